Context: an optimization exercise on an open-source flow, tuned for small area, a short achievable clock period and few clock cycles per item. The choices shown serve that exercise and are no tape-out recipe.
At most, simulation tests tie the RTL to the original design; equivalence was not proved.
Order is by start time. A run may have started before the one above it ended, and the first run may already hold edits.
Not every run is shown, and edits may drop behaviour that the tests do not exercise.
For runs 5 to 7, only the layout was checked, not whether the RTL still works.
No activity file was given, so power comes from the tool's default toggle rates.

$ cat design/flow/design.v
package pttl_pkg;
	localparam int MAX_ENTRIES_DEF = 16;
	localparam int ADDR_BITS_DEF   = 16;
	localparam int PS_W        = 16;
	localparam int CNT_CFG_W   = 5;
	localparam int FRAME_OUT_W = 4;
	localparam int PHYS_W      = 20;
	localparam int CFG_IDX_W   = 2;
	localparam int CFG_DATA_W  = 16;
	localparam int QUEUE_DEPTH = 2;
	localparam logic [PS_W-1:0]      PS_RESET      = PS_W'(256);
	localparam logic [CNT_CFG_W-1:0] ENTRIES_RESET = CNT_CFG_W'(16);
	typedef enum logic [CFG_IDX_W-1:0] {
		REG_PAGE_SIZE = 2'd0,
		REG_ENTRIES   = 2'd1,
		REG_POLICY    = 2'd2
	} cfg_reg_t;
	localparam logic POLICY_LRU  = 1'b0;
	localparam logic POLICY_FIFO = 1'b1;
	typedef struct packed {
		logic                   fault;
		logic [FRAME_OUT_W-1:0] frame;
		logic [PHYS_W-1:0]      phys;
	} res_t;
endpackage
module pttl_queue #(
	parameter int W = 8
) (
	input  logic         clk,
	input  logic         arst_n,
	input  logic         push,
	input  logic [W-1:0] wdata,
	output logic         full,
	input  logic         pop,
	output logic [W-1:0] rdata,
	output logic         empty
);
	localparam int PW = (pttl_pkg::QUEUE_DEPTH > 1) ? $clog2(pttl_pkg::QUEUE_DEPTH) : 1;
	localparam int CW = $clog2(pttl_pkg::QUEUE_DEPTH + 1);
	logic [W-1:0]  data_q [pttl_pkg::QUEUE_DEPTH];
	logic [PW-1:0] wr_ptr_q;
	logic [PW-1:0] rd_ptr_q;
	logic [CW-1:0] cnt_q;
	logic          do_push;
	logic          do_pop;
	assign full    = (cnt_q == CW'(pttl_pkg::QUEUE_DEPTH));
	assign empty   = (cnt_q == '0);
	assign do_push = push && !full;
	assign do_pop  = pop && !empty;
	assign rdata   = data_q[rd_ptr_q];
	always_ff @(posedge clk) begin
		if (do_push) begin
			data_q[wr_ptr_q] <= wdata;
		end
	end
	always_ff @(posedge clk or negedge arst_n) begin
		if (!arst_n) begin
			wr_ptr_q <= '0;
			rd_ptr_q <= '0;
			cnt_q    <= '0;
		end else begin
			if (do_push) begin
				wr_ptr_q <= (wr_ptr_q == PW'(pttl_pkg::QUEUE_DEPTH - 1)) ? '0 : wr_ptr_q + PW'(1);
			end
			if (do_pop) begin
				rd_ptr_q <= (rd_ptr_q == PW'(pttl_pkg::QUEUE_DEPTH - 1)) ? '0 : rd_ptr_q + PW'(1);
			end
			if (do_push && !do_pop) begin
				cnt_q <= cnt_q + CW'(1);
			end else if (do_pop && !do_push) begin
				cnt_q <= cnt_q - CW'(1);
			end
		end
	end
endmodule
module pttl_front #(
	parameter int ADDR_BITS = pttl_pkg::ADDR_BITS_DEF
) (
	input  logic                                   clk,
	input  logic                                   arst_n,
	input  logic                                   push,
	input  logic [ADDR_BITS-1:0]                   virtual_address,
	output logic                                   full,
	input  logic [pttl_pkg::PS_W-1:0]              page_size,
	output logic                                   out_push,
	output logic [ADDR_BITS+2*pttl_pkg::PS_W-1:0]  out_data,
	input  logic                                   out_full
);
	localparam int PS_W = pttl_pkg::PS_W;
	localparam int NW   = $clog2(ADDR_BITS + 1);
	typedef enum logic [1:0] {
		F_IDLE,
		F_DIV,
		F_PUSH
	} fstate_t;
	fstate_t              state_q;
	logic [NW-1:0]        cnt_q;
	logic [ADDR_BITS-1:0] dvd_q;
	logic [PS_W-1:0]      rem_q;
	logic [PS_W-1:0]      ps_q;
	logic [PS_W:0]        trial;
	logic [PS_W:0]        diff;
	logic                 ge;
	assign trial = {rem_q, dvd_q[ADDR_BITS-1]};
	assign diff  = trial - {1'b0, ps_q};
	assign ge    = (trial >= {1'b0, ps_q});
	assign full     = (state_q != F_IDLE);
	assign out_push = (state_q == F_PUSH);
	assign out_data = {dvd_q, rem_q, ps_q};
	always_ff @(posedge clk or negedge arst_n) begin
		if (!arst_n) begin
			state_q <= F_IDLE;
			cnt_q   <= '0;
		end else begin
			case (state_q)
				F_IDLE: begin
					if (push) begin
						dvd_q   <= virtual_address;
						rem_q   <= '0;
						ps_q    <= (page_size == '0) ? PS_W'(1) : page_size;
						cnt_q   <= NW'(ADDR_BITS);
						state_q <= F_DIV;
					end
				end
				F_DIV: begin
					dvd_q <= {dvd_q[ADDR_BITS-2:0], ge};
					rem_q <= ge ? diff[PS_W-1:0] : trial[PS_W-1:0];
					cnt_q <= cnt_q - NW'(1);
					if (cnt_q == NW'(1)) begin
						state_q <= F_PUSH;
					end
				end
				F_PUSH: begin
					if (!out_full) begin
						state_q <= F_IDLE;
					end
				end
				default: begin
					state_q <= F_IDLE;
				end
			endcase
		end
	end
endmodule
module pttl_table #(
	parameter int MAX_ENTRIES = pttl_pkg::MAX_ENTRIES_DEF,
	parameter int ADDR_BITS   = pttl_pkg::ADDR_BITS_DEF
) (
	input  logic                                  clk,
	input  logic                                  arst_n,
	input  logic                                  in_empty,
	input  logic [ADDR_BITS+2*pttl_pkg::PS_W-1:0] in_data,
	output logic                                  in_pop,
	input  logic [$clog2(MAX_ENTRIES+1)-1:0]      slots,
	input  logic                                  policy,
	output logic                                  out_push,
	output pttl_pkg::res_t                        out_res,
	input  logic                                  out_full
);
	localparam int PS_W = pttl_pkg::PS_W;
	localparam int CW   = $clog2(MAX_ENTRIES + 1);
	localparam int CW1  = CW + 1;
	localparam int FOW  = pttl_pkg::FRAME_OUT_W;
	localparam int PHW  = pttl_pkg::PHYS_W;
	localparam int FW   = (MAX_ENTRIES > 1) ? $clog2(MAX_ENTRIES) : 1;
	localparam int EW   = ADDR_BITS + FW;
	localparam int MW   = FW + PS_W + 1;
	typedef enum logic [2:0] {
		ST_IDLE,
		ST_CHECK,
		ST_CMP,
		ST_MUL,
		ST_EVICT,
		ST_SH_RD,
		ST_SH_WR,
		ST_DONE
	} bstate_t;
	bstate_t              state_q;
	logic [CW-1:0]        idx_q;
	logic [CW-1:0]        vc_q;
	logic [ADDR_BITS-1:0] page_q;
	logic [PS_W-1:0]      off_q;
	logic [PS_W-1:0]      ps_q;
	logic [FW-1:0]        keep_q;
	pttl_pkg::res_t       res_q;
	logic [EW-1:0] mem [MAX_ENTRIES];
	logic [EW-1:0] rd_q;
	logic [FW-1:0] rd_addr;
	logic          wr_en;
	logic [FW-1:0] wr_addr;
	logic [EW-1:0] wr_data;
	logic [CW-1:0]        lim;
	logic [CW:0]          nxt;
	logic [ADDR_BITS-1:0] rd_page;
	logic [FW-1:0]        rd_frame;
	logic [MW-1:0]        phys_full;
	assign lim      = (vc_q < slots) ? vc_q : slots;
	assign nxt      = CW1'(idx_q) + CW1'(1);
	assign rd_page  = rd_q[EW-1:FW];
	assign rd_frame = rd_q[FW-1:0];
	assign phys_full = MW'(keep_q) * MW'(ps_q) + MW'(off_q);
	assign in_pop   = (state_q == ST_IDLE) && !in_empty;
	assign out_push = (state_q == ST_DONE) && !out_full;
	assign out_res  = res_q;
	always_comb begin
		rd_addr = idx_q[FW-1:0];
		wr_en   = 1'b0;
		wr_addr = idx_q[FW-1:0];
		wr_data = {page_q, keep_q};
		case (state_q)
			ST_CHECK: begin
				if (idx_q == slots) begin
					rd_addr = '0;
				end else if (idx_q >= vc_q) begin
					wr_en   = 1'b1;
					wr_data = {page_q, idx_q[FW-1:0]};
				end
			end
			ST_SH_RD: begin
				if (nxt < CW1'(lim)) begin
					rd_addr = FW'(nxt);
				end else begin
					wr_en = 1'b1;
				end
			end
			ST_SH_WR: begin
				wr_en   = 1'b1;
				wr_data = rd_q;
			end
			default: begin
			end
		endcase
	end
	always_ff @(posedge clk) begin
		if (wr_en) begin
			mem[wr_addr] <= wr_data;
		end
		rd_q <= mem[rd_addr];
	end
	always_ff @(posedge clk or negedge arst_n) begin
		if (!arst_n) begin
			state_q <= ST_IDLE;
			vc_q    <= '0;
			idx_q   <= '0;
		end else begin
			case (state_q)
				ST_IDLE: begin
					if (!in_empty) begin
						page_q  <= in_data[ADDR_BITS+2*PS_W-1:2*PS_W];
						off_q   <= in_data[2*PS_W-1:PS_W];
						ps_q    <= in_data[PS_W-1:0];
						idx_q   <= '0;
						state_q <= ST_CHECK;
					end
				end
				ST_CHECK: begin
					if (idx_q == slots) begin
						state_q <= ST_EVICT;
					end else if (idx_q >= vc_q) begin
						vc_q    <= vc_q + CW'(1);
						res_q   <= {1'b1, FOW'(idx_q), PHW'(0)};
						state_q <= ST_DONE;
					end else begin
						state_q <= ST_CMP;
					end
				end
				ST_CMP: begin
					if (rd_page == page_q) begin
						keep_q  <= rd_frame;
						state_q <= ST_MUL;
					end else begin
						idx_q   <= idx_q + CW'(1);
						state_q <= ST_CHECK;
					end
				end
				ST_MUL: begin
					res_q   <= {1'b0, FOW'(keep_q), PHW'(phys_full)};
					state_q <= (policy == pttl_pkg::POLICY_LRU) ? ST_SH_RD : ST_DONE;
				end
				ST_EVICT: begin
					keep_q  <= rd_frame;
					res_q   <= {1'b1, FOW'(rd_frame), PHW'(0)};
					idx_q   <= '0;
					state_q <= ST_SH_RD;
				end
				ST_SH_RD: begin
					state_q <= (nxt < CW1'(lim)) ? ST_SH_WR : ST_DONE;
				end
				ST_SH_WR: begin
					idx_q   <= idx_q + CW'(1);
					state_q <= ST_SH_RD;
				end
				ST_DONE: begin
					if (!out_full) begin
						state_q <= ST_IDLE;
					end
				end
				default: begin
					state_q <= ST_IDLE;
				end
			endcase
		end
	end
endmodule
module page_table_translate_lru_fifo_core #(
	parameter int MAX_ENTRIES = pttl_pkg::MAX_ENTRIES_DEF,
	parameter int ADDR_BITS   = pttl_pkg::ADDR_BITS_DEF
) (
	input  logic                              clk,
	input  logic                              arst_n,
	input  logic                              push,
	output logic                              full,
	input  logic [ADDR_BITS-1:0]              virtual_address,
	output logic                              empty,
	input  logic                              pop,
	output logic                              fault,
	output logic [pttl_pkg::FRAME_OUT_W-1:0]  frame,
	output logic [pttl_pkg::PHYS_W-1:0]       physical_address,
	input  logic                              cfg_valid,
	output logic                              cfg_ready,
	input  logic [pttl_pkg::CFG_IDX_W-1:0]    cfg_index,
	input  logic [pttl_pkg::CFG_DATA_W-1:0]   cfg_data
);
	localparam int PS_W  = pttl_pkg::PS_W;
	localparam int CW    = $clog2(MAX_ENTRIES + 1);
	localparam int MID_W = ADDR_BITS + 2 * PS_W;
	localparam int RES_W = 1 + pttl_pkg::FRAME_OUT_W + pttl_pkg::PHYS_W;
	logic [PS_W-1:0]                page_size_q;
	logic [pttl_pkg::CNT_CFG_W-1:0] entries_q;
	logic                           policy_q;
	logic [CW-1:0]                  slots;
	logic             mid_push;
	logic [MID_W-1:0] mid_wdata;
	logic             mid_full;
	logic             mid_pop;
	logic [MID_W-1:0] mid_rdata;
	logic             mid_empty;
	logic             res_push;
	pttl_pkg::res_t   res_wdata;
	logic             res_full;
	logic [RES_W-1:0] res_rdata;
	pttl_pkg::res_t   res_head;
	assign cfg_ready = 1'b1;
	always_ff @(posedge clk or negedge arst_n) begin
		if (!arst_n) begin
			page_size_q <= pttl_pkg::PS_RESET;
			entries_q   <= pttl_pkg::ENTRIES_RESET;
			policy_q    <= pttl_pkg::POLICY_LRU;
		end else if (cfg_valid) begin
			case (cfg_index)
				pttl_pkg::REG_PAGE_SIZE: page_size_q <= cfg_data[PS_W-1:0];
				pttl_pkg::REG_ENTRIES:   entries_q   <= cfg_data[pttl_pkg::CNT_CFG_W-1:0];
				pttl_pkg::REG_POLICY:    policy_q    <= cfg_data[0];
				default: begin
				end
			endcase
		end
	end
	always_comb begin
		if (entries_q == '0) begin
			slots = CW'(1);
		end else if (32'(entries_q) > MAX_ENTRIES) begin
			slots = CW'(MAX_ENTRIES);
		end else begin
			slots = CW'(entries_q);
		end
	end
	pttl_front #(
		.ADDR_BITS(ADDR_BITS)
	) u_front (
		.clk            (clk),
		.arst_n         (arst_n),
		.push           (push),
		.virtual_address(virtual_address),
		.full           (full),
		.page_size      (page_size_q),
		.out_push       (mid_push),
		.out_data       (mid_wdata),
		.out_full       (mid_full)
	);
	pttl_queue #(
		.W(MID_W)
	) u_mid_queue (
		.clk   (clk),
		.arst_n(arst_n),
		.push  (mid_push),
		.wdata (mid_wdata),
		.full  (mid_full),
		.pop   (mid_pop),
		.rdata (mid_rdata),
		.empty (mid_empty)
	);
	pttl_table #(
		.MAX_ENTRIES(MAX_ENTRIES),
		.ADDR_BITS  (ADDR_BITS)
	) u_table (
		.clk     (clk),
		.arst_n  (arst_n),
		.in_empty(mid_empty),
		.in_data (mid_rdata),
		.in_pop  (mid_pop),
		.slots   (slots),
		.policy  (policy_q),
		.out_push(res_push),
		.out_res (res_wdata),
		.out_full(res_full)
	);
	pttl_queue #(
		.W(RES_W)
	) u_res_queue (
		.clk   (clk),
		.arst_n(arst_n),
		.push  (res_push),
		.wdata (res_wdata),
		.full  (res_full),
		.pop   (pop),
		.rdata (res_rdata),
		.empty (empty)
	);
	assign res_head         = res_rdata;
	assign fault            = res_head.fault;
	assign frame            = res_head.frame;
	assign physical_address = res_head.phys;
endmodule
$ cat design/flow/run.sh
#!/bin/bash
# synth_recipe.tcl (not shown) runs the flow's synth.tcl, then flattens the netlist and writes it again
# the make line also repeats each setting of config.mk as NAME=value (left out here)
make -C /OpenROAD-flow-scripts/flow DESIGN_CONFIG=/design/flow/config.mk WORK_HOME=/design/flow/orfs CLKGATE_MAP_FILE= SYNTH_SCRIPT=/design/flow/synth_recipe.tcl finish
$ cat design/flow/config.mk
export PLATFORM = sky130hd
export DESIGN_NAME = page_table_translate_lru_fifo_core
export DESIGN_NICKNAME = page_table_translate_lru_fifo_core
export VERILOG_FILES = /design/flow/design.v
export SDC_FILE = /design/flow/constraint.sdc
export NUM_CORES = 4
export LEC_CHECK = 0
export CAP_MARGIN = 20
export CORE_MARGIN = 2
export CORE_UTILIZATION = 40
export SLEW_MARGIN = 20
$ cat design/flow/constraint.sdc
create_clock -name core_clock -period 6.5 [get_ports {clk}]
set_input_delay 1.3000 -clock core_clock [delete_from_list [all_inputs] [get_ports {clk}]]
set_output_delay 1.3000 -clock core_clock [all_outputs]
set_load 0.01 [all_outputs]
==> results.yml, run 1 <==
critical_path:
  critical_path.endpoint_type: "flop"
  startpoint_class_of_the_critical_path: "flop"
  cp_data_arrival_time_ps: 5810
  timing.critical_path.required_ps: 6980
  longest_individual_stage_delay_on_the_worst_path_ps: 900
  worst_path_dominant_cell_family: "compound AO/OA/AOI/OAI gates"
  crit_path_cell_trace: "inv_1 > ha_1 > a21oi_1 > and2_1 > o21ai_1 > nor2_1 > a31oi_1 > ha_1 > a21o_1 > a221oi_1 > o31a_1 > a21oi_1 > o31ai_4 > buf_4 > mux4_1 > a22oi_1 > o211ai_1"
  critical_path_class: "flop to flop"
  crit_slowest_cell: "sky130_fd_sc_hd__o31ai_4"
  crit_fanout: 13
  path_buf_inv: 2
detailed_routing:
  viasPerCell: 5.32
  dr.pass1.iters: 7
  avgRoutedWirePerCell_um: 21.5
  routed_wirelength_um: 63200
  routed-via-count: 15625
  antenna_left: 0
  detail_route.drc_violations: 0
  drt_iter0_markers: 1441
clocking:
  clock_latency_ps: 610
  cts-root-buf: "sky130_fd_sc_hd__clkbuf_16"
  cts-root-to-sink-buffers: 3
  cts_num_sinks: 661
  hold_buffers: 0
  cts.htree.levels: 3
  cts_buffers: 70
  tritoncts: "done"
  post_cts_resized: 0
  clk_transition_reported_paths_ps: 60
  post_cts.repair.setup_buffers: 0
die:
  die-area_mm2: 0.0743
  width_of_the_die_um: 273
  initial_utilization_pct: 40.4
  die-height_um: 273
  fp.coreArea_mm2: 0.0715
  boundaryPins: 67
  core.rowCount: 98
sta:
  clock.fmax_ghz: 0.187
  finalWorstSetupSlack_ps: 1160
  grt_setup_unrepaired: "false"
  timing.max_slew.rel_slack_pct: 25.2
  hold_viol: 0
  final.min_clock_period_ps: 5340
  drv_slew: 0
  worst_slew_pin_slew_ps: 1120
  setup_viol: 0
  share_of_the_clock_period_used_by_the_worst_path_after_layout_pct: 82.1
  worst_clock_skew_ps: 31.4
  setup_tns_ps: 0
finish:
  register_area_mm2: 0.0194
  stdcell_count: 2935
  insertedDiodeCount: 0
  drive_above_1_share_pct: 18.9
  filler_cell_count: 6068
  area_used_by_multi_input_combinational_logic_mm2: 0.00879
  area_growth_pct: 15.1
  nets: 2077
global_routing:
  grt_overflow_total: 0
  grt_pass1_vias: 16063
  grt_start_max_net_pins: 53
  grt.total_usage_pct: 17.3
  number_of_antenna_violations_at_the_first_check_in_global_routing: 0
  first_pass_grt_wire_length_um: 97200
synth:
  synth.ff_latch_count: 661
  most_frequently_used_flop_master_after_synthesis: "sky130_fd_sc_hd__edfxtp_1"
  postSynthCellCount: 1820
  synthesis.area_mm2: 0.0289
  synth_enable_flop_cells: 591
  synth_sequential_area_ratio_pct: 67.2
  syn_nets: 1969
  synth.lib_cells_used.distinct: 78
  post_synth.cell_area_avg_um2: 15.9
  ys.warnings.count: 5
  async_flop_share_pct: 7.56
placement:
  port_buffers: 65
  routabilityCongestion: 0.810
  dp_hpwl_um: 41100
  place_worst_setup_slack_ps: 1230
  post-place-cells: 2806
pwr:
  p_leak_uw: 0.0118
  peakVddDrop_v: 0.000249
  power_density_mw_per_mm2: 467
  finalPower_uw: 15500
hold_path:
  hold_crit_class: "flop to flop"
run:
  cap_viol_max_count: 0
run_status:
  run_status: "timing/DRC/antenna clean"
[cell families (layout without fill, tap and decap cells)]
family / Yosys count / after routing / share of synthesized area (%)
fa+ha+maj: 110 / 110 / 5.92
flops: 661 / 661 / 67.2
xor+xnor: 54 / 54 / 1.64
simple gates: 415 / 415 / 6.97
compound gates: 197 / 197 / 4.64
buf+inv: 191 / 356 / 2.95
mux: 191 / 191 / 10.6
other cells: 1 / 1 / 0.0130
[cells in the mapped netlist, drive strengths merged, types with 6 or more instances]
master | number | area [µm²]
clkbuf | 49 | 184
mux4 | 79 | 1820
o22ai | 9 | 56.3
or3 | 10 | 62.6
o211ai | 25 | 188
mux2 | 96 | 1080
buf | 35 | 249
nor3 | 20 | 100
mux2i | 16 | 160
a21oi | 40 | 200
nor2 | 58 | 218
edfxtp | 591 | 17700
nand4 | 9 | 56.3
or2 | 6 | 37.5
dfrtp | 48 | 1200
o21ai | 27 | 135
a211oi | 7 | 52.6
nand3 | 37 | 185
a22oi | 20 | 150
nor2b | 10 | 62.6
dfxtp | 20 | 400
fa | 44 | 881
inv | 103 | 387
a21o | 19 | 143
nand2b | 10 | 62.6
xor2 | 28 | 245
and3 | 10 | 62.6
nand2 | 177 | 672
xnor2 | 26 | 228
nor3b | 12 | 90.1
nor4 | 11 | 68.8
ha | 66 | 826
and2 | 26 | 163
o21a | 8 | 60.1
[through the flow]
stage          hold slack (ps)  util [%]  instance area [µm²]
2_1_floorplan              421         -                28900
3_3_place_gp               424      43.2                30900
3_5_place_dp               434      43.2                30900
4_1_cts                    447      46.4                33200
5_1_grt                    459      46.5                33200
6_report                   446      46.5                33200
[layout make-up]
class | instances | area share, %
multi-input cells | 968 | 26.5
repair buffers | 122 | 3.37
clock inverters | 37 | 1.11
inverters | 105 | 1.19
well taps | 950 | 3.58
flip-flops and latches | 661 | 58.4
clock buffers | 92 | 5.87
[power breakdown]
group	total (µW)	leakage, µW	switching [µW]	internal [µW]
Combinational	5430	0.00451	2970	2450
Sequential	6100	0.00614	450	5650
Clock	3970	0.00112	1630	2340
Total	15500	0.0118	5060	10400
[registers in the layout (all words and copies together), names as in the netlist, 20 cells and up]
register            flops
u_mid_queue.data_q     96
u_res_queue.data_q     50
u_table.rd_q           20
u_table.mem           320
u_table.res_q          25
[per-layer routing]
layer  vias to the layer above  share of wire (%)  GRT usage, %
li1                       7091                  -             -
met2                       401                 46          26.9
met4                         0                2.3          5.29
met1                      8040                 46          25.1
met3                        93                5.0          2.61
met5                         -                  0             0
[worst paths after layout]
| check | from | end | slack (ps) | depth (start not counted) |
|---|---|---|---|---|
| worst max-delay path | entries_q[4] | u_table.rd_q[4] | 1160 | 17 |
| worst min-delay path | u_table.res_q[1] | u_res_queue.data_q[0][1] | 450 | 0 |
| worst max register to register | entries_q[4] | u_table.rd_q[4] | 1160 | 17 |
| worst min register to register | u_table.res_q[1] | u_res_queue.data_q[0][1] | 450 | 0 |
| max in group asynchronous | arst_n | u_mid_queue.rd_ptr_q | 5130 | 2 |
| min in group asynchronous | arst_n | u_front.cnt_q[4] | 860 | 2 |
[cell usage in the layout, fill, tap and decap left out, types with 44 or more instances in the layout]
master                            netlist  routed
sky130_fd_sc_hd__buf_4                  6      53
sky130_fd_sc_hd__clkbuf_16              0      75
sky130_fd_sc_hd__clkdlybuf4s50_1        0      64
sky130_fd_sc_hd__dfrtp_1               48      47
sky130_fd_sc_hd__edfxtp_1             591     591
sky130_fd_sc_hd__fa_1                  44      44
sky130_fd_sc_hd__ha_1                  66      66
sky130_fd_sc_hd__inv_1                103     103
sky130_fd_sc_hd__mux2_2                96      96
sky130_fd_sc_hd__mux4_2                67      67
sky130_fd_sc_hd__nand2_1              176     176
sky130_fd_sc_hd__nor2_1                58      56
Testbench counts, summed over its fixed seeds: cycles 238,364, items 7,251.
==> run 2: changes to the inputs <==
==> design/flow/design.v (replaced) <==
module page_table_translate_lru_fifo_core #(
	parameter int MAX_ENTRIES = 16,
	parameter int ADDR_BITS   = 16
) (
	input  logic        clk,
	input  logic        arst_n,
	input  logic        push,
	output logic        full,
	input  logic [15:0] virtual_address,
	output logic        empty,
	input  logic        pop,
	output logic        fault,
	output logic [3:0]  frame,
	output logic [19:0] physical_address,
	input  logic        cfg_valid,
	output logic        cfg_ready,
	input  logic [1:0]  cfg_index,
	input  logic [15:0] cfg_data
);
	localparam int NS = 8;  
	logic [15:0] ps_q;    
	logic [4:0]  n_q;     
	logic        pol_q;   
	logic [17:0] ps3_q;   
	assign cfg_ready = 1'b1;
	always_ff @(posedge clk or negedge arst_n) begin
		if (!arst_n) begin
			ps_q  <= 16'd256;
			n_q   <= 5'd16;
			pol_q <= 1'b0;
		end else if (cfg_valid) begin
			case (cfg_index)
				2'd0: ps_q <= (cfg_data == 16'd0) ? 16'd1 : cfg_data;
				2'd1: n_q <= (cfg_data[4:0] == 5'd0) ? 5'd1 :
				             (cfg_data[4] && (cfg_data[3:0] != 4'd0)) ? 5'd16 : cfg_data[4:0];
				2'd2: pol_q <= cfg_data[0];
				default: begin
				end
			endcase
		end
	end
	always_ff @(posedge clk) begin
		ps3_q <= {2'b00, ps_q} + {1'b0, ps_q, 1'b0};
	end
	logic [16:0] ps2;
	assign ps2 = {ps_q, 1'b0};
	logic adv;       
	logic hv_q, kv_q;
	assign adv   = !kv_q;
	assign full  = kv_q;
	assign empty = !hv_q;
	logic        v_q [NS+1];
	logic [15:0] x_q [NS+1];
	logic [15:0] q_q [NS+1];
	logic [15:0] x_d [NS+1];
	logic [15:0] q_d [NS+1];
	assign x_d[0] = virtual_address;
	assign q_d[0] = 16'd0;
	genvar k;
	generate
		for (k = 1; k <= NS; k++) begin : g_div
			localparam int J = 16 - 2 * k;  
			localparam int W = 2 * k;       
			logic [W-1:0] t;
			logic [W:0]   d1, d2, d3;
			logic         c1, c2, c3;
			logic         z1, z2, z3;
			logic [W-1:0] nt;
			logic [1:0]   qb;
			assign t  = x_q[k-1][15:J];
			assign z1 = (W >= 16) ? 1'b1 : (ps_q  >> W) == 16'd0;
			assign z2 = (ps2 >> W) == 17'd0;
			assign z3 = (ps3_q >> W) == 18'd0;
			assign d1 = {1'b0, t} - {1'b0, ps_q[W-1:0]};
			assign d2 = {1'b0, t} - {1'b0, ps2[W-1:0]};
			assign d3 = {1'b0, t} - {1'b0, ps3_q[W-1:0]};
			assign c1 = z1 && !d1[W];
			assign c2 = z2 && !d2[W];
			assign c3 = z3 && !d3[W];
			assign qb = c3 ? 2'd3 : c2 ? 2'd2 : c1 ? 2'd1 : 2'd0;
			assign nt = c3 ? d3[W-1:0] : c2 ? d2[W-1:0] : c1 ? d1[W-1:0] : t;
			if (J > 0) begin : g_lo
				assign x_d[k] = {nt, x_q[k-1][J-1:0]};
			end else begin : g_last
				assign x_d[k] = nt;
			end
			assign q_d[k] = q_q[k-1] | (16'(qb) << J);
		end
	endgenerate
	logic [15:0] e_pg [16];
	logic [3:0]  e_fr [16];
	logic [4:0]  vc_q;      
	logic [15:0] vm_q;      
	logic        ft_q;      
	logic [15:0] pre_d;
	logic        prv_d;
	logic [15:0] pre_q;
	logic        prv_q;
	logic [15:0] ush_q;     
	logic [15:0] uwt_q;     
	logic [15:0] pg_t;
	assign pg_t = q_q[NS];
	genvar j;
	generate
		for (j = 0; j < 16; j++) begin : g_pre
			assign pre_d[j] = (e_pg[j] == q_d[NS]);
		end
	endgenerate
	assign prv_d = (pg_t == q_d[NS]);
	logic        tp;        
	logic [15:0] eq, ge, first, top, inst, sh, wt;
	logic        hit, lru_hit, evict, install, rot;
	logic [3:0]  hf, nf;
	assign tp = adv && v_q[NS];
	always_comb begin
		for (int i = 0; i < 16; i++) begin
			if (ush_q[i]) eq[i] = pre_q[(i + 1) % 16];
			else if (uwt_q[i]) eq[i] = prv_q;
			else eq[i] = pre_q[i];
		end
		eq = eq & vm_q;
		ge[0] = eq[0];
		for (int i = 1; i < 16; i++) ge[i] = ge[i-1] | eq[i];
		first[0] = eq[0];
		for (int i = 1; i < 16; i++) first[i] = eq[i] & !ge[i-1];
		for (int i = 0; i < 15; i++) top[i] = vm_q[i] & !vm_q[i+1];
		top[15] = vm_q[15];
		inst[0] = !vm_q[0];
		for (int i = 1; i < 16; i++) inst[i] = vm_q[i-1] & !vm_q[i];
		hit     = ge[15];
		lru_hit = hit && !pol_q;
		evict   = !hit && ft_q;
		install = !hit && !ft_q;
		rot     = lru_hit || evict;
		for (int i = 0; i < 15; i++) sh[i] = tp && vm_q[i+1] && (evict || (lru_hit && ge[i]));
		sh[15] = 1'b0;
		for (int i = 0; i < 16; i++) wt[i] = tp && ((rot && top[i]) || (install && inst[i]));
		hf = 4'd0;
		for (int i = 0; i < 16; i++) hf = hf | (first[i] ? e_fr[i] : 4'd0);
		nf = install ? vc_q[3:0] : (hit ? hf : e_fr[0]);
	end
	always_ff @(posedge clk) begin
		for (int i = 0; i < 16; i++) begin
			if (sh[i]) begin
				e_pg[i] <= e_pg[(i + 1) % 16];
				e_fr[i] <= e_fr[(i + 1) % 16];
			end else if (wt[i]) begin
				e_pg[i] <= pg_t;
				e_fr[i] <= nf;
			end
		end
	end
	logic [4:0]  vc_inc;
	logic [15:0] vm_same, vm_inc;
	assign vc_inc = vc_q + 5'd1;
	always_comb begin
		for (int i = 0; i < 16; i++) begin
			vm_same[i] = (5'(i) < vc_q)   && (5'(i) < n_q);
			vm_inc[i]  = (5'(i) < vc_inc) && (5'(i) < n_q);
		end
	end
	always_ff @(posedge clk or negedge arst_n) begin
		if (!arst_n) begin
			vc_q <= 5'd0;
			vm_q <= 16'd0;
			ft_q <= 1'b0;
		end else if (tp && install) begin
			vc_q <= vc_inc;
			vm_q <= vm_inc;
			ft_q <= (vc_inc >= n_q);
		end else begin
			vm_q <= vm_same;
			ft_q <= (vc_q >= n_q);
		end
	end
	logic        r_v_q, r_fault_q;
	logic [3:0]  r_frame_q;
	logic [15:0] r_off_q;
	always_ff @(posedge clk or negedge arst_n) begin
		if (!arst_n) begin
			for (int i = 0; i <= NS; i++) v_q[i] <= 1'b0;
			r_v_q <= 1'b0;
		end else if (adv) begin
			v_q[0] <= push;
			for (int i = 1; i <= NS; i++) v_q[i] <= v_q[i-1];
			r_v_q <= v_q[NS];
		end
	end
	always_ff @(posedge clk) begin
		if (adv) begin
			for (int i = 0; i <= NS; i++) begin
				x_q[i] <= x_d[i];
				q_q[i] <= q_d[i];
			end
			pre_q     <= pre_d;
			prv_q     <= prv_d;
			ush_q     <= sh;
			uwt_q     <= wt;
			r_fault_q <= !hit;
			r_frame_q <= nf;
			r_off_q   <= x_q[NS];
		end
	end
	logic [19:0] phys_d;
	assign phys_d = r_fault_q ? 20'd0 :
		((r_frame_q[0] ? {4'd0, ps_q}       : 20'd0) +
		 (r_frame_q[1] ? {3'd0, ps_q, 1'b0} : 20'd0) +
		 (r_frame_q[2] ? {2'd0, ps_q, 2'b0} : 20'd0) +
		 (r_frame_q[3] ? {1'd0, ps_q, 3'b0} : 20'd0) +
		 {4'd0, r_off_q});
	logic        h_fault_q, k_fault_q;
	logic [3:0]  h_frame_q, k_frame_q;
	logic [19:0] h_phys_q, k_phys_q;
	logic        rpush, hpop;
	assign rpush = adv && r_v_q;
	assign hpop  = pop && hv_q;
	always_ff @(posedge clk or negedge arst_n) begin
		if (!arst_n) begin
			hv_q <= 1'b0;
			kv_q <= 1'b0;
		end else begin
			if (hpop) begin
				hv_q <= kv_q || rpush;
				kv_q <= 1'b0;
			end else if (rpush) begin
				hv_q <= 1'b1;
				kv_q <= hv_q;
			end
		end
	end
	always_ff @(posedge clk) begin
		if (hpop && kv_q) begin
			h_fault_q <= k_fault_q;
			h_frame_q <= k_frame_q;
			h_phys_q  <= k_phys_q;
		end else if (rpush && (hpop || !hv_q)) begin
			h_fault_q <= r_fault_q;
			h_frame_q <= r_frame_q;
			h_phys_q  <= phys_d;
		end
		if (rpush && hv_q && !hpop) begin
			k_fault_q <= r_fault_q;
			k_frame_q <= r_frame_q;
			k_phys_q  <= phys_d;
		end
	end
	assign fault            = h_fault_q;
	assign frame            = h_frame_q;
	assign physical_address = h_phys_q;
endmodule
==> results.yml, run 2 <==
critical_path:
  crit_fanout: 18
  crit_slowest_cell: "sky130_fd_sc_hd__edfxtp_1"
  crit_path_cell_trace: "and2_1 > fa_1 > fa_1 > inv_1 > fa_1 > inv_1 > ha_1 > a211oi_1 > o21ai_0 > and4_1 > a211oi_1 > a21oi_1 > a31oi_1 > o21ai_0 > xnor2_1 > o31ai_1"
  longest_individual_stage_delay_on_the_worst_path_ps: 630
  path_common_cell: "sky130_fd_sc_hd__fa_1"
  startpoint_class_of_the_critical_path: "flop"
  cp_data_arrival_time_ps: 5610
  critical_path_class: "flop to flop"
  critical_path.endpoint_type: "flop"
  timing.critical_path.required_ps: 6920
synth:
  synth_enable_flop_cells: 655
  synth_sequential_area_ratio_pct: 46.7
  most_frequently_used_flop_master_after_synthesis: "sky130_fd_sc_hd__edfxtp_1"
  synth.lib_cells_used.distinct: 93
  postSynthCellCount: 4054
  synth_commonest_cells: "655 x sky130_fd_sc_hd__edfxtp_1, 272 x sky130_fd_sc_hd__ha_1, 262 x sky130_fd_sc_hd__nor2_1"
  syn_nets: 4434
  synth_largest_area_cell: "sky130_fd_sc_hd__edfxtp_1"
  synth.ff_latch_count: 729
  async_flop_share_pct: 7.68
  synthesis.area_mm2: 0.0459
  post_synth.cell_area_avg_um2: 11.3
  synth.most_common_cell: "sky130_fd_sc_hd__edfxtp_1"
  yosysTopAreaCellShare_pct: 42.9
  synth.top_cells.by_area: "sky130_fd_sc_hd__edfxtp_1 43%, sky130_fd_sc_hd__ha_1 7.4%, sky130_fd_sc_hd__xor2_1 4.5%"
  ys.warnings.count: 8
detailed_routing:
  antenna_left: 0
  routed_wirelength_um: 119000
  drt_iter0_markers: 2275
  detail_route.drc_violations: 0
  routed-via-count: 31289
  avgRoutedWirePerCell_um: 20.9
  viasPerCell: 5.49
  dr.pass1.iters: 6
clocking:
  post_cts_resized: 0
  cts-root-to-sink-buffers: 3
  hold_buffers: 0
  clock_latency_ps: 690
  cts_buffers: 84
  post_cts.repair.setup_buffers: 0
  cts-root-buf: "sky130_fd_sc_hd__clkbuf_16"
  tritoncts: "done"
  cts_num_sinks: 729
  cts.htree.levels: 3
  clk_transition_reported_paths_ps: 60
sta:
  worst_slew_pin_slew_ps: 1130
  clock.fmax_ghz: 0.193
  share_of_the_clock_period_used_by_the_worst_path_after_layout_pct: 79.9
  drv_slew: 0
  final.min_clock_period_ps: 5190
  setup_viol: 0
  grt_setup_unrepaired: "false"
  hold_viol: 0
  setup_tns_ps: 0
  timing.max_slew.rel_slack_pct: 24.3
  worst_clock_skew_ps: 47.4
die:
  core.rowCount: 124
  boundaryPins: 67
  die-area_mm2: 0.117
  initial_utilization_pct: 40.2
  width_of_the_die_um: 343
  fp.coreArea_mm2: 0.114
  die-height_um: 343
placement:
  port_buffers: 65
  routabilityCongestion: 0.860
  dp_hpwl_um: 83900
global_routing:
  number_of_antenna_violations_at_the_first_check_in_global_routing: 2
  grt_overflow_total: 0
  first_pass_grt_wire_length_um: 185000
  grt_pass1_vias: 31394
  grt_start_max_net_pins: 144
  grt.total_usage_pct: 20.2
finish:
  mostFrequentLayoutCell: "sky130_fd_sc_hd__edfxtp_1"
  largest_reg_flops: 256
  layout.cells.most_common_list: "655 x sky130_fd_sc_hd__edfxtp_1, 272 x sky130_fd_sc_hd__ha_1, 261 x sky130_fd_sc_hd__nor2_1"
  drive_above_1_share_pct: 12.8
  area_growth_pct: 11.8
  largest-register: "e_pg"
  nets: 4499
  reg.largest.list: "e_pg x256, x_q x144, q_q x72"
hold_path:
  hold_crit_class: "flop to flop"
run:
  cap_viol_max_count: 0
run_status:
  run_status: "timing/DRC/antenna clean"
run 2: critical path: cells and delay by family (launching register included):
family / cells / cell delay [ps]
xor gates and xnor gates: 1 / 220
AOI/OAI and AO/OA: 7 / 1560
DFF: 1 / 630
buffers and inverters: 2 / 110
adders and majority gates: 4 / 1920
and+or+nand+nor: 2 / 490
run 2: worst paths after layout:
check | start | end | slack (ps) | depth (start not counted)
worst max-delay path | r_frame_q[0] | h_phys_q[18] | 1310 | 16
min in group asynchronous | arst_n | ps_q[3] | 790 | 2
worst min-delay path | x_q[8][2] | r_off_q[2] | 390 | 0
worst min register to register | x_q[8][2] | r_off_q[2] | 390 | 0
max in group asynchronous | arst_n | ps_q[1] | 5150 | 2
worst max register to register | r_frame_q[0] | h_phys_q[18] | 1310 | 16
run 2: cell families after synthesis:
kind of cell | Yosys count | synth area share [%]
AO/OA/AOI/OAI | 852 | 12.2
adder cells (fa/ha/maj) | 341 | 10.4
XOR/XNOR | 393 | 7.50
other | 1 | 0.00817
AND/OR/NAND/NOR | 1012 | 11.0
buffers and inverters | 392 | 3.45
flip-flops | 729 | 46.7
multiplexers | 334 | 8.74
run 2: layout make-up:
cell class / count / area [µm²]
flip-flops and latches: 729 / 21400
clock inverters: 57 / 708
inverters: 235 / 886
diodes: 2 / 5.00
repair buffers: 136 / 1220
fillers: 10501 / 62700
multi-input cells: 2933 / 23000
well taps: 1512 / 1890
clock buffers: 99 / 2160
run 2: per-stage QoR:
| stage | hold slack (ps) | worst slack [ps] | instances | instance area [µm²] | util (%) |
|---|---|---|---|---|---|
| after floorplan | 400 | -336 | 4054 | 45900 | - |
| after global placement | 402 | 1380 | 5543 | 48400 | 42.4 |
| after detailed placement | 405 | 1290 | 5543 | 48400 | 42.4 |
| after CTS | 394 | 1270 | 5699 | 51200 | 44.9 |
| after global routing | 408 | 962 | 5701 | 51300 | 45.0 |
| final | 388 | 1310 | 5703 | 51300 | 45.0 |
run 2: per-layer routing:
layer / share of wire (%) / GRT usage (%) / up-vias
met5: 0 / 0 / -
met4: 2.6 / 5.73 / 0
met3: 4.8 / 2.78 / 185
met2: 49 / 34.6 / 802
met1: 44 / 26.6 / 15334
li1: - / - / 14968
Testbench counts for the RTL of run 2, summed over its fixed seeds: cycles 8,371, items 7,251.
Power of run 2 is not shown: the default activity estimate is doubtful for this run.
==> run 3: changes to the inputs <==
--- a/design/flow/config.mk
+++ b/design/flow/config.mk
@@ -6,6 +6,8 @@
 export NUM_CORES = 4
 export LEC_CHECK = 0
+export ABC_CLOCK_PERIOD_IN_PS = 3500
 export CAP_MARGIN = 20
 export CORE_MARGIN = 2
 export CORE_UTILIZATION = 40
+export SETUP_SLACK_MARGIN = 3.0
 export SLEW_MARGIN = 20
==> results.yml, run 3 <==
run_status:
  run_status: "timing/DRC/antenna clean"
clocking:
  cts.htree.levels: 3
  clk_transition_reported_paths_ps: 60
  hold_buffers: 0
  cts-root-buf: "sky130_fd_sc_hd__clkbuf_16"
  clock_latency_ps: 680
  cts-root-to-sink-buffers: 3
  tritoncts: "done"
  cts_buffers: 82
  cts_num_sinks: 729
sta:
  clock.fmax_ghz: 0.223
  finalWorstSetupSlack_ps: 2020
  hold_viol: 0
  holdWs_ps: 417
  grt_setup_unrepaired: "true"
  worst_slew_pin_slew_ps: 1070
  share_of_the_clock_period_used_by_the_worst_path_after_layout_pct: 68.9
  final.min_clock_period_ps: 4480
  worst_clock_skew_ps: 34.4
  timing.max_slew.rel_slack_pct: 28.0
  setup_tns_ps: 0
  setup_viol: 0
  drv_slew: 0
placement:
  routabilityCongestion: 0.871
  dp_hpwl_um: 86100
  place_worst_setup_slack_ps: 1410
  post-place-cells: 5557
  port_buffers: 65
synth:
  postSynthCellCount: 4054
  synth_commonest_cells: "655 x sky130_fd_sc_hd__edfxtp_1, 272 x sky130_fd_sc_hd__ha_1, 262 x sky130_fd_sc_hd__nor2_1"
  synthesis.area_mm2: 0.0459
  post_synth.cell_area_avg_um2: 11.3
  synth.lib_cells_used.distinct: 93
  synth.ff_latch_count: 729
  syn_nets: 4434
  yosysTopAreaCellShare_pct: 42.9
  synth_comb_area_leader: "compound AO/OA/AOI/OAI gates"
  synth_largest_area_cell: "sky130_fd_sc_hd__edfxtp_1"
  synth.top_cells.by_area: "sky130_fd_sc_hd__edfxtp_1 43%, sky130_fd_sc_hd__ha_1 7.4%, sky130_fd_sc_hd__xor2_1 4.5%"
  synth.most_common_cell: "sky130_fd_sc_hd__edfxtp_1"
  most_frequently_used_flop_master_after_synthesis: "sky130_fd_sc_hd__edfxtp_1"
  async_flop_share_pct: 7.68
  post_synth_fa_ha_maj_area_fraction_pct: 10.4
  mux_share_of_post_synthesis_cell_area_pct: 8.74
  compound_gate_fraction_of_synth_area_pct: 12.2
  yosys.area_share.xor_xnor_pct: 7.50
  synthSimpleGateAreaFrac_pct: 11.0
  ys.warnings.count: 8
  synth_enable_flop_cells: 655
  synth_sequential_area_ratio_pct: 46.7
critical_path:
  startpoint_class_of_the_critical_path: "flop"
  path_common_cell: "sky130_fd_sc_hd__fa_1"
  crit_path_cell_trace: "buf_6 > buf_6 > and2_4 > fa_1 > fa_1 > inv_2 > fa_1 > inv_2 > ha_4 > or2_4 > o311a_1 > and4_1 > a211oi_2 > a21oi_2 > a31oi_2 > buf_4 > xor2_2 > o31ai_1"
  path_buf_inv: 5
  crit_fanout: 5
  worst_path_dominant_cell_family: "adder cells"
  cp.depth: 18
  logic_depth_of_the_worst_register_to_register_path: 18
  timing.critical_path.required_ps: 6910
  critical_path_class: "flop to flop"
  critical_path.endpoint_type: "flop"
  longest_individual_stage_delay_on_the_worst_path_ps: 530
  crit_slowest_cell: "sky130_fd_sc_hd__fa_1"
  cp_data_arrival_time_ps: 4890
hold_path:
  hold_crit_class: "flop to flop"
  number_of_stages_on_the_worst_hold_path: 0
die:
  boundaryPins: 67
  fp.coreArea_mm2: 0.114
  core.rowCount: 124
  die-height_um: 343
  initial_utilization_pct: 40.2
  width_of_the_die_um: 343
  die-area_mm2: 0.117
detailed_routing:
  antenna_left: 0
  dr.pass1.iters: 6
  routed-via-count: 33859
  detail_route.drc_violations: 0
  drt_iter0_markers: 2704
  avgRoutedWirePerCell_um: 22.9
  routed_wirelength_um: 138000
  viasPerCell: 5.63
global_routing:
  grt_pass1_vias: 32359
  grt_start_max_net_pins: 80
  grt_overflow_total: 0
  first_pass_grt_wire_length_um: 196000
  number_of_antenna_violations_at_the_first_check_in_global_routing: 1
  grt.total_usage_pct: 21.7
finish:
  layout.cells.most_common_list: "655 x sky130_fd_sc_hd__edfxtp_1, 255 x sky130_fd_sc_hd__ha_1, 232 x sky130_fd_sc_hd__xor2_1"
  area_growth_pct: 23.8
  largest_reg_flops: 256
  nets: 4810
  mostFrequentLayoutCell: "sky130_fd_sc_hd__edfxtp_1"
  largest-register: "e_pg"
  stdcell_count: 6012
  reg.largest.list: "e_pg x256, x_q x144, q_q x72"
  drive_above_1_share_pct: 24.7
run:
  cap_viol_max_count: 0
[run 3: cell counts after synthesis]
No cell type changed its count.
[run 3: area by class of cell]
cell class | instances | area, µm²
Sequential cell | 729 | 21400
Clock inverter | 34 | 398
Timing Repair inverter | 1 | 5.00
Multi-Input combinational cell | 2983 | 25600
Inverter | 235 | 908
Fill cell | 9916 | 57200
Antenna cell | 2 | 5.00
Tap cell | 1512 | 1890
Clock buffer | 118 | 2320
Timing Repair Buffer | 398 | 4230
[run 3: final timing paths]
| kind | start | slack (ps) | endpoint |
|---|---|---|---|
| max in group asynchronous | arst_n | 5140 | ps_q[5] |
| min reg2reg | x_q[0][12] | 420 | x_q[1][12] |
| min | x_q[0][12] | 420 | x_q[1][12] |
| max reg2reg | r_frame_q[1] | 2020 | h_phys_q[16] |
| min in group asynchronous | arst_n | 790 | n_q[0] |
| max | r_frame_q[1] | 2020 | h_phys_q[16] |
[run 3: what timing repair did]
| item | 4_1_cts | 5_1_grt |
|---|---|---|
| resized for setup | 229 | 301 |
| gates cloned | 24 | 49 |
| pin swaps | 96 | 108 |
| endpoints found under the setup margin | 866 | 647 |
| setup buffers | 104 | 124 |
| hold endpoints to repair | 0 | 0 |
[run 3: metrics by stage]
stage / cell area (µm²) / utilization (%)
global placement: 49000 / 42.9
finish: 56800 / 49.8
floorplan: 46600 / -
CTS: 53900 / 47.3
detailed placement: 49000 / 43.0
global route: 56800 / 49.8
[run 3: cell families after synthesis]
kind of cell / after synthesis
simple gates: 1012
compound gates: 852
flops: 729
xor+xnor: 393
buf+inv: 392
fa+ha+maj: 341
mux: 334
other cells: 1
[run 3: per-layer routing]
metal	global-route usage [%]	routed length [µm]	vias up
met4	8.62	7820	0
met1	28.0	56400	16634
met5	0	0	-
li1	-	-	15678
met3	2.62	7190	343
met2	37.0	66500	1204
Power of run 3 is not shown: the default activity estimate is doubtful for this run.
==> run 4: changes to the inputs <==
--- a/design/flow/config.mk
+++ b/design/flow/config.mk
@@ -6,8 +6,8 @@
 export NUM_CORES = 4
 export LEC_CHECK = 0
-export ABC_CLOCK_PERIOD_IN_PS = 3500
+export ABC_CLOCK_PERIOD_IN_PS = 3000
 export CAP_MARGIN = 20
 export CORE_MARGIN = 2
-export CORE_UTILIZATION = 40
-export SETUP_SLACK_MARGIN = 3.0
+export CORE_UTILIZATION = 55
+export SETUP_SLACK_MARGIN = 3.5
 export SLEW_MARGIN = 20
==> results.yml, run 4 <==
clocking:
  tritoncts: "done"
  cts-root-to-sink-buffers: 3
  cts.htree.levels: 3
  cts-root-buf: "sky130_fd_sc_hd__clkbuf_16"
  clock_latency_ps: 680
  cts_buffers: 83
  cts_num_sinks: 729
  clk_transition_reported_paths_ps: 70
  hold_buffers: 0
run_status:
  layout.failed_checks: "capacitance limit, slew limit"
  run_status: "failed layout checks"
critical_path:
  timing.reg2reg.setup_slack_ps: 1870
  worst_r2r_startpoint: "r_frame_q[2]"
  crit_path_cell_trace: "buf_6 > and2_4 > fa_2 > fa_1 > inv_1 > fa_1 > inv_2 > ha_4 > inv_2 > fa_2 > nor2b_4 > o31a_1 > o41a_1 > nand4_1 > a31o_2 > o21ai_2 > a31oi_1 > xnor2_1 > o31ai_1"
  timing.rr.end: "h_phys_q[19]"
  path_buf_inv: 4
  logic_depth_of_the_worst_register_to_register_path: 19
  timing.critical_path.required_ps: 6910
  critical_path_class: "flop to flop"
  crit_fanout: 4
  worst_path_dominant_cell_family: "adder cells"
  crit_slowest_cell: "sky130_fd_sc_hd__fa_1"
  cp_data_arrival_time_ps: 5040
  longest_individual_stage_delay_on_the_worst_path_ps: 540
  critical_path.endpoint_type: "flop"
  startpoint_class_of_the_critical_path: "flop"
detailed_routing:
  drt_iter0_markers: 3986
  detail_route.drc_violations: 0
  routed-via-count: 38831
  dr.pass1.iters: 9
  avgRoutedWirePerCell_um: 29.9
  viasPerCell: 6.58
  routed_wirelength_um: 176000
  antenna_left: 0
synth:
  synth_largest_area_cell: "sky130_fd_sc_hd__edfxtp_1"
  ys.warnings.count: 8
  synth_enable_flop_cells: 655
  syn_nets: 4434
  most_frequently_used_flop_master_after_synthesis: "sky130_fd_sc_hd__edfxtp_1"
  synth_sequential_area_ratio_pct: 46.7
  synth.most_common_cell: "sky130_fd_sc_hd__edfxtp_1"
  synth.ff_latch_count: 729
  post_synth.cell_area_avg_um2: 11.3
  yosysTopAreaCellShare_pct: 42.9
  postSynthCellCount: 4054
  synth_commonest_cells: "655 x sky130_fd_sc_hd__edfxtp_1, 272 x sky130_fd_sc_hd__ha_1, 262 x sky130_fd_sc_hd__nor2_1"
  synth.lib_cells_used.distinct: 93
  synth.top_cells.by_area: "sky130_fd_sc_hd__edfxtp_1 43%, sky130_fd_sc_hd__ha_1 7.4%, sky130_fd_sc_hd__xor2_1 4.5%"
  synthesis.area_mm2: 0.0459
  async_flop_share_pct: 7.68
die:
  die-area_mm2: 0.0857
  boundaryPins: 67
  core.rowCount: 105
  initial_utilization_pct: 55.7
  fp.coreArea_mm2: 0.0824
  die-height_um: 293
  width_of_the_die_um: 293
sta:
  hold_viol: 0
  worst_clock_skew_ps: 70.0
  grt_setup_unrepaired: "true"
  timing.max_slew.rel_slack_pct: -2.98
  worst_slew_pin_slew_ps: 1540
  drv_slew: 11
  final.min_clock_period_ps: 4630
  clock.fmax_ghz: 0.216
  setup_viol: 0
  share_of_the_clock_period_used_by_the_worst_path_after_layout_pct: 71.2
hold_path:
  min_delay_worst_endpoint: "r_off_q[9]"
  hold_crit_class: "flop to flop"
  hold_path_startpoint: "x_q[8][9]"
  number_of_stages_on_the_worst_hold_path: 0
finish:
  drive_above_1_share_pct: 37.5
  area_growth_pct: 38.6
  reg.largest.list: "e_pg x256, x_q x144, q_q x72"
  layout.cells.most_common_list: "655 x sky130_fd_sc_hd__edfxtp_1, 259 x sky130_fd_sc_hd__buf_4, 244 x sky130_fd_sc_hd__ha_1"
  nets: 5137
  largest_reg_flops: 256
  largest-register: "e_pg"
  mostFrequentLayoutCell: "sky130_fd_sc_hd__edfxtp_1"
  fin_area_mm2: 0.0636
global_routing:
  grt_start_max_net_pins: 90
  grt_overflow_total: 0
  grt.total_usage_pct: 36.2
  grt_pass1_vias: 38272
  first_pass_grt_wire_length_um: 234000
  number_of_antenna_violations_at_the_first_check_in_global_routing: 7
placement:
  port_buffers: 65
  dp_hpwl_um: 92000
  routabilityCongestion: 0.911
  placed_cell_area_mm2: 0.0484
run:
  cap_viol_max_count: 1
[run 4: cell types whose count changed in the layout (fill, tap and decap cells not counted), moves of 27 or more]
cell                      change
sky130_fd_sc_hd__nand2_1     -28
sky130_fd_sc_hd__a21oi_2     +42
sky130_fd_sc_hd__buf_6      +159
sky130_fd_sc_hd__buf_4       +56
sky130_fd_sc_hd__buf_8       +27
sky130_fd_sc_hd__a21oi_1     -55
sky130_fd_sc_hd__buf_12      +56
sky130_fd_sc_hd__o21ai_0     -58
sky130_fd_sc_hd__o21ai_2     +37
sky130_fd_sc_hd__nor2_1      -38
[run 4: cells by family (layout without fill, tap and decap cells)]
family,count (synthesis),count (layout),share of synthesized area (%)
other cells,1,8,0.00817
flops,729,729,46.7
compound gates,852,870,12.2
mux,334,334,8.74
xor+xnor,393,393,7.50
simple gates,1012,1047,11.0
buf+inv,392,1107,3.45
fa+ha+maj,341,341,10.4
[run 4: metrics by stage]
stage	utilization, %	std cells	TNS, ps	hold WS (ps)	setup slack, ps
global route	77.2	5892	0	379	1750
floorplan	-	4054	-68010	400	-336
finish	77.2	5899	0	360	1870
global placement	58.7	5100	0	401	1370
detailed placement	58.7	5101	0	405	1310
CTS	72.6	5742	0	382	1940
[run 4: worst max-delay path by stage]
stage	start	end	slack (ps)	depth (start not counted)
final	r_frame_q[2]	h_phys_q[19]	1870	19
after detailed placement	r_frame_q[0]	h_phys_q[18]	1310	16
after global placement	r_frame_q[0]	h_phys_q[18]	1370	16
after global routing	r_frame_q[2]	h_phys_q[19]	1750	19
after floorplan	kv_q	h_fault_q	-340	2
after CTS	r_frame_q[2]	h_phys_q[19]	1940	19
[run 4: area by class of cell]
type	count	area [µm²]
clock inverters	54	697
multi-input cells	2986	28200
inverters	235	977
clock buffers	96	2180
well taps	1070	1340
flip-flops and latches	729	21400
fillers	4725	18800
diodes	7	17.5
repair buffers	722	8770
[run 4: what timing repair did]
action,in CTS,in global routing
setup endpoints to repair,975,828
gates resized for setup,919,503
endpoints found under the hold margin,0,0
pin swaps,252,236
setup buffers,409,130
cloned,82,18
[run 4: per-layer routing]
| metal | wire length [µm] | vias up | GRT usage (%) |
|---|---|---|---|
| met2 | 81800 | 2415 | 61.5 |
| met3 | 17600 | 1067 | 7.38 |
| met4 | 18900 | 6 | 26.9 |
| met1 | 57800 | 19006 | 40.4 |
| met5 | 44 | - | 0 |
| li1 | - | 16337 | - |
Power of run 4 is not shown: the default activity estimate is doubtful for this run.
==> run 5: changes to the inputs <==
--- a/design/flow/design.v
+++ b/design/flow/design.v
@@ -18,5 +18,4 @@
 	input  logic [15:0] cfg_data
 );
-	localparam int NS = 8;  
 	logic [15:0] ps_q;    
 	logic [4:0]  n_q;     
@@ -50,14 +49,11 @@
 	assign full  = kv_q;
 	assign empty = !hv_q;
-	logic        v_q [NS+1];
-	logic [15:0] x_q [NS+1];
-	logic [15:0] q_q [NS+1];
-	logic [15:0] x_d [NS+1];
-	logic [15:0] q_d [NS+1];
-	assign x_d[0] = virtual_address;
-	assign q_d[0] = 16'd0;
+	localparam logic [8:1] REGM = 8'b1111_1101;
+	logic [15:0] xi [1:8], xs [1:8], xr [1:8];
+	logic [15:0] qi [1:8], qs [1:8], qr [1:8];
+	logic        vi [1:8], vr [1:8];
 	genvar k;
 	generate
-		for (k = 1; k <= NS; k++) begin : g_div
+		for (k = 1; k <= 8; k++) begin : g_div
 			localparam int J = 16 - 2 * k;  
 			localparam int W = 2 * k;       
@@ -68,11 +64,32 @@
 			logic [W-1:0] nt;
 			logic [1:0]   qb;
-			assign t  = x_q[k-1][15:J];
+			if (k == 1) begin : g_in
+				assign xi[k] = virtual_address;
+				assign qi[k] = 16'd0;
+				assign vi[k] = push;
+			end else if (REGM[k-1]) begin : g_reg
+				assign xi[k] = xr[k-1];
+				assign qi[k] = qr[k-1];
+				assign vi[k] = vr[k-1];
+			end else begin : g_comb
+				assign xi[k] = xs[k-1];
+				assign qi[k] = qs[k-1];
+				assign vi[k] = vi[k-1];
+			end
+			assign t  = xi[k][15:J];
 			assign z1 = (W >= 16) ? 1'b1 : (ps_q  >> W) == 16'd0;
 			assign z2 = (ps2 >> W) == 17'd0;
-			assign z3 = (ps3_q >> W) == 18'd0;
+			if (k == 1) begin : g_z3
+				assign z3 = (ps_q[15:1] == 15'd0);
+			end else begin : g_z3r
+				assign z3 = (ps3_q >> W) == 18'd0;
+			end
 			assign d1 = {1'b0, t} - {1'b0, ps_q[W-1:0]};
 			assign d2 = {1'b0, t} - {1'b0, ps2[W-1:0]};
-			assign d3 = {1'b0, t} - {1'b0, ps3_q[W-1:0]};
+			if (k == 1) begin : g_d3
+				assign d3 = {1'b0, t} - {1'b0, ps_q[1] ^ ps_q[0], ps_q[0]};
+			end else begin : g_d3r
+				assign d3 = {1'b0, t} - {1'b0, ps3_q[W-1:0]};
+			end
 			assign c1 = z1 && !d1[W];
 			assign c2 = z2 && !d2[W];
@@ -81,9 +98,24 @@
 			assign nt = c3 ? d3[W-1:0] : c2 ? d2[W-1:0] : c1 ? d1[W-1:0] : t;
 			if (J > 0) begin : g_lo
-				assign x_d[k] = {nt, x_q[k-1][J-1:0]};
+				assign xs[k] = {nt, xi[k][J-1:0]};
 			end else begin : g_last
-				assign x_d[k] = nt;
-			end
-			assign q_d[k] = q_q[k-1] | (16'(qb) << J);
+				assign xs[k] = nt;
+			end
+			assign qs[k] = qi[k] | (16'(qb) << J);
+			if (REGM[k]) begin : g_ff
+				always_ff @(posedge clk or negedge arst_n) begin
+					if (!arst_n) begin
+						vr[k] <= 1'b0;
+					end else if (adv) begin
+						vr[k] <= vi[k];
+					end
+				end
+				always_ff @(posedge clk) begin
+					if (adv) begin
+						xr[k] <= xs[k];
+						qr[k] <= qs[k];
+					end
+				end
+			end
 		end
 	endgenerate
@@ -100,17 +132,17 @@
 	logic [15:0] uwt_q;     
 	logic [15:0] pg_t;
-	assign pg_t = q_q[NS];
+	assign pg_t = qr[8];
 	genvar j;
 	generate
 		for (j = 0; j < 16; j++) begin : g_pre
-			assign pre_d[j] = (e_pg[j] == q_d[NS]);
+			assign pre_d[j] = (e_pg[j] == qs[8]);
 		end
 	endgenerate
-	assign prv_d = (pg_t == q_d[NS]);
+	assign prv_d = (pg_t == qs[8]);
 	logic        tp;        
 	logic [15:0] eq, ge, first, top, inst, sh, wt;
 	logic        hit, lru_hit, evict, install, rot;
 	logic [3:0]  hf, nf;
-	assign tp = adv && v_q[NS];
+	assign tp = adv && vr[8];
 	always_comb begin
 		for (int i = 0; i < 16; i++) begin
@@ -179,18 +211,11 @@
 	always_ff @(posedge clk or negedge arst_n) begin
 		if (!arst_n) begin
-			for (int i = 0; i <= NS; i++) v_q[i] <= 1'b0;
 			r_v_q <= 1'b0;
 		end else if (adv) begin
-			v_q[0] <= push;
-			for (int i = 1; i <= NS; i++) v_q[i] <= v_q[i-1];
-			r_v_q <= v_q[NS];
+			r_v_q <= vr[8];
 		end
 	end
 	always_ff @(posedge clk) begin
 		if (adv) begin
-			for (int i = 0; i <= NS; i++) begin
-				x_q[i] <= x_d[i];
-				q_q[i] <= q_d[i];
-			end
 			pre_q     <= pre_d;
 			prv_q     <= prv_d;
@@ -199,14 +224,24 @@
 			r_fault_q <= !hit;
 			r_frame_q <= nf;
-			r_off_q   <= x_q[NS];
+			r_off_q   <= xr[8];
 		end
 	end
 	logic [19:0] phys_d;
-	assign phys_d = r_fault_q ? 20'd0 :
-		((r_frame_q[0] ? {4'd0, ps_q}       : 20'd0) +
-		 (r_frame_q[1] ? {3'd0, ps_q, 1'b0} : 20'd0) +
-		 (r_frame_q[2] ? {2'd0, ps_q, 2'b0} : 20'd0) +
-		 (r_frame_q[3] ? {1'd0, ps_q, 3'b0} : 20'd0) +
-		 {4'd0, r_off_q});
+	logic [17:0] m_lo, m_hi;
+	always_comb begin
+		case (r_frame_q[1:0])
+			2'd0: m_lo = 18'd0;
+			2'd1: m_lo = {2'b00, ps_q};
+			2'd2: m_lo = {1'b0, ps2};
+			default: m_lo = ps3_q;
+		endcase
+		case (r_frame_q[3:2])
+			2'd0: m_hi = 18'd0;
+			2'd1: m_hi = {2'b00, ps_q};
+			2'd2: m_hi = {1'b0, ps2};
+			default: m_hi = ps3_q;
+		endcase
+	end
+	assign phys_d = r_fault_q ? 20'd0 : ({4'd0, r_off_q} + {2'd0, m_lo} + {m_hi, 2'b00});
 	logic        h_fault_q, k_fault_q;
 	logic [3:0]  h_frame_q, k_frame_q;
--- a/design/flow/config.mk
+++ b/design/flow/config.mk
@@ -6,8 +6,8 @@
 export NUM_CORES = 4
 export LEC_CHECK = 0
-export ABC_CLOCK_PERIOD_IN_PS = 3000
+export ABC_CLOCK_PERIOD_IN_PS = 2500
 export CAP_MARGIN = 20
 export CORE_MARGIN = 2
 export CORE_UTILIZATION = 55
-export SETUP_SLACK_MARGIN = 3.5
+export SETUP_SLACK_MARGIN = 3.7
 export SLEW_MARGIN = 20
==> results.yml, run 5 <==
finish:
  largest_reg_flops: 256
  area_growth_pct: 35.7
  largest-register: "e_pg"
  mostFrequentLayoutCell: "sky130_fd_sc_hd__edfxtp_1"
  register_area_mm2: 0.0203
  fin_area_mm2: 0.0597
  nets: 4846
  reg.largest.list: "e_pg x256, xr x112, qr x68"
  filler_cell_count: 4878
  area_used_by_multi_input_combinational_logic_mm2: 0.0272
  drive_above_1_share_pct: 36.4
  layout.cells.most_common_list: "619 x sky130_fd_sc_hd__edfxtp_1, 278 x sky130_fd_sc_hd__xnor2_1, 262 x sky130_fd_sc_hd__buf_4"
synth:
  postSynthCellCount: 3889
  synth_sequential_area_ratio_pct: 46.1
  syn_nets: 4236
  synth.ff_latch_count: 691
  synthesis.area_mm2: 0.0440
  synth.top_cells.by_area: "sky130_fd_sc_hd__edfxtp_1 42%, sky130_fd_sc_hd__mux2_2 8.7%, sky130_fd_sc_hd__ha_1 7.6%"
  synth.most_common_cell: "sky130_fd_sc_hd__edfxtp_1"
  yosysTopAreaCellShare_pct: 42.2
  synth_largest_area_cell: "sky130_fd_sc_hd__edfxtp_1"
  async_flop_share_pct: 7.81
  synth.lib_cells_used.distinct: 91
  ys.warnings.count: 11
  post_synth.cell_area_avg_um2: 11.3
  most_frequently_used_flop_master_after_synthesis: "sky130_fd_sc_hd__edfxtp_1"
  synth_enable_flop_cells: 619
  synth_commonest_cells: "619 x sky130_fd_sc_hd__edfxtp_1, 339 x sky130_fd_sc_hd__mux2_2, 286 x sky130_fd_sc_hd__xnor2_1"
run_status:
  run_status: "timing/DRC/antenna clean"
sta:
  share_of_the_clock_period_used_by_the_worst_path_after_layout_pct: 64.9
  hold_viol: 0
  setup_tns_ps: 0
  worst_clock_skew_ps: 36.5
  finalWorstSetupSlack_ps: 2280
  timing.max_slew.rel_slack_pct: 23.5
  grt_setup_unrepaired: "true"
  final.min_clock_period_ps: 4220
  setup_viol: 0
  holdWs_ps: 400
  clock.fmax_ghz: 0.237
  worst_slew_pin_slew_ps: 1150
  drv_slew: 0
die:
  die-height_um: 287
  core.rowCount: 103
  die-area_mm2: 0.0823
  width_of_the_die_um: 287
  fp.coreArea_mm2: 0.0791
  boundaryPins: 67
  initial_utilization_pct: 55.7
run:
  cap_viol_max_count: 0
placement:
  dp_hpwl_um: 90400
  routabilityCongestion: 0.929
  placed_cell_area_mm2: 0.0464
  port_buffers: 65
  place_worst_setup_slack_ps: 976
clocking:
  clock_latency_ps: 650
  cts_buffers: 79
  tritoncts: "done"
  cts.htree.levels: 3
  cts_num_sinks: 691
  clk_transition_reported_paths_ps: 70
  cts-root-to-sink-buffers: 3
  cts-root-buf: "sky130_fd_sc_hd__clkbuf_16"
global_routing:
  grt_pass1_vias: 36263
  first_pass_grt_wire_length_um: 233000
  grt.total_usage_pct: 38.1
  number_of_antenna_violations_at_the_first_check_in_global_routing: 3
  grt_start_max_net_pins: 179
  grt_overflow_total: 0
critical_path:
  cp_data_arrival_time_ps: 4620
  crit_fanout: 8
  timing.critical_path.required_ps: 6900
  critical_path.endpoint_type: "flop"
  startpoint_class_of_the_critical_path: "flop"
  critical_path_class: "flop to flop"
detailed_routing:
  avgRoutedWirePerCell_um: 30.2
  routed_wirelength_um: 170000
  detail_route.drc_violations: 0
  antenna_left: 0
  drt_iter0_markers: 3945
  dr.pass1.iters: 6
  routed-via-count: 37089
  viasPerCell: 6.61
hold_path:
  hold_crit_class: "flop to flop"
run 5: worst paths after layout:
check | slack, ps | endpoint | startpoint | depth (start not counted)
max | 2280 | xr[3][13] | xr[1][12] | 20
max reg2reg | 2280 | xr[3][13] | xr[1][12] | 20
min in group asynchronous | 790 | vc_q[3] | arst_n | 2
min | 400 | xr[3][6] | xr[1][6] | 0
min reg2reg | 400 | xr[3][6] | xr[1][6] | 0
max in group asynchronous | 5030 | ps_q[1] | arst_n | 2
run 5: repair_timing:
item	4_1_cts	5_1_grt
cloned	94	19
pin swaps	216	246
resized for setup	738	439
setup endpoints to repair	932	823
hold buffers	0	0
setup buffers	306	145
run 5: layer usage:
| layer | GRT usage (%) | wire (µm) | up-vias |
|---|---|---|---|
| met5 | 0 | 11 | - |
| met3 | 6.99 | 15200 | 776 |
| met1 | 43.2 | 58700 | 18200 |
| met4 | 28.5 | 15600 | 2 |
| li1 | - | - | 15826 |
| met2 | 64.1 | 80200 | 2285 |
run 5: cell type report:
cell class	instances	share of cell area, %
multi-input cells	2928	45.5
flip-flops and latches	691	34.0
repair buffers	630	12.3
clock buffers	90	3.38
well taps	1050	2.20
clock inverters	53	1.35
inverters	166	1.18
repair inverters	3	0.0482
diodes	3	0.0126
run 5: cells by family (layout without fill, tap and decap cells):
kind of cell	Yosys count	after routing	synth area share, %
AOI/OAI and AO/OA	782	806	11.8
xor gates and xnor gates	408	408	8.11
adders and majority gates	308	308	9.42
buffers and inverters	337	942	3.17
DFF	691	691	46.1
muxes	412	412	10.4
other	1	4	0.00852
and+or+nand+nor	950	993	11.0
run 5: worst max-delay path, cell delays in order (launching register included):
cell and delay (ps):
sky130_fd_sc_hd__edfxtp_1 420, sky130_fd_sc_hd__inv_1 150, sky130_fd_sc_hd__ha_1 160, sky130_fd_sc_hd__inv_1 60
sky130_fd_sc_hd__fa_1 410, sky130_fd_sc_hd__a21o_1 190, sky130_fd_sc_hd__a21oi_1 260, sky130_fd_sc_hd__nor2_4 110
sky130_fd_sc_hd__nand2b_4 90, sky130_fd_sc_hd__mux2_4 310, sky130_fd_sc_hd__mux2i_4 300, sky130_fd_sc_hd__ha_4 180
sky130_fd_sc_hd__nor2b_4 140, sky130_fd_sc_hd__o21ai_2 80, sky130_fd_sc_hd__a21boi_2 180, sky130_fd_sc_hd__o21ai_2 90
sky130_fd_sc_hd__a21oi_4 310, sky130_fd_sc_hd__nand2_1 90, sky130_fd_sc_hd__o21ai_1 110, sky130_fd_sc_hd__a21oi_2 70
sky130_fd_sc_hd__mux2_2 250
run 5: stage by stage:
step                utilization (%)  cells
global placement               58.7   4902
finish                         75.5   5614
global route                   75.5   5611
detailed placement             58.7   4902
floorplan                         -   3889
CTS                            71.0   5445
Power of run 5 is not shown: the default activity estimate is doubtful for this run.
==> run 6: changes to the inputs <==
--- a/design/flow/config.mk
+++ b/design/flow/config.mk
@@ -6,8 +6,7 @@
 export NUM_CORES = 4
 export LEC_CHECK = 0
-export ABC_CLOCK_PERIOD_IN_PS = 2500
+export ABC_CLOCK_PERIOD_IN_PS = 4000
 export CAP_MARGIN = 20
 export CORE_MARGIN = 2
 export CORE_UTILIZATION = 55
-export SETUP_SLACK_MARGIN = 3.7
 export SLEW_MARGIN = 20
==> results.yml, run 6 <==
run_status:
  run_status: "timing/DRC/antenna clean"
finish:
  fin_area_mm2: 0.0484
  layout.cells.most_common_list: "619 x sky130_fd_sc_hd__edfxtp_1, 339 x sky130_fd_sc_hd__mux2_2, 286 x sky130_fd_sc_hd__xnor2_1"
  mostFrequentLayoutCell: "sky130_fd_sc_hd__edfxtp_1"
  largest-register: "e_pg"
  drive_above_1_share_pct: 14.9
  area_growth_pct: 9.89
  reg.largest.list: "e_pg x256, xr x112, qr x68"
  largest_reg_flops: 256
  insertedDiodeCount: 0
  nets: 4276
synth:
  synth.top_cells.by_area: "sky130_fd_sc_hd__edfxtp_1 42%, sky130_fd_sc_hd__mux2_2 8.7%, sky130_fd_sc_hd__ha_1 7.6%"
  synth_commonest_cells: "619 x sky130_fd_sc_hd__edfxtp_1, 339 x sky130_fd_sc_hd__mux2_2, 286 x sky130_fd_sc_hd__xnor2_1"
  postSynthCellCount: 3889
  synth_largest_area_cell: "sky130_fd_sc_hd__edfxtp_1"
  synth.most_common_cell: "sky130_fd_sc_hd__edfxtp_1"
  synth.lib_cells_used.distinct: 91
  syn_nets: 4236
  synthesis.area_mm2: 0.0440
  async_flop_share_pct: 7.81
  most_frequently_used_flop_master_after_synthesis: "sky130_fd_sc_hd__edfxtp_1"
  yosysTopAreaCellShare_pct: 42.2
  ys.warnings.count: 11
  synth.ff_latch_count: 691
  post_synth.cell_area_avg_um2: 11.3
  synth_enable_flop_cells: 619
  synth_sequential_area_ratio_pct: 46.1
detailed_routing:
  antenna_left: 0
  drt_iter0_markers: 2693
  routed-via-count: 31476
  avgRoutedWirePerCell_um: 25.1
  detail_route.drc_violations: 0
  viasPerCell: 6.25
  routed_wirelength_um: 126000
  dr.pass1.iters: 5
sta:
  drv_slew: 0
  grt_setup_unrepaired: "false"
  worst_slew_pin_slew_ps: 1100
  setup_tns_ps: 0
  worst_clock_skew_ps: 23.8
  timing.max_slew.rel_slack_pct: 25.8
  share_of_the_clock_period_used_by_the_worst_path_after_layout_pct: 86.3
  holdWs_ps: 397
  final.min_clock_period_ps: 5610
  hold_viol: 0
  setup_viol: 0
  clock.fmax_ghz: 0.178
clocking:
  hold_buffers: 0
  clock_latency_ps: 640
  post_cts.repair.setup_buffers: 0
  cts-root-buf: "sky130_fd_sc_hd__clkbuf_16"
  cts-root-to-sink-buffers: 3
  cts_buffers: 78
  tritoncts: "done"
  cts_num_sinks: 691
  cts.htree.levels: 3
  clk_transition_reported_paths_ps: 60
  post_cts_resized: 0
global_routing:
  busiest_layer: "met2"
  number_of_antenna_violations_at_the_first_check_in_global_routing: 2
  grt_overflow_total: 0
  grt.total_usage_pct: 30.7
  first_pass_grt_wire_length_um: 192000
  met3_use_gr_pct: 3.56
  grt_pass1_vias: 32130
  grt_util_met1_pct: 38.2
  grt_util_met2_pct: 53.1
  grt_start_max_net_pins: 141
placement:
  routabilityCongestion: 0.932
  placed_cell_area_mm2: 0.0458
  port_buffers: 65
  dp_hpwl_um: 89400
critical_path:
  crit_fanout: 8
  critical_path.endpoint_type: "flop"
  critical_path_class: "flop to flop"
  startpoint_class_of_the_critical_path: "flop"
  cp_data_arrival_time_ps: 5980
  timing.critical_path.required_ps: 6870
run:
  cap_viol_max_count: 0
die:
  core.rowCount: 103
  boundaryPins: 67
  die-area_mm2: 0.0823
  width_of_the_die_um: 287
  die-height_um: 287
  fp.coreArea_mm2: 0.0791
  initial_utilization_pct: 55.7
hold_path:
  hold_crit_class: "flop to flop"
[run 6: final cells by class]
type | count | area [µm²]
timing repair buffer | 131 | 1160
tap | 1050 | 1310
clock buffer | 102 | 2120
sequential | 691 | 20300
multi-input combinational | 2861 | 22500
clock inverter | 38 | 382
inverter | 166 | 629
fill | 6410 | 30700
[run 6: per-layer routing]
layer  share of wire, %  wire length (µm)  up-vias
li1                   -                 -    14521
met1                 40             50900    15648
met2                 50             62800     1015
met3                4.9              6220      292
met4                5.1              6480        0
met5                  0                 0        -
[run 6: worst paths after layout]
| check | start | slack (ps) | cells after the start | endpoint |
|---|---|---|---|---|
| hold reg to reg | qr[6][4] | 400 | 0 | qr[7][4] |
| setup / recovery | ps3_q[16] | 890 | 17 | xr[3][13] |
| min in group asynchronous | arst_n | 800 | 2 | vm_q[1] |
| setup reg to reg | ps3_q[16] | 890 | 17 | xr[3][13] |
| hold / removal | qr[6][4] | 400 | 0 | qr[7][4] |
| max in group asynchronous | arst_n | 5100 | 2 | ps_q[4] |
[run 6: critical path: stages (launching register included)]
cell                       delay (ps)
sky130_fd_sc_hd__dfxtp_1          360
sky130_fd_sc_hd__nor4_1           570
sky130_fd_sc_hd__nand4_1          520
sky130_fd_sc_hd__or3_1            510
sky130_fd_sc_hd__or3_1            440
sky130_fd_sc_hd__nor4_4           450
sky130_fd_sc_hd__mux2i_1          130
sky130_fd_sc_hd__buf_4            180
sky130_fd_sc_hd__ha_1             320
sky130_fd_sc_hd__nor2b_1          180
sky130_fd_sc_hd__o21ai_0          120
sky130_fd_sc_hd__a21boi_0         250
sky130_fd_sc_hd__o21ai_0          110
sky130_fd_sc_hd__a21oi_1          580
sky130_fd_sc_hd__nand2_1          100
sky130_fd_sc_hd__o21ai_1          110
sky130_fd_sc_hd__a21oi_1           90
sky130_fd_sc_hd__mux2_2           300
[run 6: logic make-up after synthesis]
| kind of cell | after synthesis | synth area share (%) |
|---|---|---|
| buffers and inverters | 337 | 3.17 |
| adders and majority gates | 308 | 9.42 |
| muxes | 412 | 10.4 |
| AOI/OAI and AO/OA | 782 | 11.8 |
| DFF | 691 | 46.1 |
| other | 1 | 0.00852 |
| and+or+nand+nor | 950 | 11.0 |
| xor gates and xnor gates | 408 | 8.11 |
[run 6: stage by stage]
stage                     setup slack, ps  std cells  utilization [%]
after CTS                            1020       5037             61.1
after global placement               1120       4895             57.9
after floorplan                       114       3889                -
after detailed placement             1020       4897             57.9
after global routing                  342       5039             61.2
final                                 893       5039             61.2
Power of run 6 is not shown: the default activity estimate is doubtful for this run.
==> run 7: changes to the inputs <==
--- a/design/flow/config.mk
+++ b/design/flow/config.mk
@@ -10,3 +10,5 @@
 export CORE_MARGIN = 2
 export CORE_UTILIZATION = 55
+export SETUP_SLACK_MARGIN = 2.0
 export SLEW_MARGIN = 20
+export TNS_END_PERCENT = 5
==> results.yml, run 7 <==
die:
  width_of_the_die_um: 287
  boundaryPins: 67
  fp.coreArea_mm2: 0.0791
  die-height_um: 287
  initial_utilization_pct: 55.7
  die-area_mm2: 0.0823
  core.rowCount: 103
critical_path:
  critical_path.endpoint_type: "flop"
  path_buf_inv: 3
  crit_slowest_cell: "sky130_fd_sc_hd__o311ai_1"
  timing.critical_path.required_ps: 6900
  longest_individual_stage_delay_on_the_worst_path_ps: 680
  path_common_cell: "sky130_fd_sc_hd__buf_4"
  cp_data_arrival_time_ps: 4870
  worst_path_dominant_cell_family: "compound AO/OA/AOI/OAI gates"
  crit_fanout: 58
  crit_path_cell_trace: "inv_1 > buf_4 > ha_1 > o21a_1 > o31a_1 > nor4_1 > o311ai_1 > nand3_1 > a211oi_4 > buf_4 > nand4b_1 > o211ai_1"
  startpoint_class_of_the_critical_path: "flop"
  critical_path_class: "flop to flop"
global_routing:
  grt_start_max_net_pins: 157
  grt_overflow_total: 0
  grt.total_usage_pct: 30.8
  grt_pass1_vias: 32336
  first_pass_grt_wire_length_um: 193000
  number_of_antenna_violations_at_the_first_check_in_global_routing: 0
finish:
  nets: 4322
  largest_reg_flops: 256
  reg.largest.list: "e_pg x256, xr x112, qr x68"
  mostFrequentLayoutCell: "sky130_fd_sc_hd__edfxtp_1"
  filler_cell_count: 6349
  drive_above_1_share_pct: 16.6
  area_growth_pct: 11.2
  largest-register: "e_pg"
  register_area_mm2: 0.0203
  layout.cells.most_common_list: "619 x sky130_fd_sc_hd__edfxtp_1, 339 x sky130_fd_sc_hd__mux2_2, 286 x sky130_fd_sc_hd__xnor2_1"
  area_used_by_multi_input_combinational_logic_mm2: 0.0226
placement:
  port_buffers: 65
  dp_hpwl_um: 89800
  place_worst_setup_slack_ps: 741
  routabilityCongestion: 0.920
synth:
  most_frequently_used_flop_master_after_synthesis: "sky130_fd_sc_hd__edfxtp_1"
  synth.top_cells.by_area: "sky130_fd_sc_hd__edfxtp_1 42%, sky130_fd_sc_hd__mux2_2 8.7%, sky130_fd_sc_hd__ha_1 7.6%"
  postSynthCellCount: 3889
  synth.lib_cells_used.distinct: 91
  synthesis.area_mm2: 0.0440
  synth.ff_latch_count: 691
  syn_nets: 4236
  yosysTopAreaCellShare_pct: 42.2
  synth_enable_flop_cells: 619
  synth_commonest_cells: "619 x sky130_fd_sc_hd__edfxtp_1, 339 x sky130_fd_sc_hd__mux2_2, 286 x sky130_fd_sc_hd__xnor2_1"
  synth_sequential_area_ratio_pct: 46.1
  post_synth.cell_area_avg_um2: 11.3
  ys.warnings.count: 11
  async_flop_share_pct: 7.81
  synth_largest_area_cell: "sky130_fd_sc_hd__edfxtp_1"
  synth.most_common_cell: "sky130_fd_sc_hd__edfxtp_1"
clocking:
  cts_num_sinks: 691
  tritoncts: "done"
  cts-root-to-sink-buffers: 3
  clock_latency_ps: 660
  clk_transition_reported_paths_ps: 60
  cts_buffers: 79
  cts.htree.levels: 3
  hold_buffers: 0
  cts-root-buf: "sky130_fd_sc_hd__clkbuf_16"
detailed_routing:
  wl_met2_um: 63200
  antenna_left: 0
  routed_wirelength_um: 128000
  routed-via-count: 31652
  detail_route.drc_violations: 0
  routed_metal_1_wire_length_um: 51400
  avgRoutedWirePerCell_um: 25.1
  wl_met3_um: 6360
  viasPerCell: 6.22
  dr.pass1.iters: 6
  drt_iter0_markers: 2517
  highest_layer: "met4"
run_status:
  run_status: "timing/DRC/antenna clean"
sta:
  worst_clock_skew_ps: 50.1
  final.min_clock_period_ps: 4470
  share_of_the_clock_period_used_by_the_worst_path_after_layout_pct: 68.7
  setup_viol: 0
  setup_tns_ps: 0
  grt_setup_unrepaired: "true"
  drv_slew: 0
  timing.max_slew.rel_slack_pct: 17.2
  clock.fmax_ghz: 0.224
  finalWorstSetupSlack_ps: 2030
  hold_viol: 0
  worst_slew_pin_slew_ps: 1230
run:
  cap_viol_max_count: 0
hold_path:
  hold_crit_class: "flop to flop"
## run 7: layout make-up
type                    count  share of cell area [%]
diodes                      2                  0.0102
flip-flops and latches    691                    41.5
clock inverters            47                   0.933
well taps                1050                    2.68
repair buffers            175                    3.09
clock buffers              98                    4.31
multi-input cells        2862                    46.2
inverters                 166                    1.33
## run 7: what timing repair did
| item | 4_1_cts | 5_1_grt |
|---|---|---|
| endpoints found under the setup margin | 399 | 519 |
| gates resized for setup | 30 | 26 |
| setup buffers | 14 | 20 |
| pin swaps | 5 | 7 |
| cloned | 0 | 1 |
## run 7: cells by family after synthesis
logic type,after synthesis,synth area share [%]
AO/OA/AOI/OAI,782,11.8
adder cells (fa/ha/maj),308,9.42
buffers and inverters,337,3.17
flip-flops,691,46.1
other,1,0.00852
AND/OR/NAND/NOR,950,11.0
multiplexers,412,10.4
XOR/XNOR,408,8.11
## run 7: per-layer routing
layer | vias to the layer above | GRT usage [%]
li1 | 14629 | -
met1 | 15675 | 37.6
met2 | 1040 | 53.9
met3 | 308 | 4.08
met4 | 0 | 14.6
met5 | - | 0
## run 7: stage by stage
step | area [µm²] | util (%) | hold slack, ps | std cells
final | 49000 | 61.9 | 390 | 5091
after global routing | 49000 | 61.9 | 398 | 5089
after CTS | 48700 | 61.5 | 384 | 5067
after detailed placement | 45900 | 58.0 | 405 | 4908
after global placement | 45900 | 58.0 | 401 | 4907
after floorplan | 44000 | - | 400 | 3889
## run 7: worst paths after layout
| path | start | cells past startpoint | endpoint | slack [ps] |
|---|---|---|---|---|
| setup reg to reg | ps_q[2] | 12 | pre_q[14] | 2030 |
| hold reg to reg | qr[6][5] | 0 | qr[7][5] | 390 |
| max in group asynchronous | arst_n | 2 | ps_q[3] | 5050 |
| min in group asynchronous | arst_n | 2 | vr[6] | 800 |
| setup / recovery | ps_q[2] | 12 | pre_q[14] | 2030 |
| hold / removal | qr[6][5] | 0 | qr[7][5] | 390 |
Power of run 7 is not shown: the default activity estimate is doubtful for this run.
==> run 8: changes to the inputs <==
--- a/design/flow/design.v
+++ b/design/flow/design.v
@@ -49,5 +49,5 @@
 	assign full  = kv_q;
 	assign empty = !hv_q;
-	localparam logic [8:1] REGM = 8'b1111_1101;
+	localparam logic [8:1] REGM = 8'b1111_1110;
 	logic [15:0] xi [1:8], xs [1:8], xr [1:8];
 	logic [15:0] qi [1:8], qs [1:8], qr [1:8];
@@ -64,4 +64,5 @@
 			logic [W-1:0] nt;
 			logic [1:0]   qb;
+			logic [W-1:0] p3;   
 			if (k == 1) begin : g_in
 				assign xi[k] = virtual_address;
@@ -80,16 +81,14 @@
 			assign z1 = (W >= 16) ? 1'b1 : (ps_q  >> W) == 16'd0;
 			assign z2 = (ps2 >> W) == 17'd0;
-			if (k == 1) begin : g_z3
-				assign z3 = (ps_q[15:1] == 15'd0);
+			if (k <= 2) begin : g_z3
+				assign p3 = ps_q[W-1:0] + {ps_q[W-2:0], 1'b0};
+				assign z3 = (ps_q <= 16'(((1 << W) - 1) / 3));
 			end else begin : g_z3r
 				assign z3 = (ps3_q >> W) == 18'd0;
+				assign p3 = ps3_q[W-1:0];
 			end
 			assign d1 = {1'b0, t} - {1'b0, ps_q[W-1:0]};
 			assign d2 = {1'b0, t} - {1'b0, ps2[W-1:0]};
-			if (k == 1) begin : g_d3
-				assign d3 = {1'b0, t} - {1'b0, ps_q[1] ^ ps_q[0], ps_q[0]};
-			end else begin : g_d3r
-				assign d3 = {1'b0, t} - {1'b0, ps3_q[W-1:0]};
-			end
+			assign d3 = {1'b0, t} - {1'b0, p3};
 			assign c1 = z1 && !d1[W];
 			assign c2 = z2 && !d2[W];
--- a/design/flow/config.mk
+++ b/design/flow/config.mk
@@ -6,9 +6,9 @@
 export NUM_CORES = 4
 export LEC_CHECK = 0
-export ABC_CLOCK_PERIOD_IN_PS = 4000
+export ABC_CLOCK_PERIOD_IN_PS = 3500
 export CAP_MARGIN = 20
 export CORE_MARGIN = 2
 export CORE_UTILIZATION = 55
-export SETUP_SLACK_MARGIN = 2.0
+export SETUP_SLACK_MARGIN = 3.2
 export SLEW_MARGIN = 20
 export TNS_END_PERCENT = 5
==> results.yml, run 8 <==
run_status:
  run_status: "timing/DRC/antenna clean"
sta:
  grt_setup_unrepaired: "true"
  clock.fmax_ghz: 0.259
  drv_slew: 0
  setup_viol: 0
  share_of_the_clock_period_used_by_the_worst_path_after_layout_pct: 59.5
  final.min_clock_period_ps: 3870
  worst_slew_pin_slew_ps: 1110
  setup_tns_ps: 0
  worst_clock_skew_ps: 30.8
  hold_viol: 0
  timing.max_slew.rel_slack_pct: 26.3
synth:
  async_flop_share_pct: 7.79
  most_frequently_used_flop_master_after_synthesis: "sky130_fd_sc_hd__edfxtp_1"
  ys.warnings.count: 11
  synth_enable_flop_cells: 621
  synth.top_cells.by_area: "sky130_fd_sc_hd__edfxtp_1 42%, sky130_fd_sc_hd__ha_1 7.8%, sky130_fd_sc_hd__mux2_2 6.7%"
  synth_sequential_area_ratio_pct: 45.9
  post_synth.cell_area_avg_um2: 11.5
  synth_largest_area_cell: "sky130_fd_sc_hd__edfxtp_1"
  synth.ff_latch_count: 693
  yosysTopAreaCellShare_pct: 42.1
  synth.most_common_cell: "sky130_fd_sc_hd__edfxtp_1"
  synth_commonest_cells: "621 x sky130_fd_sc_hd__edfxtp_1, 275 x sky130_fd_sc_hd__ha_1, 264 x sky130_fd_sc_hd__mux2_2"
  postSynthCellCount: 3855
  syn_nets: 4208
  synthesis.area_mm2: 0.0443
  synth.lib_cells_used.distinct: 94
die:
  boundaryPins: 67
  initial_utilization_pct: 55.3
  core.rowCount: 104
  width_of_the_die_um: 288
  fp.coreArea_mm2: 0.0802
  die-area_mm2: 0.0829
  die-height_um: 288
detailed_routing:
  detail_route.drc_violations: 0
  dr.pass1.iters: 5
  routed-via-count: 32000
  routed_wirelength_um: 129000
  viasPerCell: 6.09
  drt_iter0_markers: 2148
  antenna_left: 0
  avgRoutedWirePerCell_um: 24.6
clocking:
  cts.htree.levels: 3
  clk_transition_reported_paths_ps: 60
  cts_num_sinks: 693
  tritoncts: "done"
  hold_buffers: 0
  clock_latency_ps: 640
  cts_buffers: 79
  cts-root-to-sink-buffers: 3
  cts-root-buf: "sky130_fd_sc_hd__clkbuf_16"
finish:
  filler_cell_count: 6141
  layout.cells.most_common_list: "621 x sky130_fd_sc_hd__edfxtp_1, 261 x sky130_fd_sc_hd__mux2_2, 249 x sky130_fd_sc_hd__ha_1"
  largest_reg_flops: 256
  insertedDiodeCount: 0
  nets: 4480
  reg.largest.list: "e_pg x256, xr x112, qr x70"
  mostFrequentLayoutCell: "sky130_fd_sc_hd__edfxtp_1"
  drive_above_1_share_pct: 24.1
  area_growth_pct: 17.4
  largest-register: "e_pg"
critical_path:
  path_common_cell: "sky130_fd_sc_hd__mux2_4"
  critPathLaunch: "prv_q"
  crit_path_cell_trace: "buf_6 > mux2_4 > o211ai_1 > and4b_1 > buf_4 > and4_4 > and3_4 > mux2_4 > nor2_4 > buf_12 > o311a_2 > mux2_2"
  timing.critical_path.required_ps: 6880
  critical_path_class: "flop to flop"
  crit_slowest_cell: "sky130_fd_sc_hd__o311a_2"
  path_buf_inv: 3
  startpoint_class_of_the_critical_path: "flop"
  worst_r2r_startpoint: "prv_q"
  crit_fanout: 11
  longest_individual_stage_delay_on_the_worst_path_ps: 440
  cp_data_arrival_time_ps: 4250
  worst_path_dominant_cell_family: "multiplexers"
  critical_path.endpoint_type: "flop"
global_routing:
  grt_util_met1_pct: 36.3
  busiest_layer: "met2"
  first_pass_grt_wire_length_um: 190000
  grt_start_max_net_pins: 85
  grt_overflow_total: 0
  grt_util_met2_pct: 53.5
  met3_use_gr_pct: 3.56
  number_of_antenna_violations_at_the_first_check_in_global_routing: 0
  grt.total_usage_pct: 29.9
  grt_pass1_vias: 32432
run:
  cap_viol_max_count: 0
placement:
  port_buffers: 65
  dp_hpwl_um: 86000
  routabilityCongestion: 0.918
hold_path:
  hold_path_startpoint: "xr[8][6]"
  hold_crit_class: "flop to flop"
==> run 8: cell count changes in the layout (fill, tap and decap cells not counted), sizes merged, moves of 14 or more <==
| cell | before | now |
|---|---|---|
| xnor2 | 286 | 184 |
| buf | 111 | 252 |
| a21oi | 160 | 143 |
| nand2 | 230 | 247 |
| nand4b | 18 | 3 |
| xor2 | 122 | 247 |
| mux2i | 59 | 73 |
| nand4 | 58 | 28 |
| o211ai | 55 | 31 |
| nor3b | 18 | 1 |
==> run 8: worst paths after layout <==
| check | cells past startpoint | slack [ps] | endpoint |
|---|---|---|---|
| setup / recovery | 12 | 2630 | e_fr[4][3] |
| hold / removal | 0 | 400 | r_off_q[6] |
| setup reg to reg | 12 | 2630 | e_fr[4][3] |
| hold reg to reg | 0 | 400 | r_off_q[6] |
| max in group asynchronous | 2 | 5050 | ps_q[0] |
| min in group asynchronous | 2 | 800 | hv_q |
==> run 8: kinds of logic (layout without fill, tap and decap cells) <==
kind of cell | count (synthesis) | in the layout | synth area share, %
simple gates | 914 | 930 | 10.1
compound gates | 741 | 748 | 11.0
flops | 693 | 693 | 45.9
xor+xnor | 431 | 431 | 8.51
mux | 429 | 429 | 11.5
buf+inv | 332 | 646 | 3.34
fa+ha+maj | 314 | 314 | 9.52
other cells | 1 | 1 | 0.00846
==> run 8: what timing repair did <==
action	in CTS	in global routing
endpoints found under the setup margin	901	882
gates cloned	19	18
pin swaps	53	70
setup buffers	93	83
gates resized for setup	198	168
==> run 8: metal layers <==
layer / wire, µm / share of wire (%)
met5: 0 / 0
met1: 51400 / 40
met3: 5860 / 4.5
met4: 6010 / 4.7
met2: 65800 / 51
==> run 8: stage by stage <==
step / area, µm² / hold slack, ps / setup WS (ps) / cells / util [%]
global placement: 46100 / 401 / 1460 / 4893 / 57.5
global route: 52000 / 413 / 2530 / 5252 / 64.9
CTS: 50300 / 406 / 2580 / 5151 / 62.8
floorplan: 44400 / 400 / 876 / 3855 / -
finish: 52000 / 402 / 2630 / 5252 / 64.9
detailed placement: 46100 / 405 / 1410 / 4893 / 57.5
==> run 8: cell type report <==
cell class              count  area [µm²]  area share [%]
clock buffers              99        2090            4.03
clock inverters            47         443           0.851
inverters                 170         679            1.31
repair inverters            1        7.51          0.0144
repair buffers            329        3250            6.25
well taps                1060        1330            2.55
multi-input cells        2853       23800            45.8
flip-flops and latches    693       20400            39.2
Testbench counts for the RTL of run 8, summed over its fixed seeds: cycles 8,211, items 7,251.
Power of run 8 is not shown: the default activity estimate is doubtful for this run.
==> run 9: changes to the inputs <==
--- a/design/flow/design.v
+++ b/design/flow/design.v
@@ -49,5 +49,5 @@
 	assign full  = kv_q;
 	assign empty = !hv_q;
-	localparam logic [8:1] REGM = 8'b1111_1110;
+	localparam logic [8:1] REGM = 8'b1111_1100;
 	logic [15:0] xi [1:8], xs [1:8], xr [1:8];
 	logic [15:0] qi [1:8], qs [1:8], qr [1:8];
@@ -81,5 +81,5 @@
 			assign z1 = (W >= 16) ? 1'b1 : (ps_q  >> W) == 16'd0;
 			assign z2 = (ps2 >> W) == 17'd0;
-			if (k <= 2) begin : g_z3
+			if (k <= 3) begin : g_z3
 				assign p3 = ps_q[W-1:0] + {ps_q[W-2:0], 1'b0};
 				assign z3 = (ps_q <= 16'(((1 << W) - 1) / 3));
--- a/design/flow/config.mk
+++ b/design/flow/config.mk
@@ -6,9 +6,9 @@
 export NUM_CORES = 4
 export LEC_CHECK = 0
-export ABC_CLOCK_PERIOD_IN_PS = 3500
+export ABC_CLOCK_PERIOD_IN_PS = 4000
 export CAP_MARGIN = 20
 export CORE_MARGIN = 2
 export CORE_UTILIZATION = 55
-export SETUP_SLACK_MARGIN = 3.2
+export SETUP_SLACK_MARGIN = 2.7
 export SLEW_MARGIN = 20
 export TNS_END_PERCENT = 5
==> results.yml, run 9 <==
synth:
  synth.most_common_cell: "sky130_fd_sc_hd__edfxtp_1"
  synth_commonest_cells: "601 x sky130_fd_sc_hd__edfxtp_1, 290 x sky130_fd_sc_hd__mux2_2, 275 x sky130_fd_sc_hd__ha_1"
  yosys.area_share.xor_xnor_pct: 8.24
  mux_share_of_post_synthesis_cell_area_pct: 9.74
  compound_gate_fraction_of_synth_area_pct: 12.2
  synthSimpleGateAreaFrac_pct: 11.4
  postSynthCellCount: 3923
  synth.ff_latch_count: 672
  ys.warnings.count: 11
  synth.top_cells.by_area: "sky130_fd_sc_hd__edfxtp_1 42%, sky130_fd_sc_hd__ha_1 7.9%, sky130_fd_sc_hd__mux2_2 7.5%"
  most_frequently_used_flop_master_after_synthesis: "sky130_fd_sc_hd__edfxtp_1"
  synth_largest_area_cell: "sky130_fd_sc_hd__edfxtp_1"
  synth_sequential_area_ratio_pct: 45.4
  synth_comb_area_leader: "compound AO/OA/AOI/OAI gates"
  async_flop_share_pct: 7.89
  synthesis.area_mm2: 0.0435
  synth_enable_flop_cells: 601
  post_synth.cell_area_avg_um2: 11.1
  syn_nets: 4276
  yosysTopAreaCellShare_pct: 41.5
  post_synth_fa_ha_maj_area_fraction_pct: 9.72
  synth.lib_cells_used.distinct: 97
run:
  cap_viol_max_count: 0
die:
  fp.coreArea_mm2: 0.0786
  width_of_the_die_um: 285
  boundaryPins: 67
  core.rowCount: 103
  die-area_mm2: 0.0813
  initial_utilization_pct: 55.3
  die-height_um: 285
clocking:
  cts_buffers: 78
  clk_transition_reported_paths_ps: 60
  cts_num_sinks: 672
  cts-root-buf: "sky130_fd_sc_hd__clkbuf_16"
  cts-root-to-sink-buffers: 3
  clock_latency_ps: 650
  hold_buffers: 0
  cts.htree.levels: 3
  tritoncts: "done"
finish:
  largest-register: "e_pg"
  area_growth_pct: 14.8
  drive_above_1_share_pct: 19.8
  layout.cells.most_common_list: "601 x sky130_fd_sc_hd__edfxtp_1, 286 x sky130_fd_sc_hd__mux2_2, 261 x sky130_fd_sc_hd__ha_1"
  filler_cell_count: 6258
  mostFrequentLayoutCell: "sky130_fd_sc_hd__edfxtp_1"
  final_cell_utilization_of_the_core_pct: 63.4
  nets: 4462
  reg.largest.list: "e_pg x256, xr x96, qr x66"
  insertedDiodeCount: 0
  largest_reg_flops: 256
critical_path:
  critical_path.endpoint_type: "flop"
  timing.critical_path.required_ps: 6890
  critical_path_class: "input port to flop"
  cp_data_arrival_time_ps: 5550
  crit_fanout: 4
  startpoint_class_of_the_critical_path: "input port"
sta:
  grt_setup_unrepaired: "true"
  drv_slew: 0
  worst_clock_skew_ps: 31.6
  setup_viol: 0
  final.min_clock_period_ps: 5160
  worst_slew_pin_slew_ps: 1010
  clock.fmax_ghz: 0.194
  share_of_the_clock_period_used_by_the_worst_path_after_layout_pct: 79.4
  hold_viol: 0
  timing.max_slew.rel_slack_pct: 32.2
placement:
  routabilityCongestion: 0.933
  dp_hpwl_um: 92800
  port_buffers: 65
detailed_routing:
  drt_iter0_markers: 2786
  routed-via-count: 32601
  dr.pass1.iters: 6
  avgRoutedWirePerCell_um: 25.3
  routed_wirelength_um: 132000
  detail_route.drc_violations: 0
  viasPerCell: 6.24
  antenna_left: 0
global_routing:
  grt.total_usage_pct: 31.7
  grt_start_max_net_pins: 132
  number_of_antenna_violations_at_the_first_check_in_global_routing: 1
  grt_overflow_total: 0
  grt_pass1_vias: 33044
  first_pass_grt_wire_length_um: 197000
hold_path:
  hold_crit_class: "flop to flop"
run_status:
  run_status: "timing/DRC/antenna clean"
[run 9: cell types whose count changed after synthesis, moves of 18 or more]
cell,change
sky130_fd_sc_hd__a21oi_1,+37
sky130_fd_sc_hd__edfxtp_1,-20
sky130_fd_sc_hd__mux2_1,+29
sky130_fd_sc_hd__mux2_2,+26
sky130_fd_sc_hd__mux2_4,-74
sky130_fd_sc_hd__mux2i_1,-35
sky130_fd_sc_hd__o21ai_0,+25
sky130_fd_sc_hd__or3_1,+18
sky130_fd_sc_hd__xnor2_1,-22
[run 9: worst max-delay path: stages]
cell and delay, ps:
sky130_fd_sc_hd__clkdlybuf4s15_1 240, sky130_fd_sc_hd__buf_4 180, sky130_fd_sc_hd__fa_2 370, sky130_fd_sc_hd__o21ai_2 80, sky130_fd_sc_hd__a21bo_4 260, sky130_fd_sc_hd__mux2i_4 210
sky130_fd_sc_hd__ha_4 250, sky130_fd_sc_hd__a21oi_4 140, sky130_fd_sc_hd__nor2b_4 50, sky130_fd_sc_hd__o211ai_1 160, sky130_fd_sc_hd__buf_4 160, sky130_fd_sc_hd__mux2_4 300
sky130_fd_sc_hd__nor2_2 80, sky130_fd_sc_hd__a21oi_1 50, sky130_fd_sc_hd__mux2_4 330, sky130_fd_sc_hd__ha_4 250, sky130_fd_sc_hd__a21oi_4 150, sky130_fd_sc_hd__nor2b_1 60
sky130_fd_sc_hd__o21a_1 200, sky130_fd_sc_hd__o21ai_4 190, sky130_fd_sc_hd__inv_2 70, sky130_fd_sc_hd__nor2_4 90, sky130_fd_sc_hd__inv_2 50, sky130_fd_sc_hd__o41a_1 300
[run 9: path summary, 6_finish.rpt]
kind / startpoint / end / slack [ps] / depth (start not counted)
worst max-delay path: virtual_address[15] / xr[3][14] / 1340 / 24
worst min-delay path: qr[6][9] / qr[7][9] / 400 / 0
worst max register to register: ps_q[14] / xr[3][14] / 1350 / 27
worst min register to register: qr[6][9] / qr[7][9] / 400 / 0
max in group asynchronous: arst_n / ps_q[1] / 5010 / 2
min in group asynchronous: arst_n / vc_q[2] / 800 / 2
[run 9: cell families after synthesis]
logic type,Yosys count
compound gates,816
simple gates,999
fa+ha+maj,314
xor+xnor,409
flops,672
mux,374
other cells,1
buf+inv,338
[run 9: final cells by class]
class / instances / area [µm²] / share of cell area, %
multi-input cells: 2922 / 23300 / 46.7
flip-flops and latches: 672 / 19800 / 39.6
repair buffers: 256 / 2310 / 4.64
clock buffers: 96 / 2080 / 4.17
well taps: 1050 / 1310 / 2.63
inverters: 178 / 707 / 1.42
clock inverters: 49 / 433 / 0.868
repair inverters: 1 / 5.00 / 0.0100
[run 9: repair_timing]
item | in CTS | in global routing
pin swaps | 28 | 50
setup buffers | 28 | 45
gates resized for setup | 97 | 109
endpoints found under the setup margin | 695 | 699
cloned | 3 | 9
[run 9: per-stage QoR]
| step | std cells | TNS (ps) | cell area [µm²] | hold WS [ps] | setup WS, ps |
|---|---|---|---|---|---|
| 2_1_floorplan | 3923 | 0 | 43700 | 400 | 805 |
| 3_3_place_gp | 4994 | -15.8 | 45900 | 400 | -15.8 |
| 3_5_place_dp | 4994 | -113 | 45900 | 405 | -70.5 |
| 4_1_cts | 5170 | 0 | 48900 | 401 | 1320 |
| 5_1_grt | 5224 | 0 | 49900 | 411 | 1130 |
| 6_report | 5224 | 0 | 49900 | 395 | 1340 |
[run 9: metal layers]
metal | track usage, % | up-vias | wire length, µm
li1 | - | 14894 | -
met5 | 0 | - | 0
met1 | 37.4 | 16053 | 50600
met2 | 56.3 | 1264 | 67100
met4 | 16.3 | 0 | 7720
met3 | 4.22 | 390 | 6950
Testbench counts for the RTL of run 9, summed over its fixed seeds: cycles 8,131, items 7,251.
Power of run 9 is not shown: the default activity estimate is doubtful for this run.
==> run 10: changes to the inputs <==
--- a/design/flow/config.mk
+++ b/design/flow/config.mk
@@ -6,5 +6,5 @@
 export NUM_CORES = 4
 export LEC_CHECK = 0
-export ABC_CLOCK_PERIOD_IN_PS = 4000
+export ABC_AREA = 1
 export CAP_MARGIN = 20
 export CORE_MARGIN = 2
==> results.yml, run 10 <==
critical_path:
  crit_slowest_cell: "sky130_fd_sc_hd__fa_2"
  crit_fanout: 5
  critical_path.endpoint_type: "flop"
  cp.depth: 33
  timing.critical_path.required_ps: 6870
  worst_path_dominant_cell_family: "compound AO/OA/AOI/OAI gates"
  critical_path_class: "input port to flop"
  startpoint_class_of_the_critical_path: "input port"
  longest_individual_stage_delay_on_the_worst_path_ps: 510
  path_buf_inv: 7
  cp_data_arrival_time_ps: 5290
  logic_depth_of_the_worst_register_to_register_path: 37
finish:
  largest_reg_flops: 256
  reg.largest.list: "e_pg x256, xr x96, qr x66"
  drive_above_1_share_pct: 9.77
  filler_cell_count: 6974
  nets: 5743
  area_growth_pct: 13.2
  layout.cells.most_common_list: "1403 x sky130_fd_sc_hd__nand2_1, 601 x sky130_fd_sc_hd__edfxtp_1, 499 x sky130_fd_sc_hd__inv_1"
  largest-register: "e_pg"
  mostFrequentLayoutCell: "sky130_fd_sc_hd__nand2_1"
global_routing:
  number_of_antenna_violations_at_the_first_check_in_global_routing: 0
  grt_pass1_vias: 36642
  first_pass_grt_wire_length_um: 212000
  grt_overflow_total: 0
  busiest_layer: "met2"
  grt_util_met2_pct: 58.6
  grt_util_met1_pct: 41.3
  met3_use_gr_pct: 3.34
  grt_start_max_net_pins: 124
  grt.total_usage_pct: 33.5
synth:
  synth.ff_latch_count: 672
  postSynthCellCount: 5272
  synth_enable_flop_cells: 601
  synthesis.area_mm2: 0.0443
  ys.warnings.count: 11
  synth_sequential_area_ratio_pct: 44.5
  post_synth.cell_area_avg_um2: 8.41
  synth_largest_area_cell: "sky130_fd_sc_hd__edfxtp_1"
  synth.top_cells.by_area: "sky130_fd_sc_hd__edfxtp_1 41%, sky130_fd_sc_hd__nand2_1 12%, sky130_fd_sc_hd__ha_1 7.8%"
  async_flop_share_pct: 7.89
  most_frequently_used_flop_master_after_synthesis: "sky130_fd_sc_hd__edfxtp_1"
  synth.lib_cells_used.distinct: 67
  synth.most_common_cell: "sky130_fd_sc_hd__nand2_1"
  yosysTopAreaCellShare_pct: 40.7
  synth_commonest_cells: "1426 x sky130_fd_sc_hd__nand2_1, 601 x sky130_fd_sc_hd__edfxtp_1, 526 x sky130_fd_sc_hd__inv_1"
  syn_nets: 5625
clocking:
  hold_buffers: 0
  cts-root-to-sink-buffers: 3
  cts-root-buf: "sky130_fd_sc_hd__clkbuf_16"
  clock_latency_ps: 640
  cts_num_sinks: 672
  cts_buffers: 78
  cts.htree.levels: 3
  tritoncts: "done"
  clk_transition_reported_paths_ps: 60
die:
  boundaryPins: 67
  width_of_the_die_um: 288
  die-height_um: 288
  fp.coreArea_mm2: 0.0802
  core.rowCount: 104
  die-area_mm2: 0.0829
  initial_utilization_pct: 55.3
sta:
  share_of_the_clock_period_used_by_the_worst_path_after_layout_pct: 75.7
  setup_tns_ps: 0
  worst_slew_pin_slew_ps: 1200
  timing.max_slew.rel_slack_pct: 20.0
  setup_viol: 0
  clock.fmax_ghz: 0.203
  final.min_clock_period_ps: 4920
  hold_viol: 0
  worst_clock_skew_ps: 30.3
  drv_slew: 0
  grt_setup_unrepaired: "true"
placement:
  dp_hpwl_um: 98400
  port_buffers: 65
  routabilityCongestion: 0.974
hold_path:
  hold_crit_class: "flop to flop"
  number_of_stages_on_the_worst_hold_path: 0
detailed_routing:
  routed-via-count: 37886
  antenna_left: 0
  viasPerCell: 5.81
  drt_iter0_markers: 3109
  dr.pass1.iters: 8
  detail_route.drc_violations: 0
  routed_wirelength_um: 139000
  avgRoutedWirePerCell_um: 21.4
run_status:
  run_status: "timing/DRC/antenna clean"
run:
  cap_viol_max_count: 0
run 10: cell type report:
type	count	area (µm²)	share of cell area, %
repair buffers	252	2190	4.36
clock inverters	45	413	0.823
inverters	542	2130	4.25
clock buffers	100	2120	4.22
repair inverters	1	5.00	0.00997
diodes	1	2.50	0.00499
flip-flops and latches	672	19700	39.4
multi-input cells	3843	22200	44.3
well taps	1060	1330	2.64
run 10: logic make-up (layout without fill, tap and decap cells):
logic type | count (synthesis) | in the layout | share of synthesized area, %
other | 1 | 2 | 0.00846
XOR/XNOR | 262 | 262 | 5.17
AND/OR/NAND/NOR | 2445 | 2445 | 23.5
multiplexers | 3 | 3 | 0.0677
adder cells (fa/ha/maj) | 314 | 314 | 9.52
flip-flops | 672 | 672 | 44.5
AO/OA/AOI/OAI | 818 | 818 | 10.5
buffers and inverters | 757 | 940 | 6.69
run 10: path summary, 6_finish.rpt:
kind	start	to	slack (ps)
min in group asynchronous	arst_n	vr[5]	810
hold / removal	xr[6][1]	xr[7][1]	410
setup / recovery	virtual_address[14]	xr[3][14]	1580
max in group asynchronous	arst_n	ps_q[1]	5060
setup reg to reg	ps_q[13]	xr[3][14]	1630
hold reg to reg	xr[6][1]	xr[7][1]	410
run 10: metrics by stage:
stage	hold WS (ps)	std cells	worst slack, ps	cell area [µm²]	util, %
floorplan	400	5272	1370	44500	-
global placement	400	6280	175	46300	57.7
finish	411	6516	1580	50200	62.6
global route	421	6515	1360	50200	62.6
CTS	413	6484	1550	49600	61.8
detailed placement	405	6280	107	46300	57.7
run 10: per-layer routing:
metal  part of all wire, %  routed length (µm)  vias up
li1                      -                   -    18120
met1                    40               55300    17947
met2                    49               68200     1449
met3                   6.0                8340      370
met4                   5.5                7630        0
met5                     0                   0        -
run 10: what timing repair did:
action | in CTS | in global routing
setup buffers | 59 | 29
endpoints found under the setup margin | 731 | 698
resized for setup | 107 | 94
gates cloned | 0 | 2
pin swaps | 35 | 41
Power of run 10 is not shown: the default activity estimate is doubtful for this run.
==> run 11: changes to the inputs <==
--- a/design/flow/design.v
+++ b/design/flow/design.v
@@ -19,16 +19,45 @@
 );
 	logic [15:0] ps_q;    
+	logic [15:0] psn_q;   
+	logic [17:0] ps3_q;   
+	logic [8:1]  z1_q, z2_q, z3_q;
 	logic [4:0]  n_q;     
 	logic        pol_q;   
-	logic [17:0] ps3_q;   
+	logic [15:0] ps_d;
+	logic [17:0] ps3_d;
+	logic [8:1]  z1_d, z2_d, z3_d, z1_r, z2_r, z3_r;
+	assign ps_d  = (cfg_data == 16'd0) ? 16'd1 : cfg_data;
+	assign ps3_d = {2'b00, ps_d} + {1'b0, ps_d, 1'b0};
+	always_comb begin
+		for (int i = 1; i <= 8; i++) begin
+			z1_d[i] = ((ps_d >> (2 * i)) == 16'd0);
+			z2_d[i] = ((ps_d >> (2 * i - 1)) == 16'd0);
+			z3_d[i] = ((ps3_d >> (2 * i)) == 18'd0);
+			z1_r[i] = ((16'd256 >> (2 * i)) == 16'd0);
+			z2_r[i] = ((16'd256 >> (2 * i - 1)) == 16'd0);
+			z3_r[i] = ((18'd768 >> (2 * i)) == 18'd0);
+		end
+	end
 	assign cfg_ready = 1'b1;
 	always_ff @(posedge clk or negedge arst_n) begin
 		if (!arst_n) begin
 			ps_q  <= 16'd256;
+			psn_q <= ~16'd256;
+			ps3_q <= 18'd768;
+			z1_q  <= z1_r;
+			z2_q  <= z2_r;
+			z3_q  <= z3_r;
 			n_q   <= 5'd16;
 			pol_q <= 1'b0;
 		end else if (cfg_valid) begin
 			case (cfg_index)
-				2'd0: ps_q <= (cfg_data == 16'd0) ? 16'd1 : cfg_data;
+				2'd0: begin
+					ps_q  <= ps_d;
+					psn_q <= ~ps_d;
+					ps3_q <= ps3_d;
+					z1_q  <= z1_d;
+					z2_q  <= z2_d;
+					z3_q  <= z3_d;
+				end
 				2'd1: n_q <= (cfg_data[4:0] == 5'd0) ? 5'd1 :
 				             (cfg_data[4] && (cfg_data[3:0] != 4'd0)) ? 5'd16 : cfg_data[4:0];
@@ -38,7 +67,4 @@
 			endcase
 		end
-	end
-	always_ff @(posedge clk) begin
-		ps3_q <= {2'b00, ps_q} + {1'b0, ps_q, 1'b0};
 	end
 	logic [16:0] ps2;
@@ -49,5 +75,5 @@
 	assign full  = kv_q;
 	assign empty = !hv_q;
-	localparam logic [8:1] REGM = 8'b1111_1100;
+	localparam logic [8:1] REGM = 8'b1111_1110;
 	logic [15:0] xi [1:8], xs [1:8], xr [1:8];
 	logic [15:0] qi [1:8], qs [1:8], qr [1:8];
@@ -64,5 +90,4 @@
 			logic [W-1:0] nt;
 			logic [1:0]   qb;
-			logic [W-1:0] p3;   
 			if (k == 1) begin : g_in
 				assign xi[k] = virtual_address;
@@ -78,17 +103,17 @@
 				assign vi[k] = vi[k-1];
 			end
+			logic [15:0] pk;    
+			if (k >= 6) begin : g_psn
+				assign pk = ~psn_q;
+			end else begin : g_ps
+				assign pk = ps_q;
+			end
 			assign t  = xi[k][15:J];
-			assign z1 = (W >= 16) ? 1'b1 : (ps_q  >> W) == 16'd0;
-			assign z2 = (ps2 >> W) == 17'd0;
-			if (k <= 3) begin : g_z3
-				assign p3 = ps_q[W-1:0] + {ps_q[W-2:0], 1'b0};
-				assign z3 = (ps_q <= 16'(((1 << W) - 1) / 3));
-			end else begin : g_z3r
-				assign z3 = (ps3_q >> W) == 18'd0;
-				assign p3 = ps3_q[W-1:0];
-			end
-			assign d1 = {1'b0, t} - {1'b0, ps_q[W-1:0]};
-			assign d2 = {1'b0, t} - {1'b0, ps2[W-1:0]};
-			assign d3 = {1'b0, t} - {1'b0, p3};
+			assign z1 = z1_q[k];
+			assign z2 = z2_q[k];
+			assign z3 = z3_q[k];
+			assign d1 = {1'b0, t} - {1'b0, pk[W-1:0]};
+			assign d2 = {1'b0, t} - {1'b0, pk[W-2:0], 1'b0};
+			assign d3 = {1'b0, t} - {1'b0, ps3_q[W-1:0]};
 			assign c1 = z1 && !d1[W];
 			assign c2 = z2 && !d2[W];
--- a/design/flow/config.mk
+++ b/design/flow/config.mk
@@ -6,5 +6,5 @@
 export NUM_CORES = 4
 export LEC_CHECK = 0
-export ABC_AREA = 1
+export ABC_CLOCK_PERIOD_IN_PS = 4000
 export CAP_MARGIN = 20
 export CORE_MARGIN = 2
==> results.yml, run 11 <==
run_status:
  run_status: "timing/DRC/antenna clean"
critical_path:
  logic_depth_of_the_worst_register_to_register_path: 13
  critical_path.endpoint_type: "flop"
  timing.rr.end: "e_pg[6][2]"
  timing.reg2reg.setup_slack_ps: 2630
  worst_r2r_startpoint: "prv_q"
  timing.critical_path.required_ps: 7050
  startpoint_class_of_the_critical_path: "input port"
  critical_path_class: "input port to flop"
  crit_fanout: 5
  cp_data_arrival_time_ps: 4680
sta:
  grt_setup_unrepaired: "true"
  timing.max_slew.rel_slack_pct: 22.2
  share_of_the_clock_period_used_by_the_worst_path_after_layout_pct: 63.5
  hold_viol: 0
  setup_tns_ps: 0
  clock.fmax_ghz: 0.242
  finalWorstSetupSlack_ps: 2370
  worst_slew_pin_slew_ps: 1170
  drv_slew: 0
  worst_clock_skew_ps: 24.8
  setup_viol: 0
  final.min_clock_period_ps: 4130
detailed_routing:
  routed_wirelength_um: 134000
  antenna_left: 0
  drt_iter0_markers: 2424
  routed-via-count: 33214
  viasPerCell: 6.14
  detail_route.drc_violations: 0
  avgRoutedWirePerCell_um: 24.8
  dr.pass1.iters: 7
synth:
  synth.ff_latch_count: 730
  yosys.area_share.xor_xnor_pct: 7.75
  mux_share_of_post_synthesis_cell_area_pct: 10.2
  post_synth.cell_area_avg_um2: 11.3
  synth.top_cells.by_area: "sky130_fd_sc_hd__edfxtp_1 41%, sky130_fd_sc_hd__mux2_2 8.1%, sky130_fd_sc_hd__ha_1 7.4%"
  ys.warnings.count: 11
  synth_enable_flop_cells: 621
  synth.lib_cells_used.distinct: 92
  syn_nets: 4414
  yosysTopAreaCellShare_pct: 40.7
  synth_largest_area_cell: "sky130_fd_sc_hd__edfxtp_1"
  synth.most_common_cell: "sky130_fd_sc_hd__edfxtp_1"
  synthSimpleGateAreaFrac_pct: 10.3
  most_frequently_used_flop_master_after_synthesis: "sky130_fd_sc_hd__edfxtp_1"
  synth_commonest_cells: "621 x sky130_fd_sc_hd__edfxtp_1, 331 x sky130_fd_sc_hd__mux2_2, 277 x sky130_fd_sc_hd__xnor2_1"
  synthesis.area_mm2: 0.0458
  synth_comb_area_leader: "compound AO/OA/AOI/OAI gates"
  compound_gate_fraction_of_synth_area_pct: 12.7
  postSynthCellCount: 4067
  synth_sequential_area_ratio_pct: 46.8
  post_synth_fa_ha_maj_area_fraction_pct: 9.06
  async_flop_share_pct: 14.9
die:
  die-height_um: 293
  initial_utilization_pct: 55.7
  core.rowCount: 105
  width_of_the_die_um: 293
  fp.coreArea_mm2: 0.0822
  boundaryPins: 67
  die-area_mm2: 0.0856
finish:
  fin_area_mm2: 0.0528
  reg.largest.list: "e_pg x256, xr x112, qr x70"
  largest_reg_flops: 256
  layout.cells.most_common_list: "621 x sky130_fd_sc_hd__edfxtp_1, 330 x sky130_fd_sc_hd__mux2_2, 277 x sky130_fd_sc_hd__xnor2_1"
  nets: 4622
  largest-register: "e_pg"
  drive_above_1_share_pct: 22.3
  mostFrequentLayoutCell: "sky130_fd_sc_hd__edfxtp_1"
  area_growth_pct: 15.3
global_routing:
  number_of_antenna_violations_at_the_first_check_in_global_routing: 6
  grt_pass1_vias: 33810
  grt_overflow_total: 0
  first_pass_grt_wire_length_um: 202000
  grt.total_usage_pct: 30.9
  grt_start_max_net_pins: 158
placement:
  dp_hpwl_um: 93900
  routabilityCongestion: 0.950
  place_worst_setup_slack_ps: 303
  port_buffers: 65
  placed_cell_area_mm2: 0.0480
hold_path:
  min_delay_worst_endpoint: "r_off_q[4]"
  number_of_stages_on_the_worst_hold_path: 0
  hold_path_startpoint: "xr[8][4]"
  hold_crit_class: "flop to flop"
clocking:
  clk_transition_reported_paths_ps: 60
  cts.htree.levels: 3
  clock_latency_ps: 650
  cts-root-to-sink-buffers: 3
  cts_num_sinks: 730
  tritoncts: "done"
  cts-root-buf: "sky130_fd_sc_hd__clkbuf_16"
  cts_buffers: 82
run:
  cap_viol_max_count: 0
[run 11: kinds of logic (layout without fill, tap and decap cells)]
| group | after synthesis | in the layout |
|---|---|---|
| buffers and inverters | 385 | 657 |
| other | 1 | 2 |
| muxes | 412 | 412 |
| DFF | 730 | 730 |
| xor gates and xnor gates | 405 | 405 |
| adders and majority gates | 308 | 308 |
| AOI/OAI and AO/OA | 883 | 883 |
| and+or+nand+nor | 943 | 944 |
[run 11: how the worst max path moves through the flow]
stage / start / end
CTS: virtual_address[14] / xr[2][14]
global route: cfg_data[2] / z3_q[1]
detailed placement: cfg_data[2] / z3_q[3]
finish: cfg_data[2] / z3_q[3]
global placement: cfg_data[2] / z3_q[3]
floorplan: kv_q / h_fault_q
[run 11: stage by stage]
stage / hold WS [ps] / cells / utilization (%)
6_report: 415 / 5411 / 64.2
3_3_place_gp: 400 / 5127 / 58.3
3_5_place_dp: 405 / 5128 / 58.3
4_1_cts: 415 / 5366 / 63.2
5_1_grt: 412 / 5410 / 64.2
2_1_floorplan: 400 / 4067 / -
[run 11: cell type report]
type                       count  area (µm²)
multi-input combinational   2953       23900
tap                         1070        1340
inverter                     207         822
antenna                        1        2.50
sequential                   730       21400
clock inverter                48         504
timing repair buffer         301        2610
fill                        6360       29400
clock buffer                 101        2170
[run 11: timing repair]
item | CTS | global route
setup buffers | 88 | 38
resized for setup | 223 | 116
setup endpoints to repair | 794 | 595
gates cloned | 1 | 5
hold buffers | 0 | 0
pin swaps | 45 | 48
[run 11: critical path: stages]
cell,delay (ps)
sky130_fd_sc_hd__buf_8,100
sky130_fd_sc_hd__inv_4,50
sky130_fd_sc_hd__ha_4,120
sky130_fd_sc_hd__or3b_4,400
sky130_fd_sc_hd__or3_4,490
sky130_fd_sc_hd__nand2b_4,110
sky130_fd_sc_hd__ha_4,130
sky130_fd_sc_hd__inv_2,40
sky130_fd_sc_hd__fa_2,370
sky130_fd_sc_hd__nor2b_4,160
sky130_fd_sc_hd__o31ai_4,80
sky130_fd_sc_hd__a31oi_2,210
sky130_fd_sc_hd__o21a_1,240
sky130_fd_sc_hd__o211ai_1,140
sky130_fd_sc_hd__and4bb_4,410
sky130_fd_sc_hd__nand3_4,80
sky130_fd_sc_hd__o31ai_1,240
[run 11: layer usage]
layer / GRT usage, % / wire [µm]
met4: 16.5 / 7350
met3: 3.54 / 6920
met2: 54.3 / 67100
met1: 37.4 / 52500
met5: 0 / 62
Testbench counts for the RTL of run 11, summed over its fixed seeds: cycles 8,211, items 7,251.
Power of run 11 is not shown: the default activity estimate is doubtful for this run.
==> run 12: changes to the inputs <==
--- a/design/flow/config.mk
+++ b/design/flow/config.mk
@@ -9,5 +9,6 @@
 export CAP_MARGIN = 20
 export CORE_MARGIN = 2
-export CORE_UTILIZATION = 55
+export CORE_UTILIZATION = 65
+export PLACE_DENSITY = 0.72
 export SETUP_SLACK_MARGIN = 2.7
 export SLEW_MARGIN = 20
==> results.yml, run 12 <==
run_status:
  run_status: "timing/DRC/antenna clean"
finish:
  nets: 4592
  filler_cell_count: 4543
  stdcell_count: 5250
  area_growth_pct: 14.5
  reg.largest.list: "e_pg x256, xr x112, qr x70"
  drive_above_1_share_pct: 21.9
  layout.cells.most_common_list: "621 x sky130_fd_sc_hd__edfxtp_1, 331 x sky130_fd_sc_hd__mux2_2, 277 x sky130_fd_sc_hd__xnor2_1"
  largest-register: "e_pg"
  mostFrequentLayoutCell: "sky130_fd_sc_hd__edfxtp_1"
  fin_area_mm2: 0.0524
  largest_reg_flops: 256
synth:
  most_frequently_used_flop_master_after_synthesis: "sky130_fd_sc_hd__edfxtp_1"
  synth_largest_area_cell: "sky130_fd_sc_hd__edfxtp_1"
  post_synth.cell_area_avg_um2: 11.3
  synth.most_common_cell: "sky130_fd_sc_hd__edfxtp_1"
  async_flop_share_pct: 14.9
  syn_nets: 4414
  yosysTopAreaCellShare_pct: 40.7
  synth_commonest_cells: "621 x sky130_fd_sc_hd__edfxtp_1, 331 x sky130_fd_sc_hd__mux2_2, 277 x sky130_fd_sc_hd__xnor2_1"
  postSynthCellCount: 4067
  synth.lib_cells_used.distinct: 92
  synth.top_cells.by_area: "sky130_fd_sc_hd__edfxtp_1 41%, sky130_fd_sc_hd__mux2_2 8.1%, sky130_fd_sc_hd__ha_1 7.4%"
  synth_sequential_area_ratio_pct: 46.8
  ys.warnings.count: 11
  synthesis.area_mm2: 0.0458
  synth_enable_flop_cells: 621
  synth.ff_latch_count: 730
clocking:
  clock_latency_ps: 660
  cts.htree.levels: 3
  clk_transition_reported_paths_ps: 60
  tritoncts: "done"
  hold_buffers: 0
  cts_num_sinks: 730
  cts_buffers: 79
  cts-root-to-sink-buffers: 3
  cts-root-buf: "sky130_fd_sc_hd__clkbuf_16"
critical_path:
  timing.critical_path.required_ps: 7070
  crit_fanout: 4
  longest_individual_stage_delay_on_the_worst_path_ps: 460
  crit_slowest_cell: "sky130_fd_sc_hd__or3_4"
  logic_depth_of_the_worst_register_to_register_path: 13
  worst_r2r_startpoint: "psn_q[0]"
  cp_data_arrival_time_ps: 4770
  critical_path_class: "input port to flop"
  timing.rr.end: "pre_q[12]"
  crit_path_cell_trace: "clkdlybuf4s15_1 > or3b_4 > or3_4 > buf_12 > nand2_8 > buf_4 > fa_2 > nor2b_4 > o31ai_4 > a31oi_2 > buf_4 > o211ai_1 > o211ai_1 > and4bb_4 > buf_6 > nand4_1 > o21ai_1"
  startpoint_class_of_the_critical_path: "input port"
  critical_path.endpoint_type: "flop"
  timing.reg2reg.setup_slack_ps: 2480
die:
  initial_utilization_pct: 65.5
  die-area_mm2: 0.0726
  core.rowCount: 97
  width_of_the_die_um: 269
  boundaryPins: 67
  die-height_um: 269
  fp.coreArea_mm2: 0.0699
detailed_routing:
  routed_wirelength_um: 135000
  detail_route.drc_violations: 0
  routed-via-count: 34447
  drt_iter0_markers: 3621
  viasPerCell: 6.56
  avgRoutedWirePerCell_um: 25.8
  dr.pass1.iters: 6
  antenna_left: 0
run:
  cap_viol_max_count: 0
sta:
  holdWs_ps: 416
  share_of_the_clock_period_used_by_the_worst_path_after_layout_pct: 64.7
  drv_slew: 0
  grt_setup_unrepaired: "true"
  clock.fmax_ghz: 0.238
  hold_viol: 0
  setup_viol: 0
  worst_slew_pin_slew_ps: 1120
  worst_clock_skew_ps: 27.9
  timing.max_slew.rel_slack_pct: 25.5
  setup_tns_ps: 0
  final.min_clock_period_ps: 4200
global_routing:
  grt_pass1_vias: 34777
  grt.total_usage_pct: 36.0
  grt_overflow_total: 0
  grt_start_max_net_pins: 162
  first_pass_grt_wire_length_um: 201000
  number_of_antenna_violations_at_the_first_check_in_global_routing: 4
placement:
  dp_hpwl_um: 91900
  port_buffers: 65
  post-place-cells: 4990
  routabilityCongestion: 0.947
  placed_cell_area_mm2: 0.0477
hold_path:
  hold_crit_class: "flop to flop"
  number_of_stages_on_the_worst_hold_path: 0
  hold_path_startpoint: "qr[4][8]"
  min_delay_worst_endpoint: "qr[5][8]"
[run 12: worst max-delay path by stage]
stage / startpoint / endpoint / slack [ps] / cells past startpoint
CTS: ps3_q[9] / pre_q[15] / 2340 / 13
global placement: cfg_data[2] / z3_q[3] / 510 / 17
floorplan: kv_q / h_fault_q / 240 / 2
detailed placement: cfg_data[3] / z3_q[3] / 430 / 17
global route: cfg_data[2] / z3_q[1] / 2230 / 18
finish: cfg_data[0] / z3_q[1] / 2300 / 17
[run 12: cell families after synthesis]
| family | Yosys count | share of synthesized area [%] |
|---|---|---|
| buffers and inverters | 385 | 3.33 |
| other | 1 | 0.00819 |
| XOR/XNOR | 405 | 7.75 |
| adder cells (fa/ha/maj) | 308 | 9.06 |
| AO/OA/AOI/OAI | 883 | 12.7 |
| multiplexers | 412 | 10.2 |
| AND/OR/NAND/NOR | 943 | 10.3 |
| flip-flops | 730 | 46.8 |
[run 12: worst max-delay path: cells and delay by family]
family,cells,cell delay (ps)
simple gates,6,1490
compound gates,5,950
buf+inv,5,800
fa+ha+maj,1,230
[run 12: what timing repair did]
item	in CTS	in global routing
gates cloned	2	2
endpoints found under the setup margin	791	678
setup buffers	60	49
gates resized for setup	198	135
pin swaps	40	33
[run 12: metal layers]
metal | vias up | GRT usage (%) | part of all wire (%)
li1 | 15436 | - | -
met1 | 16919 | 42.3 | 37
met2 | 1583 | 61.1 | 49
met3 | 503 | 5.38 | 6.5
met4 | 6 | 24.9 | 7.5
met5 | - | 0 | 0.024
[run 12: final cells by class]
class,instances,area [µm²],share of cell area [%]
multi-input cells,2955,24000,45.7
flip-flops and latches,730,21400,40.9
inverters,207,832,1.59
repair buffers,272,2370,4.51
well taps,940,1180,2.24
clock buffers,100,2070,3.94
diodes,1,2.50,0.00477
clock inverters,45,596,1.14
[run 12: metrics by stage]
stage / setup WS [ps] / util, %
detailed placement: 427 / 68.3
CTS: 2340 / 73.5
floorplan: 244 / -
global placement: 505 / 68.3
global route: 2230 / 75.0
finish: 2300 / 75.0
Power of run 12 is not shown: the default activity estimate is doubtful for this run.
==> run 13: changes to the inputs <==
==> design/flow/design.v: back to that of run 8 <==
--- a/design/flow/config.mk
+++ b/design/flow/config.mk
@@ -9,6 +9,5 @@
 export CAP_MARGIN = 20
 export CORE_MARGIN = 2
-export CORE_UTILIZATION = 65
-export PLACE_DENSITY = 0.72
+export CORE_UTILIZATION = 55
 export SETUP_SLACK_MARGIN = 2.7
 export SLEW_MARGIN = 20
==> results.yml, run 13 <==
synth:
  async_flop_share_pct: 7.79
  most_frequently_used_flop_master_after_synthesis: "sky130_fd_sc_hd__edfxtp_1"
  postSynthCellCount: 3855
  post_synth.cell_area_avg_um2: 11.5
  synth.most_common_cell: "sky130_fd_sc_hd__edfxtp_1"
  ys.warnings.count: 11
  synth_largest_area_cell: "sky130_fd_sc_hd__edfxtp_1"
  synth.top_cells.by_area: "sky130_fd_sc_hd__edfxtp_1 42%, sky130_fd_sc_hd__ha_1 7.8%, sky130_fd_sc_hd__mux2_2 6.7%"
  synth_commonest_cells: "621 x sky130_fd_sc_hd__edfxtp_1, 275 x sky130_fd_sc_hd__ha_1, 264 x sky130_fd_sc_hd__mux2_2"
  synthesis.area_mm2: 0.0443
  synth_enable_flop_cells: 621
  synth.lib_cells_used.distinct: 94
  synth_sequential_area_ratio_pct: 45.9
  syn_nets: 4208
  yosysTopAreaCellShare_pct: 42.1
  synth.ff_latch_count: 693
detailed_routing:
  routed_metal_1_wire_length_um: 50400
  dr.pass1.iters: 7
  avgRoutedWirePerCell_um: 24.1
  wl_met2_um: 62400
  routed_wirelength_um: 123000
  drt_iter0_markers: 1977
  detail_route.drc_violations: 0
  routed-via-count: 31025
  viasPerCell: 6.08
  antenna_left: 0
  wl_met3_um: 4820
  highest_layer: "met5"
finish:
  area_growth_pct: 13.1
  area_used_by_multi_input_combinational_logic_mm2: 0.0231
  drive_above_1_share_pct: 19.3
  layout.cells.most_common_list: "621 x sky130_fd_sc_hd__edfxtp_1, 267 x sky130_fd_sc_hd__ha_1, 263 x sky130_fd_sc_hd__mux2_2"
  largest-register: "e_pg"
  reg.largest.list: "e_pg x256, xr x112, qr x70"
  mostFrequentLayoutCell: "sky130_fd_sc_hd__edfxtp_1"
  nets: 4330
  largest_reg_flops: 256
  register_area_mm2: 0.0204
  insertedDiodeCount: 0
  filler_cell_count: 6436
global_routing:
  grt.total_usage_pct: 29.1
  first_pass_grt_wire_length_um: 186000
  grt_pass1_vias: 31984
  grt_start_max_net_pins: 67
  number_of_antenna_violations_at_the_first_check_in_global_routing: 1
  grt_overflow_total: 0
die:
  fp.coreArea_mm2: 0.0802
  width_of_the_die_um: 288
  initial_utilization_pct: 55.3
  die-area_mm2: 0.0829
  die-height_um: 288
  core.rowCount: 104
  boundaryPins: 67
placement:
  dp_hpwl_um: 86500
  port_buffers: 65
  routabilityCongestion: 0.917
clocking:
  cts-root-to-sink-buffers: 3
  tritoncts: "done"
  clk_transition_reported_paths_ps: 60
  cts_buffers: 79
  cts_num_sinks: 693
  cts.htree.levels: 3
  hold_buffers: 0
  clock_latency_ps: 640
  cts-root-buf: "sky130_fd_sc_hd__clkbuf_16"
critical_path:
  cp_data_arrival_time_ps: 4280
  timing.critical_path.required_ps: 6840
  startpoint_class_of_the_critical_path: "flop"
  crit_fanout: 7
  critical_path.endpoint_type: "flop"
  critical_path_class: "flop to flop"
run_status:
  run_status: "timing/DRC/antenna clean"
sta:
  share_of_the_clock_period_used_by_the_worst_path_after_layout_pct: 60.6
  setup_tns_ps: 0
  drv_slew: 0
  holdWs_ps: 413
  grt_setup_unrepaired: "true"
  clock.fmax_ghz: 0.254
  timing.max_slew.rel_slack_pct: 26.3
  setup_viol: 0
  worst_slew_pin_slew_ps: 1110
  worst_clock_skew_ps: 37.3
  final.min_clock_period_ps: 3940
  hold_viol: 0
hold_path:
  hold_crit_class: "flop to flop"
run:
  cap_viol_max_count: 0
run 13: metal layers:
layer  global-route usage [%]  vias up
met5                        0        -
met4                     12.6        2
met3                     3.42      284
met2                     51.8      820
met1                     35.4    15442
li1                         -    14477
run 13: final cells by class:
type                       instances  share of cell area, %
inverter                         170                   1.32
sequential                       693                   40.6
multi-input combinational       2837                   46.1
clock inverter                    48                   1.40
tap                             1060                   2.64
clock buffer                      99                   4.24
timing repair buffer             196                   3.67
run 13: worst max-delay path: stages, from the launching register on:
cell and delay, ps:
sky130_fd_sc_hd__edfxtp_1 440, sky130_fd_sc_hd__buf_12 170, sky130_fd_sc_hd__nor2b_4 120, sky130_fd_sc_hd__buf_6 140
sky130_fd_sc_hd__a22oi_2 180, sky130_fd_sc_hd__fa_1 470, sky130_fd_sc_hd__inv_1 130, sky130_fd_sc_hd__ha_4 230
sky130_fd_sc_hd__a211oi_4 290, sky130_fd_sc_hd__o211ai_1 200, sky130_fd_sc_hd__a311oi_2 370, sky130_fd_sc_hd__o21a_1 200
sky130_fd_sc_hd__o31ai_2 90, sky130_fd_sc_hd__a21o_1 200, sky130_fd_sc_hd__a21oi_2 160, sky130_fd_sc_hd__xor2_2 160
sky130_fd_sc_hd__o31ai_1 70
run 13: what timing repair did:
item	CTS	global route
setup buffers	37	18
setup endpoints to repair	710	652
gates resized for setup	91	86
pin swaps	27	38
cloned	3	7
run 13: cells by family after synthesis:
| kind of cell | after synthesis | synth area share [%] |
|---|---|---|
| adders and majority gates | 314 | 9.52 |
| xor gates and xnor gates | 431 | 8.51 |
| and+or+nand+nor | 914 | 10.1 |
| DFF | 693 | 45.9 |
| muxes | 429 | 11.5 |
| AOI/OAI and AO/OA | 741 | 11.0 |
| buffers and inverters | 332 | 3.34 |
| other | 1 | 0.00846 |
run 13: worst paths after layout:
| kind | startpoint | end | slack, ps | depth (start not counted) |
|---|---|---|---|---|
| setup / recovery | r_frame_q[0] | h_phys_q[18] | 2560 | 16 |
| hold / removal | qr[6][15] | qr[7][15] | 410 | 0 |
| setup reg to reg | r_frame_q[0] | h_phys_q[18] | 2560 | 16 |
| hold reg to reg | qr[6][15] | qr[7][15] | 410 | 0 |
| max in group asynchronous | arst_n | ps_q[0] | 5050 | 2 |
| min in group asynchronous | arst_n | vr[2] | 810 | 2 |
run 13: through the flow:
stage	cells	setup WS, ps	instance area (µm²)	util, %
global route	5103	2430	50200	62.6
global placement	4891	1480	46100	57.5
detailed placement	4891	1370	46100	57.5
CTS	5078	2460	49600	61.9
finish	5103	2560	50200	62.6
floorplan	3855	876	44400	-
Testbench counts for the RTL of run 13, summed over its fixed seeds: cycles 8,211, items 7,251.
Power of run 13 is not shown: the default activity estimate is doubtful for this run.
==> run 14: changes to the inputs <==
--- a/design/flow/design.v
+++ b/design/flow/design.v
@@ -21,5 +21,18 @@
 	logic [4:0]  n_q;     
 	logic        pol_q;   
+	logic        psw_q;   
+	logic [15:0] psn_q;   
 	logic [17:0] ps3_q;   
+	logic [8:1]  z1_q, z2_q, z3_q;
+	logic [17:0] ps3_d;
+	logic [8:1]  z1_d, z2_d, z3_d;
+	assign ps3_d = {2'b00, ps_q} + {1'b0, ps_q, 1'b0};
+	always_comb begin
+		for (int i = 1; i <= 8; i++) begin
+			z1_d[i] = ((ps_q >> (2 * i)) == 16'd0);
+			z2_d[i] = ((ps_q >> (2 * i - 1)) == 16'd0);
+			z3_d[i] = ((ps3_d >> (2 * i)) == 18'd0);
+		end
+	end
 	assign cfg_ready = 1'b1;
 	always_ff @(posedge clk or negedge arst_n) begin
@@ -28,17 +41,25 @@
 			n_q   <= 5'd16;
 			pol_q <= 1'b0;
-		end else if (cfg_valid) begin
-			case (cfg_index)
-				2'd0: ps_q <= (cfg_data == 16'd0) ? 16'd1 : cfg_data;
-				2'd1: n_q <= (cfg_data[4:0] == 5'd0) ? 5'd1 :
-				             (cfg_data[4] && (cfg_data[3:0] != 4'd0)) ? 5'd16 : cfg_data[4:0];
-				2'd2: pol_q <= cfg_data[0];
-				default: begin
-				end
-			endcase
+			psw_q <= 1'b0;
+		end else begin
+			psw_q <= cfg_valid && (cfg_index == 2'd0);
+			if (cfg_valid) begin
+				case (cfg_index)
+					2'd0: ps_q <= (cfg_data == 16'd0) ? 16'd1 : cfg_data;
+					2'd1: n_q <= (cfg_data[4:0] == 5'd0) ? 5'd1 :
+					             (cfg_data[4] && (cfg_data[3:0] != 4'd0)) ? 5'd16 : cfg_data[4:0];
+					2'd2: pol_q <= cfg_data[0];
+					default: begin
+					end
+				endcase
+			end
 		end
 	end
 	always_ff @(posedge clk) begin
-		ps3_q <= {2'b00, ps_q} + {1'b0, ps_q, 1'b0};
+		psn_q <= ~ps_q;
+		ps3_q <= ps3_d;
+		z1_q  <= z1_d;
+		z2_q  <= z2_d;
+		z3_q  <= z3_d;
 	end
 	logic [16:0] ps2;
@@ -47,5 +68,5 @@
 	logic hv_q, kv_q;
 	assign adv   = !kv_q;
-	assign full  = kv_q;
+	assign full  = kv_q || psw_q;
 	assign empty = !hv_q;
 	localparam logic [8:1] REGM = 8'b1111_1110;
@@ -64,9 +85,8 @@
 			logic [W-1:0] nt;
 			logic [1:0]   qb;
-			logic [W-1:0] p3;   
 			if (k == 1) begin : g_in
 				assign xi[k] = virtual_address;
 				assign qi[k] = 16'd0;
-				assign vi[k] = push;
+				assign vi[k] = push && !psw_q;
 			end else if (REGM[k-1]) begin : g_reg
 				assign xi[k] = xr[k-1];
@@ -78,17 +98,17 @@
 				assign vi[k] = vi[k-1];
 			end
+			logic [15:0] pk;    
+			if (k >= 6) begin : g_psn
+				assign pk = ~psn_q;
+			end else begin : g_ps
+				assign pk = ps_q;
+			end
 			assign t  = xi[k][15:J];
-			assign z1 = (W >= 16) ? 1'b1 : (ps_q  >> W) == 16'd0;
-			assign z2 = (ps2 >> W) == 17'd0;
-			if (k <= 2) begin : g_z3
-				assign p3 = ps_q[W-1:0] + {ps_q[W-2:0], 1'b0};
-				assign z3 = (ps_q <= 16'(((1 << W) - 1) / 3));
-			end else begin : g_z3r
-				assign z3 = (ps3_q >> W) == 18'd0;
-				assign p3 = ps3_q[W-1:0];
-			end
-			assign d1 = {1'b0, t} - {1'b0, ps_q[W-1:0]};
-			assign d2 = {1'b0, t} - {1'b0, ps2[W-1:0]};
-			assign d3 = {1'b0, t} - {1'b0, p3};
+			assign z1 = z1_q[k];
+			assign z2 = z2_q[k];
+			assign z3 = z3_q[k];
+			assign d1 = {1'b0, t} - {1'b0, pk[W-1:0]};
+			assign d2 = {1'b0, t} - {1'b0, pk[W-2:0], 1'b0};
+			assign d3 = {1'b0, t} - {1'b0, ps3_q[W-1:0]};
 			assign c1 = z1 && !d1[W];
 			assign c2 = z2 && !d2[W];
@@ -130,4 +150,6 @@
 	logic [15:0] ush_q;     
 	logic [15:0] uwt_q;     
+	logic        uev_q;     
+	logic        uin_q;     
 	logic [15:0] pg_t;
 	assign pg_t = qr[8];
@@ -159,5 +181,7 @@
 		inst[0] = !vm_q[0];
 		for (int i = 1; i < 16; i++) inst[i] = vm_q[i-1] & !vm_q[i];
-		hit     = ge[15];
+		if (uev_q) hit = (|(pre_q[15:1] & vm_q[15:1])) || prv_q;
+		else if (uin_q) hit = (|(pre_q & vm_q & ~uwt_q)) || prv_q;
+		else hit = |(pre_q & vm_q);
 		lru_hit = hit && !pol_q;
 		evict   = !hit && ft_q;
@@ -221,4 +245,6 @@
 			ush_q     <= sh;
 			uwt_q     <= wt;
+			uev_q     <= tp && evict;
+			uin_q     <= tp && install;
 			r_fault_q <= !hit;
 			r_frame_q <= nf;
==> results.yml, run 14 <==
sta:
  timing.max_slew.rel_slack_pct: 25.5
  worst_clock_skew_ps: 29.0
  finalWorstSetupSlack_ps: 2560
  clock.fmax_ghz: 0.254
  worst_slew_pin_slew_ps: 1120
  setup_tns_ps: 0
  drv_slew: 0
  grt_setup_unrepaired: "true"
  share_of_the_clock_period_used_by_the_worst_path_after_layout_pct: 60.6
  final.min_clock_period_ps: 3940
  hold_viol: 0
  setup_viol: 0
global_routing:
  grt.total_usage_pct: 30.4
  grt_overflow_total: 0
  grt_pass1_vias: 33692
  number_of_antenna_violations_at_the_first_check_in_global_routing: 1
  first_pass_grt_wire_length_um: 199000
  grt_start_max_net_pins: 106
synth:
  synth_commonest_cells: "623 x sky130_fd_sc_hd__edfxtp_1, 270 x sky130_fd_sc_hd__ha_1, 249 x sky130_fd_sc_hd__xor2_1"
  synth_enable_flop_cells: 623
  synth_comb_area_leader: "compound AO/OA/AOI/OAI gates"
  most_frequently_used_flop_master_after_synthesis: "sky130_fd_sc_hd__edfxtp_1"
  async_flop_share_pct: 7.49
  synth_sequential_area_ratio_pct: 46.7
  synthSimpleGateAreaFrac_pct: 11.1
  synth_largest_area_cell: "sky130_fd_sc_hd__edfxtp_1"
  postSynthCellCount: 4008
  post_synth.cell_area_avg_um2: 11.3
  yosysTopAreaCellShare_pct: 41.2
  syn_nets: 4356
  synth.ff_latch_count: 734
  mux_share_of_post_synthesis_cell_area_pct: 9.80
  synthesis.area_mm2: 0.0455
  post_synth_fa_ha_maj_area_fraction_pct: 9.15
  synth.top_cells.by_area: "sky130_fd_sc_hd__edfxtp_1 41%, sky130_fd_sc_hd__ha_1 7.4%, sky130_fd_sc_hd__mux2_2 6.1%"
  synth.lib_cells_used.distinct: 101
  compound_gate_fraction_of_synth_area_pct: 12.5
  ys.warnings.count: 11
  synth.most_common_cell: "sky130_fd_sc_hd__edfxtp_1"
  yosys.area_share.xor_xnor_pct: 7.67
finish:
  reg.largest.list: "e_pg x256, xr x112, qr x70"
  layout.cells.most_common_list: "623 x sky130_fd_sc_hd__edfxtp_1, 263 x sky130_fd_sc_hd__ha_1, 249 x sky130_fd_sc_hd__xor2_1"
  largest-register: "e_pg"
  nets: 4483
  drive_above_1_share_pct: 16.5
  mostFrequentLayoutCell: "sky130_fd_sc_hd__edfxtp_1"
  area_growth_pct: 12.8
  filler_cell_count: 6511
  largest_reg_flops: 256
  stdcell_count: 5273
die:
  boundaryPins: 67
  initial_utilization_pct: 55.4
  width_of_the_die_um: 291
  die-height_um: 291
  die-area_mm2: 0.0850
  fp.coreArea_mm2: 0.0820
  core.rowCount: 105
placement:
  routabilityCongestion: 0.917
  dp_hpwl_um: 92800
  place_worst_setup_slack_ps: 1360
  post-place-cells: 5046
  port_buffers: 65
detailed_routing:
  routed-via-count: 32748
  antenna_left: 0
  avgRoutedWirePerCell_um: 24.7
  routed_wirelength_um: 130000
  detail_route.drc_violations: 0
  drt_iter0_markers: 2434
  dr.pass1.iters: 6
  viasPerCell: 6.21
critical_path:
  worst_r2r_startpoint: "psn_q[0]"
  timing.reg2reg.setup_slack_ps: 2560
  logic_depth_of_the_worst_register_to_register_path: 14
  cp_data_arrival_time_ps: 4410
  crit_fanout: 8
  startpoint_class_of_the_critical_path: "flop"
  critical_path_class: "flop to flop"
  timing.rr.end: "pre_q[15]"
  critical_path.endpoint_type: "flop"
  timing.critical_path.required_ps: 6970
  critical_path.endpoint: "pre_q[15]"
  critPathLaunch: "psn_q[0]"
clocking:
  clock_latency_ps: 660
  cts.htree.levels: 3
  clk_transition_reported_paths_ps: 60
  tritoncts: "done"
  cts_num_sinks: 734
  cts_buffers: 83
  cts-root-to-sink-buffers: 3
  cts-root-buf: "sky130_fd_sc_hd__clkbuf_16"
  hold_buffers: 0
hold_path:
  hold_crit_class: "flop to flop"
run_status:
  run_status: "timing/DRC/antenna clean"
run:
  cap_viol_max_count: 0
-- run 14: cell types whose count changed after synthesis, sizes merged, moves of 17 or more --
cell    delta
mux2i     -22
a221oi    +22
nand2     -26
a211oi    +27
nor2      -19
and3      +17
xnor2     -35
dfxtp     +38
or3       +24
-- run 14: what timing repair did --
action | 4_1_cts | 5_1_grt
pin swaps | 17 | 10
setup endpoints to repair | 639 | 568
gates resized for setup | 105 | 55
cloned | 9 | 1
setup buffers | 50 | 13
-- run 14: worst min-delay path by stage --
stage,to,slack (ps),cells past startpoint,from
after floorplan,qr[3][12],400,0,qr[2][12]
after global placement,xr[4][0],400,0,xr[3][0]
after detailed placement,qr[4][12],400,0,qr[3][12]
after CTS,r_off_q[10],420,0,xr[8][10]
after global routing,qr[7][7],420,0,qr[6][7]
final,r_off_q[13],420,0,xr[8][13]
-- run 14: cell type report --
type | count | area (µm²) | area share (%)
Antenna cell | 1 | 2.50 | 0.00488
Sequential cell | 734 | 21200 | 41.4
Tap cell | 1070 | 1340 | 2.61
Clock inverter | 47 | 450 | 0.878
Multi-Input combinational cell | 2936 | 23400 | 45.7
Clock buffer | 105 | 2230 | 4.35
Inverter | 177 | 711 | 1.39
Timing Repair Buffer | 203 | 1890 | 3.69
-- run 14: logic make-up after synthesis --
kind of cell,count (synthesis)
AND/OR/NAND/NOR,983
AO/OA/AOI/OAI,846
flip-flops,734
XOR/XNOR,398
multiplexers,395
buffers and inverters,342
adder cells (fa/ha/maj),309
other,1
-- run 14: metal layers --
layer	part of all wire [%]	vias to the layer above	global-route usage, %
met1	40	16142	38.0
li1	-	15236	-
met3	4.8	315	3.23
met2	49	1055	52.3
met5	0	-	0
met4	5.3	0	15.7
-- run 14: through the flow --
step           hold WS (ps)  cell area, µm²  util [%]
3_5_place_dp            405           47300      57.7
2_1_floorplan           400           45500         -
4_1_cts                 416           51000      62.2
6_report                416           51300      62.6
3_3_place_gp            401           47300      57.7
5_1_grt                 421           51300      62.6
-- run 14: worst max-delay path: stages, from the launching register on --
cell and delay [ps]:
sky130_fd_sc_hd__dfxtp_1 320, sky130_fd_sc_hd__clkinvlp_4 180, sky130_fd_sc_hd__buf_4 150, sky130_fd_sc_hd__ha_4 130, sky130_fd_sc_hd__inv_1 50, sky130_fd_sc_hd__fa_2 340
sky130_fd_sc_hd__a211o_1 300, sky130_fd_sc_hd__a21boi_2 270, sky130_fd_sc_hd__o31ai_4 120, sky130_fd_sc_hd__o311a_1 390, sky130_fd_sc_hd__o41a_4 570, sky130_fd_sc_hd__buf_12 200
sky130_fd_sc_hd__xor2_1 130, sky130_fd_sc_hd__or3_1 350, sky130_fd_sc_hd__a21oi_4 250
Testbench counts for the RTL of run 14, summed over its fixed seeds: cycles 8,211, items 7,251.
Power of run 14 is not shown: the default activity estimate is doubtful for this run.
==> run 15: changes to the inputs <==
--- a/design/flow/config.mk
+++ b/design/flow/config.mk
@@ -10,4 +10,5 @@
 export CORE_MARGIN = 2
 export CORE_UTILIZATION = 55
+export CTS_BUF_LIST = sky130_fd_sc_hd__clkbuf_4 sky130_fd_sc_hd__clkbuf_8
 export SETUP_SLACK_MARGIN = 2.7
 export SLEW_MARGIN = 20
==> results.yml, run 15 <==
run_status:
  run_status: "timing/DRC/antenna clean"
clocking:
  cts_buffers: 130
  cts-root-buf: "sky130_fd_sc_hd__clkbuf_8"
  tritoncts: "done"
  hold_buffers: 0
  clk_transition_reported_paths_ps: 60
  cts_num_sinks: 734
  cts-root-to-sink-buffers: 3
  clock_latency_ps: 820
  cts.htree.levels: 4
critical_path:
  timing.reg2reg.setup_slack_ps: 2500
  critical_path.endpoint_type: "flop"
  crit_path_cell_trace: "inv_2 > ha_2 > inv_1 > fa_2 > a211o_1 > a21boi_4 > o31ai_4 > o311a_4 > o41a_4 > buf_12 > buf_16 > xor2_1 > or3_1 > a21oi_1"
  crit_slowest_cell: "sky130_fd_sc_hd__o41a_4"
  crit_fanout: 5
  critical_path_class: "flop to flop"
  timing.critical_path.required_ps: 7080
  longest_individual_stage_delay_on_the_worst_path_ps: 530
  cp_data_arrival_time_ps: 4590
  startpoint_class_of_the_critical_path: "flop"
detailed_routing:
  drt_iter0_markers: 2440
  antenna_left: 0
  dr.pass1.iters: 6
  viasPerCell: 6.20
  detail_route.drc_violations: 0
  avgRoutedWirePerCell_um: 24.6
  routed_wirelength_um: 132000
  routed-via-count: 33233
sta:
  timing.max_slew.rel_slack_pct: 29.1
  grt_setup_unrepaired: "true"
  clock.fmax_ghz: 0.250
  hold_viol: 0
  final.min_clock_period_ps: 4000
  worst_clock_skew_ps: 83.1
  setup_tns_ps: 0
  drv_slew: 0
  worst_slew_pin_slew_ps: 1060
  share_of_the_clock_period_used_by_the_worst_path_after_layout_pct: 61.6
  setup_viol: 0
finish:
  layout.cells.most_common_list: "623 x sky130_fd_sc_hd__edfxtp_1, 264 x sky130_fd_sc_hd__ha_1, 249 x sky130_fd_sc_hd__xor2_1"
  largest-register: "e_pg"
  largest_reg_flops: 256
  reg.largest.list: "e_pg x256, xr x112, qr x70"
  drive_above_1_share_pct: 18.1
  mostFrequentLayoutCell: "sky130_fd_sc_hd__edfxtp_1"
  filler_cell_count: 6562
  register_area_mm2: 0.0212
  fin_area_mm2: 0.0513
  area_growth_pct: 12.8
  nets: 4538
  area_used_by_multi_input_combinational_logic_mm2: 0.0235
run:
  cap_viol_max_count: 0
synth:
  post_synth.cell_area_avg_um2: 11.3
  synth_largest_area_cell: "sky130_fd_sc_hd__edfxtp_1"
  most_frequently_used_flop_master_after_synthesis: "sky130_fd_sc_hd__edfxtp_1"
  postSynthCellCount: 4008
  syn_nets: 4356
  yosysTopAreaCellShare_pct: 41.2
  synth_enable_flop_cells: 623
  synth.most_common_cell: "sky130_fd_sc_hd__edfxtp_1"
  ys.warnings.count: 11
  synthesis.area_mm2: 0.0455
  async_flop_share_pct: 7.49
  synth_sequential_area_ratio_pct: 46.7
  synth.ff_latch_count: 734
  synth.top_cells.by_area: "sky130_fd_sc_hd__edfxtp_1 41%, sky130_fd_sc_hd__ha_1 7.4%, sky130_fd_sc_hd__mux2_2 6.1%"
  synth.lib_cells_used.distinct: 101
  synth_commonest_cells: "623 x sky130_fd_sc_hd__edfxtp_1, 270 x sky130_fd_sc_hd__ha_1, 249 x sky130_fd_sc_hd__xor2_1"
global_routing:
  first_pass_grt_wire_length_um: 200000
  number_of_antenna_violations_at_the_first_check_in_global_routing: 2
  grt_overflow_total: 0
  grt_pass1_vias: 34178
  grt_start_max_net_pins: 106
  grt.total_usage_pct: 30.7
die:
  core.rowCount: 105
  fp.coreArea_mm2: 0.0820
  boundaryPins: 67
  width_of_the_die_um: 291
  initial_utilization_pct: 55.4
  die-height_um: 291
  die-area_mm2: 0.0850
placement:
  port_buffers: 65
  routabilityCongestion: 0.917
  placed_cell_area_mm2: 0.0473
  dp_hpwl_um: 92800
hold_path:
  hold_crit_class: "flop to flop"
[run 15: final cells by class]
cell class              count  share of cell area [%]
clock buffers             165                    4.08
diodes                      2                 0.00976
well taps                1070                    2.61
flip-flops and latches    734                    41.4
inverters                 177                    1.38
clock inverters            63                   0.937
repair buffers            208                    3.83
multi-input cells        2939                    45.8
[run 15: timing repair]
| item | in CTS | in global routing |
|---|---|---|
| endpoints found under the setup margin | 636 | 560 |
| setup buffers | 53 | 16 |
| resized for setup | 102 | 49 |
| pin swaps | 16 | 11 |
| gates cloned | 9 | 3 |
[run 15: path summary, 6_finish.rpt]
check                          from  endpoint  depth (start not counted)
max                        xr[7][0]     prv_q                         14
min                        qr[6][9]  qr[7][9]                          0
max reg2reg                xr[7][0]     prv_q                         14
min reg2reg                qr[6][9]  qr[7][9]                          0
max in group asynchronous    arst_n   ps_q[4]                          2
min in group asynchronous    arst_n   vc_q[3]                          1
[run 15: metal layers]
layer / wire (µm) / global-route usage, %
met5: 0 / 0
met2: 64700 / 51.9
met4: 7660 / 17.5
met1: 52800 / 37.9
met3: 6930 / 4.13
[run 15: critical path, delay by kind of cell, from the launching register on]
family                     cells  cell delay (ps)
xor gates and xnor gates       1              130
AOI/OAI and AO/OA              6             1870
buffers and inverters          4              460
DFF                            1              490
adders and majority gates      2              560
and+or+nand+nor                1              320
[run 15: kinds of logic (layout without fill, tap and decap cells)]
kind of cell | after synthesis | in the layout | share of synthesized area [%]
buffers and inverters | 342 | 613 | 3.10
AO/OA/AOI/OAI | 846 | 850 | 12.5
flip-flops | 734 | 734 | 46.7
XOR/XNOR | 398 | 398 | 7.67
multiplexers | 395 | 395 | 9.80
other | 1 | 3 | 0.00825
AND/OR/NAND/NOR | 983 | 986 | 11.1
adder cells (fa/ha/maj) | 309 | 309 | 9.15
[run 15: per-stage QoR]
stage	hold WS, ps	setup WS [ps]	std cells	utilization, %
3_5_place_dp	405	1360	5046	57.7
2_1_floorplan	400	2280	4008	-
4_1_cts	382	2430	5336	62.1
6_report	393	2500	5358	62.5
3_3_place_gp	401	1360	5046	57.7
5_1_grt	400	2480	5357	62.5
Power of run 15 is not shown: the default activity estimate is doubtful for this run.
==> run 16: changes to the inputs <==
==> design/flow/design.v: back to that of run 8 <==
--- a/design/flow/config.mk
+++ b/design/flow/config.mk
@@ -6,10 +6,9 @@
 export NUM_CORES = 4
 export LEC_CHECK = 0
-export ABC_CLOCK_PERIOD_IN_PS = 4000
+export ABC_CLOCK_PERIOD_IN_PS = 3800
 export CAP_MARGIN = 20
 export CORE_MARGIN = 2
 export CORE_UTILIZATION = 55
-export CTS_BUF_LIST = sky130_fd_sc_hd__clkbuf_4 sky130_fd_sc_hd__clkbuf_8
-export SETUP_SLACK_MARGIN = 2.7
+export SETUP_SLACK_MARGIN = 2.9
 export SLEW_MARGIN = 20
 export TNS_END_PERCENT = 5
==> results.yml, run 16 <==
finish:
  area_growth_pct: 16.0
  largest-register: "e_pg"
  largest_reg_flops: 256
  stdcell_count: 5184
  nets: 4411
  drive_above_1_share_pct: 22.0
  insertedDiodeCount: 0
  mostFrequentLayoutCell: "sky130_fd_sc_hd__edfxtp_1"
  reg.largest.list: "e_pg x256, xr x112, qr x70"
  layout.cells.most_common_list: "621 x sky130_fd_sc_hd__edfxtp_1, 262 x sky130_fd_sc_hd__mux2_2, 257 x sky130_fd_sc_hd__ha_1"
synth:
  synth.top_cells.by_area: "sky130_fd_sc_hd__edfxtp_1 42%, sky130_fd_sc_hd__ha_1 7.8%, sky130_fd_sc_hd__mux2_2 6.7%"
  synth.lib_cells_used.distinct: 94
  synth.ff_latch_count: 693
  synthesis.area_mm2: 0.0443
  synth_sequential_area_ratio_pct: 45.9
  synth.most_common_cell: "sky130_fd_sc_hd__edfxtp_1"
  synth_enable_flop_cells: 621
  postSynthCellCount: 3855
  yosysTopAreaCellShare_pct: 42.1
  syn_nets: 4208
  most_frequently_used_flop_master_after_synthesis: "sky130_fd_sc_hd__edfxtp_1"
  async_flop_share_pct: 7.79
  synth_commonest_cells: "621 x sky130_fd_sc_hd__edfxtp_1, 275 x sky130_fd_sc_hd__ha_1, 264 x sky130_fd_sc_hd__mux2_2"
  post_synth.cell_area_avg_um2: 11.5
  ys.warnings.count: 11
  synth_largest_area_cell: "sky130_fd_sc_hd__edfxtp_1"
clocking:
  clock_latency_ps: 650
  cts_num_sinks: 693
  cts-root-buf: "sky130_fd_sc_hd__clkbuf_16"
  cts.htree.levels: 3
  hold_buffers: 0
  tritoncts: "done"
  cts_buffers: 79
  cts-root-to-sink-buffers: 3
  clk_transition_reported_paths_ps: 60
sta:
  worst_clock_skew_ps: 38.4
  hold_viol: 0
  share_of_the_clock_period_used_by_the_worst_path_after_layout_pct: 58.9
  setup_viol: 0
  worst_slew_pin_slew_ps: 1060
  final.min_clock_period_ps: 3830
  timing.max_slew.rel_slack_pct: 29.2
  grt_setup_unrepaired: "true"
  clock.fmax_ghz: 0.261
  setup_tns_ps: 0
  drv_slew: 0
critical_path:
  crit_fanout: 7
  crit_slowest_cell: "sky130_fd_sc_hd__fa_2"
  worst_path_dominant_cell_family: "compound AO/OA/AOI/OAI gates"
  timing.critical_path.required_ps: 6850
  cp_data_arrival_time_ps: 4180
  crit_path_cell_trace: "buf_12 > nor2b_4 > buf_6 > a22oi_2 > fa_2 > inv_2 > ha_4 > a211oi_4 > o211ai_1 > a311oi_2 > o21a_1 > o31ai_2 > a21o_1 > a21oi_2 > xor2_1 > o31ai_1"
  cp.depth: 16
  path_buf_inv: 3
  startpoint_class_of_the_critical_path: "flop"
  longest_individual_stage_delay_on_the_worst_path_ps: 500
  critical_path_class: "flop to flop"
  critical_path.endpoint_type: "flop"
  logic_depth_of_the_worst_register_to_register_path: 16
die:
  die-area_mm2: 0.0829
  die-height_um: 288
  fp.coreArea_mm2: 0.0802
  width_of_the_die_um: 288
  boundaryPins: 67
  core.rowCount: 104
  initial_utilization_pct: 55.3
global_routing:
  grt_start_max_net_pins: 67
  first_pass_grt_wire_length_um: 189000
  grt.total_usage_pct: 29.6
  grt_overflow_total: 0
  grt_pass1_vias: 32316
  number_of_antenna_violations_at_the_first_check_in_global_routing: 1
detailed_routing:
  drt_iter0_markers: 1862
  antenna_left: 0
  detail_route.drc_violations: 0
  routed-via-count: 31560
  dr.pass1.iters: 5
  avgRoutedWirePerCell_um: 24.3
  routed_wirelength_um: 126000
  viasPerCell: 6.09
placement:
  routabilityCongestion: 0.917
  port_buffers: 65
  dp_hpwl_um: 86500
  post-place-cells: 4891
hold_path:
  hold_crit_class: "flop to flop"
  number_of_stages_on_the_worst_hold_path: 0
run:
  cap_viol_max_count: 0
run_status:
  run_status: "timing/DRC/antenna clean"
[run 16: cells by family after synthesis]
group                      synth area share (%)
adders and majority gates                  9.52
buffers and inverters                      3.34
DFF                                        45.9
and+or+nand+nor                            10.1
AOI/OAI and AO/OA                          11.0
xor gates and xnor gates                   8.51
muxes                                      11.5
other                                   0.00846
[run 16: worst paths after layout]
path / start / to / slack (ps)
max: r_frame_q[0] / h_phys_q[18] / 2670
min: xr[4][1] / xr[5][1] / 410
max reg2reg: r_frame_q[0] / h_phys_q[18] / 2670
min reg2reg: xr[4][1] / xr[5][1] / 410
max in group asynchronous: arst_n / ps_q[0] / 5050
min in group asynchronous: arst_n / vr[2] / 810
[run 16: layout make-up]
type	instances	area [µm²]
well taps	1060	1330
fillers	6298	28700
repair buffers	272	2640
flip-flops and latches	693	20400
multi-input cells	2842	23600
clock buffers	99	2120
clock inverters	48	704
inverters	170	677
[run 16: repair_timing]
action | in CTS | in global routing
endpoints found under the setup margin | 777 | 668
gates cloned | 10 | 10
setup buffers | 60 | 66
pin swaps | 51 | 41
gates resized for setup | 180 | 108
[run 16: metrics by stage]
step	instance area (µm²)	setup slack, ps	utilization, %	hold WS, ps
after floorplan	44400	876	-	400
after global placement	46100	1480	57.5	400
after detailed placement	46100	1370	57.5	405
after CTS	50300	2740	62.8	416
after global routing	51400	2450	64.2	419
final	51400	2670	64.2	414
[run 16: routing by layer]
layer	share of wire (%)	routed length, µm	GRT usage (%)	up-vias
met2	51	64200	52.8	954
met1	40	50300	35.8	15665
met4	4.7	5980	13.5	2
met3	4.5	5620	3.63	311
li1	-	-	-	14628
met5	0.012	15	0	-
Testbench counts for the RTL of run 16, summed over its fixed seeds: cycles 8,211, items 7,251.
Power of run 16 is not shown: the default activity estimate is doubtful for this run.
==> run 17: changes to the inputs <==
--- a/design/flow/config.mk
+++ b/design/flow/config.mk
@@ -6,9 +6,11 @@
 export NUM_CORES = 4
 export LEC_CHECK = 0
-export ABC_CLOCK_PERIOD_IN_PS = 3800
+export ABC_CLOCK_PERIOD_IN_PS = 4000
 export CAP_MARGIN = 20
 export CORE_MARGIN = 2
 export CORE_UTILIZATION = 55
-export SETUP_SLACK_MARGIN = 2.9
+export CTS_CLUSTER_DIAMETER = 100
+export CTS_CLUSTER_SIZE = 30
+export SETUP_SLACK_MARGIN = 2.7
 export SLEW_MARGIN = 20
 export TNS_END_PERCENT = 5
==> results.yml, run 17 <==
run:
  cap_viol_max_count: 0
global_routing:
  grt_pass1_vias: 31606
  grt_start_max_net_pins: 67
  grt_util_met1_pct: 35.4
  number_of_antenna_violations_at_the_first_check_in_global_routing: 2
  grt_overflow_total: 0
  grt.total_usage_pct: 28.7
  first_pass_grt_wire_length_um: 184000
  met3_use_gr_pct: 2.12
  grt_util_met2_pct: 51.8
  busiest_layer: "met2"
sta:
  setup_viol: 0
  worst_slew_pin_slew_ps: 1100
  drv_slew: 0
  finalWorstSetupSlack_ps: 2590
  worst_clock_skew_ps: 36.9
  grt_setup_unrepaired: "true"
  clock.fmax_ghz: 0.256
  final.min_clock_period_ps: 3910
  hold_viol: 0
  setup_tns_ps: 0
  timing.max_slew.rel_slack_pct: 26.8
  share_of_the_clock_period_used_by_the_worst_path_after_layout_pct: 60.1
die:
  die-height_um: 288
  width_of_the_die_um: 288
  boundaryPins: 67
  core.rowCount: 104
  initial_utilization_pct: 55.3
  die-area_mm2: 0.0829
  fp.coreArea_mm2: 0.0802
placement:
  routabilityCongestion: 0.917
  place_worst_setup_slack_ps: 1370
  port_buffers: 65
  dp_hpwl_um: 86500
synth:
  ys.warnings.count: 11
  post_synth.cell_area_avg_um2: 11.5
  synth_enable_flop_cells: 621
  synth_commonest_cells: "621 x sky130_fd_sc_hd__edfxtp_1, 275 x sky130_fd_sc_hd__ha_1, 264 x sky130_fd_sc_hd__mux2_2"
  async_flop_share_pct: 7.79
  synth.ff_latch_count: 693
  synthesis.area_mm2: 0.0443
  synth.top_cells.by_area: "sky130_fd_sc_hd__edfxtp_1 42%, sky130_fd_sc_hd__ha_1 7.8%, sky130_fd_sc_hd__mux2_2 6.7%"
  most_frequently_used_flop_master_after_synthesis: "sky130_fd_sc_hd__edfxtp_1"
  synth.lib_cells_used.distinct: 94
  yosysTopAreaCellShare_pct: 42.1
  postSynthCellCount: 3855
  synth_sequential_area_ratio_pct: 45.9
  synth.most_common_cell: "sky130_fd_sc_hd__edfxtp_1"
  synth_largest_area_cell: "sky130_fd_sc_hd__edfxtp_1"
  syn_nets: 4208
clocking:
  cts.htree.levels: 1
  clock_latency_ps: 680
  cts_buffers: 31
  tritoncts: "done"
  cts-root-to-sink-buffers: 3
  cts-root-buf: "sky130_fd_sc_hd__clkbuf_16"
  hold_buffers: 0
  cts_num_sinks: 693
  clk_transition_reported_paths_ps: 110
critical_path:
  critical_path.endpoint_type: "flop"
  logic_depth_of_the_worst_register_to_register_path: 14
  cp_data_arrival_time_ps: 4330
  critical_path_class: "flop to flop"
  worst_r2r_startpoint: "ps_q[1]"
  crit_fanout: 12
  startpoint_class_of_the_critical_path: "flop"
  timing.critical_path.required_ps: 6930
  timing.reg2reg.setup_slack_ps: 2590
  timing.rr.end: "xr[8][15]"
detailed_routing:
  viasPerCell: 6.09
  antenna_left: 0
  detail_route.drc_violations: 0
  dr.pass1.iters: 5
  routed-via-count: 30614
  avgRoutedWirePerCell_um: 24.1
  drt_iter0_markers: 1932
  routed_wirelength_um: 121000
finish:
  nets: 4296
  mostFrequentLayoutCell: "sky130_fd_sc_hd__edfxtp_1"
  reg.largest.list: "e_pg x256, xr x112, qr x70"
  area_used_by_multi_input_combinational_logic_mm2: 0.0231
  largest_reg_flops: 256
  filler_cell_count: 6599
  largest-register: "e_pg"
  register_area_mm2: 0.0204
  drive_above_1_share_pct: 17.9
  layout.cells.most_common_list: "621 x sky130_fd_sc_hd__edfxtp_1, 265 x sky130_fd_sc_hd__ha_1, 264 x sky130_fd_sc_hd__mux2_2"
  insertedDiodeCount: 0
  area_growth_pct: 9.29
hold_path:
  hold_crit_class: "flop to flop"
  number_of_stages_on_the_worst_hold_path: 0
  min_delay_worst_endpoint: "qr[7][15]"
  hold_path_startpoint: "qr[6][15]"
run_status:
  run_status: "timing/DRC/antenna clean"
## run 17: worst max-delay path by stage
stage          cells past startpoint      endpoint  slack, ps                 from
2_1_floorplan                      7    e_fr[2][0]        880                 kv_q
3_3_place_gp                      14     xr[2][13]       1480  virtual_address[15]
3_5_place_dp                      14     xr[2][13]       1370  virtual_address[15]
4_1_cts                           11   e_pg[10][0]       2470                prv_q
5_1_grt                           16  h_phys_q[18]       2460         r_frame_q[0]
6_report                          14     xr[8][15]       2590              ps_q[1]
## run 17: layer usage
layer / vias to the layer above / share of wire [%]
li1: 14344 / -
met1: 15195 / 41
met2: 816 / 51
met3: 255 / 3.7
met4: 4 / 4.4
met5: - / 0.024
## run 17: per-stage QoR
step                      cell area, µm²  util, %  cells  hold WS [ps]
after floorplan                    44400        -   3855           400
after global placement             46100     57.5   4891           400
after detailed placement           46100     57.5   4891           405
after CTS                          48100     60.1   5010           408
after global routing               48500     60.4   5028           424
final                              48500     60.4   5028           415
## run 17: logic make-up (layout without fill, tap and decap cells)
kind of cell / count (synthesis) / count (layout) / share of synthesized area, %
buf+inv: 332 / 434 / 3.34
compound gates: 741 / 742 / 11.0
fa+ha+maj: 314 / 314 / 9.52
flops: 693 / 693 / 45.9
mux: 429 / 429 / 11.5
other cells: 1 / 1 / 0.00846
xor+xnor: 431 / 431 / 8.51
simple gates: 914 / 924 / 10.1
## run 17: final cells by class
type                    instances  area share (%)
clock buffers                  42            1.73
clock inverters                16           0.382
inverters                     170            1.38
multi-input cells            2841            47.7
flip-flops and latches        693            42.0
well taps                    1060            2.74
repair buffers                206            3.99
## run 17: timing repair
item	4_1_cts	5_1_grt
gates resized for setup	118	42
setup buffers	54	11
gates cloned	7	7
endpoints found under the setup margin	714	649
pin swaps	35	19
## run 17: worst max-delay path, stage by stage (launching register included)
cell and delay, ps:
sky130_fd_sc_hd__dfrtp_1 420, sky130_fd_sc_hd__buf_12 140, sky130_fd_sc_hd__clkinvlp_4 80, sky130_fd_sc_hd__buf_4 250, sky130_fd_sc_hd__buf_8 220, sky130_fd_sc_hd__ha_1 250
sky130_fd_sc_hd__nor2b_1 140, sky130_fd_sc_hd__o31a_1 280, sky130_fd_sc_hd__o41a_1 380, sky130_fd_sc_hd__o21a_1 260, sky130_fd_sc_hd__a31oi_2 230, sky130_fd_sc_hd__o21bai_1 110
sky130_fd_sc_hd__nand4b_1 90, sky130_fd_sc_hd__or4b_2 610, sky130_fd_sc_hd__a22o_1 200
Power of run 17 is not shown: the default activity estimate is doubtful for this run.
==> run 18: changes to the inputs <==
--- a/design/flow/config.mk
+++ b/design/flow/config.mk
@@ -10,6 +10,5 @@
 export CORE_MARGIN = 2
 export CORE_UTILIZATION = 55
-export CTS_CLUSTER_DIAMETER = 100
-export CTS_CLUSTER_SIZE = 30
+export GPL_ROUTABILITY_DRIVEN = 0
 export SETUP_SLACK_MARGIN = 2.7
 export SLEW_MARGIN = 20
==> results.yml, run 18 <==
run_status:
  run_status: "timing/DRC/antenna clean"
synth:
  synth_enable_flop_cells: 621
  post_synth_fa_ha_maj_area_fraction_pct: 9.52
  syn_nets: 4208
  compound_gate_fraction_of_synth_area_pct: 11.0
  yosysTopAreaCellShare_pct: 42.1
  mux_share_of_post_synthesis_cell_area_pct: 11.5
  synth.lib_cells_used.distinct: 94
  most_frequently_used_flop_master_after_synthesis: "sky130_fd_sc_hd__edfxtp_1"
  ys.warnings.count: 11
  synth_comb_area_leader: "multiplexers"
  post_synth.cell_area_avg_um2: 11.5
  synth.top_cells.by_area: "sky130_fd_sc_hd__edfxtp_1 42%, sky130_fd_sc_hd__ha_1 7.8%, sky130_fd_sc_hd__mux2_2 6.7%"
  synthSimpleGateAreaFrac_pct: 10.1
  synth_sequential_area_ratio_pct: 45.9
  yosys.area_share.xor_xnor_pct: 8.51
  synthesis.area_mm2: 0.0443
  synth.ff_latch_count: 693
  synth_commonest_cells: "621 x sky130_fd_sc_hd__edfxtp_1, 275 x sky130_fd_sc_hd__ha_1, 264 x sky130_fd_sc_hd__mux2_2"
  async_flop_share_pct: 7.79
  postSynthCellCount: 3855
  synth.most_common_cell: "sky130_fd_sc_hd__edfxtp_1"
  synth_largest_area_cell: "sky130_fd_sc_hd__edfxtp_1"
critical_path:
  worst_r2r_startpoint: "r_frame_q[0]"
  startpoint_class_of_the_critical_path: "flop"
  crit_fanout: 7
  critical_path_class: "flop to flop"
  cp_data_arrival_time_ps: 4320
  timing.rr.end: "h_phys_q[13]"
  timing.reg2reg.setup_slack_ps: 2560
  critical_path.endpoint_type: "flop"
  timing.critical_path.required_ps: 6880
  logic_depth_of_the_worst_register_to_register_path: 17
detailed_routing:
  avgRoutedWirePerCell_um: 23.8
  antenna_left: 0
  detail_route.drc_violations: 0
  viasPerCell: 6.08
  drt_iter0_markers: 2307
  routed_wirelength_um: 122000
  dr.pass1.iters: 9
  routed-via-count: 31336
hold_path:
  hold_path_startpoint: "xr[8][3]"
  hold_crit_class: "flop to flop"
  min_delay_worst_endpoint: "r_off_q[3]"
  number_of_stages_on_the_worst_hold_path: 0
finish:
  area_growth_pct: 14.1
  largest-register: "e_pg"
  nets: 4377
  drive_above_1_share_pct: 20.6
  register_area_mm2: 0.0204
  reg.largest.list: "e_pg x256, xr x112, qr x70"
  layout.cells.most_common_list: "621 x sky130_fd_sc_hd__edfxtp_1, 264 x sky130_fd_sc_hd__mux2_2, 260 x sky130_fd_sc_hd__ha_1"
  insertedDiodeCount: 0
  filler_cell_count: 6346
  area_used_by_multi_input_combinational_logic_mm2: 0.0234
  largest_reg_flops: 256
  mostFrequentLayoutCell: "sky130_fd_sc_hd__edfxtp_1"
sta:
  final.min_clock_period_ps: 3940
  timing.max_slew.rel_slack_pct: 27.1
  setup_viol: 0
  clock.fmax_ghz: 0.254
  drv_slew: 0
  worst_slew_pin_slew_ps: 1090
  share_of_the_clock_period_used_by_the_worst_path_after_layout_pct: 60.6
  worst_clock_skew_ps: 31.2
  setup_tns_ps: 0
  hold_viol: 0
  grt_setup_unrepaired: "true"
global_routing:
  first_pass_grt_wire_length_um: 184000
  number_of_antenna_violations_at_the_first_check_in_global_routing: 1
  grt.total_usage_pct: 28.7
  grt_start_max_net_pins: 78
  grt_overflow_total: 0
  grt_pass1_vias: 31761
clocking:
  clk_transition_reported_paths_ps: 60
  cts.htree.levels: 3
  clock_latency_ps: 640
  cts-root-buf: "sky130_fd_sc_hd__clkbuf_16"
  cts_buffers: 80
  cts_num_sinks: 693
  tritoncts: "done"
  cts-root-to-sink-buffers: 3
run:
  cap_viol_max_count: 0
placement:
  dp_hpwl_um: 85100
  port_buffers: 65
die:
  fp.coreArea_mm2: 0.0802
  core.rowCount: 104
  die-area_mm2: 0.0829
  boundaryPins: 67
  initial_utilization_pct: 55.3
  die-height_um: 288
  width_of_the_die_um: 288
==> run 18: cell count changes in the layout (fill, tap and decap cells not counted), sizes merged <==
cell,previous run,this run
buf,139,169
bufinv,0,6
clkinvlp,8,10
clkbuf,43,107
clkinv,8,28
clkdlybuf4s50,63,62
or2,31,32
dlygate4sd2,1,0
a41oi,4,5
bufbuf,2,0
dlymetal6s2s,0,2
==> run 18: metal layers <==
| layer | up-vias | share of wire [%] | track usage (%) |
|---|---|---|---|
| li1 | 14563 | - | - |
| met2 | 945 | 50 | 50.4 |
| met4 | 0 | 4.6 | 12.1 |
| met3 | 288 | 4.5 | 3.76 |
| met1 | 15540 | 41 | 35.3 |
| met5 | - | 0 | 0 |
==> run 18: area by class of cell <==
type / count / share of cell area (%)
sequential: 693 / 40.3
clock buffer: 104 / 4.19
inverter: 170 / 1.33
multi-input combinational: 2843 / 46.2
timing repair buffer: 236 / 4.43
clock inverter: 44 / 0.922
tap: 1060 / 2.62
==> run 18: how the worst max path moves through the flow <==
stage | endpoint | slack, ps | start
2_1_floorplan | e_fr[2][0] | 880 | kv_q
3_3_place_gp | xr[2][13] | 1490 | virtual_address[15]
3_5_place_dp | xr[2][13] | 1480 | virtual_address[15]
4_1_cts | xr[2][13] | 2340 | ps_q[13]
5_1_grt | h_phys_q[17] | 2430 | r_frame_q[0]
6_report | h_phys_q[13] | 2560 | r_frame_q[0]
==> run 18: cell families after synthesis <==
kind of cell | Yosys count
and+or+nand+nor | 914
AOI/OAI and AO/OA | 741
other | 1
xor gates and xnor gates | 431
adders and majority gates | 314
buffers and inverters | 332
DFF | 693
muxes | 429
==> run 18: worst max-delay path, cell delays in order (launching register included) <==
cell and delay, ps:
sky130_fd_sc_hd__edfxtp_1 450, sky130_fd_sc_hd__buf_12 170, sky130_fd_sc_hd__nor2b_4 120, sky130_fd_sc_hd__buf_6 130
sky130_fd_sc_hd__a22o_1 250, sky130_fd_sc_hd__ha_1 290, sky130_fd_sc_hd__ha_2 210, sky130_fd_sc_hd__inv_2 60
sky130_fd_sc_hd__fa_2 230, sky130_fd_sc_hd__nor2b_4 60, sky130_fd_sc_hd__o31a_1 360, sky130_fd_sc_hd__o41ai_4 440
sky130_fd_sc_hd__o21ai_1 160, sky130_fd_sc_hd__o41ai_2 280, sky130_fd_sc_hd__xor2_1 220, sky130_fd_sc_hd__nor2_1 70
sky130_fd_sc_hd__nand2_1 120, sky130_fd_sc_hd__nand2_1 70
==> run 18: metrics by stage <==
stage               std cells  hold slack (ps)  util [%]  cell area (µm²)  worst slack [ps]
floorplan                3855              400         -            44400               876
global placement         4888              401      57.5            46100              1490
detailed placement       4888              405      57.5            46100              1480
CTS                      5051              408      61.1            48900              2340
global route             5150              423      63.1            50600              2430
finish                   5150              411      63.1            50600              2560
==> run 18: what timing repair did <==
action | 4_1_cts | 5_1_grt
hold buffers | 0 | 0
gates resized for setup | 39 | 202
endpoints found under the setup margin | 697 | 677
setup buffers | 12 | 86
gates cloned | 3 | 13
pin swaps | 5 | 56
Power of run 18 is not shown: the default activity estimate is doubtful for this run.
==> run 19: changes to the inputs <==
--- a/design/flow/config.mk
+++ b/design/flow/config.mk
@@ -10,5 +10,6 @@
 export CORE_MARGIN = 2
 export CORE_UTILIZATION = 55
-export GPL_ROUTABILITY_DRIVEN = 0
+export CTS_CLUSTER_DIAMETER = 90
+export CTS_CLUSTER_SIZE = 25
 export SETUP_SLACK_MARGIN = 2.7
 export SLEW_MARGIN = 20
==> results.yml, run 19 <==
finish:
  nets: 4294
  area_growth_pct: 9.56
  reg.largest.list: "e_pg x256, xr x112, qr x70"
  mostFrequentLayoutCell: "sky130_fd_sc_hd__edfxtp_1"
  insertedDiodeCount: 0
  drive_above_1_share_pct: 17.8
  fin_area_mm2: 0.0486
  largest-register: "e_pg"
  layout.cells.most_common_list: "621 x sky130_fd_sc_hd__edfxtp_1, 266 x sky130_fd_sc_hd__ha_1, 263 x sky130_fd_sc_hd__mux2_2"
  largest_reg_flops: 256
synth:
  synth.top_cells.by_area: "sky130_fd_sc_hd__edfxtp_1 42%, sky130_fd_sc_hd__ha_1 7.8%, sky130_fd_sc_hd__mux2_2 6.7%"
  synth_commonest_cells: "621 x sky130_fd_sc_hd__edfxtp_1, 275 x sky130_fd_sc_hd__ha_1, 264 x sky130_fd_sc_hd__mux2_2"
  synth_sequential_area_ratio_pct: 45.9
  syn_nets: 4208
  synth.ff_latch_count: 693
  most_frequently_used_flop_master_after_synthesis: "sky130_fd_sc_hd__edfxtp_1"
  synth.most_common_cell: "sky130_fd_sc_hd__edfxtp_1"
  synth.lib_cells_used.distinct: 94
  post_synth.cell_area_avg_um2: 11.5
  async_flop_share_pct: 7.79
  synth_largest_area_cell: "sky130_fd_sc_hd__edfxtp_1"
  postSynthCellCount: 3855
  synth_enable_flop_cells: 621
  ys.warnings.count: 11
  synthesis.area_mm2: 0.0443
  yosysTopAreaCellShare_pct: 42.1
global_routing:
  grt_overflow_total: 0
  number_of_antenna_violations_at_the_first_check_in_global_routing: 2
  grt_start_max_net_pins: 67
  first_pass_grt_wire_length_um: 184000
  grt.total_usage_pct: 28.8
  grt_pass1_vias: 31705
critical_path:
  critical_path_class: "input port to flop"
  logic_depth_of_the_worst_register_to_register_path: 12
  timing.reg2reg.setup_slack_ps: 2650
  startpoint_class_of_the_critical_path: "input port"
  cp_data_arrival_time_ps: 4220
  worst_r2r_startpoint: "ps_q[4]"
  critical_path.endpoint_type: "flop"
  critPathLaunch: "virtual_address[14]"
  critical_path.endpoint: "xr[2][13]"
  timing.critical_path.required_ps: 6860
  crit_fanout: 5
  timing.rr.end: "xr[8][15]"
sta:
  timing.max_slew.rel_slack_pct: 27.8
  drv_slew: 0
  final.min_clock_period_ps: 3860
  worst_clock_skew_ps: 31.3
  setup_viol: 0
  finalWorstSetupSlack_ps: 2640
  grt_setup_unrepaired: "true"
  hold_viol: 0
  clock.fmax_ghz: 0.259
  setup_tns_ps: 0
  worst_slew_pin_slew_ps: 1080
  share_of_the_clock_period_used_by_the_worst_path_after_layout_pct: 59.4
placement:
  routabilityCongestion: 0.917
  dp_hpwl_um: 86500
  place_worst_setup_slack_ps: 1370
  port_buffers: 65
  placed_cell_area_mm2: 0.0461
detailed_routing:
  viasPerCell: 6.08
  detail_route.drc_violations: 0
  routed_wirelength_um: 120000
  antenna_left: 0
  drt_iter0_markers: 1678
  avgRoutedWirePerCell_um: 23.9
  dr.pass1.iters: 5
  routed-via-count: 30534
die:
  initial_utilization_pct: 55.3
  core.rowCount: 104
  boundaryPins: 67
  width_of_the_die_um: 288
  die-area_mm2: 0.0829
  fp.coreArea_mm2: 0.0802
  die-height_um: 288
clocking:
  cts-root-buf: "sky130_fd_sc_hd__clkbuf_16"
  clock_latency_ps: 620
  clk_transition_reported_paths_ps: 100
  cts_buffers: 38
  cts-root-to-sink-buffers: 3
  cts_num_sinks: 693
  cts.htree.levels: 2
  tritoncts: "done"
  hold_buffers: 0
run_status:
  run_status: "timing/DRC/antenna clean"
run:
  cap_viol_max_count: 0
hold_path:
  hold_crit_class: "flop to flop"
## run 19: how the worst min path moves through the flow
stage / startpoint / end / cells past startpoint
floorplan: qr[2][12] / qr[3][12] / 0
global placement: qr[3][11] / qr[4][11] / 0
detailed placement: qr[3][12] / qr[4][12] / 0
CTS: xr[8][1] / r_off_q[1] / 0
global route: xr[2][8] / xr[3][8] / 0
finish: xr[3][7] / xr[4][7] / 0
## run 19: critical path, stage by stage
cell	delay (ps)
sky130_fd_sc_hd__clkdlybuf4s50_1	470
sky130_fd_sc_hd__inv_2	60
sky130_fd_sc_hd__ha_1	210
sky130_fd_sc_hd__inv_2	80
sky130_fd_sc_hd__fa_2	430
sky130_fd_sc_hd__mux2i_1	130
sky130_fd_sc_hd__mux2i_1	90
sky130_fd_sc_hd__mux2_4	300
sky130_fd_sc_hd__ha_1	320
sky130_fd_sc_hd__o21ai_0	90
sky130_fd_sc_hd__a21oi_1	190
sky130_fd_sc_hd__inv_1	120
sky130_fd_sc_hd__o211ai_1	90
sky130_fd_sc_hd__o21ai_1	80
sky130_fd_sc_hd__mux2_2	250
## run 19: per-layer routing
metal / up-vias / GRT usage (%) / part of all wire, %
li1: 14323 / - / -
met1: 15212 / 35.2 / 41
met2: 740 / 51.9 / 51
met3: 255 / 2.84 / 3.4
met4: 4 / 12.1 / 4.6
met5: - / 0 / 0.020
## run 19: cells by family (layout without fill, tap and decap cells)
logic type | Yosys count | after routing | share of synthesized area, %
other | 1 | 1 | 0.00846
adder cells (fa/ha/maj) | 314 | 314 | 9.52
AO/OA/AOI/OAI | 741 | 742 | 11.0
XOR/XNOR | 431 | 431 | 8.51
multiplexers | 429 | 429 | 11.5
flip-flops | 693 | 693 | 45.9
AND/OR/NAND/NOR | 914 | 921 | 10.1
buffers and inverters | 332 | 434 | 3.34
## run 19: area by class of cell
class | instances | area [µm²]
inverters | 170 | 669
clock buffers | 50 | 1060
well taps | 1060 | 1330
multi-input cells | 2838 | 23100
clock inverters | 14 | 185
flip-flops and latches | 693 | 20400
fillers | 6571 | 31600
repair buffers | 200 | 1830
## run 19: what timing repair did
action | in CTS | in global routing
gates resized for setup | 111 | 57
pin swaps | 30 | 29
hold endpoints to repair | 0 | 0
setup buffers | 49 | 12
gates cloned | 7 | 2
setup endpoints to repair | 712 | 652
## run 19: through the flow
| step | instances | util [%] | hold WS [ps] |
|---|---|---|---|
| finish | 5025 | 60.6 | 413 |
| floorplan | 3855 | - | 400 |
| detailed placement | 4891 | 57.5 | 405 |
| global route | 5025 | 60.6 | 426 |
| CTS | 5011 | 60.2 | 409 |
| global placement | 4891 | 57.5 | 400 |
Power of run 19 is not shown: the default activity estimate is doubtful for this run.
==> run 20: changes to the inputs <==
--- a/design/flow/config.mk
+++ b/design/flow/config.mk
@@ -6,10 +6,10 @@
 export NUM_CORES = 4
 export LEC_CHECK = 0
-export ABC_CLOCK_PERIOD_IN_PS = 4000
+export ABC_CLOCK_PERIOD_IN_PS = 5000
 export CAP_MARGIN = 20
 export CORE_MARGIN = 2
 export CORE_UTILIZATION = 55
-export CTS_CLUSTER_DIAMETER = 90
-export CTS_CLUSTER_SIZE = 25
+export CTS_CLUSTER_DIAMETER = 100
+export CTS_CLUSTER_SIZE = 30
 export SETUP_SLACK_MARGIN = 2.7
 export SLEW_MARGIN = 20
==> results.yml, run 20 <==
synth:
  post_synth.cell_area_avg_um2: 11.5
  post_synth_fa_ha_maj_area_fraction_pct: 9.52
  synth_commonest_cells: "621 x sky130_fd_sc_hd__edfxtp_1, 275 x sky130_fd_sc_hd__ha_1, 264 x sky130_fd_sc_hd__mux2_2"
  yosysTopAreaCellShare_pct: 42.1
  synth_enable_flop_cells: 621
  syn_nets: 4208
  synth.lib_cells_used.distinct: 94
  ys.warnings.count: 11
  synth.most_common_cell: "sky130_fd_sc_hd__edfxtp_1"
  synth.top_cells.by_area: "sky130_fd_sc_hd__edfxtp_1 42%, sky130_fd_sc_hd__ha_1 7.8%, sky130_fd_sc_hd__mux2_2 6.7%"
  synthSimpleGateAreaFrac_pct: 10.1
  synth_sequential_area_ratio_pct: 45.9
  synth_comb_area_leader: "multiplexers"
  postSynthCellCount: 3855
  synthesis.area_mm2: 0.0443
  async_flop_share_pct: 7.79
  synth_largest_area_cell: "sky130_fd_sc_hd__edfxtp_1"
  mux_share_of_post_synthesis_cell_area_pct: 11.5
  synth.ff_latch_count: 693
  yosys.area_share.xor_xnor_pct: 8.51
  compound_gate_fraction_of_synth_area_pct: 11.0
  most_frequently_used_flop_master_after_synthesis: "sky130_fd_sc_hd__edfxtp_1"
run_status:
  run_status: "timing/DRC/antenna clean"
sta:
  setup_viol: 0
  grt_setup_unrepaired: "true"
  worst_clock_skew_ps: 36.9
  finalWorstSetupSlack_ps: 2590
  hold_viol: 0
  share_of_the_clock_period_used_by_the_worst_path_after_layout_pct: 60.1
  final.min_clock_period_ps: 3910
  clock.fmax_ghz: 0.256
  worst_slew_pin_slew_ps: 1100
  timing.max_slew.rel_slack_pct: 26.8
  drv_slew: 0
  setup_tns_ps: 0
hold_path:
  hold_crit_class: "flop to flop"
  hold_path_startpoint: "qr[6][15]"
die:
  die-height_um: 288
  fp.coreArea_mm2: 0.0802
  die-area_mm2: 0.0829
  initial_utilization_pct: 55.3
  boundaryPins: 67
  core.rowCount: 104
  width_of_the_die_um: 288
detailed_routing:
  routed-via-count: 30614
  viasPerCell: 6.09
  antenna_left: 0
  drt_iter0_markers: 1932
  detail_route.drc_violations: 0
  dr.pass1.iters: 5
  routed_wirelength_um: 121000
  avgRoutedWirePerCell_um: 24.1
placement:
  routabilityCongestion: 0.917
  place_worst_setup_slack_ps: 1370
  port_buffers: 65
  dp_hpwl_um: 86500
critical_path:
  crit_path_cell_trace: "buf_12 > clkinvlp_4 > buf_4 > buf_8 > ha_1 > nor2b_1 > o31a_1 > o41a_1 > o21a_1 > a31oi_2 > o21bai_1 > nand4b_1 > or4b_2 > a22o_1"
  worst_path_dominant_cell_family: "compound AO/OA/AOI/OAI gates"
  cp_data_arrival_time_ps: 4330
  crit_fanout: 12
  startpoint_class_of_the_critical_path: "flop"
  critPathLaunch: "ps_q[1]"
  path_buf_inv: 4
  crit_slowest_cell: "sky130_fd_sc_hd__or4b_2"
  critical_path_class: "flop to flop"
  critical_path.endpoint_type: "flop"
  longest_individual_stage_delay_on_the_worst_path_ps: 610
  timing.critical_path.required_ps: 6930
  worst_r2r_startpoint: "ps_q[1]"
finish:
  mostFrequentLayoutCell: "sky130_fd_sc_hd__edfxtp_1"
  drive_above_1_share_pct: 17.9
  nets: 4296
  largest-register: "e_pg"
  reg.largest.list: "e_pg x256, xr x112, qr x70"
  largest_reg_flops: 256
  filler_cell_count: 6599
  layout.cells.most_common_list: "621 x sky130_fd_sc_hd__edfxtp_1, 265 x sky130_fd_sc_hd__ha_1, 264 x sky130_fd_sc_hd__mux2_2"
  insertedDiodeCount: 0
  area_growth_pct: 9.29
clocking:
  cts-root-buf: "sky130_fd_sc_hd__clkbuf_16"
  cts.htree.levels: 1
  tritoncts: "done"
  cts_num_sinks: 693
  hold_buffers: 0
  clock_latency_ps: 680
  cts-root-to-sink-buffers: 3
  clk_transition_reported_paths_ps: 110
  cts_buffers: 31
global_routing:
  first_pass_grt_wire_length_um: 184000
  grt.total_usage_pct: 28.7
  number_of_antenna_violations_at_the_first_check_in_global_routing: 2
  grt_pass1_vias: 31606
  grt_start_max_net_pins: 67
  grt_overflow_total: 0
run:
  cap_viol_max_count: 0
==> run 20: cell counts after synthesis <==
Identical to the previous run, type by type.
==> run 20: logic make-up (layout without fill, tap and decap cells) <==
family	after synthesis	count (layout)
compound gates	741	742
xor+xnor	431	431
buf+inv	332	434
mux	429	429
simple gates	914	924
flops	693	693
other cells	1	1
fa+ha+maj	314	314
==> run 20: area by class of cell <==
class | instances | area [µm²] | share of cell area (%)
Clock inverter | 16 | 185 | 0.382
Multi-Input combinational cell | 2841 | 23100 | 47.7
Inverter | 170 | 669 | 1.38
Sequential cell | 693 | 20400 | 42.0
Clock buffer | 42 | 837 | 1.73
Timing Repair Buffer | 206 | 1930 | 3.99
Tap cell | 1060 | 1330 | 2.74
==> run 20: metal layers <==
layer | track usage [%] | share of wire [%]
met3 | 2.12 | 3.7
met1 | 35.4 | 41
met5 | 0 | 0.024
met4 | 11.9 | 4.4
met2 | 51.8 | 51
==> run 20: through the flow <==
stage / utilization [%] / area [µm²] / hold slack [ps] / cells
floorplan: - / 44400 / 400 / 3855
detailed placement: 57.5 / 46100 / 405 / 4891
CTS: 60.1 / 48100 / 408 / 5010
global placement: 57.5 / 46100 / 400 / 4891
finish: 60.4 / 48500 / 415 / 5028
global route: 60.4 / 48500 / 424 / 5028
==> run 20: what timing repair did <==
item                       CTS  global route
gates cloned                 7             7
pin swaps                   35            19
resized for setup          118            42
setup buffers               54            11
setup endpoints to repair  714           649
==> run 20: final timing paths <==
check	slack, ps	endpoint	cells past startpoint
setup / recovery	2590	xr[8][15]	14
hold / removal	420	qr[7][15]	0
setup reg to reg	2590	xr[8][15]	14
hold reg to reg	420	qr[7][15]	0
max in group asynchronous	5140	ps_q[0]	2
min in group asynchronous	780	vc_q[3]	2
Power of run 20 is not shown: the default activity estimate is doubtful for this run.
==> run 21: changes to the inputs <==
--- a/design/flow/design.v
+++ b/design/flow/design.v
@@ -128,6 +128,7 @@
 	logic [15:0] pre_q;
 	logic        prv_q;
-	logic [15:0] ush_q;     
-	logic [15:0] uwt_q;     
+	logic [15:0] ugm_q;
+	logic        urot_q, uwr_q;
+	logic [15:0] ush, uwt;
 	logic [15:0] pg_t;
 	assign pg_t = qr[8];
@@ -145,7 +146,12 @@
 	assign tp = adv && vr[8];
 	always_comb begin
+		for (int i = 0; i < 15; i++) top[i] = vm_q[i] & !vm_q[i+1];
+		top[15] = vm_q[15];
+		for (int i = 0; i < 15; i++) ush[i] = urot_q && ugm_q[i] && vm_q[i+1];
+		ush[15] = 1'b0;
+		uwt = top & {16{uwr_q}};
 		for (int i = 0; i < 16; i++) begin
-			if (ush_q[i]) eq[i] = pre_q[(i + 1) % 16];
-			else if (uwt_q[i]) eq[i] = prv_q;
+			if (ush[i]) eq[i] = pre_q[(i + 1) % 16];
+			else if (uwt[i]) eq[i] = prv_q;
 			else eq[i] = pre_q[i];
 		end
@@ -155,6 +161,4 @@
 		first[0] = eq[0];
 		for (int i = 1; i < 16; i++) first[i] = eq[i] & !ge[i-1];
-		for (int i = 0; i < 15; i++) top[i] = vm_q[i] & !vm_q[i+1];
-		top[15] = vm_q[15];
 		inst[0] = !vm_q[0];
 		for (int i = 1; i < 16; i++) inst[i] = vm_q[i-1] & !vm_q[i];
@@ -219,6 +223,7 @@
 			pre_q     <= pre_d;
 			prv_q     <= prv_d;
-			ush_q     <= sh;
-			uwt_q     <= wt;
+			ugm_q     <= ge | {16{evict}};
+			urot_q    <= tp && rot;
+			uwr_q     <= tp && (rot || install);
 			r_fault_q <= !hit;
 			r_frame_q <= nf;
--- a/design/flow/config.mk
+++ b/design/flow/config.mk
@@ -6,10 +6,10 @@
 export NUM_CORES = 4
 export LEC_CHECK = 0
-export ABC_CLOCK_PERIOD_IN_PS = 5000
+export ABC_CLOCK_PERIOD_IN_PS = 4000
 export CAP_MARGIN = 20
 export CORE_MARGIN = 2
 export CORE_UTILIZATION = 55
-export CTS_CLUSTER_DIAMETER = 100
-export CTS_CLUSTER_SIZE = 30
+export CTS_CLUSTER_DIAMETER = 90
+export CTS_CLUSTER_SIZE = 25
 export SETUP_SLACK_MARGIN = 2.7
 export SLEW_MARGIN = 20
==> results.yml, run 21 <==
synth:
  synthesis.area_mm2: 0.0443
  synth.lib_cells_used.distinct: 90
  synth.top_cells.by_area: "sky130_fd_sc_hd__edfxtp_1 41%, sky130_fd_sc_hd__ha_1 7.8%, sky130_fd_sc_hd__mux2_4 5.4%"
  yosys.area_share.xor_xnor_pct: 8.26
  postSynthCellCount: 3864
  synth_commonest_cells: "607 x sky130_fd_sc_hd__edfxtp_1, 275 x sky130_fd_sc_hd__ha_1, 257 x sky130_fd_sc_hd__xor2_1"
  ys.warnings.count: 11
  post_synth.cell_area_avg_um2: 11.5
  mux_share_of_post_synthesis_cell_area_pct: 11.9
  synth_enable_flop_cells: 607
  synth_largest_area_cell: "sky130_fd_sc_hd__edfxtp_1"
  post_synth_fa_ha_maj_area_fraction_pct: 9.53
  synth.ff_latch_count: 679
  synth_comb_area_leader: "multiplexers"
  compound_gate_fraction_of_synth_area_pct: 11.2
  yosysTopAreaCellShare_pct: 41.1
  most_frequently_used_flop_master_after_synthesis: "sky130_fd_sc_hd__edfxtp_1"
  synthSimpleGateAreaFrac_pct: 10.5
  syn_nets: 4217
  async_flop_share_pct: 7.95
  synth.most_common_cell: "sky130_fd_sc_hd__edfxtp_1"
  synth_sequential_area_ratio_pct: 45.0
finish:
  fin_area_mm2: 0.0500
  final_cell_utilization_of_the_core_pct: 62.3
  nets: 4376
  area_growth_pct: 12.8
  largest-register: "e_pg"
  layout.cells.most_common_list: "607 x sky130_fd_sc_hd__edfxtp_1, 257 x sky130_fd_sc_hd__xor2_1, 256 x sky130_fd_sc_hd__ha_1"
  reg.largest.list: "e_pg x256, xr x112, qr x70"
  drive_above_1_share_pct: 18.8
  largest_reg_flops: 256
  insertedDiodeCount: 0
  mostFrequentLayoutCell: "sky130_fd_sc_hd__edfxtp_1"
  filler_cell_count: 6456
  stdcell_count: 5110
critical_path:
  critical_path_class: "flop to flop"
  logic_depth_of_the_worst_register_to_register_path: 18
  critical_path.endpoint_type: "flop"
  cp_data_arrival_time_ps: 4510
  crit_slowest_cell: "sky130_fd_sc_hd__edfxtp_1"
  timing.critical_path.required_ps: 6860
  cp.depth: 18
  startpoint_class_of_the_critical_path: "flop"
  path_buf_inv: 4
  longest_individual_stage_delay_on_the_worst_path_ps: 460
  worst_path_dominant_cell_family: "compound AO/OA/AOI/OAI gates"
  crit_fanout: 6
  crit_path_cell_trace: "buf_12 > nor2b_4 > buf_6 > buf_6 > a22oi_2 > fa_1 > inv_2 > ha_4 > and3_4 > a221o_1 > nor2_1 > o21a_1 > o21bai_4 > a2111oi_4 > o31ai_1 > a21oi_1 > xor2_1 > o31ai_1"
die:
  die-area_mm2: 0.0828
  initial_utilization_pct: 55.3
  fp.coreArea_mm2: 0.0802
  core.rowCount: 104
  die-height_um: 288
  width_of_the_die_um: 288
  boundaryPins: 67
placement:
  post-place-cells: 4894
  routabilityCongestion: 0.931
  port_buffers: 65
  dp_hpwl_um: 84200
  placed_cell_area_mm2: 0.0461
clocking:
  cts.htree.levels: 2
  cts_buffers: 40
  clock_latency_ps: 620
  cts_num_sinks: 679
  clk_transition_reported_paths_ps: 100
  tritoncts: "done"
  cts-root-buf: "sky130_fd_sc_hd__clkbuf_16"
  cts-root-to-sink-buffers: 3
run_status:
  run_status: "timing/DRC/antenna clean"
sta:
  hold_viol: 0
  grt_setup_unrepaired: "true"
  timing.max_slew.rel_slack_pct: 22.5
  share_of_the_clock_period_used_by_the_worst_path_after_layout_pct: 63.8
  worst_slew_pin_slew_ps: 1160
  final.min_clock_period_ps: 4150
  clock.fmax_ghz: 0.241
  setup_tns_ps: 0
  setup_viol: 0
  worst_clock_skew_ps: 32.0
  drv_slew: 0
detailed_routing:
  routed-via-count: 31632
  viasPerCell: 6.19
  drt_iter0_markers: 2647
  detail_route.drc_violations: 0
  routed_wirelength_um: 126000
  dr.pass1.iters: 5
  avgRoutedWirePerCell_um: 24.7
  antenna_left: 0
global_routing:
  grt.total_usage_pct: 29.8
  number_of_antenna_violations_at_the_first_check_in_global_routing: 1
  grt_overflow_total: 0
  first_pass_grt_wire_length_um: 189000
  grt_pass1_vias: 31229
  grt_start_max_net_pins: 177
run:
  cap_viol_max_count: 0
hold_path:
  number_of_stages_on_the_worst_hold_path: 0
  hold_crit_class: "flop to flop"
-- run 21: changes by cell type in the layout (fill, tap and decap cells not counted), sizes merged, moves of 14 or more --
| cell | previous run | this run |
|---|---|---|
| nand2 | 248 | 227 |
| nand3 | 76 | 95 |
| nor2 | 196 | 170 |
| and3 | 23 | 37 |
| buf | 139 | 204 |
| or3 | 13 | 42 |
| inv | 170 | 186 |
| edfxtp | 621 | 607 |
| or2 | 31 | 14 |
| o21ai | 199 | 233 |
| nor3 | 89 | 62 |
| o21a | 47 | 29 |
| nand4b | 3 | 23 |
| xnor2 | 184 | 161 |
-- run 21: worst register-to-register path: cells and delay by family, from the launching register on --
family,cells,cell delay (ps)
fa+ha+maj,2,660
buf+inv,4,520
simple gates,3,390
compound gates,8,1620
xor+xnor,1,230
flops,1,460
-- run 21: cell type report --
cell class,count,area (µm²),share of cell area (%)
timing repair inverter,1,11.3,0.0225
sequential,679,20000,40.0
clock buffer,48,1070,2.15
inverter,183,732,1.46
timing repair buffer,272,2660,5.32
tap,1060,1330,2.65
multi-input combinational,2846,24000,48.0
clock inverter,21,231,0.463
-- run 21: path summary, 6_finish.rpt --
path | startpoint | end | slack, ps
setup / recovery | r_frame_q[3] | h_phys_q[18] | 2350
hold / removal | qr[2][15] | qr[3][15] | 410
setup reg to reg | r_frame_q[3] | h_phys_q[18] | 2350
hold reg to reg | qr[2][15] | qr[3][15] | 410
max in group asynchronous | arst_n | ps_q[15] | 5120
min in group asynchronous | arst_n | vc_q[2] | 800
-- run 21: stage by stage --
stage | worst slack, ps | hold WS (ps)
floorplan | 467 | 400
global placement | 1420 | 401
detailed placement | 1230 | 405
CTS | 2350 | 412
global route | 2190 | 411
finish | 2350 | 412
-- run 21: kinds of logic (layout without fill, tap and decap cells) --
| kind of cell | after synthesis | after routing |
|---|---|---|
| AO/OA/AOI/OAI | 774 | 782 |
| adder cells (fa/ha/maj) | 314 | 314 |
| flip-flops | 679 | 679 |
| AND/OR/NAND/NOR | 902 | 908 |
| other | 1 | 1 |
| buffers and inverters | 353 | 525 |
| XOR/XNOR | 418 | 418 |
| multiplexers | 423 | 423 |
-- run 21: timing repair --
action                                  in CTS  in global routing
gates cloned                                13                  5
setup buffers                               78                 50
resized for setup                          156                150
endpoints found under the setup margin     767                715
hold buffers                                 0                  0
pin swaps                                   34                 63
-- run 21: layer usage --
| metal | global-route usage, % | up-vias | share of wire, % |
|---|---|---|---|
| met3 | 2.62 | 280 | 4.4 |
| met2 | 51.1 | 1015 | 49 |
| met1 | 38.4 | 15740 | 41 |
| met5 | 0 | - | 0 |
| met4 | 13.2 | 0 | 4.8 |
| li1 | - | 14597 | - |
Testbench counts for the RTL of run 21, summed over its fixed seeds: cycles 8,211, items 7,251.
Power of run 21 is not shown: the default activity estimate is doubtful for this run.
==> run 22: changes to the inputs <==
--- a/design/flow/design.v
+++ b/design/flow/design.v
@@ -128,7 +128,6 @@
 	logic [15:0] pre_q;
 	logic        prv_q;
-	logic [15:0] ugm_q;
-	logic        urot_q, uwr_q;
-	logic [15:0] ush, uwt;
+	logic [15:0] ush_q;     
+	logic [15:0] uwt_q;     
 	logic [15:0] pg_t;
 	assign pg_t = qr[8];
@@ -146,12 +145,7 @@
 	assign tp = adv && vr[8];
 	always_comb begin
-		for (int i = 0; i < 15; i++) top[i] = vm_q[i] & !vm_q[i+1];
-		top[15] = vm_q[15];
-		for (int i = 0; i < 15; i++) ush[i] = urot_q && ugm_q[i] && vm_q[i+1];
-		ush[15] = 1'b0;
-		uwt = top & {16{uwr_q}};
 		for (int i = 0; i < 16; i++) begin
-			if (ush[i]) eq[i] = pre_q[(i + 1) % 16];
-			else if (uwt[i]) eq[i] = prv_q;
+			if (ush_q[i]) eq[i] = pre_q[(i + 1) % 16];
+			else if (uwt_q[i]) eq[i] = prv_q;
 			else eq[i] = pre_q[i];
 		end
@@ -161,4 +155,6 @@
 		first[0] = eq[0];
 		for (int i = 1; i < 16; i++) first[i] = eq[i] & !ge[i-1];
+		for (int i = 0; i < 15; i++) top[i] = vm_q[i] & !vm_q[i+1];
+		top[15] = vm_q[15];
 		inst[0] = !vm_q[0];
 		for (int i = 1; i < 16; i++) inst[i] = vm_q[i-1] & !vm_q[i];
@@ -223,7 +219,6 @@
 			pre_q     <= pre_d;
 			prv_q     <= prv_d;
-			ugm_q     <= ge | {16{evict}};
-			urot_q    <= tp && rot;
-			uwr_q     <= tp && (rot || install);
+			ush_q     <= sh;
+			uwt_q     <= wt;
 			r_fault_q <= !hit;
 			r_frame_q <= nf;
--- a/design/flow/config.mk
+++ b/design/flow/config.mk
@@ -14,3 +14,3 @@
 export SETUP_SLACK_MARGIN = 2.7
 export SLEW_MARGIN = 20
-export TNS_END_PERCENT = 5
+export TNS_END_PERCENT = 0
==> results.yml, run 22 <==
run_status:
  run_status: "timing/DRC/antenna clean"
clocking:
  hold_buffers: 0
  cts_buffers: 37
  tritoncts: "done"
  clk_transition_reported_paths_ps: 100
  clock_latency_ps: 600
  cts-root-to-sink-buffers: 3
  cts.htree.levels: 2
  cts_num_sinks: 693
  cts-root-buf: "sky130_fd_sc_hd__clkbuf_16"
synth:
  synth_enable_flop_cells: 621
  syn_nets: 4208
  most_frequently_used_flop_master_after_synthesis: "sky130_fd_sc_hd__edfxtp_1"
  synth_sequential_area_ratio_pct: 45.9
  async_flop_share_pct: 7.79
  synth.top_cells.by_area: "sky130_fd_sc_hd__edfxtp_1 42%, sky130_fd_sc_hd__ha_1 7.8%, sky130_fd_sc_hd__mux2_2 6.7%"
  post_synth.cell_area_avg_um2: 11.5
  yosysTopAreaCellShare_pct: 42.1
  synthesis.area_mm2: 0.0443
  synth.lib_cells_used.distinct: 94
  synth_largest_area_cell: "sky130_fd_sc_hd__edfxtp_1"
  synth.most_common_cell: "sky130_fd_sc_hd__edfxtp_1"
  synth.ff_latch_count: 693
  synth_commonest_cells: "621 x sky130_fd_sc_hd__edfxtp_1, 275 x sky130_fd_sc_hd__ha_1, 264 x sky130_fd_sc_hd__mux2_2"
  ys.warnings.count: 11
  postSynthCellCount: 3855
detailed_routing:
  avgRoutedWirePerCell_um: 23.8
  antenna_left: 0
  dr.pass1.iters: 5
  detail_route.drc_violations: 0
  viasPerCell: 6.08
  routed-via-count: 30489
  routed_wirelength_um: 119000
  drt_iter0_markers: 1910
critical_path:
  critical_path.endpoint_type: "flop"
  longest_individual_stage_delay_on_the_worst_path_ps: 420
  crit_slowest_cell: "sky130_fd_sc_hd__clkdlybuf4s50_1"
  timing.rr.end: "h_phys_q[17]"
  cp_data_arrival_time_ps: 4350
  worst_r2r_startpoint: "r_frame_q[3]"
  crit_fanout: 7
  timing.reg2reg.setup_slack_ps: 2560
  timing.critical_path.required_ps: 6870
  crit_path_cell_trace: "clkdlybuf4s50_1 > inv_2 > ha_1 > inv_1 > fa_1 > nand3_1 > mux2i_1 > mux2i_1 > mux2_2 > ha_1 > o21a_1 > o21a_2 > o211ai_1 > o21ai_0 > mux2_2"
  startpoint_class_of_the_critical_path: "input port"
  logic_depth_of_the_worst_register_to_register_path: 17
  critical_path_class: "input port to flop"
hold_path:
  min_delay_worst_endpoint: "qr[5][8]"
  hold_crit_class: "flop to flop"
  number_of_stages_on_the_worst_hold_path: 0
  hold_path_startpoint: "qr[4][8]"
finish:
  layout.cells.most_common_list: "621 x sky130_fd_sc_hd__edfxtp_1, 269 x sky130_fd_sc_hd__ha_1, 264 x sky130_fd_sc_hd__mux2_2"
  largest_reg_flops: 256
  area_growth_pct: 8.98
  fin_area_mm2: 0.0483
  nets: 4285
  reg.largest.list: "e_pg x256, xr x112, qr x70"
  mostFrequentLayoutCell: "sky130_fd_sc_hd__edfxtp_1"
  filler_cell_count: 6502
  drive_above_1_share_pct: 17.3
  largest-register: "e_pg"
die:
  width_of_the_die_um: 288
  fp.coreArea_mm2: 0.0802
  die-height_um: 288
  initial_utilization_pct: 55.3
  core.rowCount: 104
  boundaryPins: 67
  die-area_mm2: 0.0829
run:
  cap_viol_max_count: 0
placement:
  routabilityCongestion: 0.939
  port_buffers: 65
  dp_hpwl_um: 85700
  placed_cell_area_mm2: 0.0461
  place_worst_setup_slack_ps: 1480
global_routing:
  grt_pass1_vias: 30753
  grt_overflow_total: 0
  number_of_antenna_violations_at_the_first_check_in_global_routing: 1
  grt.total_usage_pct: 28.4
  first_pass_grt_wire_length_um: 182000
  grt_start_max_net_pins: 156
sta:
  timing.max_slew.rel_slack_pct: 26.0
  drv_slew: 0
  worst_clock_skew_ps: 31.1
  clock.fmax_ghz: 0.251
  finalWorstSetupSlack_ps: 2510
  holdWs_ps: 404
  hold_viol: 0
  setup_tns_ps: 0
  grt_setup_unrepaired: "true"
  final.min_clock_period_ps: 3990
  share_of_the_clock_period_used_by_the_worst_path_after_layout_pct: 61.3
  worst_slew_pin_slew_ps: 1110
  setup_viol: 0
-- run 22: layer usage --
metal / routed length [µm] / track usage, % / vias up / share of wire [%]
met5: 13 / 0 / - / 0.011
met4: 4130 / 9.21 / 2 / 3.5
li1: - / - / 14337 / -
met2: 60800 / 51.0 / 757 / 51
met1: 49800 / 36.2 / 15200 / 42
met3: 4490 / 2.42 / 193 / 3.8
-- run 22: stage by stage --
stage               utilization (%)  std cells
finish                         60.3       5015
detailed placement             57.5       4890
CTS                            59.6       4977
global route                   60.3       5014
global placement               57.5       4890
floorplan                         -       3855
-- run 22: how the worst max path moves through the flow --
stage	start	slack [ps]	to
final	virtual_address[14]	2510	xr[2][13]
after global placement	virtual_address[15]	1450	xr[2][13]
after global routing	r_frame_q[3]	2380	h_phys_q[17]
after detailed placement	virtual_address[15]	1480	xr[2][13]
after floorplan	kv_q	880	e_fr[2][0]
after CTS	r_frame_q[1]	2470	h_phys_q[18]
-- run 22: cell type report --
cell class	instances	area [µm²]	share of cell area, %
diodes	1	2.50	0.00518
clock buffers	49	1030	2.14
clock inverters	12	138	0.285
inverters	170	668	1.38
multi-input cells	2835	23000	47.5
flip-flops and latches	693	20400	42.2
well taps	1060	1330	2.75
repair buffers	195	1810	3.76
-- run 22: critical path: cells and delay by family --
family / cells / cell delay [ps]
muxes: 4 / 890
adders and majority gates: 3 / 840
AOI/OAI and AO/OA: 4 / 610
buffers and inverters: 3 / 600
and+or+nand+nor: 1 / 110
-- run 22: cells by family after synthesis --
group                    count (synthesis)  share of synthesized area, %
AND/OR/NAND/NOR                        914                          10.1
adder cells (fa/ha/maj)                314                          9.52
multiplexers                           429                          11.5
XOR/XNOR                               431                          8.51
other                                    1                       0.00846
flip-flops                             693                          45.9
AO/OA/AOI/OAI                          741                          11.0
buffers and inverters                  332                          3.34
-- run 22: repair_timing --
item | CTS | global route
gates resized for setup | 71 | 60
cloned | 3 | 5
pin swaps | 10 | 29
endpoints found under the setup margin | 693 | 649
setup buffers | 23 | 30
Testbench counts for the RTL of run 22, summed over its fixed seeds: cycles 8,211, items 7,251.
Power of run 22 is not shown: the default activity estimate is doubtful for this run.
==> run 23: changes to the inputs <==
==> design/flow/design.v: back to that of run 14 <==
--- a/design/flow/config.mk
+++ b/design/flow/config.mk
@@ -14,3 +14,3 @@
 export SETUP_SLACK_MARGIN = 2.7
 export SLEW_MARGIN = 20
-export TNS_END_PERCENT = 0
+export TNS_END_PERCENT = 5
==> results.yml, run 23 <==
run_status:
  run_status: "timing/DRC/antenna clean"
critical_path:
  timing.rr.end: "xr[7][5]"
  crit_slowest_cell: "sky130_fd_sc_hd__or3_1"
  timing.reg2reg.setup_slack_ps: 2520
  worst_path_dominant_cell_family: "compound AO/OA/AOI/OAI gates"
  startpoint_class_of_the_critical_path: "flop"
  critical_path_class: "flop to flop"
  worst_r2r_startpoint: "psn_q[0]"
  critical_path.endpoint_type: "flop"
  cp_data_arrival_time_ps: 4340
  path_buf_inv: 3
  timing.critical_path.required_ps: 6860
  crit_path_cell_trace: "clkinvlp_4 > ha_1 > inv_1 > fa_1 > a211o_1 > a2111oi_0 > nor3_1 > a211oi_1 > or3_1 > o211ai_2 > buf_4 > mux2_2 > a221o_1"
  crit_fanout: 15
  logic_depth_of_the_worst_register_to_register_path: 13
  longest_individual_stage_delay_on_the_worst_path_ps: 450
detailed_routing:
  routed-via-count: 32460
  viasPerCell: 6.26
  dr.pass1.iters: 6
  avgRoutedWirePerCell_um: 24.8
  drt_iter0_markers: 2332
  detail_route.drc_violations: 0
  routed_wirelength_um: 129000
  antenna_left: 0
synth:
  post_synth.cell_area_avg_um2: 11.3
  synth.top_cells.by_area: "sky130_fd_sc_hd__edfxtp_1 41%, sky130_fd_sc_hd__ha_1 7.4%, sky130_fd_sc_hd__mux2_2 6.1%"
  most_frequently_used_flop_master_after_synthesis: "sky130_fd_sc_hd__edfxtp_1"
  async_flop_share_pct: 7.49
  synth_commonest_cells: "623 x sky130_fd_sc_hd__edfxtp_1, 270 x sky130_fd_sc_hd__ha_1, 249 x sky130_fd_sc_hd__xor2_1"
  synthesis.area_mm2: 0.0455
  yosysTopAreaCellShare_pct: 41.2
  synth_sequential_area_ratio_pct: 46.7
  synth.ff_latch_count: 734
  postSynthCellCount: 4008
  synth.lib_cells_used.distinct: 101
  synth_enable_flop_cells: 623
  synth.most_common_cell: "sky130_fd_sc_hd__edfxtp_1"
  syn_nets: 4356
  ys.warnings.count: 11
  synth_largest_area_cell: "sky130_fd_sc_hd__edfxtp_1"
die:
  width_of_the_die_um: 291
  boundaryPins: 67
  die-height_um: 291
  core.rowCount: 105
  die-area_mm2: 0.0850
  initial_utilization_pct: 55.4
  fp.coreArea_mm2: 0.0820
clocking:
  cts_buffers: 41
  tritoncts: "done"
  hold_buffers: 0
  cts-root-to-sink-buffers: 3
  cts-root-buf: "sky130_fd_sc_hd__clkbuf_16"
  clk_transition_reported_paths_ps: 100
  cts_num_sinks: 734
  cts.htree.levels: 2
  clock_latency_ps: 640
global_routing:
  grt_start_max_net_pins: 106
  grt_overflow_total: 0
  grt.total_usage_pct: 29.9
  first_pass_grt_wire_length_um: 196000
  number_of_antenna_violations_at_the_first_check_in_global_routing: 2
  grt_pass1_vias: 33223
finish:
  reg.largest.list: "e_pg x256, xr x112, qr x70"
  mostFrequentLayoutCell: "sky130_fd_sc_hd__edfxtp_1"
  layout.cells.most_common_list: "623 x sky130_fd_sc_hd__edfxtp_1, 265 x sky130_fd_sc_hd__ha_1, 249 x sky130_fd_sc_hd__xor2_1"
  drive_above_1_share_pct: 15.0
  nets: 4435
  largest_reg_flops: 256
  area_growth_pct: 9.45
  largest-register: "e_pg"
hold_path:
  number_of_stages_on_the_worst_hold_path: 0
  hold_crit_class: "flop to flop"
  hold_path_startpoint: "xr[4][4]"
  min_delay_worst_endpoint: "xr[5][4]"
sta:
  worst_clock_skew_ps: 46.7
  final.min_clock_period_ps: 3980
  setup_viol: 0
  drv_slew: 0
  grt_setup_unrepaired: "true"
  setup_tns_ps: 0
  share_of_the_clock_period_used_by_the_worst_path_after_layout_pct: 61.3
  clock.fmax_ghz: 0.251
  timing.max_slew.rel_slack_pct: 29.7
  hold_viol: 0
  worst_slew_pin_slew_ps: 1050
run:
  cap_viol_max_count: 0
placement:
  routabilityCongestion: 0.917
  dp_hpwl_um: 92800
  port_buffers: 65
## run 23: cell types whose count changed after synthesis, moves of 18 or more
cell                       change
sky130_fd_sc_hd__nand2_1      -25
sky130_fd_sc_hd__mux2i_1      -21
sky130_fd_sc_hd__buf_6        -18
sky130_fd_sc_hd__nor2_1       -19
sky130_fd_sc_hd__mux2_1       +77
sky130_fd_sc_hd__xnor2_1      -35
sky130_fd_sc_hd__dfxtp_1      +38
sky130_fd_sc_hd__and3_1       +18
sky130_fd_sc_hd__mux2_4       -73
sky130_fd_sc_hd__a211oi_1     +24
sky130_fd_sc_hd__a221oi_1     +22
sky130_fd_sc_hd__or3_1        +24
## run 23: worst max path at each step
stage,from,endpoint,slack [ps],cells past startpoint
6_report,psn_q[0],xr[7][5],2520,13
5_1_grt,prv_q,e_fr[5][0],2420,9
4_1_cts,virtual_address[14],xr[2][14],2430,17
3_5_place_dp,virtual_address[14],xr[2][14],1360,17
3_3_place_gp,virtual_address[14],xr[2][14],1360,17
2_1_floorplan,virtual_address[14],xr[2][14],2280,16
## run 23: metal layers
layer	wire length, µm	track usage (%)	vias up	part of all wire [%]
met5	17	0	-	0.013
met4	7030	14.5	2	5.5
met3	5910	2.67	309	4.6
met2	63500	52.1	1024	49
met1	52000	37.5	16021	40
li1	-	-	15104	-
## run 23: what timing repair did
item,CTS,global route
gates cloned,5,2
resized for setup,116,26
pin swaps,21,7
setup buffers,56,4
setup endpoints to repair,640,569
## run 23: kinds of logic (layout without fill, tap and decap cells)
family	count (synthesis)	in the layout	synth area share [%]
adder cells (fa/ha/maj)	309	309	9.15
AO/OA/AOI/OAI	846	848	12.5
XOR/XNOR	398	398	7.67
AND/OR/NAND/NOR	983	986	11.1
other	1	2	0.00825
buffers and inverters	342	441	3.10
flip-flops	734	734	46.7
multiplexers	395	395	9.80
## run 23: area by class of cell
cell class,count,area (µm²)
Tap cell,1070,1340
Timing Repair Buffer,196,1760
Clock inverter,19,230
Inverter,177,707
Multi-Input combinational cell,2937,23400
Sequential cell,734,21200
Antenna cell,1,2.50
Fill cell,6682,32200
Clock buffer,49,1100
## run 23: metrics by stage
stage          util (%)  worst slack [ps]  std cells  instance area [µm²]  hold WS [ps]
5_1_grt            60.7              2420       5182                49700           434
6_report           60.7              2520       5183                49700           418
2_1_floorplan         -              2280       4008                45500           400
3_3_place_gp       57.7              1360       5046                47300           401
3_5_place_dp       57.7              1360       5046                47300           405
4_1_cts            60.5              2430       5175                49600           416
Testbench counts for the RTL of run 23, summed over its fixed seeds: cycles 8,211, items 7,251.
Power of run 23 is not shown: the default activity estimate is doubtful for this run.
==> run 24: changes to the inputs <==
==> design/flow/design.v: back to that of run 8 <==
--- a/design/flow/config.mk
+++ b/design/flow/config.mk
@@ -12,5 +12,5 @@
 export CTS_CLUSTER_DIAMETER = 90
 export CTS_CLUSTER_SIZE = 25
-export SETUP_SLACK_MARGIN = 2.7
+export SETUP_SLACK_MARGIN = 2.8
 export SLEW_MARGIN = 20
-export TNS_END_PERCENT = 5
+export TNS_END_PERCENT = 10
==> results.yml, run 24 <==
synth:
  synth_sequential_area_ratio_pct: 45.9
  syn_nets: 4208
  synthSimpleGateAreaFrac_pct: 10.1
  ys.warnings.count: 11
  postSynthCellCount: 3855
  synth_comb_area_leader: "multiplexers"
  async_flop_share_pct: 7.79
  synth.most_common_cell: "sky130_fd_sc_hd__edfxtp_1"
  compound_gate_fraction_of_synth_area_pct: 11.0
  post_synth.cell_area_avg_um2: 11.5
  mux_share_of_post_synthesis_cell_area_pct: 11.5
  synth.top_cells.by_area: "sky130_fd_sc_hd__edfxtp_1 42%, sky130_fd_sc_hd__ha_1 7.8%, sky130_fd_sc_hd__mux2_2 6.7%"
  synth_enable_flop_cells: 621
  yosysTopAreaCellShare_pct: 42.1
  post_synth_fa_ha_maj_area_fraction_pct: 9.52
  synth_largest_area_cell: "sky130_fd_sc_hd__edfxtp_1"
  synthesis.area_mm2: 0.0443
  most_frequently_used_flop_master_after_synthesis: "sky130_fd_sc_hd__edfxtp_1"
  yosys.area_share.xor_xnor_pct: 8.51
  synth.ff_latch_count: 693
  synth.lib_cells_used.distinct: 94
  synth_commonest_cells: "621 x sky130_fd_sc_hd__edfxtp_1, 275 x sky130_fd_sc_hd__ha_1, 264 x sky130_fd_sc_hd__mux2_2"
finish:
  area_growth_pct: 12.4
  register_area_mm2: 0.0204
  mostFrequentLayoutCell: "sky130_fd_sc_hd__edfxtp_1"
  layout.cells.most_common_list: "621 x sky130_fd_sc_hd__edfxtp_1, 261 x sky130_fd_sc_hd__ha_1, 260 x sky130_fd_sc_hd__mux2_2"
  nets: 4367
  insertedDiodeCount: 0
  largest-register: "e_pg"
  filler_cell_count: 6407
  reg.largest.list: "e_pg x256, xr x112, qr x70"
  area_used_by_multi_input_combinational_logic_mm2: 0.0236
  largest_reg_flops: 256
  stdcell_count: 5097
  drive_above_1_share_pct: 20.3
global_routing:
  first_pass_grt_wire_length_um: 189000
  grt_pass1_vias: 31571
  grt_start_max_net_pins: 151
  grt_overflow_total: 0
  grt.total_usage_pct: 29.6
  number_of_antenna_violations_at_the_first_check_in_global_routing: 0
detailed_routing:
  detail_route.drc_violations: 0
  antenna_left: 0
  routed_metal_1_wire_length_um: 52300
  drt_iter0_markers: 2110
  routed_wirelength_um: 128000
  routed-via-count: 31415
  viasPerCell: 6.16
  avgRoutedWirePerCell_um: 25.1
  wl_met3_um: 4730
  dr.pass1.iters: 5
  highest_layer: "met4"
  wl_met2_um: 64700
sta:
  share_of_the_clock_period_used_by_the_worst_path_after_layout_pct: 61.4
  drv_slew: 0
  grt_setup_unrepaired: "true"
  setup_tns_ps: 0
  clock.fmax_ghz: 0.250
  timing.max_slew.rel_slack_pct: 7.46
  final.min_clock_period_ps: 3990
  worst_slew_pin_slew_ps: 1390
  worst_clock_skew_ps: 30.5
  hold_viol: 0
  setup_viol: 0
clocking:
  clock_latency_ps: 620
  cts-root-buf: "sky130_fd_sc_hd__clkbuf_16"
  cts-root-to-sink-buffers: 3
  cts.htree.levels: 2
  cts_num_sinks: 693
  cts_buffers: 39
  clk_transition_reported_paths_ps: 100
  tritoncts: "done"
die:
  core.rowCount: 104
  die-area_mm2: 0.0829
  fp.coreArea_mm2: 0.0802
  width_of_the_die_um: 288
  initial_utilization_pct: 55.3
  die-height_um: 288
  boundaryPins: 67
placement:
  port_buffers: 65
  post-place-cells: 4890
  dp_hpwl_um: 86600
  routabilityCongestion: 0.893
critical_path:
  cp_data_arrival_time_ps: 4310
  critical_path.endpoint_type: "flop"
  crit_fanout: 11
  critical_path_class: "flop to flop"
  timing.critical_path.required_ps: 6810
  startpoint_class_of_the_critical_path: "flop"
hold_path:
  hold_crit_class: "flop to flop"
run:
  cap_viol_max_count: 0
run_status:
  run_status: "timing/DRC/antenna clean"
==> run 24: path summary, 6_finish.rpt <==
| path | startpoint | to | slack, ps | cells past startpoint |
|---|---|---|---|---|
| min in group asynchronous | arst_n | vr[3] | 810 | 2 |
| worst max-delay path | prv_q | e_pg[10][10] | 2510 | 12 |
| worst max register to register | prv_q | e_pg[10][10] | 2510 | 12 |
| max in group asynchronous | arst_n | ps_q[0] | 5090 | 2 |
| worst min register to register | xr[8][4] | r_off_q[4] | 410 | 0 |
| worst min-delay path | xr[8][4] | r_off_q[4] | 410 | 0 |
==> run 24: cell families after synthesis <==
logic type                 Yosys count
AOI/OAI and AO/OA                  741
xor gates and xnor gates           431
adders and majority gates          314
buffers and inverters              332
DFF                                693
muxes                              429
other                                1
and+or+nand+nor                    914
==> run 24: timing repair <==
action / in CTS / in global routing
hold buffers: 0 / 0
resized for setup: 150 / 116
gates cloned: 10 / 24
pin swaps: 44 / 22
setup buffers: 51 / 58
setup endpoints to repair: 730 / 694
==> run 24: metrics by stage <==
stage | area, µm² | utilization, % | hold WS (ps) | worst slack [ps]
final | 49800 | 62.1 | 408 | 2510
after global routing | 49800 | 62.1 | 423 | 2480
after CTS | 48400 | 60.4 | 416 | 2520
after detailed placement | 46100 | 57.5 | 405 | 1440
after global placement | 46100 | 57.5 | 400 | 1360
after floorplan | 44400 | - | 400 | 876
==> run 24: worst max-delay path, cell delays in order (launching register included) <==
cell,delay [ps]
sky130_fd_sc_hd__edfxtp_1,470
sky130_fd_sc_hd__buf_6,180
sky130_fd_sc_hd__mux2_2,260
sky130_fd_sc_hd__o211a_2,360
sky130_fd_sc_hd__and4b_2,360
sky130_fd_sc_hd__and4_4,250
sky130_fd_sc_hd__and3_4,230
sky130_fd_sc_hd__buf_12,110
sky130_fd_sc_hd__mux2i_4,230
sky130_fd_sc_hd__buf_12,160
sky130_fd_sc_hd__nand2_8,80
sky130_fd_sc_hd__o22ai_1,620
sky130_fd_sc_hd__or2_4,370
==> run 24: per-layer routing <==
layer,vias up,GRT usage (%)
li1,14500,-
met1,15747,37.0
met2,884,52.2
met3,284,2.75
met4,0,12.9
met5,-,0
==> run 24: final cells by class <==
type	instances	share of cell area [%]
timing repair buffer	258	5.23
clock inverter	21	0.477
inverter	170	1.35
clock buffer	43	1.99
multi-input combinational	2852	47.4
sequential	693	40.9
tap	1060	2.66
Testbench counts for the RTL of run 24, summed over its fixed seeds: cycles 8,211, items 7,251.
Power of run 24 is not shown: the default activity estimate is doubtful for this run.

-- separate check: timing with driven ports --
How much do the figures lean on ideal ports? The routed layouts below were timed once more, with nothing changed but the port constraints. Step 1, drivers: a clkbuf_16 drives clk and a buf_2 each remaining input, both assumed. Step 2, shift: input delay + t, output delay - t, t = (earliest + latest rising clock arrival at the registers) / 2. This alone moves slack from input paths to output paths. Three values: no drivers, after step 1, after step 2; two values: the first two.
| run | t, ns | slack for setup (ns) | clock arrival spread, ns | worst register clock-pin slew, ns | pins driven straight from the clock port |
|---|---|---|---|---|---|
| run 1 | 0.652 | 1.165 / 1.165 / 1.165 | 0.035 / 0.036 | 0.06 / 0.06 | 1 |
| run 2 | 0.732 | 1.307 / 1.307 / 1.307 | 0.047 / 0.047 | 0.07 / 0.07 | 1 |
| run 3 | 0.728 | 2.018 / 2.018 / 2.018 | 0.038 / 0.038 | 0.07 / 0.07 | 1 |
| run 4 | 0.716 | 1.870 / 1.870 / 1.870 | 0.082 / 0.083 | 0.07 / 0.07 | 1 |
| run 5 | 0.711 | 2.278 / 2.278 / 2.278 | 0.044 / 0.044 | 0.08 / 0.08 | 1 |
| run 6 | 0.696 | 0.893 / 0.893 / 0.893 | 0.026 / 0.025 | 0.06 / 0.06 | 1 |
| run 7 | 0.706 | 2.034 / 2.034 / 2.034 | 0.053 / 0.053 | 0.07 / 0.07 | 1 |
| run 8 | 0.697 | 2.633 / 2.633 / 2.160 | 0.035 / 0.036 | 0.07 / 0.07 | 1 |
| run 9 | 0.694 | 1.339 / 1.351 / 0.657 | 0.035 / 0.035 | 0.06 / 0.06 | 1 |
| run 10 | 0.696 | 1.580 / 1.605 / 0.909 | 0.030 / 0.030 | 0.07 / 0.07 | 1 |
| run 11 | 0.715 | 2.372 / 2.403 / 1.688 | 0.025 / 0.024 | 0.07 / 0.07 | 1 |
| run 12 | 0.710 | 2.296 / 2.326 / 1.616 | 0.030 / 0.031 | 0.07 / 0.07 | 1 |
| run 13 | 0.696 | 2.563 / 2.563 / 1.994 | 0.039 / 0.038 | 0.07 / 0.07 | 1 |
| run 14 | 0.708 | 2.560 / 2.560 / 2.195 | 0.032 / 0.032 | 0.07 / 0.07 | 1 |
| run 15 | 0.840 | 2.498 / 2.498 / 2.093 | 0.089 / 0.089 | 0.07 / 0.07 | 1 |
| run 16 | 0.697 | 2.668 / 2.668 / 2.116 | 0.039 / 0.039 | 0.07 / 0.07 | 1 |
| run 17 | 0.730 | 2.592 / 2.592 / 1.952 | 0.036 / 0.037 | 0.12 / 0.12 | 1 |
| run 18 | 0.693 | 2.561 / 2.561 / 2.161 | 0.039 / 0.039 | 0.06 / 0.06 | 1 |
| run 19 | 0.671 | 2.637 / 2.653 / 2.008 | 0.037 / 0.037 | 0.11 / 0.11 | 1 |
| run 20 | 0.730 | 2.592 / 2.592 / 1.952 | 0.036 / 0.037 | 0.12 / 0.12 | 1 |
| run 21 | 0.670 | 2.350 / 2.350 / 2.209 | 0.037 / 0.037 | 0.11 / 0.11 | 1 |
| run 22 | 0.656 | 2.513 / 2.552 / 1.896 | 0.037 / 0.038 | 0.11 / 0.11 | 1 |
| run 23 | 0.682 | 2.518 / 2.518 / 2.185 | 0.048 / 0.049 | 0.11 / 0.11 | 1 |
| run 24 | 0.673 | 2.506 / 2.506 / 2.091 | 0.035 / 0.035 | 0.11 / 0.11 | 1 |
For run 11, which loses most, drivers alone change the setup slack by +0.031 ns; drivers and shift together by -0.684 ns.
